What follows belongs to an exercise in optimizing a design on an open flow for small area, a short achievable clock period and few clock cycles per item; a production flow would make more cautious choices.
Where RTL was checked, it was by simulation tests only, not by an equivalence proof against the original.
Runs are listed by start time; runs that overlapped did not see each other's results, and the first one shown may already differ from the original design.
The series may have gaps, and a smaller design here may also do less where the tests do not look.
Only the layout flow was run in runs 3 to 6, 8, 10 to 14, 20 and 22; the RTL was not checked for function there.

<file path="flow/design.v">
module zigzag_rle (
  input  logic       clk,
  input  logic       reset,
  input  logic [8:0] dctq,
  input  logic       dctq_valid,
  input  logic [5:0] addr,
  output logic       hold,
  output logic [5:0] rle_run,
  output logic [8:0] rle_level,
  output logic       rle_eob,
  output logic       rle_valid,
  input  logic       rle_ready,
  output logic       overflow
);
  typedef enum logic [1:0] {IDLE, SCAN, EOB} state_t;
  state_t     state;
  logic [8:0] mem [0:127];    
  logic [1:0] full;
  logic       wr_bank, rd_bank, eob_sent;
  logic [5:0] k, run;
  logic [8:0] cur;
  logic       wr_en, out_free, accept;
  logic [5:0] zz_addr;
  always_comb begin
    case (k)
      6'd0: zz_addr = 6'd0;
      6'd1: zz_addr = 6'd1;
      6'd2: zz_addr = 6'd8;
      6'd3: zz_addr = 6'd16;
      6'd4: zz_addr = 6'd9;
      6'd5: zz_addr = 6'd2;
      6'd6: zz_addr = 6'd3;
      6'd7: zz_addr = 6'd10;
      6'd8: zz_addr = 6'd17;
      6'd9: zz_addr = 6'd24;
      6'd10: zz_addr = 6'd32;
      6'd11: zz_addr = 6'd25;
      6'd12: zz_addr = 6'd18;
      6'd13: zz_addr = 6'd11;
      6'd14: zz_addr = 6'd4;
      6'd15: zz_addr = 6'd5;
      6'd16: zz_addr = 6'd12;
      6'd17: zz_addr = 6'd19;
      6'd18: zz_addr = 6'd26;
      6'd19: zz_addr = 6'd33;
      6'd20: zz_addr = 6'd40;
      6'd21: zz_addr = 6'd48;
      6'd22: zz_addr = 6'd41;
      6'd23: zz_addr = 6'd34;
      6'd24: zz_addr = 6'd27;
      6'd25: zz_addr = 6'd20;
      6'd26: zz_addr = 6'd13;
      6'd27: zz_addr = 6'd6;
      6'd28: zz_addr = 6'd7;
      6'd29: zz_addr = 6'd14;
      6'd30: zz_addr = 6'd21;
      6'd31: zz_addr = 6'd28;
      6'd32: zz_addr = 6'd35;
      6'd33: zz_addr = 6'd42;
      6'd34: zz_addr = 6'd49;
      6'd35: zz_addr = 6'd56;
      6'd36: zz_addr = 6'd57;
      6'd37: zz_addr = 6'd50;
      6'd38: zz_addr = 6'd43;
      6'd39: zz_addr = 6'd36;
      6'd40: zz_addr = 6'd29;
      6'd41: zz_addr = 6'd22;
      6'd42: zz_addr = 6'd15;
      6'd43: zz_addr = 6'd23;
      6'd44: zz_addr = 6'd30;
      6'd45: zz_addr = 6'd37;
      6'd46: zz_addr = 6'd44;
      6'd47: zz_addr = 6'd51;
      6'd48: zz_addr = 6'd58;
      6'd49: zz_addr = 6'd59;
      6'd50: zz_addr = 6'd52;
      6'd51: zz_addr = 6'd45;
      6'd52: zz_addr = 6'd38;
      6'd53: zz_addr = 6'd31;
      6'd54: zz_addr = 6'd39;
      6'd55: zz_addr = 6'd46;
      6'd56: zz_addr = 6'd53;
      6'd57: zz_addr = 6'd60;
      6'd58: zz_addr = 6'd61;
      6'd59: zz_addr = 6'd54;
      6'd60: zz_addr = 6'd47;
      6'd61: zz_addr = 6'd55;
      6'd62: zz_addr = 6'd62;
      6'd63: zz_addr = 6'd63;
      default: zz_addr = 6'd0;
    endcase
  end
  assign hold     = full[wr_bank];
  assign wr_en    = dctq_valid && !hold;
  assign cur      = mem[{rd_bank, zz_addr}];
  assign out_free = !rle_valid || rle_ready;
  assign accept   = rle_valid && rle_ready;
  always_ff @(posedge clk) begin
    if (wr_en) mem[{wr_bank, addr}] <= dctq;
  end
  always_ff @(posedge clk) begin
    if (reset) begin
      wr_bank  <= 1'b0;
      overflow <= 1'b0;
    end else begin
      if (wr_en && addr == 6'd63) wr_bank <= ~wr_bank;
      if (dctq_valid && hold)     overflow <= 1'b1;
    end
  end
  always_ff @(posedge clk) begin
    if (reset) begin
      state     <= IDLE;
      full      <= 2'b00;
      rd_bank   <= 1'b0;
      eob_sent  <= 1'b0;
      k         <= 6'd0;
      run       <= 6'd0;
      rle_valid <= 1'b0;
      rle_run   <= 6'd0;
      rle_level <= 9'd0;
      rle_eob   <= 1'b0;
    end else begin
      if (accept) rle_valid <= 1'b0;
      if (wr_en && addr == 6'd63) full[wr_bank] <= 1'b1;
      case (state)
        IDLE: begin
          if (full[rd_bank]) begin
            state <= SCAN;
            k     <= 6'd0;
            run   <= 6'd0;
          end
        end
        SCAN: begin
          if (out_free) begin
            if (k == 6'd0 || cur != 9'd0) begin
              begin
                rle_valid <= 1'b1;
                rle_run   <= run;
                rle_level <= cur;
                rle_eob   <= 1'b0;
                run       <= 6'd0;
                if (k == 6'd63) state <= EOB;
                else            k     <= k + 6'd1;
              end
            end else begin
              run <= run + 6'd1;
              if (k == 6'd63) state <= EOB;
              else            k     <= k + 6'd1;
            end
          end
        end
        EOB: begin
          if (!eob_sent) begin
            if (out_free) begin
              rle_valid <= 1'b1;
              rle_run   <= 6'd0;
              rle_level <= 9'd0;
              rle_eob   <= 1'b1;
              eob_sent  <= 1'b1;
            end
          end else if (accept) begin
            full[rd_bank] <= 1'b0;
            rd_bank       <= ~rd_bank;
            eob_sent      <= 1'b0;
            if (full[~rd_bank]) begin
              state <= SCAN;
              k     <= 6'd0;
              run   <= 6'd0;
            end else begin
              state <= IDLE;
            end
          end
        end
        default: state <= IDLE;
      endcase
    end
  end
endmodule
</file>
<file path="flow/run.sh">
#!/bin/bash
# synth_recipe.tcl (not shown) runs the flow's synth.tcl, then flattens the netlist and writes it again
# the make line also repeats each setting of config.mk as NAME=value (left out here)
make -C /OpenROAD-flow-scripts/flow DESIGN_CONFIG=/design/flow/config.mk WORK_HOME=/design/flow/orfs CLKGATE_MAP_FILE= SYNTH_SCRIPT=/design/flow/synth_recipe.tcl finish
</file>
<file path="flow/config.mk">
export PLATFORM = sky130hd
export DESIGN_NAME = zigzag_rle
export DESIGN_NICKNAME = zigzag_rle
export VERILOG_FILES = /design/flow/design.v
export SDC_FILE = /design/flow/constraint.sdc
export NUM_CORES = 4
export LEC_CHECK = 0
export CAP_MARGIN = 20
export CORE_MARGIN = 2
export CORE_UTILIZATION = 40
export SLEW_MARGIN = 20
</file>
<file path="flow/constraint.sdc">
create_clock -name core_clock -period 5.0 [get_ports {clk}]
set_input_delay 1.0000 -clock core_clock [delete_from_list [all_inputs] [get_ports {clk}]]
set_output_delay 1.0000 -clock core_clock [all_outputs]
set_load 0.01 [all_outputs]
</file>
==> impl_metrics.yaml, run 1 <==
outcome:
  status: "complete, no violations"
setup_path:
  cp_num_buf_inv: 2
  cp_max_fo: 33
  crit_family: "compound AO/OA/AOI/OAI gates"
  path_cells: "buf_12, buf_12, mux4_2, o22ai_1, nor4_1, a22oi_1, nand4_1, nor4_4, nand4_4, o2111ai_4, mux2_2"
  cp-end-kind: "flop"
  startpoint_type: "flop"
  worstPathRequired_ns: 5.59
  crit_top_cell: "buf_12"
  worstReg2RegEnd: "rle_level[2]$_SDFFE_PP0P_"
  path_class: "flop to flop"
  cpPeakStageDelay_ns: 0.75
  r2r-start: "zz_addr[2]$_DFF_P_"
  r2r_cells: 11
  r2r_slack_ns: 0.55
  cp_slowest_cell: "dfxtp_4"
  critical_path_arrival_ns: 5.03
logic_synthesis:
  ys.flop_type: "edfxtp_1"
  synth_cell_types: 63
  synthArstFlopShare_pct: 0
  synth_nets: 2360
  synth_edf_count: 1152
  syn_area_mm2: 0.04735
  post_synth.cell_area_avg_um2: 20.38
  yosys.area.top_type_share_pct: 73.06
  synthCells: 2323
  yosys-top-cells-count: "edfxtp_1 (1,152), mux4_2 (315), nor2_1 (185)"
  synth_seq_area_share_pct: 74.88
  yosysMostFrequentCell: "edfxtp_1"
  ys_ff_latch: 1195
  synthesis.yosys.warnings: 1
  yosysTopAreaCell: "edfxtp_1"
  synthTopCellsByArea: "edfxtp_1 (73%), mux4_2 (15%), dfxtp_1 (1.8%), nor2_1 (1.5%), mux2i_1 (1.3%)"
timing:
  drv_slew: 0
  setup_tns_ns: 0
  fin_crit_ns: 4.445
  worst_pin_slew_ns: 1.120
  rsz0062_at_grt: "false"
  relSlewSlack_pct: 25.03
  setup_viol: 0
  fmax_ghz: 0.2250
  fin_skew_ns: 0.02444
  final_hold_viol_count: 0
  fin_crit_sh_pct: 88.91
final_layout:
  largest_reg_flops: 1152
  top_register: "mem"
  syn2layout_area_growth_pct: 15.28
  final_area_mm2: 0.05458
  drive_gt1_share_pct: 27.54
  reg.largest.list: "mem (1152), rle_level (9)"
  nets: 2586
clock_tree:
  htree_levels: 3
  cts_root_buf: "clkbuf_16"
  clk_path_buf_depth: 3
  clk_pin_slew_ns: 0.06
  numClockSinks: 1195
  post-cts-setup-buffers: 0
  clock_latency_ns: 0.72
  cts_resized: 0
  cts_tree: "built"
  hold_buffers: 0
  numCtsBuffers: 119
drt:
  drt_iter0_markers: 2872
  drc: 0
  wl_um: 124100
  dr.pass1.iters: 5
  vias_per_cell: 5.837
  drtAntennaViolNets: 0
  wl_per_cell_um: 29.62
  vias: 24456
placed_design:
  routabilityCongestion: 0.8967
  post-dp-hpwl_um: 78630
  placed_area_mm2: 0.05066
  portBuffers: 37
global_routing:
  grt_max_degree: 129
  antenna_found_initial: 1
  met1_usage_pct: 29.42
  gr-total-overflow: 0
  use_met3_pct: 4.221
  grt_pass1_vias: 24353
  track_usage_pct: 20.51
  met2_usage_pct: 32.18
  top_usage_layer: "met2"
  grt_pass1_wl_um: 178800
floorplanning:
  num_rows: 126
  fp.dieArea_mm2: 0.1211
  start_util_pct: 40.20
  die_height_um: 348.0
  core_mm2: 0.1178
  ios: 38
  die_width_um: 348.0
hold_path:
  min_to: "overflow$_SDFFE_PP0P_"
  hold_path_class: "flop to flop"
  min_path_cells: 2
  hp-start: "overflow$_SDFFE_PP0P_"
flow_run:
  drv_cap: 0
[cell usage in the layout (no fill, tap or decap), types with 8 or more instances in the layout]
| cell type | synthesis | layout |
|---|---|---|
| edfxtp_1 | 1152 | 1152 |
| mux4_2 | 315 | 315 |
| nor2_1 | 185 | 185 |
| buf_4 | 13 | 184 |
| clkbuf_16 | 0 | 119 |
| mux2i_1 | 61 | 61 |
| nand2_1 | 55 | 54 |
| o21ai_0 | 40 | 40 |
| dfxtp_1 | 43 | 39 |
| o22ai_1 | 37 | 37 |
| clkinv_1 | 2 | 31 |
| nand3_1 | 30 | 30 |
| a21oi_1 | 29 | 29 |
| clkdlybuf4s50_1 | 0 | 27 |
| clkinv_2 | 0 | 25 |
| clkbuf_1 | 54 | 20 |
| inv_1 | 20 | 19 |
| ha_1 | 18 | 18 |
| buf_12 | 0 | 17 |
| nand2b_1 | 16 | 16 |
| bufinv_16 | 0 | 15 |
| a31oi_1 | 13 | 13 |
| a221oi_1 | 13 | 13 |
| nor2b_1 | 11 | 11 |
| or3b_2 | 9 | 9 |
| nor3_1 | 9 | 8 |
| o211ai_1 | 8 | 8 |
| o21a_1 | 8 | 8 |
| nand3b_1 | 8 | 8 |
| or3_1 | 8 | 8 |
[tightest hold or removal path: stages (launching register included)]
cell     delay [ns]
dfxtp_1        0.34
a21oi_1        0.04
nor2_1         0.07
[area by class of cell]
cell class	instances	area, um2
fillers	9684	63180
multi-input cells	977	11180
clock inverters	84	827.0
well taps	1536	1922
clock buffers	139	3053
diodes	3	7.507
inverters	24	90.09
repair buffers	232	2031
flip-flops and latches	1195	35470
[cell families (layout without fill, tap and decap cells)]
group,after synthesis,after routing,share of synthesized area [%]
XOR/XNOR,4,4,0.07399
AND/OR/NAND/NOR,359,359,3.512
AO/OA/AOI/OAI,210,210,3.034
flip-flops,1195,1195,74.88
adder cells (fa/ha/maj),18,18,0.4757
other,0,3,0
multiplexers,386,386,16.51
buffers and inverters,151,479,1.512
[layer usage]
metal / wire (um) / part of all wire (%)
met1: 52330 / 42
met2: 58700 / 47
met3: 10100 / 8.1
met4: 2973 / 2.4
met5: 0 / 0
[metrics by stage]
stage | cells | hold WS (ns) | setup slack [ns] | utilization, %
after global routing | 4187 | 0.5143 | 0.3666 | 46.34
after global placement | 3963 | 0.4522 | 0.6540 | 43.02
after CTS | 4186 | 0.4887 | 0.5908 | 46.31
final | 4190 | 0.4838 | 0.5547 | 46.35
after detailed placement | 3963 | 0.4720 | 0.6170 | 43.02
after floorplan | 2323 | 0.4492 | 1.371 | -
[worst max-delay path by stage]
stage | from | depth (start not counted) | to
detailed placement | zz_addr[1]$_DFF_P_ | 10 | rle_level[6]$_SDFFE_PP0P_
global placement | zz_addr[1]$_DFF_P_ | 10 | rle_level[2]$_SDFFE_PP0P_
finish | zz_addr[2]$_DFF_P_ | 11 | rle_level[2]$_SDFFE_PP0P_
CTS | zz_addr[1]$_DFF_P_ | 10 | rle_level[2]$_SDFFE_PP0P_
global route | zz_addr[1]$_DFF_P_ | 10 | rle_level[2]$_SDFFE_PP0P_
floorplan | rle_ready | 13 | zz_addr[3]$_DFF_P_
Testbench counts, summed over its fixed seeds: cycles 25,864, blocks 384.
Power of run 1 is not shown: the default activity estimate is doubtful for this run.
==> inputs of run 2 (changes only) <==
==> flow/design.v (replaced) <==
module zigzag_rle (
  input  logic       clk,
  input  logic       reset,
  input  logic [8:0] dctq,
  input  logic       dctq_valid,
  input  logic [5:0] addr,
  output logic       hold,
  output logic [5:0] rle_run,
  output logic [8:0] rle_level,
  output logic       rle_eob,
  output logic       rle_valid,
  input  logic       rle_ready,
  output logic       overflow
);
  localparam logic [383:0] ZZ =
    384'hffedefdbdf35ba77e6b74efacec95e5cf59d92bcb9e31aa371538718d51b8a9c2885a4cc1442d2660611283089408040;
  logic [8:0]  mem [0:63];      
  logic        stg_v;           
  logic [5:0]  stg_a;
  logic [8:0]  stg_d;
  logic        full;            
  logic [63:0] pend;            
  logic        eob_due;         
  logic        sv, s_eob;       
  logic [5:0]  s_k, s_ra;       
  logic [5:0]  p_o;             
  logic [63:0] pend_r;          
  logic [63:0] nz;              
  logic        conflict, commit, out_free, s_adv, found, load;
  logic [5:0]  k_ff;
  genvar g;
  generate
    for (g = 0; g < 64; g++) begin : g_map
      assign pend_r[ZZ[6*g +: 6]] = pend[g];
      assign nz[g] = |mem[ZZ[6*g +: 6]];
    end
  endgenerate
  logic [7:0] grp;
  logic [2:0] loc [0:7];
  logic [2:0] gsel;
  always_comb begin
    for (int j = 0; j < 8; j++) begin
      grp[j] = |pend[8*j +: 8];
      loc[j] = 3'd0;
      for (int i = 7; i >= 0; i--)
        if (pend[8*j + i]) loc[j] = 3'(i);
    end
    gsel = 3'd0;
    for (int j = 7; j >= 0; j--)
      if (grp[j]) gsel = 3'(j);
    k_ff = {gsel, loc[gsel]};
  end
  assign found = |grp;
  assign conflict = pend_r[stg_a] | (sv & ~s_eob & (s_ra == stg_a));
  assign hold     = stg_v & (full | conflict);
  assign commit   = stg_v & ~full & ~conflict;
  assign out_free = ~rle_valid | rle_ready;
  assign s_adv    = ~sv | out_free;
  assign load     = full & ~found & (~eob_due | s_adv);
  always_ff @(posedge clk) begin
    if (commit) mem[stg_a] <= stg_d;
    if (!hold) begin
      stg_a <= addr;
      stg_d <= dctq;
    end
  end
  always_ff @(posedge clk) begin
    if (reset) begin
      stg_v    <= 1'b0;
      overflow <= 1'b0;
      full     <= 1'b0;
      pend     <= 64'd0;
      eob_due  <= 1'b0;
      sv       <= 1'b0;
      s_eob    <= 1'b0;
    end else begin
      if (dctq_valid && hold) overflow <= 1'b1;
      if (!hold) stg_v <= dctq_valid;
      if (commit && stg_a == 6'd63) full <= 1'b1;
      if (s_adv) begin
        if (found) begin
          sv         <= 1'b1;
          s_eob      <= 1'b0;
          s_k        <= k_ff;
          s_ra       <= ZZ[6*k_ff +: 6];
          pend[k_ff] <= 1'b0;
        end else if (eob_due) begin
          sv      <= 1'b1;
          s_eob   <= 1'b1;
          eob_due <= 1'b0;
        end else begin
          sv <= 1'b0;
        end
      end
      if (load) begin
        pend    <= nz | 64'd1;
        eob_due <= 1'b1;
        full    <= 1'b0;
      end
    end
  end
  always_ff @(posedge clk) begin
    if (reset) begin
      rle_valid <= 1'b0;
      rle_run   <= 6'd0;
      rle_level <= 9'd0;
      rle_eob   <= 1'b0;
      p_o       <= 6'd63;
    end else if (out_free) begin
      rle_valid <= sv;
      if (sv) begin
        rle_eob   <= s_eob;
        rle_run   <= s_eob ? 6'd0 : s_k + ~p_o;
        rle_level <= s_eob ? 9'd0 : mem[s_ra];
        p_o       <= s_eob ? 6'd63 : s_k;
      end
    end
  end
endmodule
==> impl_metrics.yaml, run 2 <==
outcome:
  status: "complete, no violations"
global_routing:
  track_usage_pct: 23.02
  top_usage_layer: "met2"
  met1_usage_pct: 32.01
  grt_max_degree: 69
  grt_pass1_wl_um: 131100
  grt_pass1_vias: 18973
  met2_usage_pct: 36.85
  gr-total-overflow: 0
  use_met3_pct: 4.262
  antenna_found_initial: 1
logic_synthesis:
  synthArstFlopShare_pct: 0
  post_synth.cell_area_avg_um2: 15.63
  syn_area_mm2: 0.03032
  yosysTopAreaCell: "edfxtp_1"
  synthTopCellsByArea: "edfxtp_1 (60%), mux4_2 (14%), dfxtp_1 (6.5%), nor2_1 (3.3%), nor4_1 (1.6%)"
  yosysMostFrequentCell: "edfxtp_1"
  ys_ff_latch: 702
  synth_seq_area_share_pct: 66.26
  synth_nets: 1978
  yosys.area.top_type_share_pct: 59.72
  synth_edf_count: 603
  synthCells: 1940
  yosys-top-cells-count: "edfxtp_1 (603), nor2_1 (268), mux4_2 (193)"
  synth_cell_types: 74
  synthesis.yosys.warnings: 2
  ys.flop_type: "edfxtp_1"
final_layout:
  nets: 2142
  top_register: "mem"
  layout_commonest_cell: "edfxtp_1"
  drive_gt1_share_pct: 22.59
  syn2layout_area_growth_pct: 15.82
  reg.largest.list: "mem (576), pend (64)"
  utilization_pct: 47.01
  diodes: 0
  seq_area_mm2: 0.02010
  final_cell_mix: "edfxtp_1 (603), nor2_1 (268), mux4_2 (193)"
  fillCellCount: 6321
  multiInputGateArea_mm2: 0.009736
  largest_reg_flops: 576
timing:
  setup_tns_ns: 0
  worst_slack_ns: 0.08525
  fin_skew_ns: 0.03063
  drv_slew: 0
  fin_crit_ns: 4.915
  worst_pin_slew_ns: 1.162
  setup_viol: 0
  fin_crit_sh_pct: 98.30
  rsz0062_at_grt: "false"
  relSlewSlack_pct: 22.26
  fmax_ghz: 0.2035
  final_hold_viol_count: 0
floorplanning:
  core_mm2: 0.07470
  die_height_um: 279.3
  num_rows: 100
  ios: 38
  die_width_um: 279.3
  start_util_pct: 40.59
  fp.dieArea_mm2: 0.07802
placed_design:
  post-dp-hpwl_um: 61270
  portBuffers: 37
  routabilityCongestion: 0.9607
  pre_cts_ws_ns: 0.3167
drt:
  drt_iter0_markers: 2390
  drtAntennaViolNets: 0
  wl_per_cell_um: 28.55
  wl_um: 89460
  vias_per_cell: 6.177
  vias: 19359
  dr.pass1.iters: 7
  drc: 0
clock_tree:
  numClockSinks: 702
  cts_tree: "built"
  numCtsBuffers: 75
  clock_latency_ns: 0.63
  clk_pin_slew_ns: 0.06
  hold_buffers: 0
  cts_root_buf: "clkbuf_16"
  clk_path_buf_depth: 3
  htree_levels: 3
setup_path:
  worstPathRequired_ns: 4.00
  cp-end-kind: "output port"
  cp_max_fo: 11
  critical_path_arrival_ns: 3.91
  startpoint_type: "flop"
  path_class: "flop to output port"
hold_path:
  hold_path_class: "flop to flop"
flow_run:
  drv_cap: 0
-- run 2: final timing paths --
path                            from  cells after the start                       to  slack (ns)
max               stg_a[5]$_DFFE_PN_                      7                     hold        0.09
min          rle_run[0]$_SDFFE_PP0P_                      2  rle_run[0]$_SDFFE_PP0P_        0.45
max reg2reg    pend[57]$_SDFFE_PP0P_                     13    pend[31]$_SDFFE_PP0P_        0.25
min reg2reg  rle_run[0]$_SDFFE_PP0P_                      2  rle_run[0]$_SDFFE_PP0P_        0.45
-- run 2: critical path, stage by stage, from the launching register on --
cell and delay, ns:
edfxtp_1 0.81, xor2_1 0.20, nor3_1 0.08, a41oi_1 0.50, o221ai_1 0.33, a211oi_1 0.64, nor2b_1 0.19, clkdlybuf4s50_1 0.53
-- run 2: repair_timing --
item,CTS,global route
endpoints found under the setup margin,1,5
resized for setup,0,1
setup buffers,3,5
cloned,0,0
-- run 2: routing by layer --
layer | wire (um) | part of all wire, %
met1 | 36740 | 41
met4 | 2541 | 2.8
met3 | 8143 | 9.1
met2 | 42030 | 47
met5 | 14 | 0.016
-- run 2: metrics by stage --
step | std cells | hold WS [ns] | area (um2)
floorplan | 1940 | 0.4633 | 30320
global placement | 2988 | 0.4420 | 32610
detailed placement | 2988 | 0.4434 | 32610
CTS | 3129 | 0.4514 | 35070
global route | 3134 | 0.5012 | 35120
finish | 3134 | 0.4485 | 35120
-- run 2: area by class of cell --
type | count | area share, %
timing repair buffer | 184 | 4.326
inverter | 33 | 0.3527
tap | 969 | 3.453
clock inverter | 43 | 1.293
clock buffer | 95 | 5.615
sequential | 702 | 57.24
multi-input combinational | 1108 | 27.72
-- run 2: cell families (layout without fill, tap and decap cells) --
| kind of cell | count (synthesis) | in the layout | synth area share [%] |
|---|---|---|---|
| flops | 702 | 702 | 66.26 |
| simple gates | 556 | 556 | 8.831 |
| xor+xnor | 17 | 17 | 0.5158 |
| fa+ha+maj | 19 | 19 | 0.8089 |
| mux | 208 | 208 | 14.88 |
| compound gates | 308 | 308 | 7.036 |
| buf+inv | 130 | 355 | 1.667 |
Testbench counts for the RTL of run 2, summed over its fixed seeds: cycles 26,896, blocks 384.
Power of run 2 is not shown: the default activity estimate is doubtful for this run.
==> inputs of run 3 (changes only) <==
==> flow/design.v (replaced) <==
module zigzag_rle (
  input  logic       clk,
  input  logic       reset,
  input  logic [8:0] dctq,
  input  logic       dctq_valid,
  input  logic [5:0] addr,
  output logic       hold,
  output logic [5:0] rle_run,
  output logic [8:0] rle_level,
  output logic       rle_eob,
  output logic       rle_valid,
  input  logic       rle_ready,
  output logic       overflow
);
  localparam logic [383:0] ZZ =
    384'hffedefdbdf35ba77e6b74efacec95e5cf59d92bcb9e31aa371538718d51b8a9c2885a4cc1442d2660611283089408040;
  logic [8:0]  mem [0:63];      
  logic        q0_v, blk, full;
  logic [5:0]  q0_a;
  logic [8:0]  q0_d;
  logic        commit, blk_end, load, ld_ok;
  logic [63:0] pend;            
  logic [63:0] pend_r;          
  logic [63:0] nz;              
  logic [5:0]  an;              
  logic        q0_vn, blk_n, full_n;
  genvar g;
  generate
    for (g = 0; g < 64; g++) begin : g_map
      assign pend_r[ZZ[6*g +: 6]] = pend[g];
      if (g == 63) begin : g_last
        assign nz[g] = full ? |mem[63] : |q0_d;
      end else begin : g_other
        assign nz[g] = |mem[ZZ[6*g +: 6]];
      end
    end
  endgenerate
  assign commit  = q0_v & ~hold;
  assign blk_end = commit & (q0_a == 6'd63);
  assign load    = ld_ok & (full | blk_end);
  assign an      = hold ? q0_a : addr;
  assign q0_vn   = hold | dctq_valid;
  assign blk_n   = load ? (an != 6'd0) : pend_r[an];
  assign full_n  = (full | blk_end) & ~load;
  always_ff @(posedge clk) begin
    if (commit) mem[q0_a] <= q0_d;
    if (!hold) begin
      q0_a <= addr;
      q0_d <= dctq;
    end
  end
  logic        dc_due, eob_due;
  logic [8:0]  dc_reg;
  logic        issue, found, room;
  logic        sel_v, sel_dc, sel_eob;
  logic [7:0]  sel_g, sel_l;    
  logic [5:0]  sel_k;           
  logic [7:0]  grp, gfirst, lfirst;
  logic [7:0]  lf [0:7];
  logic [2:0]  gbin, lbin;
  always_comb begin
    for (int j = 0; j < 8; j++) begin
      grp[j] = |pend[8*j +: 8];
      for (int i = 0; i < 8; i++) begin
        lf[j][i] = pend[8*j + i];
        for (int m = 0; m < i; m++)
          if (pend[8*j + m]) lf[j][i] = 1'b0;
      end
    end
    for (int j = 0; j < 8; j++) begin
      gfirst[j] = grp[j];
      for (int m = 0; m < j; m++)
        if (grp[m]) gfirst[j] = 1'b0;
    end
    lfirst = 8'd0;
    for (int j = 0; j < 8; j++)
      if (gfirst[j]) lfirst = lfirst | lf[j];
    gbin = 3'd0;
    lbin = 3'd0;
    for (int j = 0; j < 8; j++) begin
      if (gfirst[j]) gbin = gbin | 3'(j);
      if (lfirst[j]) lbin = lbin | 3'(j);
    end
  end
  assign found = |grp;
  logic       k_v, k_eob;
  logic [5:0] k_run;
  logic [8:0] k_level;
  logic       deq;
  assign deq   = rle_valid & rle_ready;
  assign room  = k_v ? (~sel_v & deq) : (~rle_valid | ~sel_v | deq);
  assign issue = room & (dc_due | found | eob_due);
  always_ff @(posedge clk) begin
    if (reset) begin
      q0_v     <= 1'b0;
      blk      <= 1'b0;
      hold     <= 1'b0;
      full     <= 1'b0;
      overflow <= 1'b0;
      pend     <= 64'd0;
      ld_ok    <= 1'b0;
      dc_due   <= 1'b0;
      eob_due  <= 1'b0;
      sel_v    <= 1'b0;
    end else begin
      if (dctq_valid && hold) overflow <= 1'b1;
      q0_v <= q0_vn;
      blk  <= blk_n;
      full <= full_n;
      hold <= q0_vn & (blk_n | full_n);
      sel_v <= issue;
      if (issue && !dc_due && found)
        pend <= pend & ~({{8{gfirst[7]}}, {8{gfirst[6]}}, {8{gfirst[5]}},
                          {8{gfirst[4]}}, {8{gfirst[3]}}, {8{gfirst[2]}},
                          {8{gfirst[1]}}, {8{gfirst[0]}}} & {8{lfirst}});
      if (load) pend <= nz & ~64'd1;
      if (issue && dc_due) dc_due <= 1'b0;
      if (issue && !dc_due && !found) eob_due <= 1'b0;
      if (load) begin
        dc_due  <= 1'b1;
        eob_due <= 1'b1;
      end
      ld_ok <= ~found & ~load & ~(dc_due | load) &
               ~(eob_due & ~(issue & ~dc_due & ~found));
    end
  end
  always_ff @(posedge clk) begin
    if (load) dc_reg <= mem[0];
    sel_dc  <= dc_due;
    sel_eob <= ~dc_due & ~found;
    sel_g   <= gfirst;
    sel_l   <= lfirst;
    sel_k   <= {gbin, lbin};
  end
  logic [8:0] rd_level, byte_lv [0:7];
  logic [5:0] rd_run, p_o;
  logic       rd_eob;
  always_comb begin
    rd_level = 9'd0;
    for (int j = 0; j < 8; j++) begin
      byte_lv[j] = 9'd0;
      for (int i = 0; i < 8; i++)
        if (sel_l[i]) byte_lv[j] = byte_lv[j] | mem[ZZ[6*(8*j + i) +: 6]];
      if (sel_g[j]) rd_level = rd_level | byte_lv[j];
    end
    if (sel_dc)  rd_level = dc_reg;
    if (sel_eob) rd_level = 9'd0;
    rd_run = (sel_dc | sel_eob) ? 6'd0 : sel_k + ~p_o;
    rd_eob = sel_eob;
  end
  always_ff @(posedge clk) begin
    if (sel_v && !sel_eob) p_o <= sel_dc ? 6'd0 : sel_k;
  end
  always_ff @(posedge clk) begin
    if (reset) begin
      rle_valid <= 1'b0;
      k_v       <= 1'b0;
    end else begin
      if (!rle_valid || rle_ready) begin
        rle_valid <= k_v | sel_v;
        k_v       <= k_v & sel_v;
      end else if (sel_v) begin
        k_v <= 1'b1;
      end
    end
  end
  always_ff @(posedge clk) begin
    if (!rle_valid || rle_ready) begin
      if (k_v) begin
        rle_eob   <= k_eob;
        rle_run   <= k_run;
        rle_level <= k_level;
      end else begin
        rle_eob   <= rd_eob;
        rle_run   <= rd_run;
        rle_level <= rd_level;
      end
    end
    if (sel_v && (k_v || (rle_valid && !rle_ready))) begin
      k_eob   <= rd_eob;
      k_run   <= rd_run;
      k_level <= rd_level;
    end
  end
endmodule
--- a/flow/config.mk
+++ b/flow/config.mk
@@ -5,7 +5,9 @@
 export SDC_FILE = /design/flow/constraint.sdc
 export NUM_CORES = 4
 export LEC_CHECK = 0
+export ABC_CLOCK_PERIOD_IN_PS = 2200
 export CAP_MARGIN = 20
 export CORE_MARGIN = 2
 export CORE_UTILIZATION = 40
+export SETUP_SLACK_MARGIN = 2.8
 export SLEW_MARGIN = 20
==> impl_metrics.yaml, run 3 <==
clock_tree:
  numClockSinks: 736
  clock_latency_ns: 0.63
  htree_levels: 3
  clk_path_buf_depth: 3
  cts_root_buf: "clkbuf_16"
  numCtsBuffers: 73
  clk_pin_slew_ns: 0.06
  cts_tree: "built"
final_layout:
  final_cell_mix: "edfxtp_1 (632), a22oi_1 (277), buf_4 (123)"
  syn2layout_area_growth_pct: 24.14
  layout_commonest_cell: "edfxtp_1"
  diodes: 0
  nets: 2363
  final_area_mm2: 0.03682
  layout.cells.non_filler: 3353
  reg.largest.list: "mem (576), pend (64)"
  largest_reg_flops: 576
  top_register: "mem"
  drive_gt1_share_pct: 27.49
timing:
  fin_crit_ns: 2.965
  rsz0062_at_grt: "true"
  fin_skew_ns: 0.02502
  worst_pin_slew_ns: 1.202
  setup_tns_ns: 0
  relSlewSlack_pct: 19.88
  fmax_ghz: 0.3373
  fin_crit_sh_pct: 59.29
  setup_viol: 0
  drv_slew: 0
  final_hold_viol_count: 0
logic_synthesis:
  syn_area_mm2: 0.02966
  ys_ff_latch: 736
  synthArstFlopShare_pct: 0
  yosys.area.top_type_share_pct: 63.99
  synthCells: 2128
  yosysTopAreaCell: "edfxtp_1"
  ys.flop_type: "edfxtp_1"
  yosys-top-cells-count: "edfxtp_1 (632), a22oi_1 (306), nor2_1 (168)"
  post_synth.cell_area_avg_um2: 13.94
  synth_nets: 2153
  synth_seq_area_share_pct: 71.01
  synthesis.yosys.warnings: 3
  synthTopCellsByArea: "edfxtp_1 (64%), a22oi_1 (7.7%), dfxtp_1 (7.0%), nor4_1 (2.5%), nor2_1 (2.1%)"
  yosysMostFrequentCell: "edfxtp_1"
  synth_cell_types: 77
  synth_edf_count: 632
floorplanning:
  die_height_um: 276.3
  core_mm2: 0.07321
  start_util_pct: 40.52
  num_rows: 99
  fp.dieArea_mm2: 0.07634
  ios: 38
  die_width_um: 276.3
global_routing:
  grt_pass1_vias: 21020
  grt_max_degree: 66
  grt_pass1_wl_um: 149500
  antenna_found_initial: 4
  gr-total-overflow: 0
  track_usage_pct: 26.90
setup_path:
  startpoint_type: "flop"
  cp-end-kind: "flop"
  r2r_slack_ns: 2.04
  cp-startpoint: "sel_l[0]$_DFF_P_"
  critical_path_arrival_ns: 3.35
  worstPathRequired_ns: 5.38
  path_class: "flop to flop"
  crit_family: "compound AO/OA/AOI/OAI gates"
  r2r_cells: 7
  cp_num_buf_inv: 1
  r2r-start: "sel_l[0]$_DFF_P_"
  cp_max_fo: 6
  worstReg2RegEnd: "rle_level[0]$_DFFE_PN_"
  cpPeakStageDelay_ns: 0.94
  cp_slowest_cell: "a222oi_1"
  path_cells: "buf_4, a22oi_1, nand4_1, a222oi_1, and3_1, a221oi_2, mux2_4"
drt:
  dr.pass1.iters: 6
  wl_per_cell_um: 31.44
  wl_um: 105400
  drc: 0
  vias: 21780
  vias_per_cell: 6.496
  drtAntennaViolNets: 0
  drt_iter0_markers: 3062
outcome:
  status: "complete, no violations"
hold_path:
  hold_path_class: "flop to flop"
  min_path_cells: 0
  min_to: "dc_reg[7]$_DFFE_PP_"
  hp-start: "mem[0][7]$_DFFE_PP_"
placed_design:
  place_inst: 3047
  placed_area_mm2: 0.03125
  post-dp-hpwl_um: 66210
  routabilityCongestion: 0.9874
  portBuffers: 37
flow_run:
  drv_cap: 0
==> run 3: worst max-delay path by stage <==
stage	cells past startpoint	slack (ns)	end
6_report	7	2.04	rle_level[0]$_DFFE_PN_
5_1_grt	7	2.14	rle_level[8]$_DFFE_PN_
4_1_cts	7	2.09	rle_level[8]$_DFFE_PN_
3_5_place_dp	9	0.54	pend[11]$_SDFFE_PP0P_
3_3_place_gp	9	0.19	pend[11]$_SDFFE_PP0P_
2_1_floorplan	7	2.23	hold$_SDFF_PP0_
==> run 3: final cells by class <==
type / count / area (um2)
Multi-Input combinational cell: 1232 / 9477
Fill cell: 6193 / 36390
Timing Repair inverter: 1 / 5.005
Clock buffer: 92 / 1919
Tap cell: 959 / 1200
Timing Repair Buffer: 247 / 2500
Inverter: 47 / 187.7
Sequential cell: 736 / 21200
Clock inverter: 39 / 332.8
==> run 3: through the flow <==
step | setup slack, ns | hold WS, ns | utilization, %
after global routing | 2.144 | 0.4780 | 50.29
after floorplan | 2.233 | 0.3987 | -
after detailed placement | 0.5365 | 0.4426 | 42.68
final | 2.035 | 0.4565 | 50.29
after CTS | 2.089 | 0.4559 | 49.07
after global placement | 0.1908 | 0.4387 | 42.67
==> run 3: metal layers <==
metal	share of wire, %	up-vias	track usage [%]
li1	-	9102	-
met1	39	10985	36.28
met2	45	1413	42.19
met3	11	274	5.349
met4	5.1	6	12.11
met5	0.044	-	0
==> run 3: worst reg2reg max path: stages, from the launching register on <==
cell	delay [ns]
dfxtp_4	0.41
buf_4	0.22
a22oi_1	0.20
nand4_1	0.21
a222oi_1	0.94
and3_1	0.29
a221oi_2	0.10
mux2_4	0.35
==> run 3: timing repair <==
item / CTS / global route
hold buffers: 0 / 0
setup buffers: 125 / 37
cloned: 9 / 4
pin swaps: 117 / 71
endpoints found under the setup margin: 699 / 367
resized for setup: 457 / 131
==> run 3: logic make-up after synthesis <==
family | Yosys count | synth area share, %
flip-flops | 736 | 71.01
AND/OR/NAND/NOR | 617 | 10.87
AO/OA/AOI/OAI | 552 | 13.45
buffers and inverters | 165 | 2.232
multiplexers | 48 | 2.042
adder cells (fa/ha/maj) | 6 | 0.2784
XOR/XNOR | 4 | 0.1181
Power of run 3 is not shown: the default activity estimate is doubtful for this run.
==> inputs of run 4 (changes only) <==
--- a/flow/config.mk
+++ b/flow/config.mk
@@ -5,9 +5,7 @@
 export SDC_FILE = /design/flow/constraint.sdc
 export NUM_CORES = 4
 export LEC_CHECK = 0
-export ABC_CLOCK_PERIOD_IN_PS = 2200
 export CAP_MARGIN = 20
 export CORE_MARGIN = 2
 export CORE_UTILIZATION = 40
-export SETUP_SLACK_MARGIN = 2.8
 export SLEW_MARGIN = 20
==> impl_metrics.yaml, run 4 <==
placed_design:
  placed_area_mm2: 0.03113
  routabilityCongestion: 1.038
  post-dp-hpwl_um: 66390
  portBuffers: 37
setup_path:
  worstPathRequired_ns: 5.52
  critical_path_arrival_ns: 4.15
  cp-startpoint: "hold$_SDFF_PP0_"
  startpoint_type: "flop"
  r2r-start: "hold$_SDFF_PP0_"
  path_class: "flop to flop"
  cp_max_fo: 41
  worstReg2RegEnd: "pend[43]$_SDFFE_PP0P_"
  cp-end-kind: "flop"
  r2r_cells: 10
  r2r_slack_ns: 1.37
floorplanning:
  die_height_um: 276.3
  num_rows: 99
  ios: 38
  die_width_um: 276.3
  start_util_pct: 40.52
  fp.dieArea_mm2: 0.07634
  core_mm2: 0.07321
final_layout:
  utilization_pct: 45.88
  reg.largest.list: "mem (576), pend (64)"
  multiInputGateArea_mm2: 0.007960
  final_cell_mix: "edfxtp_1 (632), a22oi_1 (306), nor2_1 (167)"
  top_register: "mem"
  largest_reg_flops: 576
  layout_commonest_cell: "edfxtp_1"
  fillCellCount: 6385
  nets: 2191
  seq_area_mm2: 0.02107
  drive_gt1_share_pct: 9.919
  diodes: 0
  final_area_mm2: 0.03359
  syn2layout_area_growth_pct: 13.24
global_routing:
  grt_pass1_wl_um: 139700
  grt_max_degree: 66
  track_usage_pct: 24.85
  gr-total-overflow: 0
  antenna_found_initial: 4
  grt_pass1_vias: 19906
timing:
  fmax_ghz: 0.2753
  worst_pin_slew_ns: 1.118
  fin_crit_ns: 3.633
  setup_viol: 0
  fin_crit_sh_pct: 72.65
  setup_tns_ns: 0
  rsz0062_at_grt: "false"
  relSlewSlack_pct: 24.92
  fin_skew_ns: 0.02591
  final_hold_viol_count: 0
  drv_slew: 0
clock_tree:
  numClockSinks: 736
  cts_resized: 0
  clk_path_buf_depth: 3
  cts_tree: "built"
  hold_buffers: 0
  clk_pin_slew_ns: 0.06
  htree_levels: 3
  cts_root_buf: "clkbuf_16"
  numCtsBuffers: 75
  post-cts-setup-buffers: 0
  clock_latency_ns: 0.63
logic_synthesis:
  synthCells: 2128
  syn_area_mm2: 0.02966
  synthTopCellsByArea: "edfxtp_1 (64%), a22oi_1 (7.7%), dfxtp_1 (7.0%), nor4_1 (2.5%), nor2_1 (2.1%)"
  yosysTopAreaCell: "edfxtp_1"
  synth_seq_area_share_pct: 71.01
  synthesis.yosys.warnings: 3
  synth_nets: 2153
  synthArstFlopShare_pct: 0
  yosys.area.top_type_share_pct: 63.99
  yosys-top-cells-count: "edfxtp_1 (632), a22oi_1 (306), nor2_1 (168)"
  synth_cell_types: 77
  yosysMostFrequentCell: "edfxtp_1"
  ys_ff_latch: 736
  post_synth.cell_area_avg_um2: 13.94
  ys.flop_type: "edfxtp_1"
  synth_edf_count: 632
drt:
  drtAntennaViolNets: 0
  wl_per_cell_um: 30.21
  drt_iter0_markers: 3052
  dr.pass1.iters: 6
  vias_per_cell: 6.458
  wl_um: 96280
  drc: 0
  vias: 20583
hold_path:
  min_to: "sel_dc$_DFF_P_"
  hp-start: "dc_due$_SDFFE_PP0P_"
  hold_path_class: "flop to flop"
  min_path_cells: 0
flow_run:
  drv_cap: 0
outcome:
  status: "complete, no violations"
run 4: layout make-up:
| class | count | area share, % |
|---|---|---|
| Sequential cell | 736 | 62.73 |
| Multi-Input combinational cell | 1227 | 23.70 |
| Clock buffer | 101 | 6.288 |
| Tap cell | 959 | 3.572 |
| Timing Repair Buffer | 79 | 2.183 |
| Clock inverter | 38 | 0.9984 |
| Inverter | 47 | 0.5253 |
run 4: cell families (layout without fill, tap and decap cells):
kind of cell | after synthesis | in the layout | share of synthesized area [%]
mux | 48 | 48 | 2.042
compound gates | 552 | 552 | 13.45
simple gates | 617 | 617 | 10.87
fa+ha+maj | 6 | 6 | 0.2784
buf+inv | 165 | 265 | 2.232
flops | 736 | 736 | 71.01
xor+xnor | 4 | 4 | 0.1181
run 4: worst max-delay path by stage:
stage | to | slack [ns]
3_5_place_dp | hold$_SDFF_PP0_ | 1.26
2_1_floorplan | hold$_SDFF_PP0_ | 1.92
4_1_cts | pend[51]$_SDFFE_PP0P_ | 1.49
3_3_place_gp | hold$_SDFF_PP0_ | 1.28
5_1_grt | pend[43]$_SDFFE_PP0P_ | 1.18
6_report | pend[43]$_SDFFE_PP0P_ | 1.37
run 4: metrics by stage:
step	setup slack (ns)	std cells	hold WS, ns
5_1_grt	1.178	3187	0.4521
2_1_floorplan	1.925	2128	0.3965
3_3_place_gp	1.275	3047	0.4279
4_1_cts	1.487	3186	0.4401
6_report	1.367	3187	0.4445
3_5_place_dp	1.255	3047	0.4358
run 4: worst max-delay path, cell delays in order (launching register included):
cell and delay [ns]:
dfxtp_1 0.71, and3b_1 0.29, nand3_1 0.43, o21ai_0 0.22
nand2_1 0.24, inv_1 0.10, nand2b_2 0.48, buf_4 0.49
a31oi_1 0.10, a31o_2 0.25, a31o_1 0.17
run 4: routing by layer:
layer | vias up | track usage (%) | part of all wire, %
li1 | 8717 | - | -
met1 | 10455 | 34.87 | 42
met2 | 1231 | 37.85 | 45
met3 | 174 | 4.901 | 9.4
met4 | 6 | 10.33 | 4.2
met5 | - | 0 | 0.036
Power of run 4 is not shown: the default activity estimate is doubtful for this run.
==> inputs of run 5 (changes only) <==
--- a/flow/design.v
+++ b/flow/design.v
@@ -55,26 +55,27 @@
   logic        sel_v, sel_dc, sel_eob;
   logic [7:0]  sel_g, sel_l;    
   logic [5:0]  sel_k;           
-  logic [7:0]  grp, gfirst, lfirst;
-  logic [7:0]  lf [0:7];
+  logic [7:0]  grp, gfirst, lfirst, glow;
+  logic [63:0] lower;           
   logic [2:0]  gbin, lbin;
   always_comb begin
+    for (int j = 0; j < 8; j++)
+      grp[j] = |pend[8*j +: 8];
     for (int j = 0; j < 8; j++) begin
-      grp[j] = |pend[8*j +: 8];
-      for (int i = 0; i < 8; i++) begin
-        lf[j][i] = pend[8*j + i];
-        for (int m = 0; m < i; m++)
-          if (pend[8*j + m]) lf[j][i] = 1'b0;
-      end
+      glow[j] = 1'b0;
+      for (int m = 0; m < j; m++)
+        glow[j] = glow[j] | grp[m];
+      gfirst[j] = grp[j] & ~glow[j];
     end
-    for (int j = 0; j < 8; j++) begin
-      gfirst[j] = grp[j];
-      for (int m = 0; m < j; m++)
-        if (grp[m]) gfirst[j] = 1'b0;
+    for (int k = 0; k < 64; k++) begin
+      lower[k] = glow[k / 8];
+      for (int m = 8 * (k / 8); m < k; m++)
+        lower[k] = lower[k] | pend[m];
     end
     lfirst = 8'd0;
     for (int j = 0; j < 8; j++)
-      if (gfirst[j]) lfirst = lfirst | lf[j];
+      for (int i = 0; i < 8; i++)
+        lfirst[i] = lfirst[i] | (pend[8*j + i] & ~lower[8*j + i]);
     gbin = 3'd0;
     lbin = 3'd0;
     for (int j = 0; j < 8; j++) begin
@@ -108,16 +109,13 @@
       blk  <= blk_n;
       full <= full_n;
       hold <= q0_vn & (blk_n | full_n);
-      sel_v <= issue;
-      if (issue && !dc_due && found)
-        pend <= pend & ~({{8{gfirst[7]}}, {8{gfirst[6]}}, {8{gfirst[5]}},
-                          {8{gfirst[4]}}, {8{gfirst[3]}}, {8{gfirst[2]}},
-                          {8{gfirst[1]}}, {8{gfirst[0]}}} & {8{lfirst}});
-      if (load) pend <= nz & ~64'd1;
+      sel_v <= issue | (load & room);
+      pend <= (pend & (lower | {64{~(room & ~dc_due)}})) |
+              ({64{load}} & nz & ~64'd1);
       if (issue && dc_due) dc_due <= 1'b0;
       if (issue && !dc_due && !found) eob_due <= 1'b0;
       if (load) begin
-        dc_due  <= 1'b1;
+        dc_due  <= ~room;
         eob_due <= 1'b1;
       end
       ld_ok <= ~found & ~load & ~(dc_due | load) &
@@ -126,8 +124,8 @@
   end
   always_ff @(posedge clk) begin
     if (load) dc_reg <= mem[0];
-    sel_dc  <= dc_due;
-    sel_eob <= ~dc_due & ~found;
+    sel_dc  <= dc_due | load;
+    sel_eob <= ~dc_due & ~found & ~load;
     sel_g   <= gfirst;
     sel_l   <= lfirst;
     sel_k   <= {gbin, lbin};
--- a/flow/config.mk
+++ b/flow/config.mk
@@ -5,7 +5,9 @@
 export SDC_FILE = /design/flow/constraint.sdc
 export NUM_CORES = 4
 export LEC_CHECK = 0
+export ABC_CLOCK_PERIOD_IN_PS = 2200
 export CAP_MARGIN = 20
 export CORE_MARGIN = 2
 export CORE_UTILIZATION = 40
+export SETUP_SLACK_MARGIN = 2.8
 export SLEW_MARGIN = 20
==> impl_metrics.yaml, run 5 <==
drt:
  wl_per_cell_um: 30.47
  vias: 21220
  met2WireLength_um: 43910
  wl_um: 100700
  dr.pass1.iters: 19
  routedLengthMet1_um: 40650
  met3_length_um: 11590
  drt_iter0_markers: 3172
  vias_per_cell: 6.423
  drc: 0
  top_layer_used: "met5"
  drtAntennaViolNets: 0
floorplanning:
  ios: 38
  start_util_pct: 40.44
  fp.dieArea_mm2: 0.07608
  die_width_um: 275.8
  die_height_um: 275.8
  core_mm2: 0.07308
  num_rows: 99
setup_path:
  path_cells: "buf_12, buf_12, clkbuf_16, a22oi_1, nand4_1, a222oi_1, and3_1, a221oi_2, mux2_4"
  cp_num_buf_inv: 3
  cpPeakStageDelay_ns: 0.65
  path_class: "flop to flop"
  r2r-start: "sel_l[6]$_DFF_P_"
  r2r_cells: 9
  worstReg2RegEnd: "rle_level[1]$_DFFE_PN_"
  crit_family: "compound AO/OA/AOI/OAI gates"
  r2r_slack_ns: 2.12
  critical_path_arrival_ns: 3.26
  startpoint_type: "flop"
  cp_max_fo: 7
  crit_top_cell: "buf_12"
  cp_slowest_cell: "a222oi_1"
  worstPathRequired_ns: 5.38
  cp-end-kind: "flop"
timing:
  final_hold_viol_count: 0
  rsz0062_at_grt: "true"
  fin_skew_ns: 0.02463
  fin_crit_ns: 2.883
  relSlewSlack_pct: 26.94
  fmax_ghz: 0.3469
  worst_pin_slew_ns: 1.096
  setup_tns_ns: 0
  whs_ns: 0.4329
  fin_crit_sh_pct: 57.66
  setup_viol: 0
  drv_slew: 0
  worst_slack_ns: 2.117
logic_synthesis:
  synth_nets: 2126
  yosys.area.top_type_share_pct: 64.21
  ys_ff_latch: 736
  synthArstFlopShare_pct: 0
  synthTopCellsByArea: "edfxtp_1 (64%), a22oi_1 (7.8%), dfxtp_1 (7.0%), nor2_1 (2.3%), o41ai_1 (1.6%)"
  ys.flop_type: "edfxtp_1"
  synth_seq_area_share_pct: 71.25
  synth_cell_types: 78
  yosysMostFrequentCell: "edfxtp_1"
  synth_edf_count: 632
  synthesis.yosys.warnings: 2
  yosysTopAreaCell: "edfxtp_1"
  synthCells: 2101
  post_synth.cell_area_avg_um2: 14.07
  syn_area_mm2: 0.02956
  yosys-top-cells-count: "edfxtp_1 (632), a22oi_1 (307), nor2_1 (182)"
hold_path:
  min_to: "full$_SDFF_PP0_"
  min_path_cells: 1
  hold_path_class: "flop to flop"
  hp-start: "ld_ok$_SDFF_PP0_"
placed_design:
  post-dp-hpwl_um: 63730
  portBuffers: 37
  place_inst: 3010
  pre_cts_ws_ns: 1.107
  routabilityCongestion: 1.011
global_routing:
  track_usage_pct: 25.80
  antenna_found_initial: 2
  grt_pass1_vias: 20359
  gr-total-overflow: 0
  grt_max_degree: 66
  grt_pass1_wl_um: 142000
clock_tree:
  numClockSinks: 736
  clk_pin_slew_ns: 0.06
  clock_latency_ns: 0.64
  numCtsBuffers: 77
  htree_levels: 3
  clk_path_buf_depth: 3
  cts_root_buf: "clkbuf_16"
  cts_tree: "built"
  hold_buffers: 0
final_layout:
  reg.largest.list: "mem (576), pend (64)"
  drive_gt1_share_pct: 27.69
  nets: 2308
  largest_reg_flops: 576
  layout.cells.non_filler: 3304
  fillCellCount: 6108
  layout_commonest_cell: "edfxtp_1"
  top_register: "mem"
  final_cell_mix: "edfxtp_1 (632), a22oi_1 (276), nor2_1 (117)"
  syn2layout_area_growth_pct: 24.79
outcome:
  status: "complete, no violations"
flow_run:
  drv_cap: 0
## run 5: changes by cell type after synthesis, moves of 23 or more
cell | before | now
o41ai_1 | 3 | 55
a21oi_1 | 29 | 91
o211ai_1 | 36 | 1
a31oi_1 | 46 | 6
o21ai_0 | 59 | 36
nor4_1 | 117 | 69
## run 5: layer usage
metal  global-route usage (%)  vias to the layer above
li1                         -                     8953
met1                    36.44                    10635
met2                    38.06                     1406
met3                    5.855                      224
met4                    11.67                        2
met5                        0                        -
## run 5: logic make-up after synthesis
| kind of cell | after synthesis | share of synthesized area, % |
|---|---|---|
| flip-flops | 736 | 71.25 |
| AO/OA/AOI/OAI | 594 | 14.56 |
| AND/OR/NAND/NOR | 555 | 9.808 |
| buffers and inverters | 168 | 2.227 |
| multiplexers | 38 | 1.753 |
| adder cells (fa/ha/maj) | 6 | 0.2794 |
| XOR/XNOR | 4 | 0.1186 |
## run 5: worst max path at each step
stage / startpoint / end / slack (ns) / depth (start not counted)
6_report: sel_l[6]$_DFF_P_ / rle_level[1]$_DFFE_PN_ / 2.12 / 9
5_1_grt: sel_l[0]$_DFF_P_ / rle_level[4]$_DFFE_PN_ / 2.14 / 8
4_1_cts: sel_l[0]$_DFF_P_ / rle_level[0]$_DFFE_PN_ / 2.25 / 8
3_5_place_dp: hold$_SDFF_PP0_ / pend[7]$_SDFF_PP0_ / 1.11 / 9
3_3_place_gp: hold$_SDFF_PP0_ / pend[7]$_SDFF_PP0_ / 1.15 / 9
2_1_floorplan: addr[1] / hold$_SDFF_PP0_ / 2.31 / 6
## run 5: cell type report
type	count	area [um2]	share of cell area [%]
clock buffers	96	2130	5.773
flip-flops and latches	736	21180	57.43
inverters	48	196.4	0.5326
clock inverters	44	451.7	1.225
multi-input cells	1198	9454	25.63
diodes	1	2.502	0.006784
repair buffers	221	2261	6.130
well taps	959	1200	3.253
repair inverters	1	8.758	0.02374
## run 5: repair_timing
action	in CTS	in global routing
gates resized for setup	397	133
setup endpoints to repair	713	467
pin swaps	75	62
gates cloned	5	4
setup buffers	105	39
## run 5: through the flow
| step | util, % | cell area (um2) |
|---|---|---|
| after floorplan | - | 29860 |
| after global placement | 42.68 | 31190 |
| after detailed placement | 42.68 | 31190 |
| final | 50.47 | 36890 |
| after global routing | 50.47 | 36880 |
| after CTS | 49.05 | 35840 |
## run 5: worst reg2reg max path, stage by stage (launching register included)
cell and delay, ns:
dfxtp_4 0.37, buf_12 0.14, buf_12 0.14, clkbuf_16 0.18
a22oi_1 0.18, nand4_1 0.20, a222oi_1 0.66, and3_1 0.31
a221oi_2 0.12, mux2_4 0.34
Power of run 5 is not shown: the default activity estimate is doubtful for this run.
==> inputs of run 6 (changes only) <==
--- a/flow/design.v
+++ b/flow/design.v
@@ -54,10 +54,8 @@
   logic        issue, found, room;
   logic        sel_v, sel_dc, sel_eob;
   logic [7:0]  sel_g, sel_l;    
-  logic [5:0]  sel_k;           
   logic [7:0]  grp, gfirst, lfirst, glow;
   logic [63:0] lower;           
-  logic [2:0]  gbin, lbin;
   always_comb begin
     for (int j = 0; j < 8; j++)
       grp[j] = |pend[8*j +: 8];
@@ -76,20 +74,20 @@
     for (int j = 0; j < 8; j++)
       for (int i = 0; i < 8; i++)
         lfirst[i] = lfirst[i] | (pend[8*j + i] & ~lower[8*j + i]);
-    gbin = 3'd0;
-    lbin = 3'd0;
-    for (int j = 0; j < 8; j++) begin
-      if (gfirst[j]) gbin = gbin | 3'(j);
-      if (lfirst[j]) lbin = lbin | 3'(j);
-    end
   end
   assign found = |grp;
-  logic       k_v, k_eob;
-  logic [5:0] k_run;
-  logic [8:0] k_level;
-  logic       deq;
-  assign deq   = rle_valid & rle_ready;
-  assign room  = k_v ? (~sel_v & deq) : (~rle_valid | ~sel_v | deq);
+  logic       e1_v, e2_v, e1_eob, e2_eob;
+  logic [5:0] e1_run, e2_run;
+  logic [8:0] e1_level, e2_level;
+  logic       rv;                  
+  logic       s0, s1, s2, le2, le3;
+  assign deq = rle_valid & rle_ready;
+  assign s0  = ~sel_v & ~rv;
+  assign s1  = sel_v ^ rv;
+  assign s2  = sel_v & rv;
+  assign le2 = (s0 & ~e2_v) | (s1 & ~e1_v) | (s2 & ~rle_valid);
+  assign le3 = s0 | (s1 & ~e2_v) | (s2 & ~e1_v);
+  assign room = deq ? le3 : le2;
   assign issue = room & (dc_due | found | eob_due);
   always_ff @(posedge clk) begin
     if (reset) begin
@@ -128,12 +126,18 @@
     sel_eob <= ~dc_due & ~found & ~load;
     sel_g   <= gfirst;
     sel_l   <= lfirst;
-    sel_k   <= {gbin, lbin};
   end
   logic [8:0] rd_level, byte_lv [0:7];
-  logic [5:0] rd_run, p_o;
-  logic       rd_eob;
+  logic [5:0] rd_run, p_o, sel_k;    
+  logic [8:0] r_level;
+  logic [5:0] r_run;
+  logic       r_eob;
   always_comb begin
+    sel_k = 6'd0;
+    for (int j = 0; j < 8; j++) begin
+      if (sel_g[j]) sel_k[5:3] = sel_k[5:3] | 3'(j);
+      if (sel_l[j]) sel_k[2:0] = sel_k[2:0] | 3'(j);
+    end
     rd_level = 9'd0;
     for (int j = 0; j < 8; j++) begin
       byte_lv[j] = 9'd0;
@@ -144,40 +148,55 @@
     if (sel_dc)  rd_level = dc_reg;
     if (sel_eob) rd_level = 9'd0;
     rd_run = (sel_dc | sel_eob) ? 6'd0 : sel_k + ~p_o;
-    rd_eob = sel_eob;
   end
   always_ff @(posedge clk) begin
     if (sel_v && !sel_eob) p_o <= sel_dc ? 6'd0 : sel_k;
+    r_level <= rd_level;
+    r_run   <= rd_run;
+    r_eob   <= sel_eob;
   end
   always_ff @(posedge clk) begin
     if (reset) begin
+      rv        <= 1'b0;
       rle_valid <= 1'b0;
-      k_v       <= 1'b0;
+      e1_v      <= 1'b0;
+      e2_v      <= 1'b0;
     end else begin
-      if (!rle_valid || rle_ready) begin
-        rle_valid <= k_v | sel_v;
-        k_v       <= k_v & sel_v;
-      end else if (sel_v) begin
-        k_v <= 1'b1;
+      rv <= sel_v;
+      if (deq) begin
+        rle_valid <= e1_v | rv;
+        e1_v      <= e2_v | (e1_v & rv);
+        e2_v      <= e2_v & rv;
+      end else begin
+        rle_valid <= rle_valid | rv;
+        e1_v      <= e1_v | (rle_valid & rv);
+        e2_v      <= e2_v | (e1_v & rv);
       end
     end
   end
   always_ff @(posedge clk) begin
-    if (!rle_valid || rle_ready) begin
-      if (k_v) begin
-        rle_eob   <= k_eob;
-        rle_run   <= k_run;
-        rle_level <= k_level;
-      end else begin
-        rle_eob   <= rd_eob;
-        rle_run   <= rd_run;
-        rle_level <= rd_level;
-      end
-    end
-    if (sel_v && (k_v || (rle_valid && !rle_ready))) begin
-      k_eob   <= rd_eob;
-      k_run   <= rd_run;
-      k_level <= rd_level;
+    if (deq ? e1_v : !rle_valid) begin
+      rle_eob   <= deq ? e1_eob   : r_eob;
+      rle_run   <= deq ? e1_run   : r_run;
+      rle_level <= deq ? e1_level : r_level;
+    end else if (deq) begin
+      rle_eob   <= r_eob;
+      rle_run   <= r_run;
+      rle_level <= r_level;
+    end
+    if (deq ? e2_v : !e1_v) begin
+      e1_eob   <= deq ? e2_eob   : r_eob;
+      e1_run   <= deq ? e2_run   : r_run;
+      e1_level <= deq ? e2_level : r_level;
+    end else if (deq) begin
+      e1_eob   <= r_eob;
+      e1_run   <= r_run;
+      e1_level <= r_level;
+    end
+    if (deq || !e2_v) begin
+      e2_eob   <= r_eob;
+      e2_run   <= r_run;
+      e2_level <= r_level;
     end
   end
 endmodule
--- a/flow/config.mk
+++ b/flow/config.mk
@@ -5,9 +5,9 @@
 export SDC_FILE = /design/flow/constraint.sdc
 export NUM_CORES = 4
 export LEC_CHECK = 0
-export ABC_CLOCK_PERIOD_IN_PS = 2200
+export ABC_CLOCK_PERIOD_IN_PS = 2500
 export CAP_MARGIN = 20
 export CORE_MARGIN = 2
 export CORE_UTILIZATION = 40
-export SETUP_SLACK_MARGIN = 2.8
+export SETUP_SLACK_MARGIN = 2.5
 export SLEW_MARGIN = 20
==> impl_metrics.yaml, run 6 <==
logic_synthesis:
  ys.flop_type: "edfxtp_1"
  ys_ff_latch: 764
  synthesis.yosys.warnings: 3
  synth_cell_types: 74
  synth_edf_count: 648
  yosys.area.top_type_share_pct: 63.81
  synthArstFlopShare_pct: 0
  yosys-top-cells-count: "edfxtp_1 (648), a22oi_1 (315), nor2_1 (174)"
  post_synth.cell_area_avg_um2: 14.20
  yosysTopAreaCell: "edfxtp_1"
  yosysMostFrequentCell: "edfxtp_1"
  syn_area_mm2: 0.03050
  synthTopCellsByArea: "edfxtp_1 (64%), a22oi_1 (7.8%), dfxtp_1 (7.6%), nor2_1 (2.1%), nand4_1 (1.6%)"
  synth_seq_area_share_pct: 71.42
  synth_nets: 2174
  synthCells: 2147
timing:
  worst_pin_slew_ns: 1.150
  setup_viol: 0
  relSlewSlack_pct: 22.36
  setup_tns_ns: 0
  fmax_ghz: 0.3804
  final_hold_viol_count: 0
  worst_slack_ns: 2.371
  fin_skew_ns: 0.02646
  fin_crit_ns: 2.629
  drv_slew: 0
  rsz0062_at_grt: "true"
  fin_crit_sh_pct: 52.57
drt:
  vias: 21324
  drtAntennaViolNets: 0
  dr.pass1.iters: 8
  drc: 0
  drt_iter0_markers: 3164
  vias_per_cell: 6.411
  wl_per_cell_um: 30.27
  wl_um: 100700
clock_tree:
  clk_pin_slew_ns: 0.07
  cts_tree: "built"
  numClockSinks: 764
  numCtsBuffers: 80
  clock_latency_ns: 0.63
  clk_path_buf_depth: 3
  htree_levels: 3
  cts_root_buf: "clkbuf_16"
setup_path:
  worstPathRequired_ns: 5.52
  critical_path_arrival_ns: 3.15
  path_class: "flop to flop"
  startpoint_type: "flop"
  cp-startpoint: "pend[3]$_SDFF_PP0_"
  crit_top_cell: "nor4_4"
  r2r_cells: 8
  path_cells: "or3_1, nor4_4, inv_2, nor4_4, buf_12, nand3_4, or4_4, o211a_1"
  cp_slowest_cell: "or4_4"
  r2r_slack_ns: 2.37
  cpPeakStageDelay_ns: 0.45
  r2r-start: "pend[3]$_SDFF_PP0_"
  crit_end: "sel_v$_SDFF_PP0_"
  worstReg2RegEnd: "sel_v$_SDFF_PP0_"
  cp-end-kind: "flop"
  cp_max_fo: 6
outcome:
  status: "complete, no violations"
floorplanning:
  die_width_um: 280.1
  start_util_pct: 40.29
  die_height_um: 280.1
  fp.dieArea_mm2: 0.07847
  core_mm2: 0.07570
  ios: 38
  num_rows: 101
global_routing:
  grt_pass1_vias: 20486
  track_usage_pct: 24.61
  grt_pass1_wl_um: 140300
  grt_max_degree: 72
  gr-total-overflow: 0
  antenna_found_initial: 3
final_layout:
  fillCellCount: 6370
  syn2layout_area_growth_pct: 20.66
  final_cell_mix: "edfxtp_1 (648), a22oi_1 (287), nor2_1 (109)"
  multiInputGateArea_mm2: 0.009017
  layout_commonest_cell: "edfxtp_1"
  seq_area_mm2: 0.02183
  drive_gt1_share_pct: 21.85
  diodes: 0
  reg.largest.list: "mem (576), pend (64)"
  top_register: "mem"
  largest_reg_flops: 576
  nets: 2309
placed_design:
  routabilityCongestion: 0.9879
  pre_cts_ws_ns: 1.201
  post-dp-hpwl_um: 64530
  portBuffers: 37
flow_run:
  drv_cap: 0
hold_path:
  hold_path_class: "flop to flop"
-- run 6: final cells by class --
class                   instances  share of cell area, %
clock buffers                  99                  5.862
well taps                     978                  3.326
inverters                      33                 0.3434
repair buffers                173                  5.206
multi-input cells            1230                  24.51
clock inverters                49                  1.432
flip-flops and latches        764                  59.33
-- run 6: logic make-up (layout without fill, tap and decap cells) --
kind of cell / Yosys count / after routing / synth area share (%)
buffers and inverters: 154 / 354 / 1.904
XOR/XNOR: 5 / 5 / 0.1436
flip-flops: 764 / 764 / 71.42
adder cells (fa/ha/maj): 8 / 8 / 0.3528
AND/OR/NAND/NOR: 581 / 582 / 9.814
multiplexers: 79 / 79 / 3.073
AO/OA/AOI/OAI: 556 / 556 / 13.29
-- run 6: layer usage --
metal	part of all wire [%]	GRT usage, %	wire length, um
met5	0.025	0	25
met3	10	6.079	10440
met2	45	38.17	45340
met1	40	33.17	39970
met4	4.9	10.09	4886
-- run 6: what timing repair did --
item	4_1_cts	5_1_grt
pin swaps	34	56
hold buffers	0	0
setup buffers	53	35
gates resized for setup	186	110
endpoints found under the setup margin	666	395
cloned	2	7
-- run 6: worst max-delay path: cells and delay by family (launching register included) --
family,cells,cell delay [ns]
and+or+nand+nor,5,1.63
DFF,1,0.37
buffers and inverters,2,0.30
AOI/OAI and AO/OA,1,0.22
-- run 6: metrics by stage --
stage	std cells	util (%)	area (um2)	hold WS (ns)
floorplan	2147	-	30590	0.3290
finish	3326	48.61	36800	0.4529
CTS	3284	47.44	35910	0.4526
detailed placement	3081	42.37	32070	0.4362
global route	3326	48.61	36800	0.4612
global placement	3080	42.32	32040	0.4373
-- run 6: worst min path at each step --
stage,startpoint,to,slack [ns],depth (start not counted)
after detailed placement,r_run[2]$_SDFF_PP0_,e2_run[2]$_DFFE_PP_,0.44,0
final,r_run[1]$_SDFF_PP0_,e2_run[1]$_DFFE_PP_,0.45,0
after global routing,mem[0][7]$_DFFE_PP_,dc_reg[7]$_DFFE_PP_,0.46,0
after CTS,r_run[2]$_SDFF_PP0_,e2_run[2]$_DFFE_PP_,0.45,0
after floorplan,sel_eob$_DFF_P_,r_eob$_DFF_P_,0.33,0
after global placement,mem[0][3]$_DFFE_PP_,dc_reg[3]$_DFFE_PP_,0.44,0
Power of run 6 is not shown: the default activity estimate is doubtful for this run.
==> inputs of run 7 (changes only) <==
--- a/flow/design.v
+++ b/flow/design.v
@@ -54,8 +54,10 @@
   logic        issue, found, room;
   logic        sel_v, sel_dc, sel_eob;
   logic [7:0]  sel_g, sel_l;    
+  logic [5:0]  sel_k;           
   logic [7:0]  grp, gfirst, lfirst, glow;
   logic [63:0] lower;           
+  logic [2:0]  gbin, lbin;
   always_comb begin
     for (int j = 0; j < 8; j++)
       grp[j] = |pend[8*j +: 8];
@@ -74,6 +76,12 @@
     for (int j = 0; j < 8; j++)
       for (int i = 0; i < 8; i++)
         lfirst[i] = lfirst[i] | (pend[8*j + i] & ~lower[8*j + i]);
+    gbin = 3'd0;
+    lbin = 3'd0;
+    for (int j = 0; j < 8; j++) begin
+      if (gfirst[j]) gbin = gbin | 3'(j);
+      if (lfirst[j]) lbin = lbin | 3'(j);
+    end
   end
   assign found = |grp;
   logic       e1_v, e2_v, e1_eob, e2_eob;
@@ -126,18 +134,14 @@
     sel_eob <= ~dc_due & ~found & ~load;
     sel_g   <= gfirst;
     sel_l   <= lfirst;
+    sel_k   <= {gbin, lbin};
   end
   logic [8:0] rd_level, byte_lv [0:7];
-  logic [5:0] rd_run, p_o, sel_k;    
+  logic [5:0] rd_run, p_o;
   logic [8:0] r_level;
   logic [5:0] r_run;
   logic       r_eob;
   always_comb begin
-    sel_k = 6'd0;
-    for (int j = 0; j < 8; j++) begin
-      if (sel_g[j]) sel_k[5:3] = sel_k[5:3] | 3'(j);
-      if (sel_l[j]) sel_k[2:0] = sel_k[2:0] | 3'(j);
-    end
     rd_level = 9'd0;
     for (int j = 0; j < 8; j++) begin
       byte_lv[j] = 9'd0;
==> impl_metrics.yaml, run 7 <==
final_layout:
  final_cell_mix: "edfxtp_1 (648), a22oi_1 (304), nor2_1 (106), dfxtp_1 (106), nand2_1 (100)"
  largest_reg_flops: 576
  diodes: 0
  top_register: "mem"
  syn2layout_area_growth_pct: 17.03
  drive_gt1_share_pct: 18.23
  fillCellCount: 6624
  nets: 2287
  reg.largest.list: "mem (576), pend (64)"
  layout_commonest_cell: "edfxtp_1"
  layout.cells.non_filler: 3350
timing:
  setup_tns_ns: 0
  fin_skew_ns: 0.03468
  fmax_ghz: 0.3791
  rsz0062_at_grt: "true"
  relSlewSlack_pct: 9.447
  setup_viol: 0
  fin_crit_sh_pct: 52.76
  fin_crit_ns: 2.638
  worst_pin_slew_ns: 1.341
  drv_slew: 0
  final_hold_viol_count: 0
clock_tree:
  cts_tree: "built"
  numClockSinks: 770
  numCtsBuffers: 78
  hold_buffers: 0
  cts_root_buf: "clkbuf_16"
  clock_latency_ns: 0.64
  clk_path_buf_depth: 3
  htree_levels: 3
  clk_pin_slew_ns: 0.06
global_routing:
  gr-total-overflow: 0
  grt_pass1_vias: 20817
  grt_pass1_wl_um: 143300
  grt_max_degree: 66
  track_usage_pct: 25.03
  antenna_found_initial: 2
setup_path:
  cpPeakStageDelay_ns: 0.64
  cp_slowest_cell: "nand3_2"
  cp-end-kind: "flop"
  r2r_slack_ns: 2.36
  worstReg2RegEnd: "mem[54][3]$_DFFE_PP_"
  critical_path_arrival_ns: 2.90
  cp_max_fo: 9
  r2r_cells: 3
  r2r-start: "hold$_SDFF_PP0_"
  path_class: "flop to flop"
  worstPathRequired_ns: 5.26
  startpoint_type: "flop"
  path_cells: "nor3b_2, nand3_2, nor2_2"
logic_synthesis:
  syn_area_mm2: 0.03077
  yosys.area.top_type_share_pct: 63.25
  synthArstFlopShare_pct: 0
  yosys-top-cells-count: "edfxtp_1 (648), a22oi_1 (306), nor2_1 (170)"
  synthCells: 2155
  synth_cell_types: 83
  yosysMostFrequentCell: "edfxtp_1"
  post_synth.cell_area_avg_um2: 14.28
  synth_seq_area_share_pct: 71.19
  yosysTopAreaCell: "edfxtp_1"
  synthesis.yosys.warnings: 3
  ys.flop_type: "edfxtp_1"
  synth_edf_count: 648
  synth_nets: 2182
  synthTopCellsByArea: "edfxtp_1 (63%), dfxtp_1 (7.9%), a22oi_1 (7.5%), nor2_1 (2.1%), o41ai_1 (1.9%)"
  ys_ff_latch: 770
hold_path:
  min_path_cells: 0
  hold_path_class: "flop to flop"
  min_to: "dc_reg[6]$_DFFE_PP_"
  hp-start: "mem[0][6]$_DFFE_PP_"
placed_design:
  portBuffers: 37
  routabilityCongestion: 0.9470
  post-dp-hpwl_um: 66230
  place_inst: 3143
flow_run:
  drv_cap: 0
floorplanning:
  fp.dieArea_mm2: 0.07915
  core_mm2: 0.07608
  ios: 38
  die_width_um: 281.3
  die_height_um: 281.3
  start_util_pct: 40.44
  num_rows: 101
drt:
  drc: 0
  drt_iter0_markers: 3417
  wl_um: 99740
  dr.pass1.iters: 8
  vias: 21358
  vias_per_cell: 6.376
  wl_per_cell_um: 29.77
  drtAntennaViolNets: 0
outcome:
  status: "complete, no violations"
==> run 7: final cells by class <==
type                       instances  area, um2  area share [%]
clock inverter                    36      299.0          0.8305
clock buffer                     104       2186           6.071
sequential                       770      21950           60.95
timing repair inverter             2      16.27         0.04517
inverter                          38      160.2          0.4448
multi-input combinational       1227       8753           24.31
timing repair buffer             143       1356           3.767
tap                             1030       1289           3.579
==> run 7: worst max path at each step <==
| stage | from | slack, ns | depth (start not counted) | end |
|---|---|---|---|---|
| 4_1_cts | q0_a[2]$_DFF_P_ | 2.36 | 3 | mem[61][0]$_DFFE_PP_ |
| 2_1_floorplan | rle_ready | 2.49 | 8 | pend[54]$_SDFF_PP0_ |
| 3_5_place_dp | rle_ready | 1.29 | 7 | pend[21]$_SDFF_PP0_ |
| 5_1_grt | q0_a[1]$_DFF_P_ | 2.34 | 3 | mem[51][2]$_DFFE_PP_ |
| 3_3_place_gp | rle_ready | 1.31 | 7 | pend[21]$_SDFF_PP0_ |
| 6_report | hold$_SDFF_PP0_ | 2.36 | 3 | mem[54][3]$_DFFE_PP_ |
==> run 7: cell families (layout without fill, tap and decap cells) <==
kind of cell | count (synthesis) | after routing | share of synthesized area [%]
AO/OA/AOI/OAI | 580 | 580 | 13.82
XOR/XNOR | 5 | 5 | 0.1424
adder cells (fa/ha/maj) | 8 | 8 | 0.3497
buffers and inverters | 158 | 323 | 2.094
flip-flops | 770 | 770 | 71.19
multiplexers | 61 | 61 | 2.790
AND/OR/NAND/NOR | 573 | 573 | 9.618
==> run 7: worst max-delay path: cells and delay by family, from the launching register on <==
family | cells | cell delay (ns)
AND/OR/NAND/NOR | 3 | 1.87
flip-flops | 1 | 0.38
==> run 7: repair_timing <==
item                                    CTS  global route
endpoints found under the setup margin  679           423
gates resized for setup                 111            75
pin swaps                                15            15
cloned                                    0             2
setup buffers                            44            21
==> run 7: metrics by stage <==
step / instance area [um2] / worst slack, ns / hold WS [ns] / utilization [%]
after global placement: 32350 / 1.307 / 0.4360 / 42.53
after detailed placement: 32350 / 1.289 / 0.4391 / 42.53
after global routing: 36010 / 2.344 / 0.4562 / 47.33
after floorplan: 30880 / 2.490 / 0.3290 / -
after CTS: 35580 / 2.361 / 0.4488 / 46.77
final: 36010 / 2.362 / 0.4398 / 47.33
==> run 7: per-layer routing <==
layer | GRT usage [%] | wire, um | vias up
met1 | 34.18 | 39930 | 10767
met5 | 0 | 13 | -
li1 | - | - | 9012
met2 | 38.90 | 45350 | 1330
met3 | 4.607 | 9794 | 247
met4 | 11.72 | 4651 | 2
Testbench counts for the RTL of run 7, summed over its fixed seeds: cycles 26,026, blocks 384.
Power of run 7 is not shown: the default activity estimate is doubtful for this run.
==> inputs of run 8 (changes only) <==
--- a/flow/design.v
+++ b/flow/design.v
@@ -54,10 +54,8 @@
   logic        issue, found, room;
   logic        sel_v, sel_dc, sel_eob;
   logic [7:0]  sel_g, sel_l;    
-  logic [5:0]  sel_k;           
   logic [7:0]  grp, gfirst, lfirst, glow;
   logic [63:0] lower;           
-  logic [2:0]  gbin, lbin;
   always_comb begin
     for (int j = 0; j < 8; j++)
       grp[j] = |pend[8*j +: 8];
@@ -76,12 +74,6 @@
     for (int j = 0; j < 8; j++)
       for (int i = 0; i < 8; i++)
         lfirst[i] = lfirst[i] | (pend[8*j + i] & ~lower[8*j + i]);
-    gbin = 3'd0;
-    lbin = 3'd0;
-    for (int j = 0; j < 8; j++) begin
-      if (gfirst[j]) gbin = gbin | 3'(j);
-      if (lfirst[j]) lbin = lbin | 3'(j);
-    end
   end
   assign found = |grp;
   logic       e1_v, e2_v, e1_eob, e2_eob;
@@ -134,14 +126,18 @@
     sel_eob <= ~dc_due & ~found & ~load;
     sel_g   <= gfirst;
     sel_l   <= lfirst;
-    sel_k   <= {gbin, lbin};
   end
   logic [8:0] rd_level, byte_lv [0:7];
-  logic [5:0] rd_run, p_o;
+  logic [5:0] rd_run, p_o, sel_k;    
   logic [8:0] r_level;
   logic [5:0] r_run;
   logic       r_eob;
   always_comb begin
+    sel_k = 6'd0;
+    for (int j = 0; j < 8; j++) begin
+      if (sel_g[j]) sel_k[5:3] = sel_k[5:3] | 3'(j);
+      if (sel_l[j]) sel_k[2:0] = sel_k[2:0] | 3'(j);
+    end
     rd_level = 9'd0;
     for (int j = 0; j < 8; j++) begin
       byte_lv[j] = 9'd0;
--- a/flow/config.mk
+++ b/flow/config.mk
@@ -8,6 +8,6 @@
 export ABC_CLOCK_PERIOD_IN_PS = 2500
 export CAP_MARGIN = 20
 export CORE_MARGIN = 2
-export CORE_UTILIZATION = 40
+export CORE_UTILIZATION = 60
 export SETUP_SLACK_MARGIN = 2.5
 export SLEW_MARGIN = 20
==> impl_metrics.yaml, run 8 <==
outcome:
  status: "complete, no violations"
placed_design:
  post-dp-hpwl_um: 59790
  portBuffers: 37
  routabilityCongestion: 1.013
logic_synthesis:
  synth_nets: 2174
  yosysTopAreaCell: "edfxtp_1"
  ys_ff_latch: 764
  syn_area_mm2: 0.03050
  synth_edf_count: 648
  synthArstFlopShare_pct: 0
  ys.flop_type: "edfxtp_1"
  synthTopCellsByArea: "edfxtp_1 (64%), a22oi_1 (7.8%), dfxtp_1 (7.6%), nor2_1 (2.1%), nand4_1 (1.6%)"
  synthCells: 2147
  yosys-top-cells-count: "edfxtp_1 (648), a22oi_1 (315), nor2_1 (174)"
  synth_seq_area_share_pct: 71.42
  synthesis.yosys.warnings: 3
  yosys.area.top_type_share_pct: 63.81
  post_synth.cell_area_avg_um2: 14.20
  yosysMostFrequentCell: "edfxtp_1"
  synth_cell_types: 74
drt:
  drc: 0
  dr.pass1.iters: 5
  drt_iter0_markers: 3517
  wl_um: 94740
  wl_per_cell_um: 31.82
  vias_per_cell: 7.138
  drtAntennaViolNets: 0
  vias: 21250
global_routing:
  grt_pass1_vias: 20429
  grt_pass1_wl_um: 136000
  antenna_found_initial: 3
  track_usage_pct: 35.59
  gr-total-overflow: 0
  grt_max_degree: 72
final_layout:
  multiInputGateArea_mm2: 0.008941
  nets: 2270
  top_register: "mem"
  reg.largest.list: "mem (576), pend (64)"
  fillCellCount: 3316
  drive_gt1_share_pct: 18.84
  largest_reg_flops: 576
  syn2layout_area_growth_pct: 17.20
  seq_area_mm2: 0.02183
  layout_commonest_cell: "edfxtp_1"
  final_cell_mix: "edfxtp_1 (648), a22oi_1 (303), nor2_1 (121)"
floorplanning:
  fp.dieArea_mm2: 0.05265
  core_mm2: 0.05017
  ios: 38
  die_width_um: 229.5
  num_rows: 82
  start_util_pct: 60.79
  die_height_um: 229.5
timing:
  worst_pin_slew_ns: 1.282
  fin_crit_sh_pct: 53.84
  fin_crit_ns: 2.692
  fin_skew_ns: 0.02096
  fmax_ghz: 0.3715
  drv_slew: 0
  setup_tns_ns: 0
  relSlewSlack_pct: 13.38
  final_hold_viol_count: 0
  rsz0062_at_grt: "true"
  setup_viol: 0
clock_tree:
  cts_tree: "built"
  htree_levels: 3
  numCtsBuffers: 77
  clock_latency_ns: 0.63
  clk_pin_slew_ns: 0.06
  clk_path_buf_depth: 3
  numClockSinks: 764
  hold_buffers: 0
  cts_root_buf: "clkbuf_16"
setup_path:
  cp_max_fo: 4
  worstPathRequired_ns: 5.50
  startpoint_type: "flop"
  path_class: "flop to flop"
  critical_path_arrival_ns: 3.19
  r2r-start: "pend[20]$_SDFF_PP0_"
  cp-end-kind: "flop"
  cp-startpoint: "pend[20]$_SDFF_PP0_"
  r2r_cells: 8
hold_path:
  hp-start: "mem[0][7]$_DFFE_PP_"
  min_path_cells: 0
  hold_path_class: "flop to flop"
flow_run:
  drv_cap: 0
## run 8: cell count changes in the layout (fill, tap and decap cells not counted), sizes merged, moves of 9 or more
cell | previous run | this run
nand2 | 106 | 96
a22oi | 306 | 315
mux2i | 15 | 35
clkbuf | 105 | 88
o41ai | 66 | 54
a21oi | 85 | 74
## run 8: routing by layer
metal / GRT usage [%] / share of wire [%]
met5: 0 / 0.024
met4: 15.75 / 4.5
met3: 9.998 / 13
met2: 53.25 / 45
met1: 49.06 / 38
## run 8: final timing paths
| check | endpoint | slack (ns) |
|---|---|---|
| hold / removal | dc_reg[7]$_DFFE_PP_ | 0.45 |
| setup reg to reg | sel_v$_SDFF_PP0_ | 2.31 |
| setup / recovery | sel_v$_SDFF_PP0_ | 2.31 |
| hold reg to reg | dc_reg[7]$_DFFE_PP_ | 0.45 |
## run 8: worst max-delay path, stage by stage, from the launching register on
cell     delay [ns]
dfxtp_4        0.34
or4_4          0.53
or4_4          0.49
nor4_4         0.16
buf_6          0.17
buf_12         0.11
nand3_4        0.07
or4_4          0.46
o211a_1        0.24
## run 8: cells by family after synthesis
kind of cell / Yosys count / share of synthesized area (%)
buffers and inverters: 154 / 1.904
multiplexers: 79 / 3.073
AND/OR/NAND/NOR: 581 / 9.814
flip-flops: 764 / 71.42
adder cells (fa/ha/maj): 8 / 0.3528
XOR/XNOR: 5 / 0.1436
AO/OA/AOI/OAI: 556 / 13.29
## run 8: stage by stage
step	instances	hold slack, ns	util [%]	area, um2	setup WS, ns
2_1_floorplan	2147	0.3290	-	30590	2.187
3_3_place_gp	2767	0.4353	62.99	31600	1.548
3_5_place_dp	2767	0.4367	62.99	31600	1.484
4_1_cts	2948	0.4508	69.57	34900	2.319
5_1_grt	2976	0.4621	71.24	35740	2.278
6_report	2977	0.4504	71.24	35740	2.308
## run 8: final cells by class
| class | count | area share, % |
|---|---|---|
| diodes | 1 | 0.007001 |
| well taps | 672 | 2.352 |
| repair buffers | 136 | 4.068 |
| clock inverters | 52 | 1.414 |
| multi-input cells | 1231 | 25.01 |
| flip-flops and latches | 764 | 61.08 |
| clock buffers | 88 | 5.685 |
| inverters | 33 | 0.3816 |
## run 8: what timing repair did
| action | in CTS | in global routing |
|---|---|---|
| resized for setup | 116 | 128 |
| gates cloned | 2 | 1 |
| hold endpoints to repair | 0 | 0 |
| endpoints found under the setup margin | 560 | 544 |
| pin swaps | 27 | 44 |
| setup buffers | 39 | 27 |
Power of run 8 is not shown: the default activity estimate is doubtful for this run.
==> inputs of run 9 (changes only) <==
--- a/flow/design.v
+++ b/flow/design.v
@@ -54,8 +54,10 @@
   logic        issue, found, room;
   logic        sel_v, sel_dc, sel_eob;
   logic [7:0]  sel_g, sel_l;    
+  logic [5:0]  sel_k;           
   logic [7:0]  grp, gfirst, lfirst, glow;
   logic [63:0] lower;           
+  logic [2:0]  gbin, lbin;
   always_comb begin
     for (int j = 0; j < 8; j++)
       grp[j] = |pend[8*j +: 8];
@@ -74,6 +76,12 @@
     for (int j = 0; j < 8; j++)
       for (int i = 0; i < 8; i++)
         lfirst[i] = lfirst[i] | (pend[8*j + i] & ~lower[8*j + i]);
+    gbin = 3'd0;
+    lbin = 3'd0;
+    for (int j = 0; j < 8; j++) begin
+      if (gfirst[j]) gbin = gbin | 3'(j);
+      if (lfirst[j]) lbin = lbin | 3'(j);
+    end
   end
   assign found = |grp;
   logic       e1_v, e2_v, e1_eob, e2_eob;
@@ -126,18 +134,14 @@
     sel_eob <= ~dc_due & ~found & ~load;
     sel_g   <= gfirst;
     sel_l   <= lfirst;
+    sel_k   <= {gbin, lbin};
   end
   logic [8:0] rd_level, byte_lv [0:7];
-  logic [5:0] rd_run, p_o, sel_k;    
+  logic [5:0] rd_run, p_o;
   logic [8:0] r_level;
   logic [5:0] r_run;
   logic       r_eob;
   always_comb begin
-    sel_k = 6'd0;
-    for (int j = 0; j < 8; j++) begin
-      if (sel_g[j]) sel_k[5:3] = sel_k[5:3] | 3'(j);
-      if (sel_l[j]) sel_k[2:0] = sel_k[2:0] | 3'(j);
-    end
     rd_level = 9'd0;
     for (int j = 0; j < 8; j++) begin
       byte_lv[j] = 9'd0;
--- a/flow/config.mk
+++ b/flow/config.mk
@@ -8,6 +8,8 @@
 export ABC_CLOCK_PERIOD_IN_PS = 2500
 export CAP_MARGIN = 20
 export CORE_MARGIN = 2
-export CORE_UTILIZATION = 60
+export CORE_UTILIZATION = 40
+export CTS_BUF_LIST = sky130_fd_sc_hd__clkbuf_8
+export CTS_CLUSTER_SIZE = 24
 export SETUP_SLACK_MARGIN = 2.5
 export SLEW_MARGIN = 20
==> impl_metrics.yaml, run 9 <==
final_layout:
  largest_reg_flops: 576
  top_register: "mem"
  reg.largest.list: "mem (576), pend (64)"
  layout_commonest_cell: "edfxtp_1"
  utilization_pct: 46.99
  drive_gt1_share_pct: 19.20
  syn2layout_area_growth_pct: 16.19
  nets: 2328
  final_cell_mix: "edfxtp_1 (648), a22oi_1 (305), clkbuf_8 (125)"
setup_path:
  cp_max_fo: 10
  critical_path_arrival_ns: 3.08
  cp-end-kind: "flop"
  path_class: "flop to flop"
  startpoint_type: "flop"
  r2r-start: "q0_a[5]$_DFF_P_"
  r2r_cells: 2
  worstPathRequired_ns: 5.38
  worstReg2RegEnd: "mem[43][0]$_DFFE_PP_"
  r2r_slack_ns: 2.30
logic_synthesis:
  synth_cell_types: 83
  post_synth.cell_area_avg_um2: 14.28
  synth_seq_area_share_pct: 71.19
  ys_ff_latch: 770
  synth_edf_count: 648
  ys.flop_type: "edfxtp_1"
  synthesis.yosys.warnings: 3
  synthCells: 2155
  synth_nets: 2182
  synthArstFlopShare_pct: 0
  yosysTopAreaCell: "edfxtp_1"
  syn_area_mm2: 0.03077
  yosysMostFrequentCell: "edfxtp_1"
  synthTopCellsByArea: "edfxtp_1 (63%), dfxtp_1 (7.9%), a22oi_1 (7.5%), nor2_1 (2.1%), o41ai_1 (1.9%)"
  yosys.area.top_type_share_pct: 63.25
  yosys-top-cells-count: "edfxtp_1 (648), a22oi_1 (306), nor2_1 (170)"
global_routing:
  gr-total-overflow: 0
  grt_pass1_vias: 21149
  antenna_found_initial: 2
  track_usage_pct: 25.19
  use_met3_pct: 4.682
  met2_usage_pct: 39.19
  grt_pass1_wl_um: 144500
  met1_usage_pct: 34.42
  grt_max_degree: 66
  top_usage_layer: "met2"
clock_tree:
  clk_pin_slew_ns: 0.06
  hold_buffers: 0
  clk_path_buf_depth: 3
  htree_levels: 3
  numClockSinks: 770
  numCtsBuffers: 120
  clock_latency_ns: 0.75
  cts_root_buf: "clkbuf_8"
  cts_tree: "built"
timing:
  fin_skew_ns: 0.06167
  fin_crit_ns: 2.705
  fmax_ghz: 0.3697
  worst_pin_slew_ns: 1.290
  final_hold_viol_count: 0
  relSlewSlack_pct: 12.86
  rsz0062_at_grt: "true"
  drv_slew: 0
  fin_crit_sh_pct: 54.09
  setup_tns_ns: 0
  setup_viol: 0
hold_path:
  min_path_cells: 0
  hold_path_class: "flop to flop"
  min_to: "dc_reg[8]$_DFFE_PP_"
  hp-start: "mem[0][8]$_DFFE_PP_"
floorplanning:
  num_rows: 101
  die_height_um: 281.3
  core_mm2: 0.07608
  fp.dieArea_mm2: 0.07915
  start_util_pct: 40.44
  ios: 38
  die_width_um: 281.3
outcome:
  status: "complete, no violations"
drt:
  drtAntennaViolNets: 0
  wl_um: 100000
  vias_per_cell: 6.296
  dr.pass1.iters: 8
  drc: 0
  drt_iter0_markers: 3296
  wl_per_cell_um: 29.15
  vias: 21607
flow_run:
  drv_cap: 0
placed_design:
  post-dp-hpwl_um: 66230
  portBuffers: 37
  routabilityCongestion: 0.9470
==> run 9: cell types whose count changed after synthesis, sizes merged, moves of 5 or more <==
cell and delta:
and2 -8, mux4 +5, nand3 -8, a32oi +6
nor2b +6, a22o +5, nand2 +10, dfxtp +6
o41ai +12, a22oi -9, a21oi +11, mux2i -19
==> run 9: timing repair <==
item | in CTS | in global routing
setup buffers | 46 | 20
gates resized for setup | 111 | 63
endpoints found under the setup margin | 663 | 537
pin swaps | 11 | 15
cloned | 0 | 0
==> run 9: worst max-delay path, cell delays in order (launching register included) <==
cell	delay [ns]
dfxtp_1	0.59
nand3b_1	0.87
nor2_2	0.85
==> run 9: worst max-delay path by stage <==
stage	start	to	slack, ns	cells past startpoint
CTS	hold$_SDFF_PP0_	mem[48][6]$_DFFE_PP_	2.24	4
finish	q0_a[5]$_DFF_P_	mem[43][0]$_DFFE_PP_	2.30	2
global route	q0_a[5]$_DFF_P_	mem[43][1]$_DFFE_PP_	2.36	2
global placement	rle_ready	pend[21]$_SDFF_PP0_	1.31	7
floorplan	rle_ready	pend[54]$_SDFF_PP0_	2.49	8
detailed placement	rle_ready	pend[21]$_SDFF_PP0_	1.29	7
==> run 9: final cells by class <==
cell class,instances,area [um2]
fill,6675,40330
sequential,770,21950
multi-input combinational,1227,8767
clock buffer,125,1720
timing repair buffer,144,1343
tap,1030,1289
clock inverter,97,519.2
inverter,38,158.9
antenna,1,2.502
==> run 9: layer usage <==
layer,up-vias,wire (um)
met1,10793,39700
met5,-,13
met4,2,4711
met2,1444,45480
met3,264,10130
li1,9104,-
==> run 9: cells by family after synthesis <==
kind of cell	count (synthesis)	synth area share, %
xor+xnor	5	0.1424
buf+inv	158	2.094
fa+ha+maj	8	0.3497
flops	770	71.19
mux	61	2.790
simple gates	573	9.618
compound gates	580	13.82
==> run 9: stage by stage <==
step	setup WS, ns	cell area [um2]	std cells	hold slack (ns)
2_1_floorplan	2.490	30880	2155	0.3290
3_3_place_gp	1.307	32350	3143	0.4360
3_5_place_dp	1.289	32350	3143	0.4391
4_1_cts	2.239	35350	3411	0.4363
5_1_grt	2.355	35750	3432	0.4438
6_report	2.295	35750	3432	0.4262
Testbench counts for the RTL of run 9, summed over its fixed seeds: cycles 26,026, blocks 384.
Power of run 9 is not shown: the default activity estimate is doubtful for this run.
==> inputs of run 10 (changes only) <==
--- a/flow/design.v
+++ b/flow/design.v
@@ -40,7 +40,8 @@
   assign load    = ld_ok & (full | blk_end);
   assign an      = hold ? q0_a : addr;
   assign q0_vn   = hold | dctq_valid;
-  assign blk_n   = load ? (an != 6'd0) : pend_r[an];
+  assign blk_n   = load ? ((an != 6'd0) | ~room)
+                        : (pend_r[an] | (dc_due & (an == 6'd0)));
   assign full_n  = (full | blk_end) & ~load;
   always_ff @(posedge clk) begin
     if (commit) mem[q0_a] <= q0_d;
@@ -50,7 +51,6 @@
     end
   end
   logic        dc_due, eob_due;
-  logic [8:0]  dc_reg;
   logic        issue, found, room;
   logic        sel_v, sel_dc, sel_eob;
   logic [7:0]  sel_g, sel_l;    
@@ -129,7 +129,6 @@
     end
   end
   always_ff @(posedge clk) begin
-    if (load) dc_reg <= mem[0];
     sel_dc  <= dc_due | load;
     sel_eob <= ~dc_due & ~found & ~load;
     sel_g   <= gfirst;
@@ -149,7 +148,7 @@
         if (sel_l[i]) byte_lv[j] = byte_lv[j] | mem[ZZ[6*(8*j + i) +: 6]];
       if (sel_g[j]) rd_level = rd_level | byte_lv[j];
     end
-    if (sel_dc)  rd_level = dc_reg;
+    if (sel_dc)  rd_level = mem[0];
     if (sel_eob) rd_level = 9'd0;
     rd_run = (sel_dc | sel_eob) ? 6'd0 : sel_k + ~p_o;
   end
--- a/flow/config.mk
+++ b/flow/config.mk
@@ -9,7 +9,5 @@
 export CAP_MARGIN = 20
 export CORE_MARGIN = 2
 export CORE_UTILIZATION = 40
-export CTS_BUF_LIST = sky130_fd_sc_hd__clkbuf_8
-export CTS_CLUSTER_SIZE = 24
 export SETUP_SLACK_MARGIN = 2.5
 export SLEW_MARGIN = 20
==> impl_metrics.yaml, run 10 <==
flow_run:
  drv_cap: 0
floorplanning:
  die_height_um: 279.2
  core_mm2: 0.07470
  num_rows: 100
  ios: 38
  die_width_um: 279.2
  fp.dieArea_mm2: 0.07794
  start_util_pct: 40.55
final_layout:
  syn2layout_area_growth_pct: 17.69
  diodes: 0
  layout_commonest_cell: "edfxtp_1"
  nets: 2261
  final_area_mm2: 0.03565
  largest_reg_flops: 576
  reg.largest.list: "mem (576), pend (64)"
  final_cell_mix: "edfxtp_1 (639), a22oi_1 (302), nor2_1 (122)"
  utilization_pct: 47.72
  drive_gt1_share_pct: 18.68
  top_register: "mem"
placed_design:
  routabilityCongestion: 0.9904
  placed_area_mm2: 0.03177
  portBuffers: 37
  pre_cts_ws_ns: 1.218
  post-dp-hpwl_um: 64730
drt:
  drc: 0
  drt_iter0_markers: 3100
  dr.pass1.iters: 9
  vias_per_cell: 6.483
  drtAntennaViolNets: 0
  wl_um: 98520
  wl_per_cell_um: 30.17
  vias: 21168
timing:
  fin_skew_ns: 0.02593
  setup_tns_ns: 0
  relSlewSlack_pct: 12.64
  setup_viol: 0
  fin_crit_ns: 2.680
  fin_crit_sh_pct: 53.60
  drv_slew: 0
  worst_slack_ns: 2.320
  final_hold_viol_count: 0
  fmax_ghz: 0.3731
  rsz0062_at_grt: "true"
  worst_pin_slew_ns: 1.293
clock_tree:
  numCtsBuffers: 76
  clk_path_buf_depth: 3
  numClockSinks: 761
  hold_buffers: 0
  cts_tree: "built"
  cts_root_buf: "clkbuf_16"
  clk_pin_slew_ns: 0.06
  clock_latency_ns: 0.63
  htree_levels: 3
setup_path:
  critical_path_arrival_ns: 3.13
  cp_max_fo: 28
  cp-end-kind: "flop"
  worstPathRequired_ns: 5.45
  path_class: "flop to flop"
  startpoint_type: "flop"
logic_synthesis:
  synthTopCellsByArea: "edfxtp_1 (63%), dfxtp_1 (8.1%), a22oi_1 (7.6%), nor2_1 (2.2%), o41ai_1 (1.6%)"
  synthCells: 2150
  synth_cell_types: 66
  synthArstFlopShare_pct: 0
  synth_nets: 2177
  yosysMostFrequentCell: "edfxtp_1"
  yosys-top-cells-count: "edfxtp_1 (639), a22oi_1 (306), nor2_1 (179)"
  synth_edf_count: 639
  synth_seq_area_share_pct: 71.41
  post_synth.cell_area_avg_um2: 14.09
  synthesis.yosys.warnings: 3
  yosysTopAreaCell: "edfxtp_1"
  ys_ff_latch: 761
  ys.flop_type: "edfxtp_1"
  yosys.area.top_type_share_pct: 63.35
  syn_area_mm2: 0.03029
global_routing:
  antenna_found_initial: 2
  grt_max_degree: 75
  gr-total-overflow: 0
  grt_pass1_vias: 20631
  track_usage_pct: 24.78
  grt_pass1_wl_um: 141400
hold_path:
  hold_path_class: "flop to flop"
outcome:
  status: "complete, no violations"
-- run 10: what timing repair did --
action,in CTS,in global routing
gates resized for setup,139,107
cloned,1,1
pin swaps,14,25
hold endpoints to repair,0,0
setup buffers,31,24
setup endpoints to repair,559,388
-- run 10: layout make-up --
cell class | instances | area (um2)
well taps | 969 | 1212
fillers | 6396 | 39050
flip-flops and latches | 761 | 21720
inverters | 29 | 116.4
repair inverters | 1 | 3.754
clock buffers | 97 | 2116
multi-input cells | 1239 | 8756
repair buffers | 126 | 1249
clock inverters | 43 | 470.5
-- run 10: worst paths after layout --
kind	cells after the start	start	endpoint	slack [ns]
hold reg to reg	0	r_level[6]$_SDFF_PP0_	e2_level[6]$_DFFE_PP_	0.46
setup / recovery	5	sel_l[5]$_DFF_P_	r_level[3]$_SDFF_PP0_	2.32
setup reg to reg	5	sel_l[5]$_DFF_P_	r_level[3]$_SDFF_PP0_	2.32
hold / removal	0	r_level[6]$_SDFF_PP0_	e2_level[6]$_DFFE_PP_	0.46
-- run 10: per-stage QoR --
| stage | hold slack [ns] | std cells |
|---|---|---|
| after global placement | 0.4376 | 3067 |
| after CTS | 0.4588 | 3239 |
| after detailed placement | 0.4413 | 3067 |
| after floorplan | 0.3290 | 2150 |
| final | 0.4553 | 3265 |
| after global routing | 0.4897 | 3265 |
-- run 10: metal layers --
metal | GRT usage [%] | routed length (um) | vias to the layer above
met5 | 0 | 21 | -
met4 | 11.08 | 4687 | 4
met3 | 4.954 | 10370 | 237
met2 | 38.09 | 44240 | 1392
met1 | 34.08 | 39200 | 10591
li1 | - | - | 8944
-- run 10: cells by family after synthesis --
| kind of cell | share of synthesized area, % |
|---|---|
| fa+ha+maj | 0.3552 |
| simple gates | 9.637 |
| buf+inv | 1.925 |
| xor+xnor | 0.1446 |
| mux | 2.507 |
| compound gates | 14.02 |
| flops | 71.41 |
-- run 10: worst max-delay path: stages, from the launching register on --
cell      delay [ns]
dfxtp_4         0.48
a22oi_1         0.22
nand4_1         0.30
a222oi_1        0.98
a41o_1          0.35
a21oi_1         0.14
Power of run 10 is not shown: the default activity estimate is doubtful for this run.
==> inputs of run 11 (changes only) <==
--- a/flow/design.v
+++ b/flow/design.v
@@ -17,6 +17,7 @@
   logic [8:0]  mem [0:63];      
   logic        q0_v, blk, full;
   logic [5:0]  q0_a;
+  logic [7:0]  q0_hi, q0_lo;    
   logic [8:0]  q0_d;
   logic        commit, blk_end, load, ld_ok;
   logic [63:0] pend;            
@@ -36,7 +37,7 @@
     end
   endgenerate
   assign commit  = q0_v & ~hold;
-  assign blk_end = commit & (q0_a == 6'd63);
+  assign blk_end = commit & q0_hi[7] & q0_lo[7];
   assign load    = ld_ok & (full | blk_end);
   assign an      = hold ? q0_a : addr;
   assign q0_vn   = hold | dctq_valid;
@@ -44,9 +45,14 @@
                         : (pend_r[an] | (dc_due & (an == 6'd0)));
   assign full_n  = (full | blk_end) & ~load;
   always_ff @(posedge clk) begin
-    if (commit) mem[q0_a] <= q0_d;
+    for (int r = 0; r < 64; r++)
+      if (commit && q0_hi[r / 8] && q0_lo[r % 8]) mem[r] <= q0_d;
     if (!hold) begin
       q0_a <= addr;
+      for (int i = 0; i < 8; i++) begin
+        q0_hi[i] <= addr[5:3] == 3'(i);
+        q0_lo[i] <= addr[2:0] == 3'(i);
+      end
       q0_d <= dctq;
     end
   end
==> impl_metrics.yaml, run 11 <==
final_layout:
  layout.cells.non_filler: 3416
  layout_commonest_cell: "edfxtp_1"
  nets: 2327
  drive_gt1_share_pct: 17.84
  final_cell_mix: "edfxtp_1 (655), a22oi_1 (299), nor2_1 (124)"
  top_register: "mem"
  largest_reg_flops: 576
  syn2layout_area_growth_pct: 18.48
  reg.largest.list: "mem (576), pend (64)"
setup_path:
  cp_max_fo: 11
  worstPathRequired_ns: 5.50
  path_cells: "buf_6, buf_4, clkbuf_16, a22oi_1, nand4_1, a22oi_1, a41o_1, a21oi_1"
  cp-end-kind: "flop"
  cpPeakStageDelay_ns: 0.60
  startpoint_type: "flop"
  path_class: "flop to flop"
  crit_top_cell: "a22oi_1"
  critical_path_arrival_ns: 3.09
  cp_slowest_cell: "a22oi_1"
timing:
  final_hold_viol_count: 0
  setup_tns_ns: 0
  worst_pin_slew_ns: 1.294
  rsz0062_at_grt: "true"
  drv_slew: 0
  worst_slack_ns: 2.407
  fin_crit_sh_pct: 51.86
  fmax_ghz: 0.3857
  setup_viol: 0
  relSlewSlack_pct: 12.62
  fin_crit_ns: 2.593
  fin_skew_ns: 0.03204
logic_synthesis:
  synthCells: 2193
  synth_cell_types: 69
  ys_ff_latch: 777
  ys.flop_type: "edfxtp_1"
  synthArstFlopShare_pct: 0
  synth_nets: 2220
  synth_seq_area_share_pct: 71.19
  yosys-top-cells-count: "edfxtp_1 (655), a22oi_1 (307), nor2_1 (128)"
  syn_area_mm2: 0.03106
  yosysTopAreaCell: "edfxtp_1"
  synthesis.yosys.warnings: 4
  yosys.area.top_type_share_pct: 63.33
  synth_edf_count: 655
  synthTopCellsByArea: "edfxtp_1 (63%), dfxtp_1 (7.9%), a22oi_1 (7.4%), o41ai_1 (1.6%), nand4_1 (1.6%)"
  post_synth.cell_area_avg_um2: 14.16
  yosysMostFrequentCell: "edfxtp_1"
clock_tree:
  numClockSinks: 777
  clock_latency_ns: 0.66
  cts_tree: "built"
  numCtsBuffers: 83
  cts_root_buf: "clkbuf_16"
  clk_path_buf_depth: 3
  htree_levels: 3
  hold_buffers: 0
  clk_pin_slew_ns: 0.06
placed_design:
  portBuffers: 37
  pre_cts_ws_ns: 1.087
  place_inst: 3181
  routabilityCongestion: 0.9576
  post-dp-hpwl_um: 67660
floorplanning:
  core_mm2: 0.07721
  start_util_pct: 40.22
  ios: 38
  die_width_um: 282.6
  num_rows: 102
  fp.dieArea_mm2: 0.07989
  die_height_um: 282.6
global_routing:
  grt_max_degree: 75
  gr-total-overflow: 0
  grt_pass1_wl_um: 145700
  grt_pass1_vias: 21041
  antenna_found_initial: 5
  track_usage_pct: 25.30
flow_run:
  drv_cap: 0
drt:
  vias_per_cell: 6.356
  drtAntennaViolNets: 0
  drt_iter0_markers: 3125
  wl_um: 104600
  vias: 21712
  drc: 0
  dr.pass1.iters: 8
  wl_per_cell_um: 30.61
outcome:
  status: "complete, no violations"
hold_path:
  hold_path_class: "flop to flop"
==> run 11: layout make-up <==
class                      count  area (um2)
fill                        6603       40420
sequential                   777       22200
multi-input combinational   1258        8899
clock buffer                 100        2192
timing repair buffer         150        1518
tap                         1040        1301
clock inverter                56       559.3
inverter                      30       117.6
antenna                        5       12.51
==> run 11: final timing paths <==
path | slack (ns) | cells past startpoint | start | end
min | 0.45 | 0 | r_level[7]$_SDFF_PP0_ | e2_level[7]$_DFFE_PP_
max | 2.41 | 8 | sel_l[6]$_DFF_P_ | r_level[1]$_SDFF_PP0_
min reg2reg | 0.45 | 0 | r_level[7]$_SDFF_PP0_ | e2_level[7]$_DFFE_PP_
max reg2reg | 2.41 | 8 | sel_l[6]$_DFF_P_ | r_level[1]$_SDFF_PP0_
==> run 11: critical path: cells and delay by family, from the launching register on <==
family | cells | cell delay, ns
AOI/OAI and AO/OA | 4 | 1.27
buffers and inverters | 3 | 0.53
DFF | 1 | 0.43
and+or+nand+nor | 1 | 0.19
==> run 11: layer usage <==
layer	share of wire (%)	wire, um	global-route usage (%)
met5	0.046	48	0
met4	4.0	4182	9.863
met3	11	12020	6.063
met2	46	47790	39.44
met1	39	40530	34.24
==> run 11: cell families (layout without fill, tap and decap cells) <==
logic type | after synthesis | in the layout | share of synthesized area (%)
buffers and inverters | 161 | 336 | 2.026
AO/OA/AOI/OAI | 592 | 592 | 13.78
AND/OR/NAND/NOR | 592 | 594 | 10.18
other | 0 | 5 | 0
XOR/XNOR | 5 | 5 | 0.1410
flip-flops | 777 | 777 | 71.19
adder cells (fa/ha/maj) | 8 | 8 | 0.3465
multiplexers | 58 | 59 | 2.329
==> run 11: per-stage QoR <==
| stage | area (um2) | utilization (%) | hold WS, ns |
|---|---|---|---|
| floorplan | 31220 | - | 0.3290 |
| global placement | 32680 | 42.32 | 0.4244 |
| detailed placement | 32730 | 42.39 | 0.4244 |
| CTS | 36210 | 46.90 | 0.4541 |
| global route | 36780 | 47.64 | 0.4623 |
| finish | 36800 | 47.66 | 0.4490 |
==> run 11: repair_timing <==
item                                    CTS  global route
pin swaps                                25            16
setup buffers                            39            29
endpoints found under the setup margin  116            56
cloned                                    2             4
gates resized for setup                 112            74
hold endpoints to repair                  0             0
Power of run 11 is not shown: the default activity estimate is doubtful for this run.
==> inputs of run 12 (changes only) <==
--- a/flow/design.v
+++ b/flow/design.v
@@ -38,11 +38,11 @@
   endgenerate
   assign commit  = q0_v & ~hold;
   assign blk_end = commit & q0_hi[7] & q0_lo[7];
-  assign load    = ld_ok & (full | blk_end);
+  assign load    = ld_ok & room & (full | blk_end);
   assign an      = hold ? q0_a : addr;
   assign q0_vn   = hold | dctq_valid;
-  assign blk_n   = load ? ((an != 6'd0) | ~room)
-                        : (pend_r[an] | (dc_due & (an == 6'd0)));
+  assign blk_n   = load ? (an != 6'd0)
+                        : (hold ? pend_r[q0_a] : pend_r[addr]);
   assign full_n  = (full | blk_end) & ~load;
   always_ff @(posedge clk) begin
     for (int r = 0; r < 64; r++)
@@ -56,9 +56,9 @@
       q0_d <= dctq;
     end
   end
-  logic        dc_due, eob_due;
+  logic        eob_due;
   logic        issue, found, room;
-  logic        sel_v, sel_dc, sel_eob;
+  logic        sel_v, sel_eob;
   logic [7:0]  sel_g, sel_l;    
   logic [5:0]  sel_k;           
   logic [7:0]  grp, gfirst, lfirst, glow;
@@ -102,7 +102,7 @@
   assign le2 = (s0 & ~e2_v) | (s1 & ~e1_v) | (s2 & ~rle_valid);
   assign le3 = s0 | (s1 & ~e2_v) | (s2 & ~e1_v);
   assign room = deq ? le3 : le2;
-  assign issue = room & (dc_due | found | eob_due);
+  assign issue = room & (found | eob_due);
   always_ff @(posedge clk) begin
     if (reset) begin
       q0_v     <= 1'b0;
@@ -112,7 +112,6 @@
       overflow <= 1'b0;
       pend     <= 64'd0;
       ld_ok    <= 1'b0;
-      dc_due   <= 1'b0;
       eob_due  <= 1'b0;
       sel_v    <= 1'b0;
     end else begin
@@ -121,24 +120,18 @@
       blk  <= blk_n;
       full <= full_n;
       hold <= q0_vn & (blk_n | full_n);
-      sel_v <= issue | (load & room);
-      pend <= (pend & (lower | {64{~(room & ~dc_due)}})) |
+      sel_v <= issue | load;
+      pend <= (pend & (lower | {64{~room}})) |
               ({64{load}} & nz & ~64'd1);
-      if (issue && dc_due) dc_due <= 1'b0;
-      if (issue && !dc_due && !found) eob_due <= 1'b0;
-      if (load) begin
-        dc_due  <= ~room;
-        eob_due <= 1'b1;
-      end
-      ld_ok <= ~found & ~load & ~(dc_due | load) &
-               ~(eob_due & ~(issue & ~dc_due & ~found));
-    end
-  end
-  always_ff @(posedge clk) begin
-    sel_dc  <= dc_due | load;
-    sel_eob <= ~dc_due & ~found & ~load;
-    sel_g   <= gfirst;
-    sel_l   <= lfirst;
+      if (issue && !found) eob_due <= 1'b0;
+      if (load) eob_due <= 1'b1;
+      ld_ok <= ~found & ~load & ~(eob_due & ~(issue & ~found));
+    end
+  end
+  always_ff @(posedge clk) begin
+    sel_eob <= ~found & ~load;
+    sel_g   <= gfirst | {7'd0, load};
+    sel_l   <= lfirst | {7'd0, load};
     sel_k   <= {gbin, lbin};
   end
   logic [8:0] rd_level, byte_lv [0:7];
@@ -154,12 +147,11 @@
         if (sel_l[i]) byte_lv[j] = byte_lv[j] | mem[ZZ[6*(8*j + i) +: 6]];
       if (sel_g[j]) rd_level = rd_level | byte_lv[j];
     end
-    if (sel_dc)  rd_level = mem[0];
-    if (sel_eob) rd_level = 9'd0;
-    rd_run = (sel_dc | sel_eob) ? 6'd0 : sel_k + ~p_o;
-  end
-  always_ff @(posedge clk) begin
-    if (sel_v && !sel_eob) p_o <= sel_dc ? 6'd0 : sel_k;
+    rd_run = sel_eob ? 6'd0 : sel_k + ~p_o;
+  end
+  always_ff @(posedge clk) begin
+    if (reset)      p_o <= 6'd63;
+    else if (sel_v) p_o <= sel_eob ? 6'd63 : sel_k;
     r_level <= rd_level;
     r_run   <= rd_run;
     r_eob   <= sel_eob;
==> impl_metrics.yaml, run 12 <==
outcome:
  status: "complete, no violations"
setup_path:
  path_class: "flop to flop"
  cp_max_fo: 6
  crit_family: "simple AND/OR/NAND/NOR gates"
  critical_path_arrival_ns: 3.06
  cpPeakStageDelay_ns: 0.56
  path_cells: "or4_4, or4_4, nor4_4, buf_6, nand3_4, o41ai_4, a21oi_1"
  cp_num_buf_inv: 1
  crit_top_cell: "or4_4"
  cp-end-kind: "flop"
  cp_slowest_cell: "or4_4"
  worstPathRequired_ns: 5.50
  startpoint_type: "flop"
logic_synthesis:
  synthSimpleGateAreaFrac_pct: 10.50
  syn_area_mm2: 0.03087
  synthesis.yosys.warnings: 4
  yosysTopAreaCell: "edfxtp_1"
  synth_compound_area_share_pct: 13.46
  post_synth.cell_area_avg_um2: 14.17
  synth_cell_types: 74
  synthTopCellsByArea: "edfxtp_1 (63%), dfxtp_1 (8.2%), a22oi_1 (8.1%), nand4_1 (1.8%), o41ai_1 (1.7%)"
  yosys.area.top_type_share_pct: 63.13
  ys.flop_type: "edfxtp_1"
  synth_edf_count: 649
  synthArstFlopShare_pct: 0
  synth_fa_ha_area_share_pct: 0.3486
  synthMuxAreaShare_pct: 2.140
  synth_seq_area_share_pct: 71.30
  ys_ff_latch: 775
  synthCells: 2178
  yosys-top-cells-count: "edfxtp_1 (649), a22oi_1 (335), dfxtp_1 (126)"
  synth_nets: 2205
  synth_comb_area_leader: "compound AO/OA/AOI/OAI gates"
  synth_xor_area_share_pct: 0.1419
  yosysMostFrequentCell: "edfxtp_1"
placed_design:
  place_inst: 3143
  portBuffers: 37
  post-dp-hpwl_um: 65360
  routabilityCongestion: 0.9942
timing:
  fin_crit_ns: 2.567
  worst_pin_slew_ns: 0.9042
  relSlewSlack_pct: 39.72
  fin_crit_sh_pct: 51.34
  rsz0062_at_grt: "true"
  fin_skew_ns: 0.03657
  fmax_ghz: 0.3896
  final_hold_viol_count: 0
  drv_slew: 0
  whs_ns: 0.4542
  setup_viol: 0
  setup_tns_ns: 0
floorplanning:
  die_width_um: 281.8
  start_util_pct: 40.51
  die_height_um: 281.8
  core_mm2: 0.07620
  num_rows: 101
  fp.dieArea_mm2: 0.07941
  ios: 38
flow_run:
  drv_cap: 0
drt:
  dr.pass1.iters: 6
  drt_iter0_markers: 3074
  drtAntennaViolNets: 0
  drc: 0
  vias_per_cell: 6.411
  vias: 21508
  wl_per_cell_um: 29.73
  wl_um: 99730
global_routing:
  met1_usage_pct: 34.63
  gr-total-overflow: 0
  top_usage_layer: "met2"
  antenna_found_initial: 5
  grt_max_degree: 66
  use_met3_pct: 5.602
  track_usage_pct: 24.88
  grt_pass1_wl_um: 144400
  grt_pass1_vias: 20813
  met2_usage_pct: 38.30
final_layout:
  syn2layout_area_growth_pct: 16.91
  nets: 2285
  utilization_pct: 47.36
  layout.cells.non_filler: 3355
  drive_gt1_share_pct: 15.92
  layout_commonest_cell: "edfxtp_1"
  largest_reg_flops: 576
  fillCellCount: 6543
  top_register: "mem"
  final_cell_mix: "edfxtp_1 (649), a22oi_1 (329), nor2_1 (116)"
  reg.largest.list: "mem (576), pend (64)"
clock_tree:
  numClockSinks: 775
  cts_tree: "built"
  clk_pin_slew_ns: 0.06
  hold_buffers: 0
  clock_latency_ns: 0.64
  cts_root_buf: "clkbuf_16"
  numCtsBuffers: 80
  clk_path_buf_depth: 3
  htree_levels: 3
hold_path:
  hold_path_class: "flop to flop"
run 12: through the flow:
stage	worst slack (ns)	instance area, um2
2_1_floorplan	2.291	31050
3_3_place_gp	1.181	32360
3_5_place_dp	1.078	32370
4_1_cts	2.430	35710
5_1_grt	2.396	36090
6_report	2.433	36090
run 12: cell type report:
type,count,area (um2),share of cell area [%]
clock inverters,45,390.4,1.082
inverters,34,137.6,0.3814
repair buffers,123,1182,3.276
clock buffers,103,2161,5.987
diodes,1,2.502,0.006934
flip-flops and latches,775,22090,61.20
well taps,1030,1289,3.571
multi-input cells,1244,8841,24.50
run 12: cell families after synthesis:
| family | after synthesis |
|---|---|
| AO/OA/AOI/OAI | 572 |
| AND/OR/NAND/NOR | 596 |
| buffers and inverters | 165 |
| adder cells (fa/ha/maj) | 8 |
| flip-flops | 775 |
| multiplexers | 57 |
| XOR/XNOR | 5 |
run 12: final timing paths:
kind                            start                   to  cells past startpoint  slack (ns)
setup reg to reg  pend[34]$_SDFF_PP0_  pend[59]$_SDFF_PP0_                      7        2.43
hold / removal          r_eob$_DFF_P_     e2_eob$_DFFE_PP_                      0        0.45
setup / recovery  pend[34]$_SDFF_PP0_  pend[59]$_SDFF_PP0_                      7        2.43
hold reg to reg         r_eob$_DFF_P_     e2_eob$_DFFE_PP_                      0        0.45
run 12: routing by layer:
layer | up-vias | share of wire, % | wire, um
li1 | 9084 | - | -
met1 | 10794 | 41 | 40780
met2 | 1402 | 45 | 44560
met3 | 228 | 11 | 10500
met4 | 0 | 3.9 | 3897
met5 | - | 0 | 0
run 12: timing repair:
| item | CTS | global route |
|---|---|---|
| setup endpoints to repair | 105 | 70 |
| pin swaps | 20 | 17 |
| setup buffers | 35 | 21 |
| gates resized for setup | 122 | 55 |
| cloned | 6 | 1 |
Power of run 12 is not shown: the default activity estimate is doubtful for this run.
==> inputs of run 13 (changes only) <==
--- a/flow/config.mk
+++ b/flow/config.mk
@@ -9,5 +9,5 @@
 export CAP_MARGIN = 20
 export CORE_MARGIN = 2
 export CORE_UTILIZATION = 40
-export SETUP_SLACK_MARGIN = 2.5
+export SETUP_SLACK_MARGIN = 2.75
 export SLEW_MARGIN = 20
==> impl_metrics.yaml, run 13 <==
logic_synthesis:
  yosys-top-cells-count: "edfxtp_1 (649), a22oi_1 (335), dfxtp_1 (126)"
  synth_cell_types: 74
  ys.flop_type: "edfxtp_1"
  synth_nets: 2205
  synthMuxAreaShare_pct: 2.140
  synth_comb_area_leader: "compound AO/OA/AOI/OAI gates"
  synthesis.yosys.warnings: 4
  synthSimpleGateAreaFrac_pct: 10.50
  post_synth.cell_area_avg_um2: 14.17
  yosysTopAreaCell: "edfxtp_1"
  yosysMostFrequentCell: "edfxtp_1"
  synthCells: 2178
  synthArstFlopShare_pct: 0
  synth_edf_count: 649
  synth_xor_area_share_pct: 0.1419
  synth_fa_ha_area_share_pct: 0.3486
  synth_seq_area_share_pct: 71.30
  yosys.area.top_type_share_pct: 63.13
  synth_compound_area_share_pct: 13.46
  ys_ff_latch: 775
  syn_area_mm2: 0.03087
  synthTopCellsByArea: "edfxtp_1 (63%), dfxtp_1 (8.2%), a22oi_1 (8.1%), nand4_1 (1.8%), o41ai_1 (1.7%)"
clock_tree:
  htree_levels: 3
  clock_latency_ns: 0.65
  numClockSinks: 775
  numCtsBuffers: 79
  cts_root_buf: "clkbuf_16"
  cts_tree: "built"
  clk_pin_slew_ns: 0.06
  clk_path_buf_depth: 3
setup_path:
  r2r-start: "pend[46]$_SDFF_PP0_"
  path_class: "flop to flop"
  worstPathRequired_ns: 5.58
  path_cells: "or4_4, or4_4, nor4_4, buf_6, nand3_4, buf_6, o21ai_2, and3b_1"
  cp-end-kind: "flop"
  cp-startpoint: "pend[46]$_SDFF_PP0_"
  cp_slowest_cell: "or4_4"
  cp_num_buf_inv: 2
  startpoint_type: "flop"
  cpPeakStageDelay_ns: 0.59
  critical_path_arrival_ns: 3.16
  cp_max_fo: 6
  crit_family: "simple AND/OR/NAND/NOR gates"
  r2r_slack_ns: 2.42
outcome:
  status: "complete, no violations"
floorplanning:
  ios: 38
  start_util_pct: 40.51
  die_width_um: 281.8
  num_rows: 101
  fp.dieArea_mm2: 0.07941
  die_height_um: 281.8
  core_mm2: 0.07620
final_layout:
  drive_gt1_share_pct: 19.10
  top_register: "mem"
  final_cell_mix: "edfxtp_1 (649), a22oi_1 (321), nor2_1 (115)"
  reg.largest.list: "mem (576), pend (64)"
  largest_reg_flops: 576
  layout.cells.non_filler: 3372
  syn2layout_area_growth_pct: 18.22
  fillCellCount: 6516
  layout_commonest_cell: "edfxtp_1"
  nets: 2302
timing:
  fin_skew_ns: 0.03372
  fmax_ghz: 0.3873
  worst_pin_slew_ns: 1.130
  fin_crit_ns: 2.582
  drv_slew: 0
  whs_ns: 0.4613
  fin_crit_sh_pct: 51.64
  rsz0062_at_grt: "true"
  setup_tns_ns: 0
  setup_viol: 0
  relSlewSlack_pct: 24.67
  final_hold_viol_count: 0
hold_path:
  hp-start: "r_run[3]$_SDFF_PP0_"
  hold_path_class: "flop to flop"
drt:
  vias: 21584
  drtAntennaViolNets: 0
  drt_iter0_markers: 2901
  wl_um: 98210
  vias_per_cell: 6.401
  wl_per_cell_um: 29.13
  drc: 0
  dr.pass1.iters: 7
global_routing:
  gr-total-overflow: 0
  grt_pass1_vias: 20688
  track_usage_pct: 24.47
  grt_max_degree: 66
  antenna_found_initial: 5
  grt_pass1_wl_um: 142200
placed_design:
  portBuffers: 37
  place_inst: 3142
  post-dp-hpwl_um: 62860
  routabilityCongestion: 1.046
flow_run:
  drv_cap: 0
run 13: cell counts after synthesis:
No cell type changed its count.
run 13: logic make-up (layout without fill, tap and decap cells):
kind of cell | after synthesis | in the layout
buffers and inverters | 165 | 319
muxes | 57 | 57
adders and majority gates | 8 | 8
AOI/OAI and AO/OA | 572 | 572
other | 0 | 2
DFF | 775 | 775
xor gates and xnor gates | 5 | 5
and+or+nand+nor | 596 | 604
run 13: per-layer routing:
| layer | wire [um] | up-vias | global-route usage (%) |
|---|---|---|---|
| met5 | 31 | - | 0 |
| met3 | 10090 | 252 | 5.146 |
| li1 | - | 9117 | - |
| met1 | 40240 | 10834 | 34.62 |
| met2 | 43390 | 1377 | 36.91 |
| met4 | 4462 | 4 | 9.670 |
run 13: layout make-up:
type	instances	area (um2)	share of cell area, %
flip-flops and latches	775	22100	60.55
multi-input cells	1246	9129	25.01
clock buffers	107	2186	5.989
well taps	1030	1289	3.531
repair buffers	139	1191	3.264
clock inverters	39	454.2	1.245
inverters	34	145.1	0.3977
diodes	2	5.005	0.01371
run 13: worst paths after layout:
path	endpoint	cells past startpoint
min	e2_run[3]$_DFFE_PP_	0
max	ld_ok$_SDFF_PP0_	8
max reg2reg	ld_ok$_SDFF_PP0_	8
min reg2reg	e2_run[3]$_DFFE_PP_	0
run 13: metrics by stage:
stage	setup slack, ns	area (um2)	utilization (%)
floorplan	2.291	31080	-
global placement	1.210	32380	42.49
detailed placement	1.148	32380	42.49
CTS	2.467	36020	47.27
global route	2.398	36490	47.89
finish	2.418	36500	47.89
run 13: what timing repair did:
action,in CTS,in global routing
gates resized for setup,220,87
cloned,8,1
endpoints found under the setup margin,706,92
hold buffers,0,0
setup buffers,54,19
pin swaps,33,21
Power of run 13 is not shown: the default activity estimate is doubtful for this run.
==> inputs of run 14 (changes only) <==
--- a/flow/design.v
+++ b/flow/design.v
@@ -57,13 +57,11 @@
     end
   end
   logic        eob_due;
-  logic        issue, found, room;
-  logic        sel_v, sel_eob;
+  logic        room;
+  logic        sel_v;           
   logic [7:0]  sel_g, sel_l;    
-  logic [5:0]  sel_k;           
   logic [7:0]  grp, gfirst, lfirst, glow;
   logic [63:0] lower;           
-  logic [2:0]  gbin, lbin;
   always_comb begin
     for (int j = 0; j < 8; j++)
       grp[j] = |pend[8*j +: 8];
@@ -82,14 +80,7 @@
     for (int j = 0; j < 8; j++)
       for (int i = 0; i < 8; i++)
         lfirst[i] = lfirst[i] | (pend[8*j + i] & ~lower[8*j + i]);
-    gbin = 3'd0;
-    lbin = 3'd0;
-    for (int j = 0; j < 8; j++) begin
-      if (gfirst[j]) gbin = gbin | 3'(j);
-      if (lfirst[j]) lbin = lbin | 3'(j);
-    end
-  end
-  assign found = |grp;
+  end
   logic       e1_v, e2_v, e1_eob, e2_eob;
   logic [5:0] e1_run, e2_run;
   logic [8:0] e1_level, e2_level;
@@ -102,7 +93,9 @@
   assign le2 = (s0 & ~e2_v) | (s1 & ~e1_v) | (s2 & ~rle_valid);
   assign le3 = s0 | (s1 & ~e2_v) | (s2 & ~e1_v);
   assign room = deq ? le3 : le2;
-  assign issue = room & (found | eob_due);
+  logic       slot_empty, eob_now;
+  assign slot_empty = ~|sel_g;
+  assign eob_now    = sel_v & slot_empty & eob_due;
   always_ff @(posedge clk) begin
     if (reset) begin
       q0_v     <= 1'b0;
@@ -120,26 +113,29 @@
       blk  <= blk_n;
       full <= full_n;
       hold <= q0_vn & (blk_n | full_n);
-      sel_v <= issue | load;
+      sel_v <= room;
       pend <= (pend & (lower | {64{~room}})) |
               ({64{load}} & nz & ~64'd1);
-      if (issue && !found) eob_due <= 1'b0;
-      if (load) eob_due <= 1'b1;
-      ld_ok <= ~found & ~load & ~(eob_due & ~(issue & ~found));
-    end
-  end
-  always_ff @(posedge clk) begin
-    sel_eob <= ~found & ~load;
+      if (eob_now) eob_due <= 1'b0;
+      if (load)    eob_due <= 1'b1;
+      ld_ok <= ~load & (~eob_due | eob_now);
+    end
+  end
+  always_ff @(posedge clk) begin
     sel_g   <= gfirst | {7'd0, load};
     sel_l   <= lfirst | {7'd0, load};
-    sel_k   <= {gbin, lbin};
   end
   logic [8:0] rd_level, byte_lv [0:7];
-  logic [5:0] rd_run, p_o;
+  logic [5:0] rd_run, p_o, sel_k;    
   logic [8:0] r_level;
   logic [5:0] r_run;
   logic       r_eob;
   always_comb begin
+    sel_k = 6'd0;
+    for (int j = 0; j < 8; j++) begin
+      if (sel_g[j]) sel_k[5:3] = sel_k[5:3] | 3'(j);
+      if (sel_l[j]) sel_k[2:0] = sel_k[2:0] | 3'(j);
+    end
     rd_level = 9'd0;
     for (int j = 0; j < 8; j++) begin
       byte_lv[j] = 9'd0;
@@ -147,14 +143,15 @@
         if (sel_l[i]) byte_lv[j] = byte_lv[j] | mem[ZZ[6*(8*j + i) +: 6]];
       if (sel_g[j]) rd_level = rd_level | byte_lv[j];
     end
-    rd_run = sel_eob ? 6'd0 : sel_k + ~p_o;
-  end
-  always_ff @(posedge clk) begin
-    if (reset)      p_o <= 6'd63;
-    else if (sel_v) p_o <= sel_eob ? 6'd63 : sel_k;
+    rd_run = slot_empty ? 6'd0 : sel_k + ~p_o;
+  end
+  always_ff @(posedge clk) begin
+    if (reset)                     p_o <= 6'd63;
+    else if (sel_v && !slot_empty) p_o <= sel_k;
+    else if (eob_now)              p_o <= 6'd63;
     r_level <= rd_level;
     r_run   <= rd_run;
-    r_eob   <= sel_eob;
+    r_eob   <= slot_empty;
   end
   always_ff @(posedge clk) begin
     if (reset) begin
@@ -163,7 +160,7 @@
       e1_v      <= 1'b0;
       e2_v      <= 1'b0;
     end else begin
-      rv <= sel_v;
+      rv <= sel_v & (~slot_empty | eob_due);
       if (deq) begin
         rle_valid <= e1_v | rv;
         e1_v      <= e2_v | (e1_v & rv);
--- a/flow/config.mk
+++ b/flow/config.mk
@@ -9,5 +9,5 @@
 export CAP_MARGIN = 20
 export CORE_MARGIN = 2
 export CORE_UTILIZATION = 40
-export SETUP_SLACK_MARGIN = 2.75
+export SETUP_SLACK_MARGIN = 2.5
 export SLEW_MARGIN = 20
==> impl_metrics.yaml, run 14 <==
outcome:
  status: "complete, no violations"
clock_tree:
  clock_latency_ns: 0.66
  cts_root_buf: "clkbuf_16"
  numCtsBuffers: 79
  htree_levels: 3
  clk_pin_slew_ns: 0.07
  clk_path_buf_depth: 3
  cts_tree: "built"
  numClockSinks: 768
logic_synthesis:
  yosysTopAreaCell: "edfxtp_1"
  syn_area_mm2: 0.03055
  ys_ff_latch: 768
  post_synth.cell_area_avg_um2: 14.37
  synthTopCellsByArea: "edfxtp_1 (64%), a22oi_1 (8.0%), dfxtp_1 (7.8%), nand4_1 (1.8%), o41ai_1 (1.6%)"
  synth_seq_area_share_pct: 71.60
  synthesis.yosys.warnings: 4
  yosys.area.top_type_share_pct: 63.80
  synth_cell_types: 73
  synthArstFlopShare_pct: 0
  yosys-top-cells-count: "edfxtp_1 (649), a22oi_1 (325), dfxtp_1 (119)"
  synth_edf_count: 649
  ys.flop_type: "edfxtp_1"
  synthCells: 2125
  synth_nets: 2152
  yosysMostFrequentCell: "edfxtp_1"
timing:
  worst_pin_slew_ns: 0.9335
  setup_viol: 0
  rsz0062_at_grt: "true"
  fin_crit_ns: 2.545
  final_hold_viol_count: 0
  drv_slew: 0
  relSlewSlack_pct: 37.70
  whs_ns: 0.4820
  worst_slack_ns: 2.455
  fin_crit_sh_pct: 50.90
  fmax_ghz: 0.3929
  setup_tns_ns: 0
  fin_skew_ns: 0.03211
setup_path:
  path_cells: "buf_6, a22oi_1, nand4_1, a22oi_1, nand4_1"
  r2r-start: "sel_l[0]$_DFF_P_"
  critical_path_arrival_ns: 2.98
  path_class: "flop to flop"
  cp_slowest_cell: "a22oi_1"
  cp-end-kind: "flop"
  cp_max_fo: 54
  worstPathRequired_ns: 5.43
  cp-startpoint: "sel_l[0]$_DFF_P_"
  startpoint_type: "flop"
  cpPeakStageDelay_ns: 0.53
drt:
  vias_per_cell: 6.410
  dr.pass1.iters: 5
  wl_um: 96830
  wl_per_cell_um: 29.67
  drc: 0
  vias: 20916
  drtAntennaViolNets: 0
  drt_iter0_markers: 2653
floorplanning:
  core_mm2: 0.07582
  die_height_um: 280.3
  die_width_um: 280.3
  fp.dieArea_mm2: 0.07859
  start_util_pct: 40.29
  num_rows: 101
  ios: 38
final_layout:
  drive_gt1_share_pct: 16.56
  top_register: "mem"
  layout_commonest_cell: "edfxtp_1"
  nets: 2243
  multiInputGateArea_mm2: 0.008741
  largest_reg_flops: 576
  final_cell_mix: "edfxtp_1 (649), a22oi_1 (324), nor2_1 (117)"
  fillCellCount: 6592
  reg.largest.list: "mem (576), pend (64)"
  seq_area_mm2: 0.02191
  syn2layout_area_growth_pct: 17.59
global_routing:
  grt_max_degree: 66
  antenna_found_initial: 5
  track_usage_pct: 24.08
  grt_pass1_wl_um: 138000
  grt_pass1_vias: 20199
  gr-total-overflow: 0
placed_design:
  portBuffers: 37
  routabilityCongestion: 0.9723
  post-dp-hpwl_um: 63250
  pre_cts_ws_ns: 1.032
flow_run:
  drv_cap: 0
hold_path:
  hold_path_class: "flop to flop"
  hp-start: "r_run[1]$_SDFF_PP0_"
-- run 14: cell type report --
type / count / share of cell area (%)
inverters: 33 / 0.3901
clock buffers: 99 / 6.002
well taps: 978 / 3.407
repair buffers: 130 / 3.508
clock inverters: 48 / 1.310
diodes: 3 / 0.02090
flip-flops and latches: 768 / 61.01
multi-input cells: 1203 / 24.33
repair inverters: 1 / 0.02438
-- run 14: what timing repair did --
action	CTS	global route
resized for setup	96	29
hold endpoints to repair	0	0
setup buffers	35	21
hold buffers	0	0
pin swaps	6	11
endpoints found under the setup margin	105	74
gates cloned	1	1
-- run 14: path summary, 6_finish.rpt --
path / end / cells past startpoint / slack [ns]
min reg2reg: e2_run[1]$_DFFE_PP_ / 0 / 0.48
max: r_level[1]$_DFF_P_ / 5 / 2.45
max reg2reg: r_level[1]$_DFF_P_ / 5 / 2.45
min: e2_run[1]$_DFFE_PP_ / 0 / 0.48
-- run 14: per-stage QoR --
stage	std cells	cell area [um2]	util (%)
after detailed placement	3055	32310	42.62
after CTS	3238	35560	46.90
after global placement	3055	32310	42.62
after floorplan	2125	31010	-
final	3263	35920	47.37
after global routing	3260	35910	47.36
-- run 14: cells by family after synthesis --
| group | after synthesis | synth area share (%) |
|---|---|---|
| buffers and inverters | 154 | 1.958 |
| AOI/OAI and AO/OA | 573 | 13.47 |
| and+or+nand+nor | 558 | 9.900 |
| DFF | 768 | 71.60 |
| xor gates and xnor gates | 4 | 0.1147 |
| adders and majority gates | 8 | 0.3522 |
| muxes | 60 | 2.609 |
-- run 14: layer usage --
metal  wire [um]  share of wire (%)  vias up  track usage [%]
met5          13              0.013        -                0
met4        3107                3.2        2            8.419
met3        9358                9.7      173            5.329
met2       44030                 45     1209            37.40
met1       40320                 42    10626            33.38
li1            -                  -     8906                -
-- run 14: critical path: cells and delay by family, from the launching register on --
family,cells,cell delay [ns]
compound gates,2,0.82
simple gates,2,0.59
flops,1,0.48
buf+inv,1,0.30
Power of run 14 is not shown: the default activity estimate is doubtful for this run.
==> inputs of run 15 (changes only) <==
--- a/flow/design.v
+++ b/flow/design.v
@@ -25,6 +25,7 @@
   logic [63:0] nz;              
   logic [5:0]  an;              
   logic        q0_vn, blk_n, full_n;
+  logic        room;            
   genvar g;
   generate
     for (g = 0; g < 64; g++) begin : g_map
@@ -57,7 +58,6 @@
     end
   end
   logic        eob_due;
-  logic        room;
   logic        sel_v;           
   logic [7:0]  sel_g, sel_l;    
   logic [7:0]  grp, gfirst, lfirst, glow;
@@ -85,7 +85,7 @@
   logic [5:0] e1_run, e2_run;
   logic [8:0] e1_level, e2_level;
   logic       rv;                  
-  logic       s0, s1, s2, le2, le3;
+  logic       s0, s1, s2, le2, le3, deq;
   assign deq = rle_valid & rle_ready;
   assign s0  = ~sel_v & ~rv;
   assign s1  = sel_v ^ rv;
--- a/flow/config.mk
+++ b/flow/config.mk
@@ -9,5 +9,5 @@
 export CAP_MARGIN = 20
 export CORE_MARGIN = 2
 export CORE_UTILIZATION = 40
-export SETUP_SLACK_MARGIN = 2.5
+export SETUP_SLACK_MARGIN = 2.3
 export SLEW_MARGIN = 20
==> impl_metrics.yaml, run 15 <==
clock_tree:
  hold_buffers: 0
  cts_root_buf: "clkbuf_16"
  clk_pin_slew_ns: 0.06
  htree_levels: 3
  numClockSinks: 768
  clk_path_buf_depth: 3
  numCtsBuffers: 81
  cts_tree: "built"
  clock_latency_ns: 0.63
global_routing:
  gr-total-overflow: 0
  track_usage_pct: 24.66
  grt_pass1_wl_um: 141100
  grt_max_degree: 80
  met2_usage_pct: 37.79
  top_usage_layer: "met2"
  grt_pass1_vias: 20621
  use_met3_pct: 4.838
  antenna_found_initial: 3
  met1_usage_pct: 33.66
logic_synthesis:
  yosysTopAreaCell: "edfxtp_1"
  yosys.area.top_type_share_pct: 63.80
  yosys-top-cells-count: "edfxtp_1 (649), a22oi_1 (325), dfxtp_1 (119)"
  synthTopCellsByArea: "edfxtp_1 (64%), a22oi_1 (8.0%), dfxtp_1 (7.8%), nand4_1 (1.8%), o41ai_1 (1.6%)"
  synth_nets: 2152
  synth_edf_count: 649
  synth_compound_area_share_pct: 13.47
  synth_fa_ha_area_share_pct: 0.3523
  yosysMostFrequentCell: "edfxtp_1"
  synthMuxAreaShare_pct: 2.609
  synth_cell_types: 73
  synth_xor_area_share_pct: 0.1147
  synthesis.yosys.warnings: 3
  ys_ff_latch: 768
  ys.flop_type: "edfxtp_1"
  synth_comb_area_leader: "compound AO/OA/AOI/OAI gates"
  synthArstFlopShare_pct: 0
  synthCells: 2125
  synthSimpleGateAreaFrac_pct: 9.900
  syn_area_mm2: 0.03055
  post_synth.cell_area_avg_um2: 14.37
  synth_seq_area_share_pct: 71.60
setup_path:
  cpPeakStageDelay_ns: 0.81
  cp_max_fo: 9
  worstPathRequired_ns: 5.51
  path_class: "primary input to flop"
  critical_path_arrival_ns: 3.26
  crit_family: "multiplexers"
  cp-end-kind: "flop"
  startpoint_type: "primary input"
  cp_slowest_cell: "clkdlybuf4s50_1"
  path_cells: "clkdlybuf4s50_1, mux2i_4, mux4_2, a31oi_1, and3_1, o211ai_1"
  cp_num_buf_inv: 1
final_layout:
  layout_commonest_cell: "edfxtp_1"
  drive_gt1_share_pct: 14.41
  final_cell_mix: "edfxtp_1 (649), a22oi_1 (325), nor2_1 (116)"
  reg.largest.list: "mem (576), pend (64)"
  largest_reg_flops: 576
  nets: 2236
  top_register: "mem"
  syn2layout_area_growth_pct: 16.32
drt:
  vias_per_cell: 6.432
  drc: 0
  drt_iter0_markers: 2529
  wl_per_cell_um: 29.92
  wl_um: 97440
  drtAntennaViolNets: 0
  dr.pass1.iters: 6
  vias: 20943
floorplanning:
  ios: 38
  start_util_pct: 40.29
  core_mm2: 0.07582
  die_width_um: 280.3
  num_rows: 101
  die_height_um: 280.3
  fp.dieArea_mm2: 0.07859
outcome:
  status: "complete, no violations"
timing:
  fin_crit_sh_pct: 54.92
  fmax_ghz: 0.3642
  final_hold_viol_count: 0
  fin_skew_ns: 0.01950
  relSlewSlack_pct: 30.97
  setup_viol: 0
  drv_slew: 0
  setup_tns_ns: 0
  worst_pin_slew_ns: 1.035
  rsz0062_at_grt: "true"
  fin_crit_ns: 2.746
hold_path:
  hold_path_class: "flop to flop"
placed_design:
  routabilityCongestion: 0.9809
  post-dp-hpwl_um: 65970
  portBuffers: 37
flow_run:
  drv_cap: 0
[run 15: what timing repair did]
item                                    CTS  global route
setup buffers                            18            19
gates cloned                              1             1
endpoints found under the setup margin   77            37
pin swaps                                 8             5
gates resized for setup                  37            31
[run 15: final cells by class]
type                            count  area [um2]
Clock buffer                      107        2301
Fill cell                        6534       40290
Timing Repair Buffer              120        1050
Clock inverter                     43       530.5
Timing Repair inverter              1       6.256
Tap cell                          978        1224
Inverter                           33       135.1
Sequential cell                   768       21900
Multi-Input combinational cell   1204        8386
Antenna cell                        2       5.005
[run 15: final timing paths]
check	start	endpoint	slack, ns	cells after the start
worst max-delay path	addr[5]	hold$_SDFF_PP0_	2.25	6
worst min-delay path	r_run[3]$_SDFF_PP0_	e2_run[3]$_DFFE_PP_	0.46	0
worst max register to register	pend[9]$_SDFF_PP0_	pend[59]$_SDFF_PP0_	2.34	8
worst min register to register	r_run[3]$_SDFF_PP0_	e2_run[3]$_DFFE_PP_	0.46	0
[run 15: kinds of logic (layout without fill, tap and decap cells)]
logic type,after synthesis,count (layout)
AO/OA/AOI/OAI,573,573
adder cells (fa/ha/maj),8,8
flip-flops,768,768
buffers and inverters,154,304
other,0,2
XOR/XNOR,4,4
AND/OR/NAND/NOR,558,559
multiplexers,60,60
[run 15: metal layers]
metal	vias to the layer above	wire, um	part of all wire, %
met3	208	9602	9.9
met5	-	0	0
li1	8892	-	-
met4	0	4545	4.7
met2	1243	43850	45
met1	10600	39440	40
[run 15: through the flow]
step	cell area, um2	hold WS, ns	utilization, %	cells	setup slack (ns)
detailed placement	32080	0.4391	42.31	3065	0.7542
global placement	32080	0.4457	42.31	3065	0.8619
floorplan	30600	0.4191	-	2125	2.279
CTS	35220	0.4545	46.45	3234	2.220
global route	35530	0.4742	46.86	3254	2.211
finish	35530	0.4566	46.86	3256	2.254
[run 15: worst reg2reg max path: cells and delay by family (launching register included)]
family,cells,cell delay (ns)
compound gates,2,0.40
flops,1,0.35
simple gates,5,1.55
buf+inv,1,0.19
Testbench counts for the RTL of run 15, summed over its fixed seeds: cycles 26,026, blocks 384.
Power of run 15 is not shown: the default activity estimate is doubtful for this run.
==> inputs of run 16 (changes only) <==
--- a/flow/config.mk
+++ b/flow/config.mk
@@ -9,5 +9,5 @@
 export CAP_MARGIN = 20
 export CORE_MARGIN = 2
 export CORE_UTILIZATION = 40
-export SETUP_SLACK_MARGIN = 2.3
+export SETUP_SLACK_MARGIN = 2.5
 export SLEW_MARGIN = 20
==> impl_metrics.yaml, run 16 <==
final_layout:
  largest_reg_flops: 576
  drive_gt1_share_pct: 16.56
  top_register: "mem"
  reg.largest.list: "mem (576), pend (64)"
  nets: 2243
  final_cell_mix: "edfxtp_1 (649), a22oi_1 (324), nor2_1 (117)"
  layout_commonest_cell: "edfxtp_1"
  fillCellCount: 6592
  layout.cells.non_filler: 3263
  syn2layout_area_growth_pct: 17.59
logic_synthesis:
  synth_cell_types: 73
  yosysMostFrequentCell: "edfxtp_1"
  synth_nets: 2152
  synthCells: 2125
  yosysTopAreaCell: "edfxtp_1"
  yosys-top-cells-count: "edfxtp_1 (649), a22oi_1 (325), dfxtp_1 (119)"
  synthArstFlopShare_pct: 0
  ys.flop_type: "edfxtp_1"
  synth_seq_area_share_pct: 71.60
  synthesis.yosys.warnings: 3
  syn_area_mm2: 0.03055
  post_synth.cell_area_avg_um2: 14.37
  yosys.area.top_type_share_pct: 63.80
  synth_edf_count: 649
  synthTopCellsByArea: "edfxtp_1 (64%), a22oi_1 (8.0%), dfxtp_1 (7.8%), nand4_1 (1.8%), o41ai_1 (1.6%)"
  ys_ff_latch: 768
global_routing:
  grt_max_degree: 66
  grt_pass1_vias: 20199
  grt_pass1_wl_um: 138000
  gr-total-overflow: 0
  track_usage_pct: 24.08
  antenna_found_initial: 5
setup_path:
  startpoint_type: "flop"
  cp_max_fo: 54
  worstPathRequired_ns: 5.43
  cp-end-kind: "flop"
  critical_path_arrival_ns: 2.98
  path_class: "flop to flop"
  r2r_cells: 5
timing:
  setup_viol: 0
  final_hold_viol_count: 0
  setup_tns_ns: 0
  relSlewSlack_pct: 37.70
  fin_skew_ns: 0.03211
  drv_slew: 0
  fmax_ghz: 0.3929
  rsz0062_at_grt: "true"
  fin_crit_sh_pct: 50.90
  worst_pin_slew_ns: 0.9335
  fin_crit_ns: 2.545
drt:
  drtAntennaViolNets: 0
  wl_um: 96830
  drc: 0
  drt_iter0_markers: 2653
  wl_per_cell_um: 29.67
  vias: 20916
  vias_per_cell: 6.410
  dr.pass1.iters: 5
outcome:
  status: "complete, no violations"
clock_tree:
  numClockSinks: 768
  numCtsBuffers: 79
  clk_pin_slew_ns: 0.07
  clk_path_buf_depth: 3
  htree_levels: 3
  cts_tree: "built"
  clock_latency_ns: 0.66
  cts_root_buf: "clkbuf_16"
hold_path:
  min_path_cells: 0
  hold_path_class: "flop to flop"
flow_run:
  drv_cap: 0
placed_design:
  routabilityCongestion: 0.9723
  portBuffers: 37
  post-dp-hpwl_um: 63250
  place_inst: 3055
floorplanning:
  num_rows: 101
  die_width_um: 280.3
  die_height_um: 280.3
  core_mm2: 0.07582
  fp.dieArea_mm2: 0.07859
  start_util_pct: 40.29
  ios: 38
[run 16: cell counts after synthesis]
Identical to the previous run, type by type.
[run 16: worst max-delay path: stages, from the launching register on]
cell	delay [ns]
dfxtp_2	0.48
buf_6	0.30
a22oi_1	0.29
nand4_1	0.27
a22oi_1	0.53
nand4_1	0.32
[run 16: cell families after synthesis]
kind of cell | share of synthesized area (%)
flops | 71.60
compound gates | 13.47
simple gates | 9.900
buf+inv | 1.958
mux | 2.609
fa+ha+maj | 0.3522
xor+xnor | 0.1147
[run 16: final timing paths]
| path | end | from | slack [ns] |
|---|---|---|---|
| worst max-delay path | r_level[1]$_DFF_P_ | sel_l[0]$_DFF_P_ | 2.45 |
| worst min-delay path | e2_run[1]$_DFFE_PP_ | r_run[1]$_SDFF_PP0_ | 0.48 |
| worst max register to register | r_level[1]$_DFF_P_ | sel_l[0]$_DFF_P_ | 2.45 |
| worst min register to register | e2_run[1]$_DFFE_PP_ | r_run[1]$_SDFF_PP0_ | 0.48 |
[run 16: metrics by stage]
step | setup slack (ns) | instance area, um2 | util, % | hold slack (ns)
6_report | 2.455 | 35920 | 47.37 | 0.4820
5_1_grt | 2.424 | 35910 | 47.36 | 0.5001
4_1_cts | 2.472 | 35560 | 46.90 | 0.4869
3_5_place_dp | 1.032 | 32310 | 42.62 | 0.4691
3_3_place_gp | 1.089 | 32310 | 42.62 | 0.4646
2_1_floorplan | 2.368 | 31010 | - | 0.4191
[run 16: repair_timing]
action	in CTS	in global routing
gates resized for setup	96	29
setup endpoints to repair	105	74
pin swaps	6	11
setup buffers	35	21
hold buffers	0	0
gates cloned	1	1
[run 16: final cells by class]
class                      instances  area, um2  share of cell area, %
timing repair inverter             1      8.758                0.02438
clock buffer                      99       2156                  6.002
multi-input combinational       1203       8741                  24.33
timing repair buffer             130       1260                  3.508
inverter                          33      140.1                 0.3901
clock inverter                    48      470.5                  1.310
sequential                       768      21910                  61.01
tap                              978       1224                  3.407
antenna                            3      7.507                0.02090
[run 16: layer usage]
layer | vias to the layer above | GRT usage, % | part of all wire [%]
met5 | - | 0 | 0.013
met4 | 2 | 8.419 | 3.2
met3 | 173 | 5.329 | 9.7
met2 | 1209 | 37.40 | 45
met1 | 10626 | 33.38 | 42
li1 | 8906 | - | -
Power of run 16 is not shown: the default activity estimate is doubtful for this run.
==> inputs of run 17 (changes only) <==
--- a/flow/config.mk
+++ b/flow/config.mk
@@ -9,5 +9,5 @@
 export CAP_MARGIN = 20
 export CORE_MARGIN = 2
 export CORE_UTILIZATION = 40
-export SETUP_SLACK_MARGIN = 2.5
+export SETUP_SLACK_MARGIN = 2.6
 export SLEW_MARGIN = 20
==> impl_metrics.yaml, run 17 <==
global_routing:
  gr-total-overflow: 0
  antenna_found_initial: 5
  track_usage_pct: 24.06
  grt_max_degree: 80
  grt_pass1_vias: 20052
  grt_pass1_wl_um: 138100
drt:
  drc: 0
  drt_iter0_markers: 2404
  dr.pass1.iters: 6
  drtAntennaViolNets: 0
  vias_per_cell: 6.346
  wl_um: 95190
  vias: 20624
  wl_per_cell_um: 29.29
logic_synthesis:
  synth_nets: 2152
  ys.flop_type: "edfxtp_1"
  synthCells: 2125
  ys_ff_latch: 768
  synth_seq_area_share_pct: 71.60
  yosysTopAreaCell: "edfxtp_1"
  syn_area_mm2: 0.03055
  yosysMostFrequentCell: "edfxtp_1"
  synthesis.yosys.warnings: 3
  synthTopCellsByArea: "edfxtp_1 (64%), a22oi_1 (8.0%), dfxtp_1 (7.8%), nand4_1 (1.8%), o41ai_1 (1.6%)"
  yosys-top-cells-count: "edfxtp_1 (649), a22oi_1 (325), dfxtp_1 (119)"
  synthArstFlopShare_pct: 0
  synth_edf_count: 649
  synth_cell_types: 73
  yosys.area.top_type_share_pct: 63.80
  post_synth.cell_area_avg_um2: 14.37
timing:
  fin_crit_ns: 2.694
  fmax_ghz: 0.3711
  final_hold_viol_count: 0
  drv_slew: 0
  worst_slack_ns: 2.306
  fin_crit_sh_pct: 53.89
  rsz0062_at_grt: "true"
  fin_skew_ns: 0.03169
  worst_pin_slew_ns: 0.9625
  setup_viol: 0
  setup_tns_ns: 0
  relSlewSlack_pct: 35.76
clock_tree:
  cts_root_buf: "clkbuf_16"
  clock_latency_ns: 0.63
  numClockSinks: 768
  clk_pin_slew_ns: 0.06
  cts_tree: "built"
  htree_levels: 3
  clk_path_buf_depth: 3
  numCtsBuffers: 81
final_layout:
  layout_commonest_cell: "edfxtp_1"
  largest_reg_flops: 576
  diodes: 0
  drive_gt1_share_pct: 17.21
  nets: 2234
  syn2layout_area_growth_pct: 17.48
  final_area_mm2: 0.03589
  final_cell_mix: "edfxtp_1 (649), a22oi_1 (317), nor2_1 (117)"
  reg.largest.list: "mem (576), pend (64)"
  top_register: "mem"
setup_path:
  path_class: "flop to flop"
  worstReg2RegEnd: "pend[45]$_SDFF_PP0_"
  cpPeakStageDelay_ns: 0.54
  worstPathRequired_ns: 5.48
  crit_top_cell: "or3_4"
  cp_max_fo: 4
  cp-end-kind: "flop"
  startpoint_type: "flop"
  path_cells: "or3_4, or4b_4, nor4_4, buf_4, nand3b_4, or3_4, o31ai_4, a21oi_1"
  critical_path_arrival_ns: 3.17
  cp_slowest_cell: "or4b_4"
  r2r_slack_ns: 2.31
  r2r_cells: 8
  r2r-start: "pend[9]$_SDFF_PP0_"
floorplanning:
  start_util_pct: 40.29
  num_rows: 101
  fp.dieArea_mm2: 0.07859
  die_height_um: 280.3
  ios: 38
  die_width_um: 280.3
  core_mm2: 0.07582
flow_run:
  drv_cap: 0
placed_design:
  placed_area_mm2: 0.03234
  portBuffers: 37
  post-dp-hpwl_um: 63910
  routabilityCongestion: 0.9668
  pre_cts_ws_ns: 1.186
hold_path:
  min_path_cells: 0
  hp-start: "r_run[0]$_SDFF_PP0_"
  hold_path_class: "flop to flop"
  min_to: "e2_run[0]$_DFFE_PP_"
outcome:
  status: "complete, no violations"
==> run 17: cell types whose count changed in the layout (fill, tap and decap cells not counted), sizes merged, moves of 3 or more <==
cell / change
buf: -9
clkbuf: +6
inv: -3
diode: -3
clkinv: -3
==> run 17: final cells by class <==
cell class / instances / area, um2
Fill cell: 6539 / 39940
Inverter: 33 / 140.1
Clock buffer: 107 / 2291
Clock inverter: 41 / 374.1
Multi-Input combinational cell: 1205 / 8915
Sequential cell: 768 / 21910
Timing Repair Buffer: 118 / 1030
Tap cell: 978 / 1224
==> run 17: layer usage <==
layer	wire length (um)	up-vias	global-route usage [%]
li1	-	8887	-
met1	39180	10418	33.47
met2	43990	1135	37.98
met3	8979	178	4.863
met4	2994	6	7.541
met5	38	-	0
==> run 17: worst max-delay path by stage <==
stage | slack, ns | endpoint | start
after detailed placement | 1.19 | hold$_SDFF_PP0_ | addr[0]
after global routing | 2.28 | pend[45]$_SDFF_PP0_ | pend[17]$_SDFF_PP0_
final | 2.31 | pend[45]$_SDFF_PP0_ | pend[9]$_SDFF_PP0_
after global placement | 1.22 | hold$_SDFF_PP0_ | addr[0]
after floorplan | 2.37 | pend[32]$_SDFF_PP0_ | rle_ready
after CTS | 2.17 | pend[45]$_SDFF_PP0_ | pend[9]$_SDFF_PP0_
==> run 17: cell families (layout without fill, tap and decap cells) <==
| logic type | Yosys count | after routing | synth area share (%) |
|---|---|---|---|
| compound gates | 573 | 573 | 13.47 |
| xor+xnor | 4 | 4 | 0.1147 |
| fa+ha+maj | 8 | 8 | 0.3522 |
| buf+inv | 154 | 299 | 1.958 |
| flops | 768 | 768 | 71.60 |
| mux | 60 | 60 | 2.609 |
| simple gates | 558 | 560 | 9.900 |
==> run 17: worst max-delay path, delay by kind of cell, from the launching register on <==
kind | cells | cell delay [ns]
compound gates | 2 | 0.26
buf+inv | 1 | 0.21
flops | 1 | 0.35
simple gates | 5 | 1.73
==> run 17: per-stage QoR <==
step	std cells	utilization [%]	hold WS (ns)
after floorplan	2125	-	0.4191
after CTS	3231	46.70	0.4695
after global routing	3250	47.33	0.4881
after detailed placement	3058	42.66	0.4529
final	3250	47.33	0.4710
after global placement	3057	42.64	0.4522
==> run 17: repair_timing <==
item	CTS	global route
setup buffers	25	17
gates resized for setup	88	79
pin swaps	11	18
hold buffers	0	0
gates cloned	0	2
setup endpoints to repair	110	85
Power of run 17 is not shown: the default activity estimate is doubtful for this run.
==> inputs of run 18 (changes only) <==
--- a/flow/config.mk
+++ b/flow/config.mk
@@ -9,5 +9,6 @@
 export CAP_MARGIN = 20
 export CORE_MARGIN = 2
 export CORE_UTILIZATION = 40
-export SETUP_SLACK_MARGIN = 2.6
+export SETUP_SLACK_MARGIN = 2.5
 export SLEW_MARGIN = 20
+export TNS_END_PERCENT = 0
==> impl_metrics.yaml, run 18 <==
logic_synthesis:
  ys_ff_latch: 768
  yosys.area.top_type_share_pct: 63.80
  syn_area_mm2: 0.03055
  synth_edf_count: 649
  synthCells: 2125
  yosys-top-cells-count: "edfxtp_1 (649), a22oi_1 (325), dfxtp_1 (119)"
  synthArstFlopShare_pct: 0
  synthesis.yosys.warnings: 3
  synth_nets: 2152
  synth_cell_types: 73
  synthTopCellsByArea: "edfxtp_1 (64%), a22oi_1 (8.0%), dfxtp_1 (7.8%), nand4_1 (1.8%), o41ai_1 (1.6%)"
  synth_seq_area_share_pct: 71.60
  ys.flop_type: "edfxtp_1"
  post_synth.cell_area_avg_um2: 14.37
  yosysTopAreaCell: "edfxtp_1"
  yosysMostFrequentCell: "edfxtp_1"
drt:
  wl_um: 94500
  dr.pass1.iters: 6
  drtAntennaViolNets: 0
  wl_per_cell_um: 29.08
  vias: 20704
  drc: 0
  vias_per_cell: 6.370
  drt_iter0_markers: 2496
floorplanning:
  num_rows: 101
  die_width_um: 280.3
  ios: 38
  core_mm2: 0.07582
  start_util_pct: 40.29
  fp.dieArea_mm2: 0.07859
  die_height_um: 280.3
global_routing:
  gr-total-overflow: 0
  grt_pass1_vias: 20395
  grt_max_degree: 66
  grt_pass1_wl_um: 137100
  antenna_found_initial: 2
  track_usage_pct: 23.85
hold_path:
  hold_path_class: "flop to flop"
clock_tree:
  clk_path_buf_depth: 3
  clk_pin_slew_ns: 0.06
  numCtsBuffers: 80
  htree_levels: 3
  clock_latency_ns: 0.65
  cts_tree: "built"
  numClockSinks: 768
  cts_root_buf: "clkbuf_16"
setup_path:
  r2r-start: "sel_l[0]$_DFF_P_"
  crit_end: "r_level[0]$_DFF_P_"
  startpoint_type: "flop"
  cp_max_fo: 45
  cp-startpoint: "sel_l[0]$_DFF_P_"
  worstReg2RegEnd: "r_level[0]$_DFF_P_"
  path_class: "flop to flop"
  r2r_cells: 5
  critical_path_arrival_ns: 3.13
  r2r_slack_ns: 2.33
  worstPathRequired_ns: 5.46
  cp-end-kind: "flop"
timing:
  relSlewSlack_pct: 37.45
  rsz0062_at_grt: "true"
  fin_crit_sh_pct: 53.38
  fin_crit_ns: 2.669
  worst_pin_slew_ns: 0.9372
  setup_tns_ns: 0
  fin_skew_ns: 0.02700
  worst_slack_ns: 2.331
  setup_viol: 0
  final_hold_viol_count: 0
  fmax_ghz: 0.3747
  drv_slew: 0
final_layout:
  multiInputGateArea_mm2: 0.008374
  seq_area_mm2: 0.02190
  reg.largest.list: "mem (576), pend (64)"
  fillCellCount: 6593
  nets: 2232
  top_register: "mem"
  drive_gt1_share_pct: 13.94
  layout_commonest_cell: "edfxtp_1"
  largest_reg_flops: 576
  final_cell_mix: "edfxtp_1 (649), a22oi_1 (325), nor2_1 (117)"
  syn2layout_area_growth_pct: 15.88
flow_run:
  drv_cap: 0
placed_design:
  routabilityCongestion: 1.001
  portBuffers: 37
  pre_cts_ws_ns: 1.052
  post-dp-hpwl_um: 64430
outcome:
  status: "complete, no violations"
==> run 18: cell type report <==
cell class | instances | share of cell area (%)
Timing Repair inverter | 1 | 0.02474
Multi-Input combinational cell | 1203 | 23.66
Clock inverter | 37 | 1.258
Timing Repair Buffer | 118 | 2.937
Antenna cell | 5 | 0.03535
Sequential cell | 768 | 61.85
Clock buffer | 107 | 6.380
Inverter | 33 | 0.3959
Tap cell | 978 | 3.457
==> run 18: per-stage QoR <==
step	cell area [um2]	std cells	hold WS, ns	utilization [%]
6_report	35400	3250	0.4712	46.69
5_1_grt	35390	3245	0.4888	46.67
4_1_cts	35120	3227	0.4663	46.31
3_5_place_dp	32100	3065	0.4475	42.34
3_3_place_gp	32100	3065	0.4492	42.34
2_1_floorplan	30650	2125	0.4191	-
==> run 18: worst min path at each step <==
stage / start / to / depth (start not counted)
2_1_floorplan: r_eob$_DFF_P_ / e2_eob$_DFFE_PP_ / 0
5_1_grt: r_run[0]$_SDFF_PP0_ / e2_run[0]$_DFFE_PP_ / 0
6_report: r_run[0]$_SDFF_PP0_ / e2_run[0]$_DFFE_PP_ / 0
4_1_cts: r_run[0]$_SDFF_PP0_ / e2_run[0]$_DFFE_PP_ / 0
3_5_place_dp: r_run[0]$_SDFF_PP0_ / e2_run[0]$_DFFE_PP_ / 0
3_3_place_gp: overflow$_SDFFE_PP0P_ / overflow$_SDFFE_PP0P_ / 2
==> run 18: metal layers <==
layer	global-route usage, %	part of all wire [%]	vias up
li1	-	-	8885
met1	32.77	41	10397
met2	37.29	45	1231
met3	4.647	9.4	191
met4	9.612	4.1	0
met5	0	0	-
==> run 18: cell families after synthesis <==
logic type	Yosys count	synth area share, %
buffers and inverters	154	1.958
multiplexers	60	2.609
adder cells (fa/ha/maj)	8	0.3522
AO/OA/AOI/OAI	573	13.47
flip-flops	768	71.60
XOR/XNOR	4	0.1147
AND/OR/NAND/NOR	558	9.900
==> run 18: worst max-delay path: stages, from the launching register on <==
cell     delay (ns)
dfxtp_2        0.53
buf_4          0.42
a22oi_1        0.31
nand4_1        0.28
a22oi_1        0.56
nand4_1        0.26
==> run 18: what timing repair did <==
item | CTS | global route
gates resized for setup | 41 | 30
pin swaps | 5 | 2
hold buffers | 0 | 0
cloned | 0 | 1
setup endpoints to repair | 98 | 105
setup buffers | 18 | 17
Power of run 18 is not shown: the default activity estimate is doubtful for this run.
==> inputs of run 19 (changes only) <==
--- a/flow/config.mk
+++ b/flow/config.mk
@@ -11,4 +11,4 @@
 export CORE_UTILIZATION = 40
 export SETUP_SLACK_MARGIN = 2.5
 export SLEW_MARGIN = 20
-export TNS_END_PERCENT = 0
+export TNS_END_PERCENT = 10
==> impl_metrics.yaml, run 19 <==
final_layout:
  final_cell_mix: "edfxtp_1 (649), a22oi_1 (322), nor2_1 (117)"
  layout.cells.non_filler: 3254
  layout_commonest_cell: "edfxtp_1"
  drive_gt1_share_pct: 14.84
  largest_reg_flops: 576
  syn2layout_area_growth_pct: 16.03
  top_register: "mem"
  utilization_pct: 46.75
  nets: 2231
  reg.largest.list: "mem (576), pend (64)"
setup_path:
  path_cells: "or3_4, or4b_4, nor4_4, buf_6, buf_4, buf_4, nand4_1, o21ai_1, a221oi_1, nand3_1"
  r2r_cells: 10
  worstPathRequired_ns: 5.55
  r2r-start: "pend[10]$_SDFF_PP0_"
  cp_num_buf_inv: 3
  cp-end-kind: "flop"
  critical_path_arrival_ns: 3.10
  crit_top_cell: "buf_4"
  worst-path-stages: 10
  startpoint_type: "flop"
  cp_max_fo: 6
  cp-startpoint: "pend[10]$_SDFF_PP0_"
  path_class: "flop to flop"
  cpPeakStageDelay_ns: 0.53
  cp_slowest_cell: "or4b_4"
  crit_family: "simple AND/OR/NAND/NOR gates"
logic_synthesis:
  yosysTopAreaCell: "edfxtp_1"
  post_synth.cell_area_avg_um2: 14.37
  synthArstFlopShare_pct: 0
  syn_area_mm2: 0.03055
  synth_cell_types: 73
  synthCells: 2125
  ys_ff_latch: 768
  synth_nets: 2152
  synth_edf_count: 649
  synth_seq_area_share_pct: 71.60
  yosys.area.top_type_share_pct: 63.80
  synthTopCellsByArea: "edfxtp_1 (64%), a22oi_1 (8.0%), dfxtp_1 (7.8%), nand4_1 (1.8%), o41ai_1 (1.6%)"
  yosysMostFrequentCell: "edfxtp_1"
  synthesis.yosys.warnings: 3
  ys.flop_type: "edfxtp_1"
  yosys-top-cells-count: "edfxtp_1 (649), a22oi_1 (325), dfxtp_1 (119)"
drt:
  wl_per_cell_um: 29.22
  drtAntennaViolNets: 0
  wl_um: 95080
  vias: 20733
  vias_per_cell: 6.372
  dr.pass1.iters: 6
  drc: 0
  drt_iter0_markers: 2611
placed_design:
  routabilityCongestion: 1.030
  place_inst: 3060
  post-dp-hpwl_um: 64660
  portBuffers: 37
timing:
  fin_crit_sh_pct: 50.82
  final_hold_viol_count: 0
  setup_tns_ns: 0
  setup_viol: 0
  rsz0062_at_grt: "true"
  fin_skew_ns: 0.03203
  fin_crit_ns: 2.541
  fmax_ghz: 0.3936
  drv_slew: 0
  relSlewSlack_pct: 35.48
  worst_pin_slew_ns: 0.9667
floorplanning:
  core_mm2: 0.07582
  fp.dieArea_mm2: 0.07859
  num_rows: 101
  die_height_um: 280.3
  die_width_um: 280.3
  ios: 38
  start_util_pct: 40.29
clock_tree:
  numCtsBuffers: 81
  clk_pin_slew_ns: 0.06
  hold_buffers: 0
  clock_latency_ns: 0.64
  clk_path_buf_depth: 3
  numClockSinks: 768
  htree_levels: 3
  cts_root_buf: "clkbuf_16"
  cts_tree: "built"
global_routing:
  gr-total-overflow: 0
  grt_pass1_vias: 20374
  grt_max_degree: 66
  track_usage_pct: 24.07
  antenna_found_initial: 4
  grt_pass1_wl_um: 138200
hold_path:
  hp-start: "r_level[4]$_DFF_P_"
  min_path_cells: 0
  hold_path_class: "flop to flop"
outcome:
  status: "complete, no violations"
flow_run:
  drv_cap: 0
-- run 19: cell count changes in the layout (fill, tap and decap cells not counted), sizes merged --
cell / delta
clkinv: +4
buf: -2
clkbuf: +2
clkdlybuf4s50: -2
inv: +2
bufinv: +1
clkinvlp: -1
dlymetal6s2s: -1
mux2i: +1
-- run 19: area by class of cell --
cell class / count / area (um2)
Sequential cell: 768 / 21910
Inverter: 33 / 135.1
Multi-Input combinational cell: 1204 / 8502
Timing Repair Buffer: 116 / 1018
Tap cell: 978 / 1224
Clock inverter: 44 / 460.4
Antenna cell: 5 / 12.51
Clock buffer: 106 / 2183
Fill cell: 6562 / 40380
-- run 19: kinds of logic (layout without fill, tap and decap cells) --
logic type                 Yosys count  after routing  synth area share (%)
AOI/OAI and AO/OA                  573            573                 13.47
xor gates and xnor gates             4              4                0.1147
adders and majority gates            8              8                0.3522
buffers and inverters              154            299                 1.958
DFF                                768            768                 71.60
muxes                               60             61                 2.609
other                                0              5                     0
and+or+nand+nor                    558            558                 9.900
-- run 19: layer usage --
layer	global-route usage [%]	part of all wire (%)	up-vias
li1	-	-	8886
met5	0	0	-
met3	4.838	9.4	199
met2	37.39	46	1229
met4	10.45	4.2	0
met1	32.89	41	10419
-- run 19: timing repair --
item	4_1_cts	5_1_grt
gates cloned	1	0
setup buffers	18	20
pin swaps	9	11
resized for setup	61	59
endpoints found under the setup margin	103	88
endpoints found under the hold margin	0	0
-- run 19: final timing paths --
check / end / slack, ns
setup reg to reg: sel_l[6]$_DFF_P_ / 2.46
hold / removal: e2_level[4]$_DFFE_PP_ / 0.47
setup / recovery: sel_l[6]$_DFF_P_ / 2.46
hold reg to reg: e2_level[4]$_DFFE_PP_ / 0.47
-- run 19: metrics by stage --
stage               hold slack [ns]  setup slack (ns)  instance area [um2]
finish                       0.4703             2.459                35440
detailed placement           0.4485             1.044                32050
CTS                          0.4658             2.329                35080
global placement             0.4506            0.9995                32050
floorplan                    0.4191             2.367                30650
global route                 0.4828             2.372                35430
Power of run 19 is not shown: the default activity estimate is doubtful for this run.
==> inputs of run 20 (changes only) <==
--- a/flow/design.v
+++ b/flow/design.v
@@ -59,8 +59,9 @@
   end
   logic        eob_due;
   logic        sel_v;           
-  logic [7:0]  sel_g, sel_l;    
-  logic [7:0]  grp, gfirst, lfirst, glow;
+  logic [7:0]  sel_g;           
+  logic [7:0]  sel_la, sel_lb;  
+  logic [7:0]  grp, gfirst, lfirst_a, lfirst_b, glow;
   logic [63:0] lower;           
   always_comb begin
     for (int j = 0; j < 8; j++)
@@ -76,10 +77,13 @@
       for (int m = 8 * (k / 8); m < k; m++)
         lower[k] = lower[k] | pend[m];
     end
-    lfirst = 8'd0;
-    for (int j = 0; j < 8; j++)
-      for (int i = 0; i < 8; i++)
-        lfirst[i] = lfirst[i] | (pend[8*j + i] & ~lower[8*j + i]);
+    lfirst_a = 8'd0;
+    lfirst_b = 8'd0;
+    for (int j = 0; j < 4; j++)
+      for (int i = 0; i < 8; i++) begin
+        lfirst_a[i] = lfirst_a[i] | (pend[8*j + i] & ~lower[8*j + i]);
+        lfirst_b[i] = lfirst_b[i] | (pend[8*j + 32 + i] & ~lower[8*j + 32 + i]);
+      end
   end
   logic       e1_v, e2_v, e1_eob, e2_eob;
   logic [5:0] e1_run, e2_run;
@@ -123,7 +127,8 @@
   end
   always_ff @(posedge clk) begin
     sel_g   <= gfirst | {7'd0, load};
-    sel_l   <= lfirst | {7'd0, load};
+    sel_la  <= lfirst_a | {7'd0, load};
+    sel_lb  <= lfirst_b;
   end
   logic [8:0] rd_level, byte_lv [0:7];
   logic [5:0] rd_run, p_o, sel_k;    
@@ -134,13 +139,14 @@
     sel_k = 6'd0;
     for (int j = 0; j < 8; j++) begin
       if (sel_g[j]) sel_k[5:3] = sel_k[5:3] | 3'(j);
-      if (sel_l[j]) sel_k[2:0] = sel_k[2:0] | 3'(j);
+      if (sel_la[j] | sel_lb[j]) sel_k[2:0] = sel_k[2:0] | 3'(j);
     end
     rd_level = 9'd0;
     for (int j = 0; j < 8; j++) begin
       byte_lv[j] = 9'd0;
       for (int i = 0; i < 8; i++)
-        if (sel_l[i]) byte_lv[j] = byte_lv[j] | mem[ZZ[6*(8*j + i) +: 6]];
+        if (j < 4 ? sel_la[i] : sel_lb[i])
+          byte_lv[j] = byte_lv[j] | mem[ZZ[6*(8*j + i) +: 6]];
       if (sel_g[j]) rd_level = rd_level | byte_lv[j];
     end
     rd_run = slot_empty ? 6'd0 : sel_k + ~p_o;
==> impl_metrics.yaml, run 20 <==
outcome:
  status: "complete, no violations"
logic_synthesis:
  synthTopCellsByArea: "edfxtp_1 (63%), dfxtp_1 (8.3%), a22oi_1 (7.9%), o41ai_1 (1.7%), nand4_1 (1.7%)"
  synth_seq_area_share_pct: 71.59
  yosys-top-cells-count: "edfxtp_1 (649), a22oi_1 (325), nor2_1 (134)"
  yosysTopAreaCell: "edfxtp_1"
  synthArstFlopShare_pct: 0
  synth_cell_types: 79
  synth_nets: 2182
  ys_ff_latch: 776
  yosysMostFrequentCell: "edfxtp_1"
  synthCells: 2155
  synth_edf_count: 649
  post_synth.cell_area_avg_um2: 14.28
  synthesis.yosys.warnings: 3
  syn_area_mm2: 0.03077
  ys.flop_type: "edfxtp_1"
  yosys.area.top_type_share_pct: 63.33
setup_path:
  worstPathRequired_ns: 5.58
  path_class: "flop to flop"
  worstReg2RegEnd: "sel_lb[7]$_DFF_P_"
  cp_max_fo: 8
  path_cells: "nor3_2, and4bb_2, and2_0, or3b_4, or4_4, nor3b_4, a311o_1"
  cp-end-kind: "flop"
  cp-startpoint: "pend[42]$_SDFF_PP0_"
  cp_num_buf_inv: 0
  startpoint_type: "flop"
  r2r_slack_ns: 2.34
  cpPeakStageDelay_ns: 0.47
  cp_slowest_cell: "or4_4"
  r2r-start: "pend[42]$_SDFF_PP0_"
  crit_family: "simple AND/OR/NAND/NOR gates"
  r2r_cells: 7
  critical_path_arrival_ns: 3.24
final_layout:
  syn2layout_area_growth_pct: 15.56
  final_cell_mix: "edfxtp_1 (649), a22oi_1 (325), nor2_1 (129)"
  fillCellCount: 6660
  layout_commonest_cell: "edfxtp_1"
  nets: 2254
  largest_reg_flops: 576
  top_register: "mem"
  drive_gt1_share_pct: 13.39
  utilization_pct: 46.74
  reg.largest.list: "mem (576), pend (64)"
  seq_area_mm2: 0.02205
  multiInputGateArea_mm2: 0.008399
  diodes: 0
hold_path:
  min_path_cells: 0
  hold_path_class: "flop to flop"
  min_to: "e2_level[6]$_DFFE_PP_"
  hp-start: "r_level[6]$_DFF_P_"
clock_tree:
  numClockSinks: 776
  cts_root_buf: "clkbuf_16"
  numCtsBuffers: 81
  htree_levels: 3
  cts_tree: "built"
  clock_latency_ns: 0.65
  clk_path_buf_depth: 3
  hold_buffers: 0
  clk_pin_slew_ns: 0.06
drt:
  wl_per_cell_um: 28.39
  wl_um: 94340
  vias: 21005
  drc: 0
  dr.pass1.iters: 6
  vias_per_cell: 6.321
  drt_iter0_markers: 3061
  drtAntennaViolNets: 0
timing:
  setup_viol: 0
  rsz0062_at_grt: "true"
  setup_tns_ns: 0
  fmax_ghz: 0.3756
  fin_skew_ns: 0.03023
  relSlewSlack_pct: 31.36
  fin_crit_ns: 2.662
  worst_pin_slew_ns: 1.023
  fin_crit_sh_pct: 53.24
  drv_slew: 0
  final_hold_viol_count: 0
global_routing:
  antenna_found_initial: 9
  track_usage_pct: 23.66
  grt_pass1_vias: 20531
  grt_max_degree: 66
  gr-total-overflow: 0
  grt_pass1_wl_um: 137500
floorplanning:
  fp.dieArea_mm2: 0.07916
  die_width_um: 281.4
  start_util_pct: 40.45
  core_mm2: 0.07608
  num_rows: 101
  ios: 38
  die_height_um: 281.4
placed_design:
  portBuffers: 37
  post-dp-hpwl_um: 63080
  routabilityCongestion: 0.9591
flow_run:
  drv_cap: 0
run 20: metal layers:
layer  vias up  share of wire, %  GRT usage [%]
li1       8946                 -              -
met4         4               4.3          10.26
met2      1303                45          36.47
met3       220               9.2          3.861
met5         -             0.023              0
met1     10532                42          33.20
run 20: worst max path at each step:
stage                          end  slack (ns)  depth (start not counted)
2_1_floorplan      hold$_SDFF_PP0_        2.16                          7
3_3_place_gp      ld_ok$_SDFF_PP0_        1.12                         10
3_5_place_dp   pend[18]$_SDFF_PP0_        0.96                         10
4_1_cts            hold$_SDFF_PP0_        2.25                          8
5_1_grt          sel_lb[7]$_DFF_P_        2.24                          7
6_report         sel_lb[7]$_DFF_P_        2.34                          7
run 20: metrics by stage:
| stage | hold WS, ns | cell area, um2 | cells | setup WS [ns] |
|---|---|---|---|---|
| finish | 0.4684 | 35560 | 3323 | 2.338 |
| CTS | 0.4719 | 35310 | 3308 | 2.245 |
| detailed placement | 0.4584 | 32330 | 3143 | 0.9604 |
| global placement | 0.4476 | 32330 | 3143 | 1.125 |
| global route | 0.5031 | 35560 | 3323 | 2.244 |
| floorplan | 0.4191 | 30860 | 2155 | 2.158 |
run 20: cell families after synthesis:
group,Yosys count,share of synthesized area (%)
flops,776,71.59
compound gates,577,13.48
simple gates,563,9.856
buf+inv,156,1.948
mux,71,2.659
fa+ha+maj,8,0.3497
xor+xnor,4,0.1139
run 20: final cells by class:
type	instances	area share (%)
Clock buffer	108	6.274
Clock inverter	41	1.284
Multi-Input combinational cell	1223	23.62
Timing Repair Buffer	109	2.783
Sequential cell	776	62.02
Inverter	36	0.3941
Tap cell	1030	3.624
run 20: worst register-to-register path, cell delays in order, from the launching register on:
cell and delay (ns):
dfxtp_1 0.44, nor3_2 0.28, and4bb_2 0.29, and2_0 0.29, or3b_4 0.45, or4_4 0.47
nor3b_4 0.25, a311o_1 0.14
run 20: what timing repair did:
action / CTS / global route
pin swaps: 7 / 12
setup endpoints to repair: 100 / 94
gates cloned: 1 / 0
setup buffers: 15 / 15
resized for setup: 35 / 42
Power of run 20 is not shown: the default activity estimate is doubtful for this run.
==> inputs of run 21 (changes only) <==
--- a/flow/design.v
+++ b/flow/design.v
@@ -59,9 +59,8 @@
   end
   logic        eob_due;
   logic        sel_v;           
-  logic [7:0]  sel_g;           
-  logic [7:0]  sel_la, sel_lb;  
-  logic [7:0]  grp, gfirst, lfirst_a, lfirst_b, glow;
+  logic [7:0]  sel_g, sel_l;    
+  logic [7:0]  grp, gfirst, lfirst, glow;
   logic [63:0] lower;           
   always_comb begin
     for (int j = 0; j < 8; j++)
@@ -77,13 +76,10 @@
       for (int m = 8 * (k / 8); m < k; m++)
         lower[k] = lower[k] | pend[m];
     end
-    lfirst_a = 8'd0;
-    lfirst_b = 8'd0;
-    for (int j = 0; j < 4; j++)
-      for (int i = 0; i < 8; i++) begin
-        lfirst_a[i] = lfirst_a[i] | (pend[8*j + i] & ~lower[8*j + i]);
-        lfirst_b[i] = lfirst_b[i] | (pend[8*j + 32 + i] & ~lower[8*j + 32 + i]);
-      end
+    lfirst = 8'd0;
+    for (int j = 0; j < 8; j++)
+      for (int i = 0; i < 8; i++)
+        lfirst[i] = lfirst[i] | (pend[8*j + i] & ~lower[8*j + i]);
   end
   logic       e1_v, e2_v, e1_eob, e2_eob;
   logic [5:0] e1_run, e2_run;
@@ -127,8 +123,7 @@
   end
   always_ff @(posedge clk) begin
     sel_g   <= gfirst | {7'd0, load};
-    sel_la  <= lfirst_a | {7'd0, load};
-    sel_lb  <= lfirst_b;
+    sel_l   <= lfirst | {7'd0, load};
   end
   logic [8:0] rd_level, byte_lv [0:7];
   logic [5:0] rd_run, p_o, sel_k;    
@@ -139,14 +134,13 @@
     sel_k = 6'd0;
     for (int j = 0; j < 8; j++) begin
       if (sel_g[j]) sel_k[5:3] = sel_k[5:3] | 3'(j);
-      if (sel_la[j] | sel_lb[j]) sel_k[2:0] = sel_k[2:0] | 3'(j);
+      if (sel_l[j]) sel_k[2:0] = sel_k[2:0] | 3'(j);
     end
     rd_level = 9'd0;
     for (int j = 0; j < 8; j++) begin
       byte_lv[j] = 9'd0;
       for (int i = 0; i < 8; i++)
-        if (j < 4 ? sel_la[i] : sel_lb[i])
-          byte_lv[j] = byte_lv[j] | mem[ZZ[6*(8*j + i) +: 6]];
+        if (sel_l[i]) byte_lv[j] = byte_lv[j] | mem[ZZ[6*(8*j + i) +: 6]];
       if (sel_g[j]) rd_level = rd_level | byte_lv[j];
     end
     rd_run = slot_empty ? 6'd0 : sel_k + ~p_o;
--- a/flow/config.mk
+++ b/flow/config.mk
@@ -8,7 +8,8 @@
 export ABC_CLOCK_PERIOD_IN_PS = 2500
 export CAP_MARGIN = 20
 export CORE_MARGIN = 2
-export CORE_UTILIZATION = 40
+export CORE_UTILIZATION = 55
+export PLACE_DENSITY = 0.7
 export SETUP_SLACK_MARGIN = 2.5
 export SLEW_MARGIN = 20
 export TNS_END_PERCENT = 10
==> impl_metrics.yaml, run 21 <==
clock_tree:
  cts_root_buf: "clkbuf_16"
  clk_path_buf_depth: 3
  numClockSinks: 768
  htree_levels: 3
  cts_tree: "built"
  clock_latency_ns: 0.62
  numCtsBuffers: 77
  hold_buffers: 0
  clk_pin_slew_ns: 0.07
floorplanning:
  fp.dieArea_mm2: 0.05744
  ios: 38
  die_width_um: 239.7
  core_mm2: 0.05499
  num_rows: 86
  start_util_pct: 55.55
  die_height_um: 239.7
logic_synthesis:
  synth_cell_types: 73
  synthArstFlopShare_pct: 0
  synthesis.yosys.warnings: 3
  yosysMostFrequentCell: "edfxtp_1"
  post_synth.cell_area_avg_um2: 14.37
  syn_area_mm2: 0.03055
  ys_ff_latch: 768
  yosysTopAreaCell: "edfxtp_1"
  ys.flop_type: "edfxtp_1"
  yosys-top-cells-count: "edfxtp_1 (649), a22oi_1 (325), dfxtp_1 (119)"
  synth_nets: 2152
  synth_seq_area_share_pct: 71.60
  yosys.area.top_type_share_pct: 63.80
  synthTopCellsByArea: "edfxtp_1 (64%), a22oi_1 (8.0%), dfxtp_1 (7.8%), nand4_1 (1.8%), o41ai_1 (1.6%)"
  synthCells: 2125
  synth_edf_count: 649
setup_path:
  crit_top_cell: "or3_4"
  critical_path_arrival_ns: 3.15
  cp_slowest_cell: "or4b_4"
  crit_end: "sel_l[5]$_DFF_P_"
  r2r-start: "pend[9]$_SDFF_PP0_"
  startpoint_type: "flop"
  r2r_slack_ns: 2.34
  cpPeakStageDelay_ns: 0.54
  path_class: "flop to flop"
  cp_max_fo: 5
  path_cells: "or3_4, or4b_4, nor4_4, buf_6, nand3b_4, or3_4, o311ai_2"
  cp-startpoint: "pend[9]$_SDFF_PP0_"
  worstReg2RegEnd: "sel_l[5]$_DFF_P_"
  r2r_cells: 7
  cp-end-kind: "flop"
  worstPathRequired_ns: 5.49
global_routing:
  track_usage_pct: 31.60
  grt_max_degree: 80
  grt_pass1_vias: 20162
  gr-total-overflow: 0
  grt_pass1_wl_um: 132400
  antenna_found_initial: 3
timing:
  setup_viol: 0
  worst_slack_ns: 2.337
  drv_slew: 0
  worst_pin_slew_ns: 1.096
  rsz0062_at_grt: "true"
  fmax_ghz: 0.3755
  relSlewSlack_pct: 26.91
  fin_crit_sh_pct: 53.26
  final_hold_viol_count: 0
  setup_tns_ns: 0
  fin_skew_ns: 0.02206
  fin_crit_ns: 2.663
final_layout:
  drive_gt1_share_pct: 12.63
  layout_commonest_cell: "edfxtp_1"
  largest_reg_flops: 576
  reg.largest.list: "mem (576), pend (64)"
  final_cell_mix: "edfxtp_1 (649), a22oi_1 (325), nor2_1 (117)"
  nets: 2204
  top_register: "mem"
  syn2layout_area_growth_pct: 13.37
drt:
  drt_iter0_markers: 2868
  dr.pass1.iters: 6
  drtAntennaViolNets: 0
  wl_um: 89850
  wl_per_cell_um: 30.12
  drc: 0
  vias: 20814
  vias_per_cell: 6.978
placed_design:
  post-dp-hpwl_um: 59940
  routabilityCongestion: 1.028
  pre_cts_ws_ns: 0.9834
  portBuffers: 37
flow_run:
  drv_cap: 0
outcome:
  status: "complete, no violations"
hold_path:
  hold_path_class: "flop to flop"
-- run 21: changes by cell type after synthesis, moves of 10 or more --
cell / before / now
mux2i_1: 33 / 14
nor2_1: 134 / 118
clkbuf_1: 96 / 116
buf_1: 18 / 1
nand3_1: 20 / 30
nand2_1: 93 / 82
-- run 21: per-stage QoR --
| step | instance area (um2) | util, % | hold WS (ns) | instances |
|---|---|---|---|---|
| finish | 34630 | 62.98 | 0.4494 | 2983 |
| global route | 34630 | 62.98 | 0.4645 | 2981 |
| CTS | 34440 | 62.63 | 0.4484 | 2972 |
| detailed placement | 31740 | 57.72 | 0.4492 | 2825 |
| global placement | 31740 | 57.72 | 0.4395 | 2825 |
| floorplan | 30650 | - | 0.4191 | 2125 |
-- run 21: layout make-up --
class	count	area, um2
clock buffer	106	2203
timing repair buffer	94	833.3
tap	748	935.9
sequential	768	21900
antenna	2	5.005
clock inverter	29	206.4
fill	4011	20350
inverter	33	126.4
multi-input combinational	1203	8417
-- run 21: per-layer routing --
| metal | share of wire (%) | wire [um] | track usage [%] | vias up |
|---|---|---|---|---|
| met5 | 0 | 0 | 0 | - |
| met4 | 4.5 | 4009 | 13.07 | 0 |
| met3 | 11 | 10190 | 7.537 | 222 |
| met2 | 45 | 40110 | 47.33 | 1365 |
| met1 | 40 | 35540 | 44.61 | 10427 |
| li1 | - | - | - | 8800 |
-- run 21: worst max-delay path: cells and delay by family, from the launching register on --
| family | cells | cell delay [ns] |
|---|---|---|
| buffers and inverters | 1 | 0.19 |
| AOI/OAI and AO/OA | 1 | 0.35 |
| and+or+nand+nor | 5 | 1.63 |
| DFF | 1 | 0.36 |
-- run 21: kinds of logic (layout without fill, tap and decap cells) --
kind of cell,Yosys count,in the layout,synth area share (%)
flip-flops,768,768,71.60
AND/OR/NAND/NOR,558,558,9.900
multiplexers,60,60,2.609
XOR/XNOR,4,4,0.1147
other,0,2,0
buffers and inverters,154,262,1.958
adder cells (fa/ha/maj),8,8,0.3522
AO/OA/AOI/OAI,573,573,13.47
-- run 21: what timing repair did --
| action | 4_1_cts | 5_1_grt |
|---|---|---|
| hold endpoints to repair | 0 | 0 |
| gates resized for setup | 53 | 22 |
| pin swaps | 6 | 5 |
| endpoints found under the setup margin | 89 | 82 |
| setup buffers | 12 | 9 |
-- run 21: worst min path at each step --
stage	endpoint	startpoint	slack (ns)	cells past startpoint
floorplan	e2_eob$_DFFE_PP_	r_eob$_DFF_P_	0.42	0
global placement	e2_level[5]$_DFFE_PP_	r_level[5]$_DFF_P_	0.44	0
detailed placement	e2_level[8]$_DFFE_PP_	r_level[8]$_DFF_P_	0.45	0
CTS	e2_level[8]$_DFFE_PP_	r_level[8]$_DFF_P_	0.45	0
global route	e2_run[0]$_DFFE_PP_	r_run[0]$_SDFF_PP0_	0.46	0
finish	e2_level[8]$_DFFE_PP_	r_level[8]$_DFF_P_	0.45	0
Testbench counts for the RTL of run 21, summed over its fixed seeds: cycles 26,026, blocks 384.
Power of run 21 is not shown: the default activity estimate is doubtful for this run.
==> inputs of run 22 (changes only) <==
--- a/flow/design.v
+++ b/flow/design.v
@@ -61,6 +61,8 @@
   logic        sel_v;           
   logic [7:0]  sel_g, sel_l;    
   logic [7:0]  grp, gfirst, lfirst, glow;
+  logic [7:0]  gne, gnz;        
+  logic        sel_none;        
   logic [63:0] lower;           
   always_comb begin
     for (int j = 0; j < 8; j++)
@@ -68,8 +70,9 @@
     for (int j = 0; j < 8; j++) begin
       glow[j] = 1'b0;
       for (int m = 0; m < j; m++)
-        glow[j] = glow[j] | grp[m];
+        glow[j] = glow[j] | gne[m];
       gfirst[j] = grp[j] & ~glow[j];
+      gnz[j] = |nz[8*j +: 8];
     end
     for (int k = 0; k < 64; k++) begin
       lower[k] = glow[k / 8];
@@ -95,7 +98,7 @@
   assign room = deq ? le3 : le2;
   logic       slot_empty, eob_now;
   assign slot_empty = ~|sel_g;
-  assign eob_now    = sel_v & slot_empty & eob_due;
+  assign eob_now    = sel_v & slot_empty & sel_none & eob_due;
   always_ff @(posedge clk) begin
     if (reset) begin
       q0_v     <= 1'b0;
@@ -104,6 +107,7 @@
       full     <= 1'b0;
       overflow <= 1'b0;
       pend     <= 64'd0;
+      gne      <= 8'd0;
       ld_ok    <= 1'b0;
       eob_due  <= 1'b0;
       sel_v    <= 1'b0;
@@ -116,6 +120,7 @@
       sel_v <= room;
       pend <= (pend & (lower | {64{~room}})) |
               ({64{load}} & nz & ~64'd1);
+      gne  <= load ? (gnz & ~8'd0) : grp;
       if (eob_now) eob_due <= 1'b0;
       if (load)    eob_due <= 1'b1;
       ld_ok <= ~load & (~eob_due | eob_now);
@@ -123,6 +128,7 @@
   end
   always_ff @(posedge clk) begin
     sel_g   <= gfirst | {7'd0, load};
+    sel_none <= ~|gne & ~load;
     sel_l   <= lfirst | {7'd0, load};
   end
   logic [8:0] rd_level, byte_lv [0:7];
@@ -160,7 +166,7 @@
       e1_v      <= 1'b0;
       e2_v      <= 1'b0;
     end else begin
-      rv <= sel_v & (~slot_empty | eob_due);
+      rv <= sel_v & (~slot_empty | (eob_due & sel_none));
       if (deq) begin
         rle_valid <= e1_v | rv;
         e1_v      <= e2_v | (e1_v & rv);
--- a/flow/config.mk
+++ b/flow/config.mk
@@ -8,8 +8,7 @@
 export ABC_CLOCK_PERIOD_IN_PS = 2500
 export CAP_MARGIN = 20
 export CORE_MARGIN = 2
-export CORE_UTILIZATION = 55
-export PLACE_DENSITY = 0.7
+export CORE_UTILIZATION = 40
 export SETUP_SLACK_MARGIN = 2.5
 export SLEW_MARGIN = 20
 export TNS_END_PERCENT = 10
==> impl_metrics.yaml, run 22 <==
floorplanning:
  start_util_pct: 40.27
  num_rows: 102
  die_height_um: 282.6
  fp.dieArea_mm2: 0.07984
  die_width_um: 282.6
  ios: 38
  core_mm2: 0.07708
timing:
  fin_skew_ns: 0.02662
  final_hold_viol_count: 0
  rsz0062_at_grt: "true"
  worst_pin_slew_ns: 1.051
  relSlewSlack_pct: 29.94
  fmax_ghz: 0.3878
  drv_slew: 0
  setup_viol: 0
  fin_crit_ns: 2.579
  setup_tns_ns: 0
  fin_crit_sh_pct: 51.57
flow_run:
  drv_cap: 0
clock_tree:
  clk_path_buf_depth: 3
  htree_levels: 3
  numClockSinks: 777
  clock_latency_ns: 0.65
  numCtsBuffers: 79
  cts_tree: "built"
  cts_root_buf: "clkbuf_16"
  clk_pin_slew_ns: 0.06
drt:
  drc: 0
  drt_iter0_markers: 2826
  vias: 21547
  wl_per_cell_um: 29.16
  wl_um: 98810
  vias_per_cell: 6.360
  drtAntennaViolNets: 0
  dr.pass1.iters: 7
setup_path:
  critical_path_arrival_ns: 3.08
  cp_max_fo: 11
  cp-end-kind: "flop"
  worstPathRequired_ns: 5.50
  startpoint_type: "flop"
  path_class: "flop to flop"
logic_synthesis:
  synthArstFlopShare_pct: 0
  synth_cell_types: 74
  post_synth.cell_area_avg_um2: 13.91
  synthTopCellsByArea: "edfxtp_1 (63%), a22oi_1 (8.3%), dfxtp_1 (8.3%), nor4_1 (1.7%), nand4_1 (1.7%)"
  synthesis.yosys.warnings: 3
  synthCells: 2231
  synth_nets: 2258
  yosys.area.top_type_share_pct: 62.79
  ys.flop_type: "edfxtp_1"
  yosysMostFrequentCell: "edfxtp_1"
  synth_seq_area_share_pct: 71.04
  syn_area_mm2: 0.03104
  synth_edf_count: 649
  yosysTopAreaCell: "edfxtp_1"
  yosys-top-cells-count: "edfxtp_1 (649), a22oi_1 (344), nor2_1 (132)"
  ys_ff_latch: 777
placed_design:
  post-dp-hpwl_um: 66610
  portBuffers: 37
  placed_area_mm2: 0.03251
  routabilityCongestion: 0.9351
final_layout:
  drive_gt1_share_pct: 10.99
  multiInputGateArea_mm2: 0.008507
  largest_reg_flops: 576
  syn2layout_area_growth_pct: 14.45
  seq_area_mm2: 0.02209
  diodes: 0
  final_cell_mix: "edfxtp_1 (649), a22oi_1 (344), nor2_1 (131)"
  nets: 2309
  layout_commonest_cell: "edfxtp_1"
  top_register: "mem"
  fillCellCount: 6843
  final_area_mm2: 0.03552
  reg.largest.list: "mem (576), pend (64)"
global_routing:
  grt_max_degree: 66
  track_usage_pct: 24.45
  grt_pass1_vias: 20942
  gr-total-overflow: 0
  antenna_found_initial: 4
  grt_pass1_wl_um: 142200
hold_path:
  hold_path_class: "flop to flop"
outcome:
  status: "complete, no violations"
==> run 22: cell count changes after synthesis, moves of 17 or more <==
cell | before | now
nand3_1 | 30 | 79
o41ai_1 | 55 | 2
nor3_1 | 36 | 93
mux2i_1 | 14 | 31
a22oi_1 | 325 | 344
==> run 22: what timing repair did <==
item	CTS	global route
gates resized for setup	28	15
pin swaps	5	3
gates cloned	4	0
hold buffers	0	0
endpoints found under the setup margin	110	45
setup buffers	10	6
==> run 22: layer usage <==
layer	wire [um]	GRT usage [%]
met2	45500	38.32
met4	5308	12.30
met1	38850	32.62
met5	18	0
met3	9132	4.576
==> run 22: worst max-delay path: stages, from the launching register on <==
cell and delay, ns:
edfxtp_1 0.83, and3_2 0.51, or2_2 0.35, nand3_4 0.23, nor4_1 0.39, a221oi_1 0.12
==> run 22: worst paths after layout <==
path | start | end | slack (ns) | depth (start not counted)
worst min register to register | gne[7]$_SDFF_PP0_ | sel_none$_DFF_P_ | 0.40 | 1
worst max-delay path | q0_lo[7]$_DFFE_PN_ | gne[7]$_SDFF_PP0_ | 2.42 | 5
worst max register to register | q0_lo[7]$_DFFE_PN_ | gne[7]$_SDFF_PP0_ | 2.42 | 5
worst min-delay path | gne[7]$_SDFF_PP0_ | sel_none$_DFF_P_ | 0.40 | 1
==> run 22: kinds of logic (layout without fill, tap and decap cells) <==
group	Yosys count	after routing	share of synthesized area, %
AOI/OAI and AO/OA	526	526	12.11
xor gates and xnor gates	4	4	0.1572
adders and majority gates	8	8	0.3467
DFF	777	777	71.04
and+or+nand+nor	687	691	11.67
muxes	69	69	2.568
buffers and inverters	160	273	2.104
==> run 22: metrics by stage <==
step	instances	hold slack [ns]	worst slack, ns	utilization [%]
after floorplan	2231	0.3750	2.272	-
after global placement	3221	0.3857	1.099	42.18
final	3388	0.3960	2.421	46.08
after detailed placement	3221	0.3958	1.057	42.18
after CTS	3382	0.3814	2.417	45.89
after global routing	3388	0.3966	2.395	46.08
==> run 22: area by class of cell <==
class	count	share of cell area [%]
clock inverters	46	1.437
clock buffers	101	6.079
repair buffers	87	2.286
flip-flops and latches	777	62.17
multi-input cells	1298	23.95
inverters	39	0.4121
well taps	1040	3.663
Power of run 22 is not shown: the default activity estimate is doubtful for this run.
==> inputs of run 23 (changes only) <==
--- a/flow/design.v
+++ b/flow/design.v
@@ -61,8 +61,6 @@
   logic        sel_v;           
   logic [7:0]  sel_g, sel_l;    
   logic [7:0]  grp, gfirst, lfirst, glow;
-  logic [7:0]  gne, gnz;        
-  logic        sel_none;        
   logic [63:0] lower;           
   always_comb begin
     for (int j = 0; j < 8; j++)
@@ -70,9 +68,8 @@
     for (int j = 0; j < 8; j++) begin
       glow[j] = 1'b0;
       for (int m = 0; m < j; m++)
-        glow[j] = glow[j] | gne[m];
+        glow[j] = glow[j] | grp[m];
       gfirst[j] = grp[j] & ~glow[j];
-      gnz[j] = |nz[8*j +: 8];
     end
     for (int k = 0; k < 64; k++) begin
       lower[k] = glow[k / 8];
@@ -98,7 +95,7 @@
   assign room = deq ? le3 : le2;
   logic       slot_empty, eob_now;
   assign slot_empty = ~|sel_g;
-  assign eob_now    = sel_v & slot_empty & sel_none & eob_due;
+  assign eob_now    = sel_v & slot_empty & eob_due;
   always_ff @(posedge clk) begin
     if (reset) begin
       q0_v     <= 1'b0;
@@ -107,7 +104,6 @@
       full     <= 1'b0;
       overflow <= 1'b0;
       pend     <= 64'd0;
-      gne      <= 8'd0;
       ld_ok    <= 1'b0;
       eob_due  <= 1'b0;
       sel_v    <= 1'b0;
@@ -120,7 +116,6 @@
       sel_v <= room;
       pend <= (pend & (lower | {64{~room}})) |
               ({64{load}} & nz & ~64'd1);
-      gne  <= load ? (gnz & ~8'd0) : grp;
       if (eob_now) eob_due <= 1'b0;
       if (load)    eob_due <= 1'b1;
       ld_ok <= ~load & (~eob_due | eob_now);
@@ -128,7 +123,6 @@
   end
   always_ff @(posedge clk) begin
     sel_g   <= gfirst | {7'd0, load};
-    sel_none <= ~|gne & ~load;
     sel_l   <= lfirst | {7'd0, load};
   end
   logic [8:0] rd_level, byte_lv [0:7];
@@ -166,7 +160,7 @@
       e1_v      <= 1'b0;
       e2_v      <= 1'b0;
     end else begin
-      rv <= sel_v & (~slot_empty | (eob_due & sel_none));
+      rv <= sel_v & (~slot_empty | eob_due);
       if (deq) begin
         rle_valid <= e1_v | rv;
         e1_v      <= e2_v | (e1_v & rv);
--- a/flow/config.mk
+++ b/flow/config.mk
@@ -9,6 +9,8 @@
 export CAP_MARGIN = 20
 export CORE_MARGIN = 2
 export CORE_UTILIZATION = 40
+export CTS_CLUSTER_DIAMETER = 80
+export CTS_CLUSTER_SIZE = 20
 export SETUP_SLACK_MARGIN = 2.5
 export SLEW_MARGIN = 20
 export TNS_END_PERCENT = 10
==> impl_metrics.yaml, run 23 <==
outcome:
  status: "complete, no violations"
floorplanning:
  num_rows: 101
  die_width_um: 280.3
  start_util_pct: 40.29
  core_mm2: 0.07582
  die_height_um: 280.3
  ios: 38
  fp.dieArea_mm2: 0.07859
final_layout:
  top_register: "mem"
  drive_gt1_share_pct: 12.13
  syn2layout_area_growth_pct: 11.92
  utilization_pct: 45.09
  largest_reg_flops: 576
  layout.cells.non_filler: 3191
  reg.largest.list: "mem (576), pend (64)"
  layout_commonest_cell: "edfxtp_1"
  nets: 2197
  final_cell_mix: "edfxtp_1 (649), a22oi_1 (324), nor2_1 (117)"
drt:
  drc: 0
  wl_um: 93920
  vias_per_cell: 6.429
  drtAntennaViolNets: 0
  dr.pass1.iters: 7
  wl_per_cell_um: 29.43
  vias: 20514
  drt_iter0_markers: 2434
logic_synthesis:
  yosys-top-cells-count: "edfxtp_1 (649), a22oi_1 (325), dfxtp_1 (119)"
  synthesis.yosys.warnings: 3
  post_synth.cell_area_avg_um2: 14.37
  synth_xor_area_share_pct: 0.1147
  synth_fa_ha_area_share_pct: 0.3523
  ys_ff_latch: 768
  synthSimpleGateAreaFrac_pct: 9.900
  synthArstFlopShare_pct: 0
  yosysTopAreaCell: "edfxtp_1"
  syn_area_mm2: 0.03055
  synth_compound_area_share_pct: 13.47
  synthTopCellsByArea: "edfxtp_1 (64%), a22oi_1 (8.0%), dfxtp_1 (7.8%), nand4_1 (1.8%), o41ai_1 (1.6%)"
  ys.flop_type: "edfxtp_1"
  yosys.area.top_type_share_pct: 63.80
  yosysMostFrequentCell: "edfxtp_1"
  synth_nets: 2152
  synthCells: 2125
  synth_seq_area_share_pct: 71.60
  synth_comb_area_leader: "compound AO/OA/AOI/OAI gates"
  synthMuxAreaShare_pct: 2.609
  synth_edf_count: 649
  synth_cell_types: 73
timing:
  fin_crit_sh_pct: 52.11
  drv_slew: 0
  setup_tns_ns: 0
  final_hold_viol_count: 0
  relSlewSlack_pct: 35.59
  rsz0062_at_grt: "true"
  fin_skew_ns: 0.02905
  setup_viol: 0
  worst_pin_slew_ns: 0.9651
  fin_crit_ns: 2.606
  fmax_ghz: 0.3838
global_routing:
  grt_pass1_wl_um: 136500
  grt_pass1_vias: 20036
  grt_max_degree: 66
  track_usage_pct: 23.64
  gr-total-overflow: 0
  antenna_found_initial: 4
setup_path:
  worstPathRequired_ns: 5.43
  startpoint_type: "flop"
  cp_max_fo: 63
  cp-end-kind: "flop"
  path_class: "flop to flop"
  r2r_cells: 5
  critical_path_arrival_ns: 3.04
clock_tree:
  clk_path_buf_depth: 3
  clk_pin_slew_ns: 0.08
  clock_latency_ns: 0.62
  htree_levels: 2
  cts_root_buf: "clkbuf_16"
  cts_tree: "built"
  hold_buffers: 0
  numCtsBuffers: 47
  numClockSinks: 768
placed_design:
  post-dp-hpwl_um: 64660
  routabilityCongestion: 1.030
  place_inst: 3060
  portBuffers: 37
hold_path:
  hold_path_class: "flop to flop"
  min_path_cells: 0
flow_run:
  drv_cap: 0
-- run 23: cells by family after synthesis --
family	count (synthesis)
fa+ha+maj	8
flops	768
mux	60
compound gates	573
xor+xnor	4
buf+inv	154
simple gates	558
-- run 23: final timing paths --
check                                   startpoint                     to  slack (ns)
worst max-delay path              sel_l[2]$_DFF_P_     r_level[0]$_DFF_P_        2.39
worst min-delay path            r_level[4]$_DFF_P_  e2_level[4]$_DFFE_PP_        0.47
worst max register to register    sel_l[2]$_DFF_P_     r_level[0]$_DFF_P_        2.39
worst min register to register  r_level[4]$_DFF_P_  e2_level[4]$_DFFE_PP_        0.47
-- run 23: final cells by class --
cell class / count / area, um2
sequential: 768 / 21910
antenna: 4 / 10.01
inverter: 33 / 140.1
tap: 978 / 1224
fill: 6700 / 41630
multi-input combinational: 1204 / 8443
clock inverter: 14 / 158.9
clock buffer: 74 / 1291
timing repair buffer: 116 / 1012
-- run 23: per-stage QoR --
stage,hold WS [ns],cell area [um2],worst slack (ns)
2_1_floorplan,0.4191,30650,2.367
4_1_cts,0.4683,33840,2.337
5_1_grt,0.4938,34180,2.351
3_3_place_gp,0.4506,32050,0.9995
3_5_place_dp,0.4485,32050,1.044
6_report,0.4728,34190,2.394
-- run 23: critical path, stage by stage, from the launching register on --
cell     delay, ns
dfxtp_2       0.44
buf_4         0.45
a22oi_1       0.30
nand4_1       0.35
a22oi_1       0.59
nand4_1       0.23
-- run 23: metal layers --
metal  global-route usage [%]  vias up  wire length, um
li1                         -     8784                -
met1                    32.78    10381            38720
met2                    36.91     1155            42780
met3                    4.447      194             8506
met4                    9.187        0             3910
met5                        0        -                0
-- run 23: timing repair --
action                     4_1_cts  5_1_grt
gates resized for setup         55       50
setup endpoints to repair       98       92
pin swaps                        6        7
setup buffers                   17       20
gates cloned                     1        1
Testbench counts for the RTL of run 23, summed over its fixed seeds: cycles 26,026, blocks 384.
Power of run 23 is not shown: the default activity estimate is doubtful for this run.
==> inputs of run 24 (changes only) <==
--- a/flow/config.mk
+++ b/flow/config.mk
@@ -10,7 +10,7 @@
 export CORE_MARGIN = 2
 export CORE_UTILIZATION = 40
 export CTS_CLUSTER_DIAMETER = 80
-export CTS_CLUSTER_SIZE = 20
+export CTS_CLUSTER_SIZE = 26
 export SETUP_SLACK_MARGIN = 2.5
 export SLEW_MARGIN = 20
 export TNS_END_PERCENT = 10
==> impl_metrics.yaml, run 24 <==
timing:
  fin_crit_sh_pct: 52.27
  worst_pin_slew_ns: 0.9697
  drv_slew: 0
  fin_skew_ns: 0.03600
  rsz0062_at_grt: "true"
  fin_crit_ns: 2.614
  setup_viol: 0
  fmax_ghz: 0.3826
  relSlewSlack_pct: 35.28
  setup_tns_ns: 0
  final_hold_viol_count: 0
placed_design:
  place_inst: 3060
  portBuffers: 37
  routabilityCongestion: 1.030
  post-dp-hpwl_um: 64660
logic_synthesis:
  synth_seq_area_share_pct: 71.60
  synthesis.yosys.warnings: 3
  yosysTopAreaCell: "edfxtp_1"
  synth_cell_types: 73
  syn_area_mm2: 0.03055
  ys_ff_latch: 768
  synthCells: 2125
  yosys-top-cells-count: "edfxtp_1 (649), a22oi_1 (325), dfxtp_1 (119)"
  synthArstFlopShare_pct: 0
  ys.flop_type: "edfxtp_1"
  synthTopCellsByArea: "edfxtp_1 (64%), a22oi_1 (8.0%), dfxtp_1 (7.8%), nand4_1 (1.8%), o41ai_1 (1.6%)"
  post_synth.cell_area_avg_um2: 14.37
  yosys.area.top_type_share_pct: 63.80
  yosysMostFrequentCell: "edfxtp_1"
  synth_edf_count: 649
  synth_nets: 2152
setup_path:
  cp_max_fo: 9
  worst-path-stages: 8
  crit_top_cell: "mux2i_2"
  startpoint_type: "primary input"
  cp-startpoint: "addr[3]"
  path_cells: "dlygate4sd2_1, mux2i_2, clkinv_1, mux2i_2, mux2i_1, mux2_2, nand4_1, o211ai_1"
  cpPeakStageDelay_ns: 0.46
  crit_family: "multiplexers"
  r2r-start: "sel_l[2]$_DFF_P_"
  cp_num_buf_inv: 2
  worstPathRequired_ns: 5.48
  r2r_cells: 5
  critical_path_arrival_ns: 3.09
  path_class: "primary input to flop"
  cp-end-kind: "flop"
  cp_slowest_cell: "dlygate4sd2_1"
drt:
  drtAntennaViolNets: 0
  drc: 0
  wl_um: 93880
  vias_per_cell: 6.503
  vias: 20549
  dr.pass1.iters: 8
  drt_iter0_markers: 2491
  wl_per_cell_um: 29.71
floorplanning:
  num_rows: 101
  start_util_pct: 40.29
  die_height_um: 280.3
  core_mm2: 0.07582
  die_width_um: 280.3
  fp.dieArea_mm2: 0.07859
  ios: 38
global_routing:
  antenna_found_initial: 4
  grt_pass1_wl_um: 136500
  track_usage_pct: 23.70
  grt_pass1_vias: 19895
  grt_max_degree: 66
  gr-total-overflow: 0
final_layout:
  top_register: "mem"
  syn2layout_area_growth_pct: 11.10
  nets: 2177
  layout.cells.non_filler: 3160
  utilization_pct: 44.76
  drive_gt1_share_pct: 11.37
  final_cell_mix: "edfxtp_1 (649), a22oi_1 (324), nor2_1 (117)"
  diodes: 0
  reg.largest.list: "mem (576), pend (64)"
  layout_commonest_cell: "edfxtp_1"
  largest_reg_flops: 576
hold_path:
  hold_path_class: "flop to flop"
  hp-start: "r_level[4]$_DFF_P_"
  min_path_cells: 0
outcome:
  status: "complete, no violations"
clock_tree:
  clk_pin_slew_ns: 0.09
  numClockSinks: 768
  cts_tree: "built"
  numCtsBuffers: 40
  clk_path_buf_depth: 3
  clock_latency_ns: 0.62
  htree_levels: 2
  cts_root_buf: "clkbuf_16"
  hold_buffers: 0
flow_run:
  drv_cap: 0
## run 24: cell count changes in the layout (fill, tap and decap cells not counted), moves of 3 or more
cell	previous run	this run
nand2_1	81	78
clkbuf_16	47	42
clkbuf_1	25	17
clkinv_2	3	0
diode_2	4	0
buf_4	68	57
## run 24: final cells by class
| class | count | area (um2) |
|---|---|---|
| clock buffer | 59 | 1115 |
| clock inverter | 15 | 188.9 |
| fill | 6682 | 41880 |
| inverter | 33 | 135.1 |
| multi-input combinational | 1204 | 8458 |
| sequential | 768 | 21910 |
| tap | 978 | 1224 |
| timing repair buffer | 103 | 910.9 |
## run 24: cells by family (layout without fill, tap and decap cells)
logic type      Yosys count  in the layout  share of synthesized area [%]
compound gates          573            573                          13.47
xor+xnor                  4              4                         0.1147
fa+ha+maj                 8              8                         0.3522
buf+inv                 154            210                          1.958
flops                   768            768                          71.60
mux                      60             61                          2.609
simple gates            558            558                          9.900
## run 24: metal layers
layer  GRT usage, %  vias up  routed length (um)
li1               -     8728                   -
met1          33.23    10399               38640
met2          36.83     1212               42760
met3          4.080      210                8526
met4          9.242        0                3954
met5              0        -                   0
## run 24: worst paths after layout
check	end	slack [ns]
setup / recovery	hold$_SDFF_PP0_	2.39
hold / removal	e2_level[4]$_DFFE_PP_	0.48
setup reg to reg	r_level[1]$_DFF_P_	2.41
hold reg to reg	e2_level[4]$_DFFE_PP_	0.48
## run 24: metrics by stage
stage	setup WS, ns	hold WS (ns)	area, um2
after floorplan	2.367	0.4191	30650
after global placement	0.9995	0.4506	32050
after detailed placement	1.044	0.4485	32050
after CTS	2.309	0.4737	33730
after global routing	2.375	0.4920	33940
final	2.386	0.4790	33940
## run 24: repair_timing
item | in CTS | in global routing
pin swaps | 7 | 8
gates resized for setup | 62 | 35
cloned | 1 | 0
setup buffers | 17 | 8
endpoints found under the setup margin | 92 | 91
Power of run 24 is not shown: the default activity estimate is doubtful for this run.
==> inputs of run 25 (changes only) <==
--- a/flow/design.v
+++ b/flow/design.v
@@ -61,6 +61,8 @@
   logic        sel_v;           
   logic [7:0]  sel_g, sel_l;    
   logic [7:0]  grp, gfirst, lfirst, glow;
+  logic [7:0]  gne, gnz;        
+  logic        sel_none;        
   logic [63:0] lower;           
   always_comb begin
     for (int j = 0; j < 8; j++)
@@ -68,8 +70,9 @@
     for (int j = 0; j < 8; j++) begin
       glow[j] = 1'b0;
       for (int m = 0; m < j; m++)
-        glow[j] = glow[j] | grp[m];
+        glow[j] = glow[j] | gne[m];
       gfirst[j] = grp[j] & ~glow[j];
+      gnz[j] = |nz[8*j +: 8];
     end
     for (int k = 0; k < 64; k++) begin
       lower[k] = glow[k / 8];
@@ -95,7 +98,7 @@
   assign room = deq ? le3 : le2;
   logic       slot_empty, eob_now;
   assign slot_empty = ~|sel_g;
-  assign eob_now    = sel_v & slot_empty & eob_due;
+  assign eob_now    = sel_v & slot_empty & sel_none & eob_due;
   always_ff @(posedge clk) begin
     if (reset) begin
       q0_v     <= 1'b0;
@@ -104,6 +107,7 @@
       full     <= 1'b0;
       overflow <= 1'b0;
       pend     <= 64'd0;
+      gne      <= 8'd0;
       ld_ok    <= 1'b0;
       eob_due  <= 1'b0;
       sel_v    <= 1'b0;
@@ -116,6 +120,7 @@
       sel_v <= room;
       pend <= (pend & (lower | {64{~room}})) |
               ({64{load}} & nz & ~64'd1);
+      gne  <= load ? gnz : grp;
       if (eob_now) eob_due <= 1'b0;
       if (load)    eob_due <= 1'b1;
       ld_ok <= ~load & (~eob_due | eob_now);
@@ -123,6 +128,7 @@
   end
   always_ff @(posedge clk) begin
     sel_g   <= gfirst | {7'd0, load};
+    sel_none <= ~|gne & ~load;
     sel_l   <= lfirst | {7'd0, load};
   end
   logic [8:0] rd_level, byte_lv [0:7];
@@ -160,7 +166,7 @@
       e1_v      <= 1'b0;
       e2_v      <= 1'b0;
     end else begin
-      rv <= sel_v & (~slot_empty | eob_due);
+      rv <= sel_v & (~slot_empty | (eob_due & sel_none));
       if (deq) begin
         rle_valid <= e1_v | rv;
         e1_v      <= e2_v | (e1_v & rv);
--- a/flow/config.mk
+++ b/flow/config.mk
@@ -10,7 +10,7 @@
 export CORE_MARGIN = 2
 export CORE_UTILIZATION = 40
 export CTS_CLUSTER_DIAMETER = 80
-export CTS_CLUSTER_SIZE = 26
+export CTS_CLUSTER_SIZE = 20
 export SETUP_SLACK_MARGIN = 2.5
 export SLEW_MARGIN = 20
 export TNS_END_PERCENT = 10
==> impl_metrics.yaml, run 25 <==
global_routing:
  antenna_found_initial: 3
  track_usage_pct: 24.20
  grt_max_degree: 66
  grt_pass1_wl_um: 141000
  gr-total-overflow: 0
  grt_pass1_vias: 20585
timing:
  worst_pin_slew_ns: 1.070
  drv_slew: 0
  fin_skew_ns: 0.02749
  final_hold_viol_count: 0
  setup_tns_ns: 0
  fin_crit_ns: 2.581
  fin_crit_sh_pct: 51.61
  setup_viol: 0
  fmax_ghz: 0.3875
  worst_slack_ns: 2.419
  relSlewSlack_pct: 28.67
  rsz0062_at_grt: "true"
logic_synthesis:
  yosysMostFrequentCell: "edfxtp_1"
  ys_ff_latch: 777
  synthesis.yosys.warnings: 3
  synthCells: 2231
  synth_cell_types: 74
  ys.flop_type: "edfxtp_1"
  synth_edf_count: 649
  post_synth.cell_area_avg_um2: 13.91
  yosys.area.top_type_share_pct: 62.79
  synthTopCellsByArea: "edfxtp_1 (63%), a22oi_1 (8.3%), dfxtp_1 (8.3%), nor4_1 (1.7%), nand4_1 (1.7%)"
  synth_nets: 2258
  yosysTopAreaCell: "edfxtp_1"
  syn_area_mm2: 0.03104
  synthArstFlopShare_pct: 0
  yosys-top-cells-count: "edfxtp_1 (649), a22oi_1 (344), nor2_1 (132)"
  synth_seq_area_share_pct: 71.04
clock_tree:
  cts_root_buf: "clkbuf_16"
  htree_levels: 2
  numCtsBuffers: 46
  hold_buffers: 0
  clk_path_buf_depth: 3
  cts_tree: "built"
  clk_pin_slew_ns: 0.09
  numClockSinks: 777
  clock_latency_ns: 0.63
floorplanning:
  num_rows: 102
  ios: 38
  die_width_um: 282.6
  fp.dieArea_mm2: 0.07984
  core_mm2: 0.07708
  start_util_pct: 40.27
  die_height_um: 282.6
placed_design:
  pre_cts_ws_ns: 1.057
  post-dp-hpwl_um: 66610
  routabilityCongestion: 0.9351
  portBuffers: 37
  placed_area_mm2: 0.03251
setup_path:
  cp-end-kind: "flop"
  startpoint_type: "flop"
  cp_max_fo: 27
  r2r_slack_ns: 2.42
  worstPathRequired_ns: 5.38
  path_class: "flop to flop"
  critical_path_arrival_ns: 2.96
final_layout:
  fillCellCount: 6934
  final_cell_mix: "edfxtp_1 (649), a22oi_1 (344), nor2_1 (131)"
  nets: 2276
  syn2layout_area_growth_pct: 10.47
  largest_reg_flops: 576
  diodes: 0
  drive_gt1_share_pct: 8.486
  layout_commonest_cell: "edfxtp_1"
  top_register: "mem"
  reg.largest.list: "mem (576), pend (64)"
  final_area_mm2: 0.03429
drt:
  vias: 21243
  vias_per_cell: 6.387
  wl_um: 97830
  drc: 0
  drt_iter0_markers: 2708
  drtAntennaViolNets: 0
  wl_per_cell_um: 29.41
  dr.pass1.iters: 6
outcome:
  status: "complete, no violations"
flow_run:
  drv_cap: 0
hold_path:
  hold_path_class: "flop to flop"
-- run 25: critical path, cell delays in order, from the launching register on --
cell and delay [ns]:
dfxtp_2 0.55, buf_4 0.37, a22oi_1 0.31, nand4_1 0.18
a22oi_1 0.52, nand4_1 0.38
-- run 25: logic make-up after synthesis --
| group | share of synthesized area, % |
|---|---|
| xor+xnor | 0.1572 |
| buf+inv | 2.104 |
| fa+ha+maj | 0.3467 |
| compound gates | 12.11 |
| mux | 2.568 |
| flops | 71.04 |
| simple gates | 11.67 |
-- run 25: through the flow --
step / util [%] / instances / hold slack (ns)
2_1_floorplan: - / 2231 / 0.3750
3_3_place_gp: 42.18 / 3221 / 0.3857
3_5_place_dp: 42.18 / 3221 / 0.3958
4_1_cts: 44.32 / 3322 / 0.4020
5_1_grt: 44.48 / 3326 / 0.4118
6_report: 44.48 / 3326 / 0.4045
-- run 25: final timing paths --
check | from | endpoint | depth (start not counted)
setup / recovery | sel_l[4]$_DFF_P_ | r_level[8]$_DFF_P_ | 5
hold / removal | gne[7]$_SDFF_PP0_ | sel_none$_DFF_P_ | 1
setup reg to reg | sel_l[4]$_DFF_P_ | r_level[8]$_DFF_P_ | 5
hold reg to reg | gne[7]$_SDFF_PP0_ | sel_none$_DFF_P_ | 1
-- run 25: layout make-up --
class | count | area [um2] | share of cell area, %
Sequential cell | 777 | 22080 | 64.40
Multi-Input combinational cell | 1298 | 8511 | 24.82
Clock buffer | 78 | 1355 | 3.952
Tap cell | 1040 | 1301 | 3.795
Timing Repair Buffer | 87 | 817.0 | 2.383
Inverter | 39 | 146.4 | 0.4269
Clock inverter | 7 | 77.57 | 0.2262
-- run 25: metal layers --
layer | up-vias | GRT usage [%] | wire, um
li1 | 9032 | - | -
met1 | 10667 | 32.40 | 38700
met2 | 1303 | 38.20 | 44760
met3 | 239 | 4.386 | 9153
met4 | 2 | 11.59 | 5198
met5 | - | 0 | 13
-- run 25: repair_timing --
action | in CTS | in global routing
setup buffers | 12 | 4
cloned | 4 | 0
setup endpoints to repair | 111 | 46
gates resized for setup | 28 | 19
pin swaps | 5 | 2
endpoints found under the hold margin | 0 | 0
Testbench counts for the RTL of run 25, summed over its fixed seeds: cycles 26,256, blocks 384.
Power of run 25 is not shown: the default activity estimate is doubtful for this run.
==> inputs of run 26 (changes only) <==
--- a/flow/design.v
+++ b/flow/design.v
@@ -61,8 +61,6 @@
   logic        sel_v;           
   logic [7:0]  sel_g, sel_l;    
   logic [7:0]  grp, gfirst, lfirst, glow;
-  logic [7:0]  gne, gnz;        
-  logic        sel_none;        
   logic [63:0] lower;           
   always_comb begin
     for (int j = 0; j < 8; j++)
@@ -70,9 +68,8 @@
     for (int j = 0; j < 8; j++) begin
       glow[j] = 1'b0;
       for (int m = 0; m < j; m++)
-        glow[j] = glow[j] | gne[m];
+        glow[j] = glow[j] | grp[m];
       gfirst[j] = grp[j] & ~glow[j];
-      gnz[j] = |nz[8*j +: 8];
     end
     for (int k = 0; k < 64; k++) begin
       lower[k] = glow[k / 8];
@@ -98,7 +95,7 @@
   assign room = deq ? le3 : le2;
   logic       slot_empty, eob_now;
   assign slot_empty = ~|sel_g;
-  assign eob_now    = sel_v & slot_empty & sel_none & eob_due;
+  assign eob_now    = sel_v & slot_empty & eob_due;
   always_ff @(posedge clk) begin
     if (reset) begin
       q0_v     <= 1'b0;
@@ -107,7 +104,6 @@
       full     <= 1'b0;
       overflow <= 1'b0;
       pend     <= 64'd0;
-      gne      <= 8'd0;
       ld_ok    <= 1'b0;
       eob_due  <= 1'b0;
       sel_v    <= 1'b0;
@@ -120,7 +116,6 @@
       sel_v <= room;
       pend <= (pend & (lower | {64{~room}})) |
               ({64{load}} & nz & ~64'd1);
-      gne  <= load ? gnz : grp;
       if (eob_now) eob_due <= 1'b0;
       if (load)    eob_due <= 1'b1;
       ld_ok <= ~load & (~eob_due | eob_now);
@@ -128,7 +123,6 @@
   end
   always_ff @(posedge clk) begin
     sel_g   <= gfirst | {7'd0, load};
-    sel_none <= ~|gne & ~load;
     sel_l   <= lfirst | {7'd0, load};
   end
   logic [8:0] rd_level, byte_lv [0:7];
@@ -166,7 +160,7 @@
       e1_v      <= 1'b0;
       e2_v      <= 1'b0;
     end else begin
-      rv <= sel_v & (~slot_empty | (eob_due & sel_none));
+      rv <= sel_v & (~slot_empty | eob_due);
       if (deq) begin
         rle_valid <= e1_v | rv;
         e1_v      <= e2_v | (e1_v & rv);
--- a/flow/config.mk
+++ b/flow/config.mk
@@ -10,7 +10,7 @@
 export CORE_MARGIN = 2
 export CORE_UTILIZATION = 40
 export CTS_CLUSTER_DIAMETER = 80
-export CTS_CLUSTER_SIZE = 20
+export CTS_CLUSTER_SIZE = 16
 export SETUP_SLACK_MARGIN = 2.5
 export SLEW_MARGIN = 20
 export TNS_END_PERCENT = 10
==> impl_metrics.yaml, run 26 <==
outcome:
  status: "complete, no violations"
clock_tree:
  numClockSinks: 768
  cts_tree: "built"
  clock_latency_ns: 0.63
  clk_pin_slew_ns: 0.07
  numCtsBuffers: 54
  htree_levels: 2
  hold_buffers: 0
  clk_path_buf_depth: 3
  cts_root_buf: "clkbuf_16"
final_layout:
  reg.largest.list: "mem (576), pend (64)"
  layout_commonest_cell: "edfxtp_1"
  diodes: 0
  utilization_pct: 45.17
  final_area_mm2: 0.03425
  largest_reg_flops: 576
  nets: 2193
  syn2layout_area_growth_pct: 12.12
  top_register: "mem"
  drive_gt1_share_pct: 11.48
  final_cell_mix: "edfxtp_1 (649), a22oi_1 (324), nor2_1 (117)"
  fillCellCount: 6696
setup_path:
  cp_num_buf_inv: 2
  worstPathRequired_ns: 5.54
  cp_slowest_cell: "or4b_4"
  r2r_slack_ns: 2.39
  critical_path_arrival_ns: 3.15
  startpoint_type: "flop"
  cp-startpoint: "pend[9]$_SDFF_PP0_"
  cp_max_fo: 7
  path_class: "flop to flop"
  path_cells: "or3_4, or4b_4, nor4_4, buf_6, nand3_4, nor3_4, buf_4, a31oi_1, nand3_1"
  r2r-start: "pend[9]$_SDFF_PP0_"
  crit_family: "simple AND/OR/NAND/NOR gates"
  cp-end-kind: "flop"
  cpPeakStageDelay_ns: 0.56
drt:
  dr.pass1.iters: 6
  wl_um: 94440
  drtAntennaViolNets: 0
  drt_iter0_markers: 2714
  vias: 20577
  drc: 0
  wl_per_cell_um: 29.60
  vias_per_cell: 6.450
logic_synthesis:
  synth_edf_count: 649
  synth_cell_types: 73
  ys.flop_type: "edfxtp_1"
  synthCells: 2125
  syn_area_mm2: 0.03055
  synthArstFlopShare_pct: 0
  synthesis.yosys.warnings: 3
  ys_ff_latch: 768
  post_synth.cell_area_avg_um2: 14.37
  yosysTopAreaCell: "edfxtp_1"
  yosys-top-cells-count: "edfxtp_1 (649), a22oi_1 (325), dfxtp_1 (119)"
  synth_nets: 2152
  yosys.area.top_type_share_pct: 63.80
  synthTopCellsByArea: "edfxtp_1 (64%), a22oi_1 (8.0%), dfxtp_1 (7.8%), nand4_1 (1.8%), o41ai_1 (1.6%)"
  synth_seq_area_share_pct: 71.60
  yosysMostFrequentCell: "edfxtp_1"
hold_path:
  hp-start: "r_level[4]$_DFF_P_"
  hold_path_class: "flop to flop"
timing:
  setup_tns_ns: 0
  fmax_ghz: 0.3835
  fin_crit_sh_pct: 52.16
  fin_crit_ns: 2.608
  setup_viol: 0
  fin_skew_ns: 0.02001
  final_hold_viol_count: 0
  worst_pin_slew_ns: 0.9582
  drv_slew: 0
  relSlewSlack_pct: 36.05
  rsz0062_at_grt: "true"
placed_design:
  post-dp-hpwl_um: 64660
  portBuffers: 37
  routabilityCongestion: 1.030
  placed_area_mm2: 0.03205
floorplanning:
  die_width_um: 280.3
  num_rows: 101
  die_height_um: 280.3
  ios: 38
  start_util_pct: 40.29
  core_mm2: 0.07582
  fp.dieArea_mm2: 0.07859
global_routing:
  grt_pass1_vias: 20158
  grt_pass1_wl_um: 137100
  gr-total-overflow: 0
  track_usage_pct: 23.80
  antenna_found_initial: 4
  grt_max_degree: 66
flow_run:
  drv_cap: 0
## run 26: cell types whose count changed after synthesis, moves of 17 or more
cell	before	now
a22oi_1	344	325
nor3_1	93	36
nand3_1	79	30
mux2i_1	31	14
o41ai_1	2	55
## run 26: cells by family (layout without fill, tap and decap cells)
group / count (synthesis) / after routing / synth area share, %
compound gates: 573 / 573 / 13.47
xor+xnor: 4 / 4 / 0.1147
fa+ha+maj: 8 / 8 / 0.3522
buf+inv: 154 / 240 / 1.958
flops: 768 / 768 / 71.60
mux: 60 / 61 / 2.609
simple gates: 558 / 558 / 9.900
## run 26: metrics by stage
stage | setup slack [ns] | cells | hold slack [ns]
2_1_floorplan | 2.367 | 2125 | 0.4191
3_3_place_gp | 0.9995 | 3060 | 0.4506
3_5_place_dp | 1.044 | 3060 | 0.4485
4_1_cts | 2.325 | 3180 | 0.4682
5_1_grt | 2.324 | 3190 | 0.4871
6_report | 2.392 | 3190 | 0.4662
## run 26: metal layers
layer	track usage, %	vias up	part of all wire, %
met5	0	-	0
met2	36.98	1153	45
met4	9.324	0	4.1
met1	33.33	10456	42
li1	-	8761	-
met3	4.147	207	8.3
## run 26: final cells by class
class	instances	area, um2	area share (%)
clock buffer	99	1614	4.713
clock inverter	3	15.01	0.04384
inverter	33	135.1	0.3946
multi-input combinational	1204	8434	24.63
sequential	768	21910	63.97
tap	978	1224	3.573
timing repair buffer	105	918.4	2.682
## run 26: path summary, 6_finish.rpt
check                          endpoint  cells past startpoint
hold / removal    e2_level[4]$_DFFE_PP_                      0
setup / recovery       sel_l[6]$_DFF_P_                      9
setup reg to reg       sel_l[6]$_DFF_P_                      9
hold reg to reg   e2_level[4]$_DFFE_PP_                      0
## run 26: timing repair
item	CTS	global route
pin swaps	9	6
setup buffers	17	10
gates cloned	1	0
hold endpoints to repair	0	0
gates resized for setup	59	35
setup endpoints to repair	100	94
Testbench counts for the RTL of run 26, summed over its fixed seeds: cycles 26,026, blocks 384.
Power of run 26 is not shown: the default activity estimate is doubtful for this run.

[port drivers added, routing unchanged]
How much do the figures lean on ideal ports? The routed layouts below were timed once more, with nothing changed but the port constraints.
Step 1: set_driving_cell puts a clkbuf_16 on clk and a buf_2 on each other input, an assumption about the parent block.
Step 2 adds t to the input delays and takes it off the output delays; t is the mean of the earliest and latest rising clock arrival at the registers after step 1. Input paths then give back, and output paths get back, about the clock's delay inside the block.
a / b / c = no drivers / after step 1 / after step 2; a / b = the first two.
| run | shift t [ns] | setup slack, ns | latest minus earliest clock arrival (ns) |
|---|---|---|---|
| run 1 | 0.771 | 0.555 / 0.555 / 0.555 | 0.032 / 0.032 |
| run 2 | 0.686 | 0.085 / 0.018 / 0.252 | 0.031 / 0.031 |
| run 3 | 0.681 | 2.035 / 2.035 / 1.908 | 0.025 / 0.025 |
| run 4 | 0.689 | 1.367 / 1.367 / 1.234 | 0.030 / 0.030 |
| run 5 | 0.698 | 2.117 / 2.117 / 1.805 | 0.028 / 0.028 |
| run 6 | 0.682 | 2.371 / 2.371 / 1.958 | 0.032 / 0.031 |
| run 7 | 0.686 | 2.362 / 2.362 / 1.870 | 0.036 / 0.036 |
| run 8 | 0.680 | 2.308 / 2.308 / 1.926 | 0.023 / 0.022 |
| run 9 | 0.785 | 2.295 / 2.295 / 1.864 | 0.067 / 0.067 |
| run 10 | 0.683 | 2.320 / 2.320 / 1.745 | 0.033 / 0.033 |
| run 11 | 0.705 | 2.407 / 2.407 / 1.964 | 0.032 / 0.032 |
| run 12 | 0.686 | 2.433 / 2.433 / 1.859 | 0.040 / 0.041 |
| run 13 | 0.699 | 2.418 / 2.418 / 2.126 | 0.036 / 0.035 |
| run 14 | 0.708 | 2.455 / 2.455 / 1.911 | 0.032 / 0.032 |
| run 15 | 0.685 | 2.254 / 2.275 / 1.590 | 0.021 / 0.022 |
| run 16 | 0.708 | 2.455 / 2.455 / 1.911 | 0.032 / 0.032 |
| run 17 | 0.680 | 2.306 / 2.306 / 1.945 | 0.036 / 0.036 |
| run 18 | 0.703 | 2.331 / 2.331 / 1.791 | 0.029 / 0.028 |
| run 19 | 0.681 | 2.459 / 2.434 / 1.927 | 0.033 / 0.033 |
| run 20 | 0.694 | 2.338 / 2.286 / 1.646 | 0.033 / 0.033 |
| run 21 | 0.674 | 2.337 / 2.337 / 1.749 | 0.024 / 0.024 |
| run 22 | 0.702 | 2.421 / 2.405 / 1.857 | 0.029 / 0.029 |
| run 23 | 0.671 | 2.394 / 2.394 / 1.934 | 0.033 / 0.033 |
| run 24 | 0.667 | 2.386 / 2.365 / 1.764 | 0.041 / 0.041 |
| run 25 | 0.671 | 2.419 / 2.419 / 1.888 | 0.028 / 0.028 |
| run 26 | 0.689 | 2.392 / 2.348 / 1.770 | 0.022 / 0.022 |
After both steps every run listed still meets setup and hold. The setup slack of run 20, which loses most, moves by -0.052 ns with the drivers and by -0.692 ns with both steps.
